Source: an optimization exercise on an open RTL-to-GDS flow (aim: small area and a short achievable clock period). Production flows keep margins and buffers that such runs may drop.
At most, simulation tests tie the RTL to the original design; equivalence was not proved.
The runs stand in the order in which they began. Some may have run side by side, so a run need not build on the results above it, and the first need not be the original design.
Not every run is shown, and edits may drop behaviour that the tests do not exercise.
The RTL of run 5 was laid out without a check of its function.
Power figures rest on the tool's default switching activity, not on a simulated workload.

File: design/flow/run.sh
#!/bin/bash
# synth_recipe.tcl (not shown) runs the flow's synth.tcl, then flattens the netlist and writes it again
# the make line also repeats each setting of config.mk as NAME=value (left out here)
make -C /OpenROAD-flow-scripts/flow DESIGN_CONFIG=/design/flow/config.mk WORK_HOME=/design/flow/orfs CLKGATE_MAP_FILE= SYNTH_SCRIPT=/design/flow/synth_recipe.tcl finish
File: design/flow/config.mk
export PLATFORM = sky130hd
export DESIGN_NAME = rename_unit
export DESIGN_NICKNAME = rename_unit
export VERILOG_FILES = /design/flow/design.v
export SDC_FILE = /design/flow/constraint.sdc
export NUM_CORES = 4
export LEC_CHECK = 0
export CAP_MARGIN = 20
export CORE_MARGIN = 2
export CORE_UTILIZATION = 40
export SLEW_MARGIN = 20
File: design/flow/constraint.sdc
create_clock -name core_clock -period 8.0 [get_ports {clk}]
set_input_delay 1.6000 -clock core_clock [delete_from_list [all_inputs] [get_ports {clk}]]
set_output_delay 1.6000 -clock core_clock [all_outputs]
set_load 0.01 [all_outputs]
File: design/flow/design.v
`default_nettype none
package rename_pkg;
  localparam int NUM_AREG   = 32;   
  localparam int NUM_PREG   = 64;   
  localparam int FREE_DEPTH = 32;   
  localparam int BR_DEPTH   = 4;    
  localparam int ZERO_AREG  = 31;   
  localparam int AW         = 5;    
  localparam int PW         = 6;    
  localparam int FW         = 6;    
  localparam int BW         = 2;    
endpackage
`default_nettype wire
`timescale 1ns/10ps
`default_nettype none
module map_table (
  input  wire         clk,
  input  wire         rst,
  input  wire [4:0]   opa_areg_i,          
  input  wire [4:0]   opb_areg_i,
  input  wire [4:0]   dest_areg_i,
  input  wire         alloc_en_i,          
  input  wire [5:0]   new_preg_i,          
  input  wire         cdb_valid_i,
  input  wire [5:0]   cdb_preg_i,
  input  wire         restore_i,           
  input  wire [31:0]  restore_rdy_i,
  input  wire [191:0] restore_preg_i,
  output logic [5:0]  opa_preg_o,
  output logic        opa_rdy_o,
  output logic [5:0]  opb_preg_o,
  output logic        opb_rdy_o,
  output logic [5:0]  dest_preg_o,
  output logic [5:0]  dest_old_preg_o,
  output logic [31:0] next_rdy_o,          
  output logic [191:0] next_preg_o
);
  localparam int NUM_AREG  = rename_pkg::NUM_AREG;
  localparam int ZERO_AREG = rename_pkg::ZERO_AREG;
  logic [31:0]  rdy_q;        
  logic [191:0] preg_q;
  logic [31:0]  next_rdy;     
  logic [191:0] next_preg;
  logic [5:0]   opa_ent_preg;
  logic [5:0]   opb_ent_preg;
  logic [5:0]   dest_ent_preg;
  assign opa_ent_preg  = preg_q[opa_areg_i*6 +: 6];
  assign opb_ent_preg  = preg_q[opb_areg_i*6 +: 6];
  assign dest_ent_preg = preg_q[dest_areg_i*6 +: 6];
  always_comb begin
    opa_preg_o      = opa_ent_preg;
    opa_rdy_o       = rdy_q[opa_areg_i] | (cdb_valid_i && (cdb_preg_i == opa_ent_preg));   
    opb_preg_o      = opb_ent_preg;
    opb_rdy_o       = rdy_q[opb_areg_i] | (cdb_valid_i && (cdb_preg_i == opb_ent_preg));
    dest_old_preg_o = dest_ent_preg;
    if (alloc_en_i) begin
      dest_preg_o = new_preg_i;
    end else begin
      dest_preg_o = dest_ent_preg;
    end
  end
  always_comb begin
    if (restore_i) begin
      next_rdy  = restore_rdy_i;   
      next_preg = restore_preg_i;
    end else begin
      next_rdy  = rdy_q;
      next_preg = preg_q;
    end
    for (int i = 0; i < NUM_AREG; i++) begin
      if (cdb_valid_i && (cdb_preg_i == next_preg[i*6 +: 6])) begin
        next_rdy[i] = 1'b1;
      end
    end
    for (int i = 0; i < NUM_AREG; i++) begin
      if (alloc_en_i && !restore_i && (dest_areg_i == 5'(i))) begin
        next_rdy[i]        = 1'b0;
        next_preg[i*6 +: 6] = new_preg_i;
      end
    end
    next_rdy[ZERO_AREG] = 1'b1;   
  end
  assign next_rdy_o  = next_rdy;
  assign next_preg_o = next_preg;
  always_ff @(posedge clk) begin
    if (rst) begin
      for (int i = 0; i < NUM_AREG; i++) begin
        rdy_q[i]          <= 1'b1;         
        preg_q[i*6 +: 6]  <= 6'(i);
      end
    end else begin
      rdy_q  <= next_rdy;
      preg_q <= next_preg;
    end
  end
endmodule
`default_nettype wire
`timescale 1ns/10ps
`default_nettype none
module free_list (
  input  wire        clk,
  input  wire        rst,
  input  wire        alloc_en_i,       
  input  wire        retire_i,         
  input  wire [5:0]  retire_preg_i,
  input  wire        restore_i,
  input  wire [5:0]  restore_head_i,   
  output logic [5:0] free_preg_o,
  output logic       free_empty_o,
  output logic [5:0] free_head_o       
);
  localparam int NUM_AREG   = rename_pkg::NUM_AREG;
  localparam int FREE_DEPTH = rename_pkg::FREE_DEPTH;
  logic [191:0] fifo_q;
  logic [5:0]   head_q;
  logic [5:0]   tail_q;
  logic [5:0]   head_next;
  logic [5:0]   tail_next;
  always_comb begin
    tail_next = tail_q + 6'(retire_i);
    if (restore_i) begin
      head_next = restore_head_i;   
    end else begin
      head_next = head_q + 6'(alloc_en_i);
    end
  end
  assign free_preg_o  = fifo_q[head_q[4:0]*6 +: 6];
  assign free_empty_o = (tail_q == head_q);
  assign free_head_o  = head_next;   
  always_ff @(posedge clk) begin
    if (rst) begin
      head_q <= '0;
      tail_q <= 6'(FREE_DEPTH);   
    end else begin
      head_q <= head_next;
      tail_q <= tail_next;
    end
  end
  always_ff @(posedge clk) begin
    for (int i = 0; i < FREE_DEPTH; i++) begin
      if (rst) begin
        fifo_q[i*6 +: 6] <= 6'(NUM_AREG + i);
      end else if (retire_i && (tail_q[4:0] == 5'(i))) begin
        fifo_q[i*6 +: 6] <= retire_preg_i;
      end
    end
  end
endmodule
`default_nettype wire
`timescale 1ns/10ps
`default_nettype none
module branch_checkpoint_queue (
  input  wire          clk,
  input  wire          rst,
  input  wire          push_i,          
  input  wire [31:0]   push_rdy_i,
  input  wire [191:0]  push_preg_i,
  input  wire [5:0]    push_head_i,
  input  wire          pop_i,           
  input  wire          flush_i,         
  input  wire          cdb_valid_i,
  input  wire [5:0]    cdb_preg_i,
  output logic [31:0]  oldest_rdy_o,
  output logic [191:0] oldest_preg_o,
  output logic [5:0]   oldest_head_o,
  output logic         full_o
);
  localparam int NUM_AREG = rename_pkg::NUM_AREG;
  localparam int BR_DEPTH = rename_pkg::BR_DEPTH;
  logic [31:0]  ck_rdy_q  [BR_DEPTH];
  logic [191:0] ck_preg_q [BR_DEPTH];
  logic [5:0]   ck_head_q [BR_DEPTH];
  logic [1:0]   rd_ptr_q;   
  logic [1:0]   wr_ptr_q;   
  logic [2:0]   count_q;
  assign oldest_rdy_o  = ck_rdy_q[rd_ptr_q];
  assign oldest_preg_o = ck_preg_q[rd_ptr_q];
  assign oldest_head_o = ck_head_q[rd_ptr_q];
  assign full_o        = (count_q == 3'(BR_DEPTH));
  for (genvar e = 0; e < BR_DEPTH; e++) begin : g_ck
    always_ff @(posedge clk) begin
      for (int r = 0; r < NUM_AREG; r++) begin
        if (cdb_valid_i && (cdb_preg_i == ck_preg_q[e][r*6 +: 6])) begin
          ck_rdy_q[e][r] <= 1'b1;   
        end
      end
      if (push_i && (wr_ptr_q == 2'(e))) begin
        ck_rdy_q[e]  <= push_rdy_i;
        ck_preg_q[e] <= push_preg_i;
        ck_head_q[e] <= push_head_i;
      end
    end
  end
  always_ff @(posedge clk) begin
    if (rst) begin
      rd_ptr_q <= '0;
      wr_ptr_q <= '0;
      count_q  <= '0;
    end else if (flush_i) begin
      rd_ptr_q <= wr_ptr_q;   
      count_q  <= '0;
    end else begin
      if (push_i) begin
        wr_ptr_q <= wr_ptr_q + 1'b1;
      end
      if (pop_i) begin
        rd_ptr_q <= rd_ptr_q + 1'b1;
      end
      count_q <= count_q + 3'(push_i) - 3'(pop_i);
    end
  end
endmodule
`default_nettype wire
`timescale 1ns/10ps
`default_nettype none
module rename_ctrl (
  input  wire  clk,
  input  wire  rst,
  input  wire  dispatch_i,
  input  wire  [4:0] dest_areg_i,
  input  wire  is_branch_i,
  input  wire  free_empty_i,
  input  wire  ckpt_full_i,
  input  wire  resolve_i,      
  input  wire  mispredict_i,
  output logic alloc_en_o,
  output logic ckpt_push_o,
  output logic ckpt_pop_o,
  output logic recover_o,
  output logic stall_o
);
  localparam logic NORMAL  = 1'b0;
  localparam logic RECOVER = 1'b1;   
  logic state_q;
  logic needs_reg;   
  logic accept;
  assign needs_reg   = (dest_areg_i != 5'(rename_pkg::ZERO_AREG));
  assign recover_o   = resolve_i && mispredict_i;
  assign ckpt_pop_o  = resolve_i && !mispredict_i;
  assign stall_o = (state_q == RECOVER) || recover_o ||
                   (needs_reg && free_empty_i) ||
                   (is_branch_i && ckpt_full_i);
  assign accept      = dispatch_i && !stall_o;
  assign alloc_en_o  = accept && needs_reg;
  assign ckpt_push_o = accept && is_branch_i;   
  always_ff @(posedge clk) begin
    if (rst) begin
      state_q <= NORMAL;
    end else begin
      case (state_q)
        NORMAL:  state_q <= recover_o ? RECOVER : NORMAL;
        RECOVER: state_q <= NORMAL;   
        default: state_q <= NORMAL;
      endcase
    end
  end
endmodule
`default_nettype wire
`timescale 1ns/10ps
`default_nettype none
module rename_unit (
  input  wire        clk,
  input  wire        rst,
  input  wire        dispatch_i,
  input  wire [4:0]  req_opa_areg_i,
  input  wire [4:0]  req_opb_areg_i,
  input  wire [4:0]  req_dest_areg_i,
  input  wire        req_is_branch_i,
  input  wire        cdb_valid_i,
  input  wire [5:0]  cdb_preg_i,
  input  wire        retire_i,
  input  wire [5:0]  retire_preg_i,
  input  wire        resolve_i,
  input  wire        mispredict_i,
  output logic [5:0] rsp_opa_preg_o,       
  output logic       rsp_opa_rdy_o,
  output logic [5:0] rsp_opb_preg_o,
  output logic       rsp_opb_rdy_o,
  output logic [5:0] rsp_dest_preg_o,
  output logic [5:0] rsp_dest_old_preg_o,  
  output logic       stall_o
);
  logic         alloc_en;
  logic         ckpt_push;
  logic         ckpt_pop;
  logic         recover;
  logic [5:0]   free_preg;
  logic         free_empty;
  logic [5:0]   free_head;     
  logic [31:0]  next_rdy;
  logic [191:0] next_preg;
  logic [31:0]  oldest_rdy;    
  logic [191:0] oldest_preg;
  logic [5:0]   oldest_head;
  logic         ckpt_full;
  rename_ctrl i_ctrl (
    .clk          (clk),
    .rst          (rst),
    .dispatch_i   (dispatch_i),
    .dest_areg_i  (req_dest_areg_i),
    .is_branch_i  (req_is_branch_i),
    .free_empty_i (free_empty),
    .ckpt_full_i  (ckpt_full),
    .resolve_i    (resolve_i),
    .mispredict_i (mispredict_i),
    .alloc_en_o   (alloc_en),
    .ckpt_push_o  (ckpt_push),
    .ckpt_pop_o   (ckpt_pop),
    .recover_o    (recover),
    .stall_o      (stall_o)
  );
  map_table i_map (
    .clk             (clk),
    .rst             (rst),
    .opa_areg_i      (req_opa_areg_i),
    .opb_areg_i      (req_opb_areg_i),
    .dest_areg_i     (req_dest_areg_i),
    .alloc_en_i      (alloc_en),
    .new_preg_i      (free_preg),
    .cdb_valid_i     (cdb_valid_i),
    .cdb_preg_i      (cdb_preg_i),
    .restore_i       (recover),
    .restore_rdy_i   (oldest_rdy),
    .restore_preg_i  (oldest_preg),
    .opa_preg_o      (rsp_opa_preg_o),
    .opa_rdy_o       (rsp_opa_rdy_o),
    .opb_preg_o      (rsp_opb_preg_o),
    .opb_rdy_o       (rsp_opb_rdy_o),
    .dest_preg_o     (rsp_dest_preg_o),
    .dest_old_preg_o (rsp_dest_old_preg_o),
    .next_rdy_o      (next_rdy),
    .next_preg_o     (next_preg)
  );
  free_list i_free (
    .clk            (clk),
    .rst            (rst),
    .alloc_en_i     (alloc_en),
    .retire_i       (retire_i),
    .retire_preg_i  (retire_preg_i),
    .restore_i      (recover),
    .restore_head_i (oldest_head),
    .free_preg_o    (free_preg),
    .free_empty_o   (free_empty),
    .free_head_o    (free_head)
  );
  branch_checkpoint_queue i_ckpt (
    .clk           (clk),
    .rst           (rst),
    .push_i        (ckpt_push),
    .push_rdy_i    (next_rdy),
    .push_preg_i   (next_preg),
    .push_head_i   (free_head),
    .pop_i         (ckpt_pop),
    .flush_i       (recover),    
    .cdb_valid_i   (cdb_valid_i),
    .cdb_preg_i    (cdb_preg_i),
    .oldest_rdy_o  (oldest_rdy),
    .oldest_preg_o (oldest_preg),
    .oldest_head_o (oldest_head),
    .full_o        (ckpt_full)
  );
endmodule
`default_nettype wire
==> run summary, run 1 <==
* Die H at 427 um
* Top cell type's share of synthesized area at 0.385
* Syn_area_per_cell at 11.8 um^2
* Clock Latency Late Sink at 820 ps
* Max Cap Viol at 0
* Fin Setup TNS at 0 ps
* Largest net degree at the start of global routing at 175
* Final Wtd Congestion at 0.961
* Period utilization at 0.905
* Setup Crit Path Kind: in2out
* Period minus WS final at 7240 ps
* Cell count after synthesis at 6,032
* Setup crit end kind: primary output
* Core area at 0.178 mm^2
* Starting Density at 0.401
* Synth area leaders: edfxtp_1 38%, dfxtp_1 12%, mux4_2 6.7%
* Root Buffer: clkbuf_16
* Post-layout net count at 5,903
* Vias post-DR at 51.7k
* Pleak at 26.8 nW
* Layout Skew at 39.7 ps
* CTS resizes at 0
* Synthesized cell area at 0.0715 mm^2
* # port buffers at 61
* Fin util at 0.446
* DRT antenna net count at 0
* WL final at 251,000 um
* R2r setup slk at 3290 ps
* H-tree depth at 4
* Setup violators final at 0
* Most common cell on crit path: clkdlybuf4s50_1
* Ports at 62
* Postcts setup bufs at 0
* Status: complete, no violations
* Slew Viols, Final at 0
* Critical Path Fanout Max at 15
* Startpoint types: input pin
* Distinct cell type count after synthesis at 76
* Grt total ovfl at 0
* GR Util met2 at 0.435
* Met1 Use GR at 0.362
* DIE AREA at 0.182 mm^2
* Final HPWL DP at 159,000 um
* Main synth FF type: edfxtp_1
* Cell Chain, Critical Path: clkdlybuf4s50_1, inv_1, and4_1, or4b_1, xnor2_1, nor3_1, o2bb2ai_1, clkdlybuf4s50_1
* Clock sinks at 1,351
* Fillcell total at 16.3k
* Remaining DRCs at 0
* Std-Cell Rows at 155
* R2r startpoint: i_free.head_q[1]$_SDFF_PP0_
* TritonCTS buffer count at 154
* Die width at 427 um
* Initial antenna violation count at 13
* GR Util met3 at 0.0418
* Syn. warnings at 7
* Worst VDD drop at 0.000190 V
* Clk pin slew, worst setup/hold paths at 60 ps
* CTS max path bufs at 3
* Worst Max-Slew Pin Slew at 1180 ps
* First-pass GRT wire length at 362,000 um
* Avg WL per Cell at 30.1 um
* Max Freq at 138 MHz
* Power Density at 223 mW/mm^2
* All-layer global routing usage at 0.271
* Cell with the most instances after synthesis: edfxtp_1
* Number of flops mapped to enable cells by yosys at 916
* CTS tree: done
* Data required time at the worst endpoint at 6400 ps
* Final hold violations at 0
* Number of global-route vias before repair at 50.3k
* Worst hold start: i_free.fifo_q[40]$_SDFFE_PP0P_
* Vias/cell at 6.19
* Critical Path AT at 5640 ps
* Drt pass-1 iters at 12
* Worst hold path type: reg2reg
* CP startpoint: req_opb_areg_i[4]
* Crit-path max cell delay at 1200 ps
* Layout area overhead at 11.0%
* Register bit total from synthesis at 1,351
* Cell taking the most area after synthesis: edfxtp_1
* Worst slew margin at 0.214
* 1st-iter DRT viols at 6,871
* Slowest stage cell on the critical path: clkdlybuf4s50_1
* Sequential area share after synthesis at 0.507
* Unrepaired setup endpoints after global routing: no
* Gr busiest metal: met2
* Synth async-reset ratio at 0
* Hold_buf cts at 0
* Top cells by count, synth: 916 x edfxtp_1, 497 x nand2_1, 435 x dfxtp_1
* Share of post-route cells with drive strength above 1 at 0.109
## flip-flops by register name, summed over array words and instances (netlist names)
| register | count |
|---|---|
| i_map.preg_q | 192 |
| i_free.tail_q | 6 |
| i_ckpt.ck_head_q | 24 |
| i_ckpt.count_q | 3 |
| i_ckpt.rd_ptr_q | 2 |
| i_map.rdy_q | 31 |
| i_ckpt.wr_ptr_q | 2 |
| i_ctrl.state_q | 1 |
| i_free.head_q | 6 |
| i_ckpt.ck_preg_q | 768 |
| i_ckpt.ck_rdy_q | 124 |
| i_free.fifo_q | 192 |
## logic make-up (layout without fill, tap and decap cells)
logic type | after synthesis | in the layout | synth area share
buffers and inverters | 541 | 492 | 0.0315
DFF | 1351 | 1351 | 0.507
other | 0 | 9 | 0
and+or+nand+nor | 1697 | 1697 | 0.125
muxes | 661 | 661 | 0.131
adders and majority gates | 15 | 15 | 0.00273
xor gates and xnor gates | 824 | 824 | 0.101
AOI/OAI and AO/OA | 943 | 943 | 0.102
## stage by stage
| stage | setup slack (ps) | area (um^2) | power [mW] | cells | hold WS, ps |
|---|---|---|---|---|---|
| global placement | 827 | 74200 | 10.6 | 8052 | 435 |
| detailed placement | 821 | 74200 | 10.6 | 8052 | 444 |
| finish | 758 | 79300 | 17.7 | 8347 | 452 |
| floorplan | 1680 | 71500 | 9.62 | 6032 | 423 |
| global route | 711 | 79300 | 18.2 | 8343 | 471 |
| CTS | 809 | 79300 | 17.7 | 8338 | 452 |
## routing by layer
metal  vias up  share of wire
li1      22400              -
met4         0          0.047
met3       478          0.079
met2      2458           0.47
met1     26300           0.41
met5         -              0
## power breakdown
| group | internal (mW) | switching (mW) | leakage [nW] |
|---|---|---|---|
| Sequential | 7.73 | 0.287 | 12.1 |
| Clock | 4.19 | 3.00 | 2.51 |
| Combinational | 0.882 | 1.61 | 12.2 |
| Total | 12.8 | 4.89 | 26.8 |
## cell usage in the layout, fill, tap and decap left out, types with 17 or more instances in the layout
cell	synthesis	final
edfxtp_1	916	916
nand2_1	497	492
dfxtp_1	435	433
mux2i_1	430	430
xnor2_1	428	428
xor2_1	396	396
and2_1	260	259
a222oi_1	229	229
mux4_2	213	213
nor2_1	203	203
clkbuf_16	0	157
o21ai_0	154	154
nor2b_1	152	151
nand4_1	141	141
o41ai_1	124	124
nand3_1	116	116
a21oi_1	114	114
buf_4	23	108
a211oi_1	101	101
or2_1	69	69
a211o_1	57	57
nor3_1	50	49
clkdlybuf4s50_1	0	46
or3_1	43	43
clkbuf_1	311	37
and3_1	36	36
a21o_1	26	26
o211a_1	26	26
clkinv_2	0	25
clkbuf_8	0	23
a31oi_1	22	22
o21a_1	20	20
nor4b_1	19	19
nor3b_1	20	18
clkinv_1	4	17
o211ai_1	17	17
buf_12	0	17
## worst paths after layout
| check | endpoint | cells after the start |
|---|---|---|
| worst max-delay path | rsp_opb_rdy_o | 8 |
| worst min register to register | i_free.fifo_q[40]$_SDFFE_PP0P_ | 2 |
| worst min-delay path | i_free.fifo_q[40]$_SDFFE_PP0P_ | 2 |
| worst max register to register | i_ckpt.ck_preg_q[2][161]$_DFFE_PP_ | 7 |
## critical path, delay by kind of cell
family | cells | cell delay [ps]
buf+inv | 3 | 2390
simple gates | 3 | 1150
compound gates | 1 | 300
xor+xnor | 1 | 160
## area by class of cell
cell class	instances	area [um^2]	area share
tap	2355	2950	0.0371
multi-input combinational	4140	33100	0.417
timing repair buffer	182	1740	0.0220
antenna	9	22.5	0.000284
clock buffer	215	4360	0.0549
clock inverter	71	788	0.00994
inverter	24	135	0.00170
sequential	1351	36200	0.457
==> inputs of run 2 (changes only) <==
==> design/flow/design.v (replaced) <==
`default_nettype none
package rename_pkg;
  localparam int NUM_AREG   = 32;   
  localparam int NUM_PREG   = 64;   
  localparam int FREE_DEPTH = 32;   
  localparam int BR_DEPTH   = 4;    
  localparam int ZERO_AREG  = 31;   
  localparam int AW         = 5;    
  localparam int PW         = 6;    
  localparam int FW         = 6;    
  localparam int BW         = 2;    
endpackage
`default_nettype wire
`timescale 1ns/10ps
`default_nettype none
module rename_unit (
  input  wire        clk,
  input  wire        rst,
  input  wire        dispatch_i,
  input  wire [4:0]  req_opa_areg_i,
  input  wire [4:0]  req_opb_areg_i,
  input  wire [4:0]  req_dest_areg_i,
  input  wire        req_is_branch_i,
  input  wire        cdb_valid_i,
  input  wire [5:0]  cdb_preg_i,
  input  wire        retire_i,
  input  wire [5:0]  retire_preg_i,
  input  wire        resolve_i,
  input  wire        mispredict_i,
  output logic [5:0] rsp_opa_preg_o,
  output logic       rsp_opa_rdy_o,
  output logic [5:0] rsp_opb_preg_o,
  output logic       rsp_opb_rdy_o,
  output logic [5:0] rsp_dest_preg_o,
  output logic [5:0] rsp_dest_old_preg_o,
  output logic       stall_o
);
  localparam int NT = 64;
  logic [4:0]  areg_q [NT];
  logic [NT-1:0] vld_q;
  logic [NT-1:0] rdy_q;
  logic [NT-1:0] ck_vld_q  [4];
  logic [5:0]    ck_head_q [4];
  logic          ck_lap_q  [4];
  logic [1:0]    ck_rd_q;
  logic [1:0]    ck_wr_q;
  logic [2:0]    ck_cnt_q;
  logic [5:0]  fifo_q [32];
  logic [5:0]  head_q;
  logic        lap_q;      
  logic [5:0]  tail_q;
  logic        rec_q;      
  logic dest_real, recover, accept, alloc, push, pop, empty, full;
  assign dest_real = (req_dest_areg_i != 5'd31);
  assign recover   = resolve_i & mispredict_i;
  assign pop       = resolve_i & ~mispredict_i;
  assign empty     = (head_q == tail_q);
  assign full      = ck_cnt_q[2];
  assign stall_o   = rec_q | recover | (dest_real & empty) | (req_is_branch_i & full);
  assign accept    = dispatch_i & ~stall_o;
  assign alloc     = accept & dest_real;
  assign push      = accept & req_is_branch_i;
  logic [5:0] free_tag;
  assign free_tag = lap_q ? fifo_q[head_q[4:0]] : {1'b1, head_q[4:0]};
  logic [NT-1:0] m_a, m_b, m_d, new_dec, cdb_dec, rdy_fwd;
  always_comb begin
    for (int t = 0; t < NT; t++) begin
      if (t == 31) begin
        m_a[t] = (req_opa_areg_i == 5'd31);
        m_b[t] = (req_opb_areg_i == 5'd31);
        m_d[t] = (req_dest_areg_i == 5'd31);
      end else begin
        m_a[t] = vld_q[t] & (areg_q[t] == req_opa_areg_i);
        m_b[t] = vld_q[t] & (areg_q[t] == req_opb_areg_i);
        m_d[t] = vld_q[t] & (areg_q[t] == req_dest_areg_i);
      end
      new_dec[t] = (free_tag == 6'(t));
      cdb_dec[t] = cdb_valid_i & (cdb_preg_i == 6'(t));
      rdy_fwd[t] = (t == 31) ? 1'b1 : (rdy_q[t] | cdb_dec[t]);
    end
  end
  always_comb begin
    rsp_opa_preg_o      = '0;
    rsp_opb_preg_o      = '0;
    rsp_dest_old_preg_o = '0;
    rsp_opa_rdy_o       = 1'b0;
    rsp_opb_rdy_o       = 1'b0;
    for (int t = 0; t < NT; t++) begin
      rsp_opa_preg_o      = rsp_opa_preg_o      | ({6{m_a[t]}} & 6'(t));
      rsp_opb_preg_o      = rsp_opb_preg_o      | ({6{m_b[t]}} & 6'(t));
      rsp_dest_old_preg_o = rsp_dest_old_preg_o | ({6{m_d[t]}} & 6'(t));
      rsp_opa_rdy_o       = rsp_opa_rdy_o | (m_a[t] & rdy_fwd[t]);
      rsp_opb_rdy_o       = rsp_opb_rdy_o | (m_b[t] & rdy_fwd[t]);
    end
  end
  assign rsp_dest_preg_o = dest_real ? free_tag : 6'd31;
  logic [NT-1:0] vld_upd;    
  always_comb begin
    for (int t = 0; t < NT; t++)
      vld_upd[t] = (t == 31) ? 1'b1 : ((vld_q[t] & ~(alloc & m_d[t])) | (alloc & new_dec[t]));
  end
  always_ff @(posedge clk) begin
    for (int t = 0; t < NT; t++) begin
      if (t != 31) begin
        if (rst) begin
          vld_q[t] <= (t < 32);
          rdy_q[t] <= 1'b1;
        end else begin
          vld_q[t] <= recover ? ck_vld_q[ck_rd_q][t] : vld_upd[t];
          rdy_q[t] <= rdy_fwd[t] & ~(alloc & new_dec[t]);
        end
      end
    end
  end
  always_ff @(posedge clk) begin
    for (int t = 0; t < NT; t++) begin
      if (t != 31) begin
        if (t < 32 && rst) areg_q[t] <= 5'(t);
        else if (alloc & new_dec[t]) areg_q[t] <= req_dest_areg_i;
      end
    end
  end
  logic [5:0] head_nx;
  logic       lap_nx;
  always_comb begin
    head_nx = head_q + 6'(alloc);
    lap_nx  = lap_q | (alloc & (head_q[4:0] == 5'd31));
  end
  always_ff @(posedge clk) begin
    if (rst) begin
      head_q <= 6'd0;
      lap_q  <= 1'b0;
      tail_q <= 6'd32;
    end else begin
      head_q <= recover ? ck_head_q[ck_rd_q] : head_nx;
      lap_q  <= recover ? ck_lap_q[ck_rd_q]  : lap_nx;
      tail_q <= tail_q + 6'(retire_i);
    end
  end
  always_ff @(posedge clk) begin
    for (int i = 0; i < 32; i++)
      if (retire_i && tail_q[4:0] == 5'(i)) fifo_q[i] <= retire_preg_i;
  end
  always_ff @(posedge clk) begin
    for (int e = 0; e < 4; e++) begin
      if (push && ck_wr_q == 2'(e)) begin
        ck_vld_q[e]  <= vld_upd;
        ck_head_q[e] <= head_nx;
        ck_lap_q[e]  <= lap_nx;
      end
    end
  end
  always_ff @(posedge clk) begin
    if (rst) begin
      ck_rd_q  <= 2'd0;
      ck_wr_q  <= 2'd0;
      ck_cnt_q <= 3'd0;
      rec_q    <= 1'b0;
    end else begin
      rec_q <= recover;
      if (recover) begin
        ck_rd_q  <= ck_wr_q;
        ck_cnt_q <= 3'd0;
      end else begin
        ck_wr_q  <= ck_wr_q + 2'(push);
        ck_rd_q  <= ck_rd_q + 2'(pop);
        ck_cnt_q <= ck_cnt_q + 3'(push) - 3'(pop);
      end
    end
  end
endmodule
`default_nettype wire
==> run 2 against run 1 <==
Effect of this change:
- still clean on timing, DRC and antenna
- synthesized cell count down 31%
- wire length down 26%
- global-route usage up 2.6 points
- area after synthesis down 32%
- critical path type unchanged
- critical endpoint is now rsp_dest_old_preg_o[3]
- largest cell class unchanged
==> run summary, run 2 <==
* Startpoint types: input pin
* Synth async-reset ratio at 0 (unchanged)
* N_diodes at 0 (-9)
* Std-Cell Rows at 127 (-18%)
* R2R depth at 9 (+2)
* Cell Chain, Critical Path: buf_6, buf_12, xor2_1, nor4_1, and3_1, nor4_1, nand4_1, or4_1, clkdlybuf4s50_1
* Final HPWL DP at 132,000 um (-17%)
* # port buffers at 61 (unchanged)
* Slew Viols, Final at 0 (unchanged)
* Final Cell Area at 0.0550 mm^2 (-31%)
* Share of post-route cells with drive strength above 1 at 0.121 (+0.0119)
* Sequential area share after synthesis at 0.518 (+0.0113)
* Fin Setup TNS at 0 ps (unchanged)
* DIE AREA at 0.124 mm^2 (-32%)
* Most common cell on crit path: nor4_1
* Die H at 352 um (-18%)
* RR Endpoint: vld_q[58]$_SDFF_PP0_
* Period utilization at 0.920 (+0.0146)
* Hold_buf cts at 0 (unchanged)
* Slowest stage cell on the critical path: nor4_1
* Number of flops mapped to enable cells by yosys at 632 (-31%)
* Placed cell areas at 0.0514 mm^2 (-31%)
* Postcts setup bufs at 0 (unchanged)
* Hold_ws at 515 ps (+62.6 ps)
* Place WS at 991 ps (+170 ps)
* Critical Path Fanout Max at 41 (+26)
* Setup violators final at 0 (unchanged)
* Layout Skew at 61.0 ps (+21.2 ps)
* Number of global-route vias before repair at 34.7k (-31%)
* TritonCTS buffer count at 103 (-33%)
* Clock Latency Late Sink at 770 ps (-50 ps)
* Largest register by flop count: areg_q
* Status: complete, no violations
* Grt total ovfl at 0 (unchanged)
* Vias/cell at 6.08 (-1.8%)
* Clock sinks at 934 (-31%)
* Pleak at 20.4 nW (-24%)
* CP Depth at 9 (+1)
* Top cell type's share of synthesized area at 0.393 (+0.00803)
* Top cells by count, synth: 762 x xor2_1, 632 x edfxtp_1, 302 x dfxtp_1
* Layout area overhead at 13.8%
* Tot Pwr at 11.6 mW (-34%)
* Most frequent cells in the layout: 762 x xor2_1, 632 x edfxtp_1, 297 x dfxtp_1
* Final Wtd Congestion at 1.03 (+7.7%)
* Unrepaired setup endpoints after global routing: no
* Post-layout net count at 4,303 (-27%)
* Cell family with most CP delay: simple AND/OR/NAND/NOR gates
* Max Freq at 136 MHz (-1.6%)
* Power Density at 212 mW/mm^2 (-5.1%)
* Cell with the most instances after synthesis: xor2_1
* Ports at 62 (unchanged)
* Final Worst Setup Slack at 642 ps (-117 ps)
* Root Buffer: clkbuf_16
* Cells after DPL at 5,766 (-28%)
* Initial antenna violation count at 6 (-7)
* Distinct cell type count after synthesis at 89 (+17%)
* H-tree depth at 3 (-1)
* Cell count after synthesis at 4,182 (-31%)
* Final cell count without fillers at 5,959 (-29%)
* R2r setup slk at 2680 ps (-610 ps)
* Avg WL per Cell at 31.1 um (+3.3%)
* Cell taking the most area after synthesis: edfxtp_1
* R2r startpoint: head_q[3]$_SDFF_PP0_
* CTS max path bufs at 3 (unchanged)
* Starting Density at 0.403 (+0.00172)
* Remaining DRCs at 0 (unchanged)
* Clk pin slew, worst setup/hold paths at 60 ps (about the same)
* CP startpoint: req_dest_areg_i[2]
* DRT antenna net count at 0 (unchanged)
* Worst VDD drop at 0.000187 V (-1.4%)
* Setup crit end kind: primary output
* Worst Max-Slew Pin Slew at 1250 ps (+68.8 ps)
* Vias post-DR at 36.2k (-30%)
* First-pass GRT wire length at 264,000 um (-27%)
* Synthesized cell area at 0.0483 mm^2 (-32%)
* Syn. warnings at 6 (-1)
* CTS resizes at 0 (unchanged)
* Final hold violations at 0 (unchanged)
* WL final at 185,000 um (-26%)
* Worst hold start: tail_q[5]$_SDFF_PP1_
* Worst hold path type: reg2reg
* Syn_area_per_cell at 11.6 um^2 (-2.5%)
* Max reg flops at 315 (-59%)
* Data required time at the worst endpoint at 6400 ps (about the same)
* Critical Path AT at 5760 ps (+120 ps)
* Setup crit end: rsp_dest_old_preg_o[3]
* CTS tree: done
* Synth area leaders: edfxtp_1 39%, xor2_1 14%, dfxtp_1 13%
* Fin util at 0.459 (+0.0132)
* 1st-iter DRT viols at 4,332 (-37%)
* Most common cell after layout, fill and taps aside: xor2_1
* Largest registers: areg_q (315), ck_vld_q (252), fifo_q (192)
* CP bufs+invs at 3 (unchanged)
* Core area at 0.120 mm^2 (-33%)
* Main synth FF type: edfxtp_1
* Die width at 352 um (-18%)
* All-layer global routing usage at 0.297 (+0.0264)
* Crit-path max cell delay at 1050 ps (-150 ps)
* Largest net degree at the start of global routing at 65 (-63%)
* Setup Crit Path Kind: in2out
* Drt pass-1 iters at 6 (-6)
* Register bit total from synthesis at 934 (-31%)
* Period minus WS final at 7360 ps (+117 ps)
* Max Cap Viol at 0 (unchanged)
* Worst slew margin at 0.166 (-0.0479)
## run 2: layout make-up
cell class	instances	area, um^2
Fill cell	11000	64800
Sequential cell	934	25000
Multi-Input combinational cell	2956	22200
Clock buffer	135	2790
Tap cell	1612	2020
Timing Repair Buffer	224	1950
Clock inverter	58	781
Inverter	40	153
## run 2: worst min path at each step
stage / to / depth (start not counted)
after floorplan: vld_q[21]$_SDFF_PP1_ / 2
after global placement: tail_q[5]$_SDFF_PP1_ / 2
after detailed placement: tail_q[5]$_SDFF_PP1_ / 2
after CTS: tail_q[5]$_SDFF_PP1_ / 2
after global routing: tail_q[5]$_SDFF_PP1_ / 2
final: tail_q[5]$_SDFF_PP1_ / 2
## run 2: tightest hold or removal path, stage by stage, from the launching register on
cell and delay (ps):
dfxtp_1 350, xor2_1 80, nand2_1 50
## run 2: kinds of logic (layout without fill, tap and decap cells)
| family | count (synthesis) | after routing | synth area share |
|---|---|---|---|
| simple gates | 1261 | 1261 | 0.142 |
| xor+xnor | 963 | 963 | 0.175 |
| flops | 934 | 934 | 0.518 |
| compound gates | 506 | 506 | 0.0739 |
| buf+inv | 292 | 457 | 0.0255 |
| mux | 217 | 217 | 0.0634 |
| fa+ha+maj | 9 | 9 | 0.00249 |
## run 2: power by group
part	switching [mW]	total [mW]	internal, mW
Clock	2.10	5.03	2.93
Sequential	0.0750	5.30	5.23
Combinational	0.880	1.30	0.423
## run 2: metal layers
layer / track usage / vias to the layer above / part of all wire
met5: 0 / - / 0.00019
met4: 0.126 / 6 / 0.044
met3: 0.0544 / 374 / 0.091
met2: 0.439 / 1928 / 0.43
met1: 0.427 / 18400 / 0.43
li1: - / 15500 / -
==> inputs of run 3 (changes only) <==
--- a/design/flow/config.mk
+++ b/design/flow/config.mk
@@ -7,2 +7,3 @@
 export LEC_CHECK = 0
+export ABC_CLOCK_PERIOD_IN_PS = 4000
 export CAP_MARGIN = 20
@@ -10,2 +11,3 @@
 export CORE_UTILIZATION = 40
+export SETUP_SLACK_MARGIN = 3.5
 export SLEW_MARGIN = 20
==> run 3 against run 2 <==
Effect of this change:
- still clean on timing, DRC and antenna
- wire length up 13%
- critical path depth stayed put
- sequential power is essentially flat
- global-route usage is 3.5 points higher
- first-iteration DRC count grew 31%
- via count rose by 8.4%
- maximum frequency rose by 31%
- design area grew 14%
- total power up 3.8%
- clock skew shrank 11 ps
- cell count is 6.0% higher
- critical path type unchanged
- critical endpoint unchanged
- largest cell class unchanged
==> run summary, run 3 <==
* Number of global-route vias before repair at 36.7k (+5.9%)
* Register bit total from synthesis at 934 (unchanged)
* Comb power frac at 0.146 (+0.034)
* Worst hold start: tail_q[5]$_SDFF_PP1_
* Period minus WS final at 5610 ps (-1750 ps)
* CP bufs+invs at 2 (-1)
* Unrepaired setup endpoints after global routing: yes
* Syn. warnings at 6 (unchanged)
* Max Cap Viol at 0 (unchanged)
* WL final at 210,000 um (+13%)
* CTS max path bufs at 3 (unchanged)
* R2r startpoint: head_q[1]$_SDFF_PP0_
* Worst hold stages at 2 (unchanged)
* Place WS at 1360 ps (+368 ps)
* Synth async-reset ratio at 0 (unchanged)
* Slew Viols, Final at 0 (unchanged)
* Vias/cell at 6.21 (+2.2%)
* Startpoint types: input pin
* Top cells by count, synth: 762 x xor2_1, 632 x edfxtp_1, 302 x dfxtp_1
* Cell family with most CP delay: simple AND/OR/NAND/NOR gates
* Hold path endpoint: tail_q[5]$_SDFF_PP1_
* Most frequent cells in the layout: 739 x xor2_1, 632 x edfxtp_1, 326 x buf_4
* Cell Chain, Critical Path: buf_16, xor2_1, nor4_1, and3_4, nor4_4, nand3_1, or4b_4, or4_4, buf_6
* First-pass GRT wire length at 290,000 um (+9.8%)
* Cells after DPL at 5,746 (-0.35%)
* Post-layout net count at 4,660 (+8.3%)
* Cell count after synthesis at 4,182 (unchanged)
* Final Wtd Congestion at 1.05 (+1.4%)
* Clock power share at 0.416 (-0.016)
* Setup crit end kind: primary output
* Hold_ws at 520 ps (+4.69 ps)
* Main synth FF type: edfxtp_1
* Starting Density at 0.403 (unchanged)
* TritonCTS buffer count at 102 (-0.97%)
* Share of post-route cells with drive strength above 1 at 0.275 (+0.154)
* Clk pin slew, worst setup/hold paths at 60 ps (about the same)
* Worst hold path type: reg2reg
* Switching part of the total power at 0.271 (+0.00822)
* Number of flops mapped to enable cells by yosys at 632 (unchanged)
* Final HPWL DP at 130,000 um (-1.1%)
* R2R depth at 12 (+3)
* Max reg flops at 315 (unchanged)
* Largest registers: areg_q (315), ck_vld_q (252), fifo_q (192)
* Cell taking the most area after synthesis: edfxtp_1
* Synthesized cell area at 0.0483 mm^2 (unchanged)
* Layout Skew at 49.5 ps (-11.5 ps)
* Worst VDD drop at 0.000193 V (+3.2%)
* Status: complete, no violations
* Placed cell areas at 0.0514 mm^2 (unchanged)
* Slowest stage cell on the critical path: or4_4
* Critical Path Fanout Max at 6 (-85%)
* Distinct cell type count after synthesis at 89 (unchanged)
* Clock Latency Late Sink at 740 ps (-30 ps)
* Layout area overhead at 29.3%
* R2r setup slk at 3560 ps (+880 ps)
* Sequential area share after synthesis at 0.518 (unchanged)
* Syn_area_per_cell at 11.6 um^2 (unchanged)
* Std-Cell Rows at 127 (unchanged)
* Grt total ovfl at 0 (unchanged)
* Avg WL per Cell at 33.3 um (+7.0%)
* DIE AREA at 0.124 mm^2 (unchanged)
* # port buffers at 61 (unchanged)
* Cell with the most instances after synthesis: xor2_1
* Power Density at 193 mW/mm^2 (-8.6%)
* Pleak at 23.7 nW (+16%)
* Final Worst Setup Slack at 2390 ps (+1750 ps)
* 1st-iter DRT viols at 5,692 (+31%)
* Crit-path max cell delay at 580 ps (-470 ps)
* Largest net degree at the start of global routing at 62 (-4.6%)
* Most common cell after layout, fill and taps aside: xor2_1
* H-tree depth at 3 (unchanged)
* DRT antenna net count at 0 (unchanged)
* Final hold violations at 0 (unchanged)
* Root Buffer: clkbuf_16
* Final Cell Area at 0.0624 mm^2 (+14%)
* Switching pwr at 3.27 mW (+7.0%)
* Remaining DRCs at 0 (unchanged)
* Setup violators final at 0 (unchanged)
* Ports at 62 (unchanged)
* Top cell type's share of synthesized area at 0.393 (unchanged)
* Die width at 352 um (unchanged)
* CTS tree: done
* Core area at 0.120 mm^2 (unchanged)
* Vias post-DR at 39.3k (+8.4%)
* Fin Setup TNS at 0 ps (unchanged)
* Synth area leaders: edfxtp_1 39%, xor2_1 14%, dfxtp_1 13%
* Period utilization at 0.701 (-0.218)
* Worst slew margin at 0.226 (+0.0597)
* Final cell count without fillers at 6,319 (+6.0%)
* CP Depth at 9 (unchanged)
* Largest register by flop count: areg_q
* P_int at 8.80 mW (+2.6%)
* RR Endpoint: ck_vld_q[1][29]$_DFFE_PP_
* Die H at 352 um (unchanged)
* Data required time at the worst endpoint at 6400 ps (about the same)
* Drt pass-1 iters at 6 (unchanged)
* Clock sinks at 934 (unchanged)
* All-layer global routing usage at 0.332 (+0.0348)
* Max Freq at 178 MHz (+31%)
* Worst Max-Slew Pin Slew at 1160 ps (-88.6 ps)
* Sequential power share at 0.439 (-0.017)
* Initial antenna violation count at 9 (+3)
* Setup Crit Path Kind: in2out
* Critical Path AT at 4010 ps (-1750 ps)
-- run 3: cell types whose count changed in the layout (fill, tap and decap cells not counted), moves of 50 or more --
| cell | change |
|---|---|
| and3_1 | -97 |
| buf_4 | +163 |
| buf_6 | +62 |
| buf_12 | +50 |
| and3_4 | +63 |
| buf_16 | +53 |
-- run 3: power by group through the flow --
stage | clock [mW] | sequential (mW) | combinational [mW]
floorplan | 0 | 5.36 | 0.818
global placement | 0 | 5.41 | 1.24
detailed placement | 0 | 5.41 | 1.25
CTS | 5.06 | 5.29 | 1.63
global route | 5.25 | 5.30 | 1.80
finish | 5.02 | 5.30 | 1.76
-- run 3: repair_timing --
action | in CTS | in global routing
gates cloned | 44 | 5
pin swaps | 137 | 97
setup buffers | 253 | 75
hold buffers | 0 | 0
endpoints found under the setup margin | 821 | 175
resized for setup | 784 | 164
-- run 3: per-stage QoR --
step / total power, mW / utilization
after floorplan: 6.18 / -
after detailed placement: 6.65 / 0.429
final: 12.1 / 0.521
after global placement: 6.65 / 0.429
after global routing: 12.3 / 0.521
after CTS: 12.0 / 0.509
-- run 3: worst min-delay path: cells and delay by family, from the launching register on --
family | cells | cell delay (ps)
DFF | 1 | 360
xor gates and xnor gates | 1 | 80
and+or+nand+nor | 1 | 50
-- run 3: layout make-up --
| class | count | area [um^2] |
|---|---|---|
| inverters | 40 | 165 |
| diodes | 2 | 5.00 |
| flip-flops and latches | 934 | 25100 |
| repair buffers | 581 | 7180 |
| clock buffers | 123 | 2750 |
| clock inverters | 70 | 826 |
| well taps | 1612 | 2020 |
| multi-input cells | 2957 | 24400 |
| fillers | 10300 | 57400 |
-- run 3: worst max path at each step --
stage / endpoint / start / slack (ps)
after global placement: rsp_opb_rdy_o / cdb_preg_i[4] / 1340
final: rsp_dest_old_preg_o[3] / req_dest_areg_i[3] / 2390
after CTS: rsp_opb_rdy_o / req_opb_areg_i[2] / 2390
after detailed placement: rsp_opb_rdy_o / cdb_preg_i[4] / 1360
after global routing: rsp_opb_rdy_o / req_opb_areg_i[3] / 2360
after floorplan: rsp_dest_old_preg_o[3] / req_dest_areg_i[1] / 2770
-- run 3: kinds of logic after synthesis --
logic type,Yosys count,synth area share
compound gates,506,0.0739
xor+xnor,963,0.175
fa+ha+maj,9,0.00249
buf+inv,292,0.0255
flops,934,0.518
mux,217,0.0634
simple gates,1261,0.142
-- run 3: metal layers --
layer / track usage / routed length [um] / up-vias
met5: 0 / 30 / -
met4: 0.162 / 12000 / 6
met3: 0.0852 / 26200 / 619
met2: 0.477 / 87700 / 2693
met1: 0.464 / 84300 / 19700
li1: - / - / 16300
==> inputs of run 4 (changes only) <==
--- a/design/flow/config.mk
+++ b/design/flow/config.mk
@@ -7,3 +7,2 @@
 export LEC_CHECK = 0
-export ABC_CLOCK_PERIOD_IN_PS = 4000
 export CAP_MARGIN = 20
==> run 4 against run 3 <==
Effect of this change:
- first-iteration DRC count is the same
- core utilization is the same
- non-clock buffer count is the same
- critical path type unchanged
- critical endpoint unchanged
- largest cell class unchanged
- largest power group unchanged
==> run summary, run 4 <==
* Final hold violations at 0 (unchanged)
* TritonCTS buffer count at 102 (unchanged)
* Switching pwr at 3.27 mW (unchanged)
* Sequential power share at 0.439 (about the same)
* Main synth FF type: edfxtp_1
* Period utilization at 0.701 (unchanged)
* Pleak at 23.7 nW (unchanged)
* Power Density at 193 mW/mm^2 (unchanged)
* DRT antenna net count at 0 (unchanged)
* Clock Latency Late Sink at 740 ps (about the same)
* Setup Crit Path Kind: in2out
* Number of flops mapped to enable cells by yosys at 632 (unchanged)
* Setup crit end: rsp_dest_old_preg_o[3]
* Clock power share at 0.416 (about the same)
* Ports at 62 (unchanged)
* Distinct cell type count after synthesis at 89 (unchanged)
* Comb power frac at 0.146 (about the same)
* Sequential area share after synthesis at 0.518 (unchanged)
* Fin Setup TNS at 0 ps (unchanged)
* First-pass GRT wire length at 290,000 um (unchanged)
* Number of global-route vias before repair at 36.7k (unchanged)
* Switching part of the total power at 0.271 (unchanged)
* Cell taking the most area after synthesis: edfxtp_1
* Grt total ovfl at 0 (unchanged)
* # port buffers at 61 (unchanged)
* Register bit total from synthesis at 934 (unchanged)
* Synth async-reset ratio at 0 (unchanged)
* Clock sinks at 934 (unchanged)
* P_int at 8.80 mW (unchanged)
* Remaining DRCs at 0 (unchanged)
* Status: complete, no violations
* DIE AREA at 0.124 mm^2 (unchanged)
* Worst hold path type: reg2reg
* Top cell type's share of synthesized area at 0.393 (unchanged)
* 1st-iter DRT viols at 5,692 (unchanged)
* Root Buffer: clkbuf_16
* Setup crit end kind: primary output
* Syn_area_per_cell at 11.6 um^2 (unchanged)
* H-tree depth at 3 (unchanged)
* Max Freq at 178 MHz (unchanged)
* Hold_buf cts at 0 (unchanged)
* Critical Path Fanout Max at 6 (unchanged)
* Placed cell areas at 0.0514 mm^2 (unchanged)
* Layout area overhead at 29.3% (unchanged)
* Unrepaired setup endpoints after global routing: yes
* Max Cap Viol at 0 (unchanged)
* CP startpoint: req_dest_areg_i[3]
* Synthesized cell area at 0.0483 mm^2 (unchanged)
* Max reg flops at 315 (unchanged)
* Data required time at the worst endpoint at 6400 ps (about the same)
* Std-Cell Rows at 127 (unchanged)
* Period minus WS final at 5610 ps (unchanged)
* Slew Viols, Final at 0 (unchanged)
* Die H at 352 um (unchanged)
* R2r setup slk at 3560 ps (about the same)
* RR Endpoint: ck_vld_q[1][29]$_DFFE_PP_
* Final HPWL DP at 130,000 um (unchanged)
* CTS tree: done
* WL final at 210,000 um (unchanged)
* Critical Path AT at 4010 ps (about the same)
* Core area at 0.120 mm^2 (unchanged)
* Fillcell total at 10.3k (unchanged)
* Syn. warnings at 6 (unchanged)
* Die width at 352 um (unchanged)
* Vias post-DR at 39.3k (unchanged)
* Vias/cell at 6.21 (unchanged)
* Avg WL per Cell at 33.3 um (unchanged)
* Post-layout net count at 4,660 (unchanged)
* Starting Density at 0.403 (unchanged)
* Cell with the most instances after synthesis: xor2_1
* Worst VDD drop at 0.000193 V (unchanged)
* All-layer global routing usage at 0.332 (unchanged)
* CTS max path bufs at 3 (unchanged)
* Clk pin slew, worst setup/hold paths at 60 ps (about the same)
* Final Cell Area at 0.0624 mm^2 (unchanged)
* Most frequent cells in the layout: 739 x xor2_1, 632 x edfxtp_1, 326 x buf_4
* Cell count after synthesis at 4,182 (unchanged)
* Layout Skew at 49.5 ps (unchanged)
* Largest register by flop count: areg_q
* Share of post-route cells with drive strength above 1 at 0.275 (unchanged)
* Largest registers: areg_q (315), ck_vld_q (252), fifo_q (192)
* Worst slew margin at 0.226 (unchanged)
* Worst Max-Slew Pin Slew at 1160 ps (unchanged)
* Initial antenna violation count at 9 (unchanged)
* Startpoint types: input pin
* Setup violators final at 0 (unchanged)
* Most common cell after layout, fill and taps aside: xor2_1
* Drt pass-1 iters at 6 (unchanged)
* Final Wtd Congestion at 1.05 (unchanged)
* Largest net degree at the start of global routing at 62 (unchanged)
* Synth area leaders: edfxtp_1 39%, xor2_1 14%, dfxtp_1 13%
* R2r startpoint: head_q[1]$_SDFF_PP0_
* Top cells by count, synth: 762 x xor2_1, 632 x edfxtp_1, 302 x dfxtp_1
* R2R depth at 12 (unchanged)
==> run 4: worst min path at each step <==
stage | start | endpoint | slack [ps] | depth (start not counted)
5_1_grt | areg_q[6][4]$_SDFFE_PP0P_ | areg_q[6][4]$_SDFFE_PP0P_ | 540 | 2
2_1_floorplan | vld_q[21]$_SDFF_PP1_ | vld_q[21]$_SDFF_PP1_ | 470 | 2
3_3_place_gp | tail_q[5]$_SDFF_PP1_ | tail_q[5]$_SDFF_PP1_ | 500 | 2
3_5_place_dp | tail_q[5]$_SDFF_PP1_ | tail_q[5]$_SDFF_PP1_ | 510 | 2
6_report | tail_q[5]$_SDFF_PP1_ | tail_q[5]$_SDFF_PP1_ | 520 | 2
4_1_cts | tail_q[5]$_SDFF_PP1_ | tail_q[5]$_SDFF_PP1_ | 520 | 2
==> run 4: layout make-up <==
| class | count | area (um^2) | area share |
|---|---|---|---|
| clock inverters | 70 | 826 | 0.0132 |
| well taps | 1612 | 2020 | 0.0323 |
| repair buffers | 581 | 7180 | 0.115 |
| inverters | 40 | 165 | 0.00265 |
| clock buffers | 123 | 2750 | 0.0440 |
| multi-input cells | 2957 | 24400 | 0.391 |
| flip-flops and latches | 934 | 25100 | 0.401 |
| diodes | 2 | 5.00 | 0.0000802 |
==> run 4: per-stage QoR <==
step / worst slack [ps] / utilization / hold slack (ps) / total power, mW / instances
final: 2390 / 0.521 / 520 / 12.1 / 6319
after CTS: 2390 / 0.509 / 520 / 12.0 / 6236
after floorplan: 2770 / - / 473 / 6.18 / 4182
after global routing: 2360 / 0.521 / 545 / 12.3 / 6317
after detailed placement: 1360 / 0.429 / 508 / 6.65 / 5746
after global placement: 1340 / 0.429 / 497 / 6.65 / 5746
==> run 4: power by group through the flow <==
stage	logic [mW]	clock network (mW)	registers (mW)
after floorplan	0.818	0	5.36
after global placement	1.24	0	5.41
after detailed placement	1.25	0	5.41
after CTS	1.63	5.06	5.29
after global routing	1.80	5.25	5.30
final	1.76	5.02	5.30
==> run 4: timing repair <==
| action | in CTS | in global routing |
|---|---|---|
| setup endpoints to repair | 821 | 175 |
| cloned | 44 | 5 |
| hold endpoints to repair | 0 | 0 |
| pin swaps | 137 | 97 |
| resized for setup | 784 | 164 |
| setup buffers | 253 | 75 |
==> run 4: logic make-up (layout without fill, tap and decap cells) <==
kind of cell,Yosys count,in the layout,synth area share
and+or+nand+nor,1261,1262,0.142
xor gates and xnor gates,963,963,0.175
DFF,934,934,0.518
AOI/OAI and AO/OA,506,506,0.0739
buffers and inverters,292,814,0.0255
muxes,217,217,0.0634
adders and majority gates,9,9,0.00249
other,0,2,0
==> run 4: routing by layer <==
metal / GRT usage / part of all wire / routed length (um)
met1: 0.464 / 0.40 / 84300
met2: 0.477 / 0.42 / 87700
met3: 0.0852 / 0.12 / 26200
met4: 0.162 / 0.057 / 12000
met5: 0 / 0.00014 / 30
==> run 4: critical path: stages <==
cell and delay, ps:
buf_16 160, xor2_1 170, nor4_1 80, and3_4 220, nor4_4 360, nand3_1 140
or4b_4 520, or4_4 580, buf_6 160
==> inputs of run 5 (changes only) <==
--- a/design/flow/design.v
+++ b/design/flow/design.v
@@ -64,14 +64,7 @@
   assign free_tag = lap_q ? fifo_q[head_q[4:0]] : {1'b1, head_q[4:0]};
-  logic [NT-1:0] m_a, m_b, m_d, new_dec, cdb_dec, rdy_fwd;
+  logic [NT-1:0] new_dec, cdb_dec, rdy_fwd;
+  logic [NT-1:0] vld_w;
+  logic [NT-1:0] n1_a, n2_a, n2r_a, n1_b, n2_b, n2r_b, n1_d, n2_d, m_d;
   always_comb begin
     for (int t = 0; t < NT; t++) begin
-      if (t == 31) begin
-        m_a[t] = (req_opa_areg_i == 5'd31);
-        m_b[t] = (req_opb_areg_i == 5'd31);
-        m_d[t] = (req_dest_areg_i == 5'd31);
-      end else begin
-        m_a[t] = vld_q[t] & (areg_q[t] == req_opa_areg_i);
-        m_b[t] = vld_q[t] & (areg_q[t] == req_opb_areg_i);
-        m_d[t] = vld_q[t] & (areg_q[t] == req_dest_areg_i);
-      end
       new_dec[t] = (free_tag == 6'(t));
@@ -79,18 +72,34 @@
       rdy_fwd[t] = (t == 31) ? 1'b1 : (rdy_q[t] | cdb_dec[t]);
-    end
-  end
-  always_comb begin
-    rsp_opa_preg_o      = '0;
-    rsp_opb_preg_o      = '0;
-    rsp_dest_old_preg_o = '0;
-    rsp_opa_rdy_o       = 1'b0;
-    rsp_opb_rdy_o       = 1'b0;
-    for (int t = 0; t < NT; t++) begin
-      rsp_opa_preg_o      = rsp_opa_preg_o      | ({6{m_a[t]}} & 6'(t));
-      rsp_opb_preg_o      = rsp_opb_preg_o      | ({6{m_b[t]}} & 6'(t));
-      rsp_dest_old_preg_o = rsp_dest_old_preg_o | ({6{m_d[t]}} & 6'(t));
-      rsp_opa_rdy_o       = rsp_opa_rdy_o | (m_a[t] & rdy_fwd[t]);
-      rsp_opb_rdy_o       = rsp_opb_rdy_o | (m_b[t] & rdy_fwd[t]);
-    end
-  end
+      vld_w[t]   = (t == 31) ? 1'b1 : vld_q[t];
+    end
+  end
+  for (genvar t = 0; t < NT; t++) begin : g_cam
+    logic [4:0] a;
+    if (t == 31) begin : g_z
+      assign a = 5'd31;
+    end else begin : g_r
+      assign a = areg_q[t];
+    end
+    ru_tagcmp u_a (.a(a), .k(req_opa_areg_i),  .v(vld_w[t]), .r(rdy_fwd[t]), .n1(n1_a[t]), .n2(n2_a[t]), .n2r(n2r_a[t]));
+    ru_tagcmp u_b (.a(a), .k(req_opb_areg_i),  .v(vld_w[t]), .r(rdy_fwd[t]), .n1(n1_b[t]), .n2(n2_b[t]), .n2r(n2r_b[t]));
+    ru_tagcmp2 u_d (.a(a), .k(req_dest_areg_i), .v(vld_w[t]), .n1(n1_d[t]), .n2(n2_d[t]));
+    assign m_d[t] = ~(n1_d[t] | n2_d[t]);
+  end
+  for (genvar b = 0; b < 6; b++) begin : g_enc
+    logic [31:0] a1, a2, b1, b2, d1, d2;
+    for (genvar j = 0; j < 32; j++) begin : g_sel
+      localparam int T = ((j >> b) << (b + 1)) | (1 << b) | (j & ((1 << b) - 1));
+      assign a1[j] = n1_a[T];
+      assign a2[j] = n2_a[T];
+      assign b1[j] = n1_b[T];
+      assign b2[j] = n2_b[T];
+      assign d1[j] = n1_d[T];
+      assign d2[j] = n2_d[T];
+    end
+    ru_or32 u_a (.n1(a1), .n2(a2), .y(rsp_opa_preg_o[b]));
+    ru_or32 u_b (.n1(b1), .n2(b2), .y(rsp_opb_preg_o[b]));
+    ru_or32 u_d (.n1(d1), .n2(d2), .y(rsp_dest_old_preg_o[b]));
+  end
+  ru_or64 u_rdy_a (.n1(n1_a), .n2(n2r_a), .y(rsp_opa_rdy_o));
+  ru_or64 u_rdy_b (.n1(n1_b), .n2(n2r_b), .y(rsp_opb_rdy_o));
   assign rsp_dest_preg_o = dest_real ? free_tag : 6'd31;
@@ -171,2 +180,76 @@
 endmodule
+module ru_xnor2 (input wire a, input wire b, output wire y);
+  assign y = ~(a ^ b);
+endmodule
+module ru_nand3 (input wire a, input wire b, input wire c, output wire y);
+  assign y = ~(a & b & c);
+endmodule
+module ru_nand4 (input wire a, input wire b, input wire c, input wire d, output wire y);
+  assign y = ~(a & b & c & d);
+endmodule
+module ru_nor4 (input wire a, input wire b, input wire c, input wire d, output wire y);
+  assign y = ~(a | b | c | d);
+endmodule
+module ru_o22ai (input wire a1, input wire a2, input wire b1, input wire b2, output wire y);
+  assign y = ~((a1 | a2) & (b1 | b2));
+endmodule
+module ru_or2 (input wire a, input wire b, output wire y);
+  assign y = a | b;
+endmodule
+module ru_tagcmp (
+  input  wire [4:0] a,
+  input  wire [4:0] k,
+  input  wire       v,
+  input  wire       r,
+  output wire       n1,
+  output wire       n2,
+  output wire       n2r
+);
+  wire [4:0] e;
+  for (genvar i = 0; i < 5; i++) begin : g_x
+    ru_xnor2 u_x (.a(a[i]), .b(k[i]), .y(e[i]));
+  end
+  ru_nand3 u_n1  (.a(e[0]), .b(e[1]), .c(e[2]), .y(n1));
+  ru_nand3 u_n2  (.a(e[3]), .b(e[4]), .c(v), .y(n2));
+  ru_nand4 u_n2r (.a(e[3]), .b(e[4]), .c(v), .d(r), .y(n2r));
+endmodule
+module ru_tagcmp2 (
+  input  wire [4:0] a,
+  input  wire [4:0] k,
+  input  wire       v,
+  output wire       n1,
+  output wire       n2
+);
+  wire [4:0] e;
+  for (genvar i = 0; i < 5; i++) begin : g_x
+    ru_xnor2 u_x (.a(a[i]), .b(k[i]), .y(e[i]));
+  end
+  ru_nand3 u_n1 (.a(e[0]), .b(e[1]), .c(e[2]), .y(n1));
+  ru_nand3 u_n2 (.a(e[3]), .b(e[4]), .c(v), .y(n2));
+endmodule
+module ru_or32 (
+  input  wire [31:0] n1,
+  input  wire [31:0] n2,
+  output wire        y
+);
+  wire [15:0] p;
+  wire [3:0]  q;
+  for (genvar i = 0; i < 16; i++) begin : g_p
+    ru_o22ai u_p (.a1(n1[2*i]), .a2(n2[2*i]), .b1(n1[2*i+1]), .b2(n2[2*i+1]), .y(p[i]));
+  end
+  for (genvar i = 0; i < 4; i++) begin : g_q
+    ru_nor4 u_q (.a(p[4*i]), .b(p[4*i+1]), .c(p[4*i+2]), .d(p[4*i+3]), .y(q[i]));
+  end
+  ru_nand4 u_y (.a(q[0]), .b(q[1]), .c(q[2]), .d(q[3]), .y(y));
+endmodule
+module ru_or64 (
+  input  wire [63:0] n1,
+  input  wire [63:0] n2,
+  output wire        y
+);
+  wire lo, hi;
+  ru_or32 u_lo (.n1(n1[31:0]),  .n2(n2[31:0]),  .y(lo));
+  ru_or32 u_hi (.n1(n1[63:32]), .n2(n2[63:32]), .y(hi));
+  ru_or2  u_y  (.a(lo), .b(hi), .y(y));
+endmodule
 `default_nettype wire
--- a/design/flow/config.mk
+++ b/design/flow/config.mk
@@ -12 +12,3 @@
 export SLEW_MARGIN = 20
+export SYNTH_HIERARCHICAL = 1
+export SYNTH_MINIMUM_KEEP_SIZE = 0
==> run 5 against run 4 <==
Effect of this change:
- still clean
- total power is 2.9% higher
- die area grew 4.4%
- register-to-register slack got worse by 110 ps
- sequential power about the same
- core utilization rose by 0.49 points
- cell count is 4.3% higher
- maximum frequency rose by 2.2%
- first-iteration DRC count fell by 4.5%
- combinational power rose by 18%
- global-route usage is 2.4 points lower
- area after synthesis rose by 4.5%
==> run summary, run 5 <==
* Status: complete, no violations
* Switching pwr at 3.45 mW (+5.3%)
* CTS tree: done
* Clock sinks at 934 (unchanged)
* Met1 Use GR at 0.405 (-0.0590)
* Slew Viols, Final at 0 (unchanged)
* R2r startpoint: head_q[1]$_SDFF_PP0_
* TritonCTS buffer count at 104 (+2.0%)
* Fin Setup TNS at 0 ps (unchanged)
* Post-layout net count at 4,888 (+4.9%)
* Max reg flops at 315 (unchanged)
* Starting Density at 0.402 (-0.000727)
* Gr busiest metal: met2
* GR Util met3 at 0.0778 (-0.00738)
* Vias post-DR at 42.2k (+7.5%)
* Period minus WS final at 5490 ps (-119 ps)
* DIE AREA at 0.129 mm^2 (+4.4%)
* Worst hold path type: reg2reg
* Final Worst Setup Slack at 2510 ps (+119 ps)
* Synthesized cell area at 0.0505 mm^2 (+4.5%)
* Switching part of the total power at 0.277 (+0.00642)
* Max Cap Viol at 0 (unchanged)
* Critical Path AT at 3890 ps (-120 ps)
* Grt total ovfl at 0 (unchanged)
* Share of post-route cells with drive strength above 1 at 0.268 (-0.00673)
* Setup violators final at 0 (unchanged)
* Root Buffer: clkbuf_16
* All-layer global routing usage at 0.309 (-0.0237)
* Unrepaired setup endpoints after global routing: yes
* GR Util met2 at 0.459 (-0.0183)
* Most common cell after layout, fill and taps aside: xnor2_1
* # port buffers at 61 (unchanged)
* Worst VDD drop at 0.000176 V (-8.8%)
* Core area at 0.125 mm^2 (+4.7%)
* DRT antenna net count at 0 (unchanged)
* Syn. warnings at 12 (+6)
* Vias/cell at 6.41 (+3.1%)
* Die width at 359 um (+2.2%)
* WL final at 209,000 um (-0.76%)
* CP startpoint: cdb_preg_i[3]
* Clock Latency Late Sink at 740 ps (about the same)
* 1st-iter DRT viols at 5,438 (-4.5%)
* Comb power frac at 0.166 (+0.020)
* Sequential power share at 0.428 (-0.011)
* CP bufs+invs at 4 (+2)
* Number of global-route vias before repair at 39.7k (+8.1%)
* Setup Crit Path Kind: in2out
* Std-Cell Rows at 130 (+2.4%)
* Tot Pwr at 12.4 mW (+2.9%)
* Layout Skew at 60.1 ps (+10.7 ps)
* Data required time at the worst endpoint at 6400 ps (about the same)
* Setup crit end kind: primary output
* Period utilization at 0.687 (-0.0149)
* Crit-path max cell delay at 410 ps (-170 ps)
* Most frequent cells in the layout: 933 x xnor2_1, 632 x edfxtp_1, 295 x dfxtp_1
* Avg WL per Cell at 31.7 um (-4.8%)
* Startpoint types: input pin
* Drt pass-1 iters at 6 (unchanged)
* Worst hold start: rdy_q[38]$_SDFF_PP1_
* CTS max path bufs at 3 (unchanged)
* Syn_area_per_cell at 11.5 um^2 (-0.42%)
* Hold_buf cts at 0 (unchanged)
* Hold_ws at 503 ps (-17.1 ps)
* Cell family with most CP delay: simple AND/OR/NAND/NOR gates
* First-pass GRT wire length at 291,000 um (+0.40%)
* Largest registers: areg_q (315), ck_vld_q (252), fifo_q (192)
* Die H at 359 um (+2.2%)
* Initial antenna violation count at 9 (unchanged)
* Final HPWL DP at 119,000 um (-8.4%)
* Most common cell on crit path: nand4_1
* Clk pin slew, worst setup/hold paths at 60 ps (about the same)
* Max Freq at 182 MHz (+2.2%)
* Slowest stage cell on the critical path: nor4_4
* Place WS at 1350 ps (-5.74 ps)
* Clock power share at 0.406 (-0.010)
* H-tree depth at 3 (unchanged)
* P_int at 8.98 mW (+2.0%)
* Final Wtd Congestion at 0.969 (-7.6%)
* Largest register by flop count: areg_q
* Ports at 62 (unchanged)
* Remaining DRCs at 0 (unchanged)
* Layout area overhead at 30.7%
* Pleak at 21.7 nW (-8.7%)
* Largest net degree at the start of global routing at 115 (+85%)
* Worst slew margin at 0.185 (-0.0407)
* Cell Chain, Critical Path: buf_12, nand2_4, buf_4, nor2_2, a21oi_1, inv_1, nand4_1, o22ai_1, nor4_4, nand4_1, or2_4, buf_6
* Final hold violations at 0 (unchanged)
* Worst Max-Slew Pin Slew at 1220 ps (+61.9 ps)
* Power Density at 188 mW/mm^2 (-2.6%)
* Cell count after synthesis at 4,388 (+4.9%)
* Critical Path Fanout Max at 7 (+1)
-- run 5: worst paths after layout --
path                            depth (start not counted)                      end  slack, ps
worst max-delay path                                   12            rsp_opa_rdy_o       2510
worst min-delay path                                    2     rdy_q[38]$_SDFF_PP1_        500
worst max register to register                         12  areg_q[37][4]$_DFFE_PP_       3450
worst min register to register                          2     rdy_q[38]$_SDFF_PP1_        500
-- run 5: worst register-to-register path, stage by stage, from the launching register on --
cell      delay (ps)
dfxtp_4          400
buf_12           120
buf_12           110
buf_8            130
mux2i_4          250
o32ai_2          100
a311oi_2         360
nand4_1          240
buf_4            200
o31ai_2          470
o211ai_4         480
buf_4            420
nor3_1           870
-- run 5: power groups by stage --
stage | clock, mW | sequential, mW | combinational [mW]
final | 5.04 | 5.31 | 2.07
after global routing | 5.27 | 5.32 | 2.11
after CTS | 5.08 | 5.31 | 1.88
after detailed placement | 0 | 5.41 | 1.43
after global placement | 0 | 5.41 | 1.42
after floorplan | 0 | 5.37 | 0.814
-- run 5: timing repair --
item,in CTS,in global routing
gates cloned,64,4
gates resized for setup,826,220
endpoints found under the setup margin,564,54
pin swaps,202,136
endpoints found under the hold margin,0,0
setup buffers,200,87
-- run 5: final cells by class --
class                           instances  area [um^2]
Fill cell                           10500        59400
Multi-Input combinational cell       3260        28300
Sequential cell                       934        25100
Timing Repair Buffer                  500         6820
Clock buffer                          137         2870
Tap cell                             1650         2060
Clock inverter                         60          727
Inverter                               44          165
Antenna cell                            3         7.51
-- run 5: per-layer routing --
layer  vias to the layer above  part of all wire
met4                        16             0.075
met1                     20900              0.38
li1                      17700                 -
met2                      2852              0.43
met5                         -           0.00057
met3                       784              0.12
-- run 5: per-stage QoR --
| stage | utilization | cell area (um^2) | instances |
|---|---|---|---|
| after detailed placement | 0.426 | 53400 | 6033 |
| after global placement | 0.425 | 53400 | 6032 |
| after global routing | 0.526 | 66000 | 6586 |
| after CTS | 0.509 | 63800 | 6494 |
| final | 0.526 | 66000 | 6588 |
| after floorplan | - | 50700 | 4409 |
==> inputs of run 6 (changes only) <==
==> design/flow/design.v: back to that of run 2 <==
--- a/design/flow/config.mk
+++ b/design/flow/config.mk
@@ -9,6 +9,4 @@
 export CORE_MARGIN = 2
-export CORE_UTILIZATION = 40
+export CORE_UTILIZATION = 60
 export SETUP_SLACK_MARGIN = 3.5
 export SLEW_MARGIN = 20
-export SYNTH_HIERARCHICAL = 1
-export SYNTH_MINIMUM_KEEP_SIZE = 0
==> run 6 against run 5 <==
Effect of this change:
- still clean
- clock power shrank 7.1%
- non-clock buffer count grew 78
- first-iteration DRC count grew 18%
- combinational power shrank 14%
- die area shrank 36%
- clock skew shrank 13 ps
- global-route usage grew 17 points
- critical path type unchanged
==> run summary, run 6 <==
* Status: complete, no violations
* Drt pass-1 iters at 8 (+2)
* Slew Viols, Final at 0 (unchanged)
* Post-layout net count at 4,651 (-4.8%)
* Clock Latency Late Sink at 700 ps (-40 ps)
* Place WS at 1110 ps (-246 ps)
* H-tree depth at 3 (unchanged)
* All-layer global routing usage at 0.476 (+0.167)
* Critical Path AT at 4150 ps (+260 ps)
* Vias post-DR at 40.8k (-3.4%)
* Largest registers: areg_q (315), ck_vld_q (252), fifo_q (192)
* Tot Pwr at 11.8 mW (-5.3%)
* Startpoint types: input pin
* Fin Setup TNS at 0 ps (unchanged)
* Main synth FF type: edfxtp_1
* Avg WL per Cell at 35.8 um (+13%)
* Top cells by count, synth: 762 x xor2_1, 632 x edfxtp_1, 302 x dfxtp_1
* Share of post-route cells with drive strength above 1 at 0.277 (+0.00889)
* Grt total ovfl at 0 (unchanged)
* Syn_area_per_cell at 11.6 um^2 (+0.43%)
* Starting Density at 0.603 (+0.200)
* Setup crit end kind: primary output
* Max Freq at 174 MHz (-4.5%)
* Clock sinks at 934 (unchanged)
* 1st-iter DRT viols at 6,438 (+18%)
* First-pass GRT wire length at 280,000 um (-3.8%)
* Register area at 0.0251 mm^2 (about the same)
* Final Wtd Congestion at 1.11 (+15%)
* Layout area overhead at 27.4%
* Final hold violations at 0 (unchanged)
* CTS tree: done
* Hold_buf cts at 0 (unchanged)
* Cell taking the most area after synthesis: edfxtp_1
* Setup Crit Path Kind: in2out
* Largest register by flop count: areg_q
* Number of flops mapped to enable cells by yosys at 632
* Remaining DRCs at 0 (unchanged)
* Die width at 288 um (-20%)
* R2r setup slk at 3520 ps (+70 ps)
* Initial antenna violation count at 11 (+2)
* Cells after DPL at 5,198 (-14%)
* Period minus WS final at 5750 ps (+257 ps)
* Final cell count without fillers at 5,751 (-13%)
* Most frequent cells in the layout: 716 x xor2_1, 632 x edfxtp_1, 325 x buf_4
* Critical Path Fanout Max at 11 (+4)
* Worst Max-Slew Pin Slew at 1220 ps (-5.45 ps)
* Number of global-route vias before repair at 37.7k (-5.0%)
* WL final at 206,000 um (-1.4%)
* Worst VDD drop at 0.000220 V (+25%)
* Largest net degree at the start of global routing at 70 (-39%)
* Register bit total from synthesis at 934
* Ports at 62 (unchanged)
* Pleak at 23.6 nW (+8.8%)
* Worst slew margin at 0.188 (+0.00302)
* Synthesized cell area at 0.0483 mm^2 (-4.3%)
* Power Density at 191 mW/mm^2 (+1.4%)
* Synth async-reset ratio at 0
* DRT antenna net count at 0 (unchanged)
* Period utilization at 0.719 (+0.0321)
* CTS max path bufs at 3 (unchanged)
* Clk pin slew, worst setup/hold paths at 60 ps (about the same)
* Setup violators final at 0 (unchanged)
* RR Endpoint: areg_q[51][0]$_DFFE_PP_
* Data required time at the worst endpoint at 6400 ps (about the same)
* Sequential area share after synthesis at 0.518
* Std-Cell Rows at 104 (-20%)
* # port buffers at 61 (unchanged)
* Final HPWL DP at 124,000 um (+3.5%)
* Cell count after synthesis at 4,182 (-4.7%)
* Worst hold start: tail_q[5]$_SDFF_PP1_
* R2R depth at 9 (-3)
* Hold path endpoint: tail_q[5]$_SDFF_PP1_
* Synth area leaders: edfxtp_1 39%, xor2_1 14%, dfxtp_1 13%
* Vias/cell at 7.09 (+11%)
* Final Worst Setup Slack at 2250 ps (-257 ps)
* Worst hold stages at 2 (unchanged)
* Root Buffer: clkbuf_16
* Fin util at 0.768 (+0.242)
* Worst hold path type: reg2reg
* R2r startpoint: head_q[3]$_SDFF_PP0_
* Die H at 288 um (-20%)
* Multi-input logic area at 0.0247 mm^2 (-13%)
* Cell with the most instances after synthesis: xor2_1
* Layout Skew at 46.8 ps (-13.3 ps)
* DIE AREA at 0.0828 mm^2 (-36%)
* Core area at 0.0802 mm^2 (-36%)
* Max Cap Viol at 0 (unchanged)
* Max reg flops at 315 (unchanged)
* Top cell type's share of synthesized area at 0.393
* Unrepaired setup endpoints after global routing: yes
* Fillcell total at 4,906 (-53%)
* Most common cell after layout, fill and taps aside: xor2_1
* TritonCTS buffer count at 96 (-7.7%)
* Syn. warnings at 6 (-6)
* Distinct cell type count after synthesis at 89
[run 6: worst max-delay path by stage]
stage                  startpoint                      to  slack [ps]  depth (start not counted)
4_1_cts        req_dest_areg_i[4]  rsp_dest_old_preg_o[4]        2420                          9
6_report        req_opa_areg_i[2]           rsp_opa_rdy_o        2250                         11
3_5_place_dp   req_dest_areg_i[2]  rsp_dest_old_preg_o[1]        1110                         10
5_1_grt         req_opa_areg_i[2]           rsp_opa_rdy_o        2290                         11
2_1_floorplan  req_dest_areg_i[1]  rsp_dest_old_preg_o[3]        2770                          9
3_3_place_gp   req_dest_areg_i[2]  rsp_dest_old_preg_o[1]        1130                         10
[run 6: through the flow]
stage	cell area [um^2]	hold WS [ps]
2_1_floorplan	49600	473
3_3_place_gp	50600	495
3_5_place_dp	50600	511
4_1_cts	59200	527
5_1_grt	61600	553
6_report	61600	529
[run 6: cell type report]
cell class,count,share of cell area
inverter,40,0.00270
sequential,934,0.407
timing repair buffer,578,0.114
tap,1060,0.0215
antenna,1,0.0000407
clock buffer,122,0.0423
clock inverter,59,0.0110
multi-input combinational,2957,0.402
[run 6: cells by family after synthesis]
group	synth area share
compound gates	0.0739
buf+inv	0.0255
xor+xnor	0.175
flops	0.518
fa+ha+maj	0.00249
simple gates	0.142
mux	0.0634
[run 6: power by group]
group | leakage, nW | total (mW) | switching (mW) | internal (mW)
Sequential | 8.12 | 5.30 | 0.0710 | 5.23
Clock | 1.56 | 4.68 | 2.06 | 2.63
Combinational | 13.9 | 1.78 | 1.06 | 0.719
[run 6: what timing repair did]
action / CTS / global route
setup buffers: 197 / 123
pin swaps: 142 / 145
cloned: 42 / 9
endpoints found under the setup margin: 968 / 164
gates resized for setup: 698 / 256
[run 6: worst max-delay path: stages]
cell and delay (ps):
buf_16 140, buf_12 180, xor2_1 270, nor4_1 120
and3_2 320, nor2b_1 230, nor4_4 230, o2111ai_2 200
nor4_2 350, nand4_1 260, buf_2 220
[run 6: metal layers]
metal  up-vias  GRT usage  routed length [um]
met3      1047      0.136               29500
met2      3646      0.691               85700
li1      16200          -                   -
met1     19900      0.616               71100
met4        12      0.333               19200
met5         -          0                  87
==> inputs of run 7 (changes only) <==
--- a/design/flow/config.mk
+++ b/design/flow/config.mk
@@ -9,3 +9,4 @@
 export CORE_MARGIN = 2
-export CORE_UTILIZATION = 60
+export CORE_UTILIZATION = 70
+export PLACE_DENSITY = 0.75
 export SETUP_SLACK_MARGIN = 3.5
==> run 7 against run 6 <==
Effect of this change:
- the flow now stops in global routing
- area after synthesis unchanged
- synthesized cell count did not move
==> run summary, run 7 <==
* Status: did not finish
* Failing step: global routing
* Err: [ERROR GRT-0232] Routing congestion too high. Check the congestion heatmap in the GUI.
* Syn. warnings at 6 (unchanged)
* Worst Endpoint after GRT Repair: rsp_dest_old_preg_o[4]
* Worst endpoint pin kind: top-level output
* Place WS at 1130 ps (+18.3 ps)
* Placed cell areas at 0.0502 mm^2 (-0.88%)
* Std-Cell Rows at 96 (-7.7%)
* Final Wtd Congestion at 1.16 (+4.1%)
* Syn_area_per_cell at 11.6 um^2 (unchanged)
* Final HPWL DP at 119,000 um (-4.0%)
* Register bit total from synthesis at 934 (unchanged)
* Starting Density at 0.706 (+0.103)
* Clock sinks at 934 (unchanged)
* Root Buffer: clkbuf_16
* Top cells by count, synth: 762 x xor2_1, 632 x edfxtp_1, 302 x dfxtp_1
* Ports at 62 (unchanged)
* Sequential area share after synthesis at 0.518 (unchanged)
* H-tree depth at 3 (unchanged)
* CTS max path bufs at 3 (unchanged)
* All-layer global routing usage at 0.829
* Cell count after synthesis at 4,182 (unchanged)
* Number of flops mapped to enable cells by yosys at 632 (unchanged)
* Synthesized cell area at 0.0483 mm^2 (unchanged)
* Synth async-reset ratio at 0 (unchanged)
* Top cell type's share of synthesized area at 0.393 (unchanged)
* Cell with the most instances after synthesis: xor2_1
* Hold_buf cts at 0 (unchanged)
* Main synth FF type: edfxtp_1
* Grt total ovfl at 465
* Cells after DPL at 4,997 (-3.9%)
* # port buffers at 61 (unchanged)
* Distinct cell type count after synthesis at 89 (unchanged)
* Synth area leaders: edfxtp_1 39%, xor2_1 14%, dfxtp_1 13%
* Largest net degree at the start of global routing at 77
* Die H at 267 um (-7.3%)
* Die width at 267 um (-7.3%)
* TritonCTS buffer count at 95 (-1.0%)
* Cell taking the most area after synthesis: edfxtp_1
## run 7: cell counts after synthesis
Identical to the previous run, type by type.
## run 7: how the worst max path moves through the flow
stage          slack [ps]                      to                from  depth (start not counted)
4_1_cts              2440  rsp_dest_old_preg_o[4]  req_dest_areg_i[1]                         10
2_1_floorplan        2770  rsp_dest_old_preg_o[3]  req_dest_areg_i[1]                          9
3_3_place_gp         1170  rsp_dest_old_preg_o[4]  req_dest_areg_i[1]                         10
3_5_place_dp         1130  rsp_dest_old_preg_o[4]  req_dest_areg_i[1]                         10
## run 7: kinds of logic after synthesis
| logic type | count (synthesis) | share of synthesized area |
|---|---|---|
| xor+xnor | 963 | 0.175 |
| flops | 934 | 0.518 |
| fa+ha+maj | 9 | 0.00249 |
| mux | 217 | 0.0634 |
| compound gates | 506 | 0.0739 |
| simple gates | 1261 | 0.142 |
| buf+inv | 292 | 0.0255 |
## run 7: power by group through the flow
stage	registers (mW)	logic (mW)	clock network, mW
CTS	5.30	1.60	4.91
global placement	5.39	1.17	0
detailed placement	5.39	1.20	0
floorplan	5.36	0.818	0
## run 7: per-layer routing
layer	track usage	overflow
met5	0.449	0
met4	0.818	202
met3	0.712	23
met2	0.954	233
met1	0.837	7
## run 7: timing repair
action                                  in CTS
endpoints found under the setup margin     784
resized for setup                          780
setup buffers                              264
pin swaps                                  157
cloned                                      51
==> inputs of run 8 (changes only) <==
--- a/design/flow/config.mk
+++ b/design/flow/config.mk
@@ -9,5 +9,5 @@
 export CORE_MARGIN = 2
-export CORE_UTILIZATION = 70
-export PLACE_DENSITY = 0.75
+export CORE_UTILIZATION = 40
 export SETUP_SLACK_MARGIN = 3.5
 export SLEW_MARGIN = 20
+export TNS_END_PERCENT = 10
==> run 8 against run 7 <==
Effect of this change:
- the run now finishes clean
- synthesized cell count is the same
- area after synthesis is the same
==> run summary, run 8 <==
* Status: complete, no violations
* CTS max path bufs at 3 (unchanged)
* Clock sinks at 934 (unchanged)
* Final HPWL DP at 130,000 um (+10%)
* Worst Max-Slew Pin Slew at 1180 ps
* Avg WL per Cell at 33.5 um
* Vias/cell at 6.25
* Core area at 0.120 mm^2
* TritonCTS buffer count at 102 (+7.4%)
* Die H at 352 um (+32%)
* Largest register by flop count: areg_q
* Critical Path AT at 4130 ps
* Initial antenna violation count at 5
* CTS tree: done
* Max reg flops at 315
* Period minus WS final at 5730 ps
* WL final at 212,000 um
* Fin util at 0.524
* Ports at 62 (unchanged)
* Synth async-reset ratio at 0 (unchanged)
* Fin Setup TNS at 0 ps
* Worst hold path type: reg2reg
* All-layer global routing usage at 0.336
* Sequential area share after synthesis at 0.518 (unchanged)
* Worst slew margin at 0.211
* Cell count after synthesis at 4,182 (unchanged)
* Drt pass-1 iters at 19
* Distinct cell type count after synthesis at 89 (unchanged)
* Pleak at 23.9 nW
* Synth area leaders: edfxtp_1 39%, xor2_1 14%, dfxtp_1 13%
* Data required time at the worst endpoint at 6400 ps
* Worst VDD drop at 0.000173 V
* Synthesized cell area at 0.0483 mm^2 (unchanged)
* Slew Viols, Final at 0
* DRT antenna net count at 0
* Std-Cell Rows at 127 (+32%)
* Top cell type's share of synthesized area at 0.393 (unchanged)
* DIE AREA at 0.124 mm^2
* 1st-iter DRT viols at 5,570
* Grt total ovfl at 0
* Top cells by count, synth: 762 x xor2_1, 632 x edfxtp_1, 302 x dfxtp_1
* Setup Crit Path Kind: in2out
* Clk pin slew, worst setup/hold paths at 60 ps
* Cell taking the most area after synthesis: edfxtp_1
* Syn. warnings at 6 (unchanged)
* Largest registers: areg_q (315), ck_vld_q (252), fifo_q (192)
* Place WS at 835 ps (-290 ps)
* Most common cell after layout, fill and taps aside: xor2_1
* Period utilization at 0.717
* Starting Density at 0.403 (-0.302)
* Die width at 352 um (+32%)
* Syn_area_per_cell at 11.6 um^2 (unchanged)
* Unrepaired setup endpoints after global routing: yes
* Share of post-route cells with drive strength above 1 at 0.274
* H-tree depth at 3 (unchanged)
* Final Worst Setup Slack at 2270 ps
* Final hold violations at 0
* Largest net degree at the start of global routing at 96
* Hold_buf cts at 0 (unchanged)
* Layout Skew at 53.8 ps
* Power Density at 194 mW/mm^2
* Setup crit end kind: primary output
* Register bit total from synthesis at 934 (unchanged)
* Most frequent cells in the layout: 733 x xor2_1, 632 x edfxtp_1, 313 x buf_4
* Final Wtd Congestion at 1.05 (-9.6%)
* Max Cap Viol at 0
* Max Freq at 174 MHz
* Remaining DRCs at 0
* Clock Latency Late Sink at 740 ps
* Root Buffer: clkbuf_16
* Vias post-DR at 39.5k
* Critical Path Fanout Max at 6
* First-pass GRT wire length at 294,000 um
* Number of global-route vias before repair at 37.4k
* Layout area overhead at 30.1%
* Number of flops mapped to enable cells by yosys at 632 (unchanged)
* Tot Pwr at 12.2 mW
* Main synth FF type: edfxtp_1
* Post-layout net count at 4,659
* # port buffers at 61 (unchanged)
* Startpoint types: input pin
* Setup violators final at 0
* Cell with the most instances after synthesis: xor2_1
-- run 8: cell counts after synthesis --
No cell type changed its count.
-- run 8: report_power, final --
part           internal (mW)  switching [mW]  leakage [nW]
Sequential              5.23          0.0744          8.12
Clock                   2.99            2.11          1.77
Combinational          0.722            1.03          14.0
-- run 8: routing by layer --
metal  part of all wire  vias up  GRT usage
met3               0.12      717     0.0898
met5            0.00013        -          0
li1                   -    16300          -
met1               0.39    19700      0.444
met4              0.070        4      0.188
met2               0.43     2771      0.498
-- run 8: through the flow --
stage / cell area [um^2] / hold WS [ps] / std cells
2_1_floorplan: 48600 / 473 / 4182
3_3_place_gp: 51300 / 493 / 5760
3_5_place_dp: 51300 / 502 / 5760
4_1_cts: 61300 / 515 / 6246
5_1_grt: 62800 / 535 / 6317
6_report: 62800 / 519 / 6318
-- run 8: cells by family (layout without fill, tap and decap cells) --
logic type,after synthesis,after routing,synth area share
adders and majority gates,9,9,0.00249
AOI/OAI and AO/OA,506,506,0.0739
xor gates and xnor gates,963,963,0.175
other,0,1,0
and+or+nand+nor,1261,1261,0.142
buffers and inverters,292,815,0.0255
DFF,934,934,0.518
muxes,217,217,0.0634
-- run 8: timing repair --
| item | CTS | global route |
|---|---|---|
| gates resized for setup | 762 | 184 |
| endpoints found under the setup margin | 768 | 479 |
| setup buffers | 235 | 67 |
| pin swaps | 174 | 89 |
| gates cloned | 57 | 3 |
-- run 8: cell type report --
class | count | area, um^2
fill | 10200 | 57000
clock buffer | 142 | 2880
multi-input combinational | 2956 | 24600
tap | 1612 | 2020
inverter | 40 | 160
clock inverter | 52 | 773
antenna | 1 | 2.50
sequential | 934 | 25100
timing repair buffer | 581 | 7390
-- run 8: final timing paths --
path,from,end,slack [ps],depth (start not counted)
worst max-delay path,req_dest_areg_i[4],rsp_dest_old_preg_o[4],2270,10
worst min-delay path,tail_q[5]$_SDFF_PP1_,tail_q[5]$_SDFF_PP1_,520,2
worst max register to register,head_q[0]$_SDFF_PP0_,ck_vld_q[3][22]$_DFFE_PP_,3390,21
worst min register to register,tail_q[5]$_SDFF_PP1_,tail_q[5]$_SDFF_PP1_,520,2
-- run 8: worst max-delay path, stage by stage --
cell      delay (ps)
buf_16           140
xor2_1           250
nor4_1            90
and3_2           260
nor4b_4          270
buf_4            190
nand4b_1         280
or3_1            420
or4_4            460
buf_6            150
==> inputs of run 9 (changes only) <==
--- a/design/flow/config.mk
+++ b/design/flow/config.mk
@@ -10,4 +10,4 @@
 export CORE_UTILIZATION = 40
-export SETUP_SLACK_MARGIN = 3.5
+export SETUP_SLACK_MARGIN = 4.0
 export SLEW_MARGIN = 20
-export TNS_END_PERCENT = 10
+export TNS_END_PERCENT = 5
==> run 9 against run 8 <==
Effect of this change:
- combinational power hardly changed
- cell count is 0.11% lower
- area after synthesis stayed put
- flip-flop and latch count stayed put
- critical path type unchanged
- largest cell class unchanged
- largest power group unchanged
==> run summary, run 9 <==
* Most frequent cells in the layout: 734 x xor2_1, 632 x edfxtp_1, 313 x buf_4
* CTS max path bufs at 3 (unchanged)
* # port buffers at 61 (unchanged)
* R2r startpoint: head_q[0]$_SDFF_PP0_
* WL final at 212,000 um (about the same)
* Worst hold path type: reg2reg
* Final HPWL DP at 130,000 um (unchanged)
* Avg WL per Cell at 33.5 um (about the same)
* Worst hold stages at 2 (unchanged)
* Synthesized cell area at 0.0483 mm^2 (unchanged)
* Remaining DRCs at 0 (unchanged)
* Slowest stage cell on the critical path: or4_4
* Number of flops mapped to enable cells by yosys at 632 (unchanged)
* Clk pin slew, worst setup/hold paths at 60 ps (about the same)
* Period minus WS final at 5720 ps (-17.2 ps)
* Number of global-route vias before repair at 37.5k (+0.091%)
* Worst slew margin at 0.199 (-0.0116)
* Die H at 352 um (unchanged)
* Ports at 62 (unchanged)
* Most common cell after layout, fill and taps aside: xor2_1
* Largest registers: areg_q (315), ck_vld_q (252), fifo_q (192)
* Fin Setup TNS at 0 ps (unchanged)
* Synth area leaders: edfxtp_1 39%, xor2_1 14%, dfxtp_1 13%
* Synth async-reset ratio at 0 (unchanged)
* Root Buffer: clkbuf_16
* Slew Viols, Final at 0 (unchanged)
* Final Wtd Congestion at 1.05 (unchanged)
* Critical Path AT at 4120 ps (about the same)
* 1st-iter DRT viols at 5,527 (-0.77%)
* Hold_ws at 518 ps (-0.898 ps)
* Setup violators final at 0 (unchanged)
* R2r setup slk at 3310 ps (-80 ps)
* Max Freq at 175 MHz (+0.30%)
* Starting Density at 0.403 (unchanged)
* Period utilization at 0.714 (-0.00215)
* Drt pass-1 iters at 6 (-13)
* Core area at 0.120 mm^2 (unchanged)
* Pleak at 23.8 nW (-0.27%)
* Share of post-route cells with drive strength above 1 at 0.273 (-0.00160)
* Initial antenna violation count at 5 (unchanged)
* Cell count after synthesis at 4,182 (unchanged)
* Cell with the most instances after synthesis: xor2_1
* Setup Crit Path Kind: in2out
* Layout area overhead at 29.9%
* Syn. warnings at 6 (unchanged)
* Startpoint types: input pin
* Status: complete, no violations
* Top cell type's share of synthesized area at 0.393 (unchanged)
* DIE AREA at 0.124 mm^2 (unchanged)
* Distinct cell type count after synthesis at 89 (unchanged)
* Worst VDD drop at 0.000174 V (+0.87%)
* Clock Latency Late Sink at 750 ps (about the same)
* Post-layout net count at 4,650 (-0.19%)
* Most common cell on crit path: buf_6
* Final hold violations at 0 (unchanged)
* Std-Cell Rows at 127 (unchanged)
* DRT antenna net count at 0 (unchanged)
* Setup crit end kind: primary output
* Crit-path max cell delay at 590 ps (+130 ps)
* CTS tree: done
* Hold path endpoint: tail_q[5]$_SDFF_PP1_
* Vias post-DR at 39.5k (-0.033%)
* Hold_buf cts at 0 (unchanged)
* Grt total ovfl at 0 (unchanged)
* Worst Max-Slew Pin Slew at 1190 ps (+10.3 ps)
* All-layer global routing usage at 0.336 (about the same)
* Die width at 352 um (unchanged)
* Cell taking the most area after synthesis: edfxtp_1
* TritonCTS buffer count at 102 (unchanged)
* Main synth FF type: edfxtp_1
* Syn_area_per_cell at 11.6 um^2 (unchanged)
* Layout Skew at 51.0 ps (-2.76 ps)
* Largest register by flop count: areg_q
* Max reg flops at 315 (unchanged)
* Worst hold start: tail_q[5]$_SDFF_PP1_
* Register bit total from synthesis at 934 (unchanged)
* Cell Chain, Critical Path: buf_16, buf_6, xor2_1, nor4_1, and3_4, nor4_4, buf_6, nand3_2, or4b_4, or4_4, buf_6
* R2R depth at 22 (+4.8%)
* Final Worst Setup Slack at 2280 ps (+17.2 ps)
* H-tree depth at 3 (unchanged)
* Power Density at 194 mW/mm^2 (+0.26%)
* RR Endpoint: ck_vld_q[3][22]$_DFFE_PP_
* Clock sinks at 934 (unchanged)
* Largest net degree at the start of global routing at 96 (unchanged)
* Unrepaired setup endpoints after global routing: yes
* Critical Path Fanout Max at 8 (+2)
* Place WS at 835 ps (unchanged)
* Top cells by count, synth: 762 x xor2_1, 632 x edfxtp_1, 302 x dfxtp_1
* Sequential area share after synthesis at 0.518 (unchanged)
* First-pass GRT wire length at 294,000 um (+0.13%)
* Vias/cell at 6.26 (about the same)
* Max Cap Viol at 0 (unchanged)
* Data required time at the worst endpoint at 6400 ps (about the same)
## run 9: cell counts after synthesis
No cell type changed its count.
## run 9: kinds of logic after synthesis
family | synth area share
simple gates | 0.142
compound gates | 0.0739
flops | 0.518
mux | 0.0634
xor+xnor | 0.175
buf+inv | 0.0255
fa+ha+maj | 0.00249
## run 9: what timing repair did
item,CTS,global route
gates cloned,57,3
setup buffers,241,53
pin swaps,176,80
resized for setup,766,185
endpoints found under the setup margin,1018,928
## run 9: worst max path at each step
stage	cells past startpoint	to	slack (ps)	start
after global placement	10	rsp_dest_old_preg_o[0]	820	req_dest_areg_i[1]
after global routing	11	rsp_dest_old_preg_o[3]	2280	req_dest_areg_i[1]
final	11	rsp_dest_old_preg_o[3]	2280	req_dest_areg_i[1]
after floorplan	9	rsp_dest_old_preg_o[3]	2770	req_dest_areg_i[1]
after CTS	12	rsp_dest_old_preg_o[3]	2410	req_dest_areg_i[4]
after detailed placement	10	rsp_dest_old_preg_o[0]	840	req_dest_areg_i[1]
## run 9: cell type report
| class | instances | area, um^2 |
|---|---|---|
| Antenna cell | 3 | 7.51 |
| Clock buffer | 142 | 2880 |
| Clock inverter | 52 | 773 |
| Fill cell | 10300 | 57100 |
| Inverter | 40 | 158 |
| Multi-Input combinational cell | 2956 | 24600 |
| Sequential cell | 934 | 25100 |
| Tap cell | 1612 | 2020 |
| Timing Repair Buffer | 572 | 7280 |
## run 9: power breakdown
part,internal (mW),total (mW),leakage (nW),switching (mW)
Clock,2.99,5.12,1.77,2.12
Combinational,0.724,1.76,13.9,1.04
Sequential,5.23,5.30,8.12,0.0744
Total,8.94,12.2,23.8,3.23
## run 9: per-layer routing
metal  share of wire  wire length (um)  global-route usage  vias to the layer above
li1                -                 -                   -                    16300
met4           0.068             14400               0.181                        2
met3            0.11             24200              0.0850                      690
met5        0.000052                11                   0                        -
met2            0.43             90500               0.500                     2725
met1            0.39             82600               0.447                    19800
## run 9: worst max-delay path: cells and delay by family
| family | cells | cell delay [ps] |
|---|---|---|
| buffers and inverters | 4 | 620 |
| AND/OR/NAND/NOR | 6 | 1720 |
| XOR/XNOR | 1 | 150 |
## run 9: stage by stage
stage	power [mW]	utilization	std cells	cell area, um^2
3_5_place_dp	6.64	0.428	5760	51300
2_1_floorplan	6.12	-	4182	48600
3_3_place_gp	6.63	0.428	5760	51300
5_1_grt	12.4	0.524	6308	62700
6_report	12.2	0.524	6311	62700
4_1_cts	12.1	0.512	6252	61300
==> inputs of run 10 (changes only) <==
--- a/design/flow/config.mk
+++ b/design/flow/config.mk
@@ -9,5 +9,5 @@
 export CORE_MARGIN = 2
-export CORE_UTILIZATION = 40
-export SETUP_SLACK_MARGIN = 4.0
+export CORE_UTILIZATION = 55
+export PLACE_DENSITY = 0.75
+export SETUP_SLACK_MARGIN = 3.5
 export SLEW_MARGIN = 20
-export TNS_END_PERCENT = 5
==> run 10 against run 9 <==
Effect of this change:
- still clean
- register-to-register slack lost 100 ps
- non-clock buffer count shrank 42
- clock-buffer cell count shrank 7
- critical endpoint unchanged
- largest power group unchanged
==> run summary, run 10 <==
* R2R depth at 14 (-36%)
* Critical Path Fanout Max at 6 (-2)
* Data required time at the worst endpoint at 6400 ps (about the same)
* Largest register by flop count: areg_q
* Layout area overhead at 25.7%
* Hold path endpoint: areg_q[6][3]$_SDFFE_PP0P_
* Post-layout net count at 4,605 (-0.97%)
* All-layer global routing usage at 0.432 (+0.0967)
* Setup violators final at 0 (unchanged)
* Layout Skew at 44.3 ps (-6.75 ps)
* Setup Crit Path Kind: in2out
* Cell Chain, Critical Path: buf_16, buf_4, xor2_1, nor4_1, and3_4, nor4_4, nand3_1, or4b_4, or4_4, buf_6
* Initial antenna violation count at 10 (+5)
* Number of global-route vias before repair at 38.3k (+2.2%)
* Vias/cell at 6.98 (+11%)
* Distinct cell type count after synthesis at 89 (unchanged)
* Die width at 300 um (-15%)
* Fin Setup TNS at 0 ps (unchanged)
* Tot Pwr at 11.7 mW (-4.3%)
* Largest net degree at the start of global routing at 80 (-17%)
* R2r setup slk at 3210 ps (-100 ps)
* Final hold violations at 0 (unchanged)
* Syn_area_per_cell at 11.6 um^2 (unchanged)
* CTS tree: done
* Cell count after synthesis at 4,182 (unchanged)
* Vias post-DR at 40.5k (+2.4%)
* Worst hold start: areg_q[6][3]$_SDFFE_PP0P_
* Cell taking the most area after synthesis: edfxtp_1
* R2r startpoint: head_q[0]$_SDFF_PP0_
* Worst hold stages at 2 (unchanged)
* Drt pass-1 iters at 9 (+3)
* DIE AREA at 0.0902 mm^2 (-27%)
* Synthesized cell area at 0.0483 mm^2 (unchanged)
* Slowest stage cell on the critical path: or4_4
* Setup crit end kind: primary output
* Core area at 0.0869 mm^2 (-27%)
* Power Density at 192 mW/mm^2 (-1.1%)
* Max Freq at 175 MHz (-0.19%)
* Main synth FF type: edfxtp_1
* Number of flops mapped to enable cells by yosys at 632 (unchanged)
* Ports at 62 (unchanged)
* DRT antenna net count at 0 (unchanged)
* Most common cell after layout, fill and taps aside: xor2_1
* Pleak at 23.2 nW (-2.7%)
* Worst VDD drop at 0.000299 V (+72%)
* Sequential area share after synthesis at 0.518 (unchanged)
* RR Endpoint: ck_vld_q[2][20]$_DFFE_PP_
* H-tree depth at 3 (unchanged)
* Clock sinks at 934 (unchanged)
* Remaining DRCs at 0 (unchanged)
* Final Wtd Congestion at 1.04 (-0.37%)
* Status: complete, no violations
* Hold_buf cts at 0 (unchanged)
* CP startpoint: req_dest_areg_i[4]
* Starting Density at 0.556 (+0.153)
* First-pass GRT wire length at 278,000 um (-5.3%)
* Die H at 300 um (-15%)
* Root Buffer: clkbuf_16
* Period utilization at 0.716 (+0.00139)
* Startpoint types: input pin
* Synth async-reset ratio at 0 (unchanged)
* Critical Path AT at 4130 ps (about the same)
* Worst hold path type: reg2reg
* TritonCTS buffer count at 97 (-4.9%)
* Max reg flops at 315 (unchanged)
* Most frequent cells in the layout: 742 x xor2_1, 632 x edfxtp_1, 309 x buf_4
* Unrepaired setup endpoints after global routing: yes
* Register bit total from synthesis at 934 (unchanged)
* Clk pin slew, worst setup/hold paths at 60 ps (about the same)
* Crit-path max cell delay at 570 ps (-20 ps)
* Slew Viols, Final at 0 (unchanged)
* # port buffers at 61 (unchanged)
* Std-Cell Rows at 108 (-15%)
* 1st-iter DRT viols at 6,337 (+15%)
* Period minus WS final at 5730 ps (+11.1 ps)
* Worst Max-Slew Pin Slew at 1190 ps (-1.94 ps)
* Syn. warnings at 6 (unchanged)
* Largest registers: areg_q (315), ck_vld_q (252), fifo_q (192)
* Clock Latency Late Sink at 750 ps (about the same)
* N_diodes at 0 (-3)
* WL final at 202,000 um (-4.5%)
* Fillcell total at 5,815 (-43%)
* Max Cap Viol at 0 (unchanged)
* Top cells by count, synth: 762 x xor2_1, 632 x edfxtp_1, 302 x dfxtp_1
* Cell with the most instances after synthesis: xor2_1
* Avg WL per Cell at 34.8 um (+3.9%)
* Synth area leaders: edfxtp_1 39%, xor2_1 14%, dfxtp_1 13%
* Grt total ovfl at 0 (unchanged)
* CTS max path bufs at 3 (unchanged)
* Final HPWL DP at 121,000 um (-7.1%)
* Share of post-route cells with drive strength above 1 at 0.258 (-0.0149)
* Top cell type's share of synthesized area at 0.393 (unchanged)
* Worst slew margin at 0.206 (+0.00705)
## run 10: worst max path at each step
| stage | to |
|---|---|
| after floorplan | rsp_dest_old_preg_o[3] |
| after global placement | rsp_opb_rdy_o |
| after detailed placement | rsp_dest_old_preg_o[4] |
| after CTS | rsp_dest_old_preg_o[3] |
| after global routing | rsp_dest_old_preg_o[3] |
| final | rsp_dest_old_preg_o[3] |
## run 10: logic make-up after synthesis
logic type	count (synthesis)	share of synthesized area
simple gates	1261	0.142
flops	934	0.518
buf+inv	292	0.0255
compound gates	506	0.0739
xor+xnor	963	0.175
fa+ha+maj	9	0.00249
mux	217	0.0634
## run 10: critical path: cells and delay by family
family | cells | cell delay (ps)
buffers and inverters | 3 | 480
and+or+nand+nor | 6 | 1890
xor gates and xnor gates | 1 | 140
## run 10: repair_timing
action                                  in CTS  in global routing
setup buffers                              203                 82
pin swaps                                  133                127
endpoints found under the setup margin     903                195
cloned                                      41                  7
resized for setup                          714                189
## run 10: layer usage
| metal | GRT usage | up-vias | routed length [um] |
|---|---|---|---|
| met3 | 0.141 | 1067 | 29100 |
| met2 | 0.626 | 3461 | 84100 |
| met5 | 0 | - | 62 |
| met4 | 0.293 | 10 | 18600 |
| li1 | - | 16100 | - |
| met1 | 0.553 | 19800 | 70300 |
## run 10: power by group
part	switching, mW	internal (mW)
Clock	2.03	2.58
Sequential	0.0732	5.23
Combinational	1.04	0.701
Total	3.14	8.51
## run 10: layout make-up
type | count | area [um^2] | share of cell area
clock buffer | 135 | 2630 | 0.0433
clock inverter | 48 | 566 | 0.00931
inverter | 40 | 155 | 0.00256
multi-input combinational | 2958 | 24400 | 0.402
sequential | 934 | 25000 | 0.413
tap | 1155 | 1450 | 0.0238
timing repair buffer | 530 | 6450 | 0.106
## run 10: per-stage QoR
step	cell area, um^2	setup WS [ps]	util	std cells	hold slack, ps
2_1_floorplan	49600	2770	-	4182	473
4_1_cts	59100	2360	0.680	5711	524
5_1_grt	60700	2260	0.699	5800	545
3_3_place_gp	50600	1140	0.583	5283	492
6_report	60700	2270	0.699	5800	529
3_5_place_dp	50700	1150	0.583	5284	510
==> inputs of run 11 (changes only) <==
--- a/design/flow/design.v
+++ b/design/flow/design.v
@@ -52,2 +52,4 @@
   logic        rec_q;      
+  logic        cap_q;      
+  logic [1:0]  cap_e_q;    
   logic dest_real, recover, accept, alloc, push, pop, empty, full;
@@ -101,2 +103,9 @@
   end
+  logic restore;
+  assign restore = recover & ~(cap_q & (cap_e_q == ck_rd_q));
+  logic [NT-1:0] head_dec;
+  always_comb begin
+    for (int t = 0; t < NT; t++)
+      head_dec[t] = ~empty & new_dec[t];
+  end
   always_ff @(posedge clk) begin
@@ -104,9 +113,6 @@
       if (t != 31) begin
-        if (rst) begin
-          vld_q[t] <= (t < 32);
-          rdy_q[t] <= 1'b1;
-        end else begin
-          vld_q[t] <= recover ? ck_vld_q[ck_rd_q][t] : vld_upd[t];
-          rdy_q[t] <= rdy_fwd[t] & ~(alloc & new_dec[t]);
-        end
+        if (rst) vld_q[t] <= (t < 32);
+        else     vld_q[t] <= restore ? ck_vld_q[ck_rd_q][t] : vld_upd[t];
+        if (rst && t < 32) rdy_q[t] <= 1'b1;
+        else               rdy_q[t] <= rdy_fwd[t] & ~head_dec[t];
       end
@@ -118,3 +124,3 @@
         if (t < 32 && rst) areg_q[t] <= 5'(t);
-        else if (alloc & new_dec[t]) areg_q[t] <= req_dest_areg_i;
+        else if (head_dec[t]) areg_q[t] <= req_dest_areg_i;
       end
@@ -145,4 +151,5 @@
     for (int e = 0; e < 4; e++) begin
+      if (cap_q && cap_e_q == 2'(e))
+        ck_vld_q[e]  <= vld_q;
       if (push && ck_wr_q == 2'(e)) begin
-        ck_vld_q[e]  <= vld_upd;
         ck_head_q[e] <= head_nx;
@@ -152,2 +159,3 @@
   end
+  always_ff @(posedge clk) cap_e_q <= ck_wr_q;
   always_ff @(posedge clk) begin
@@ -158,4 +166,6 @@
       rec_q    <= 1'b0;
+      cap_q    <= 1'b0;
     end else begin
       rec_q <= recover;
+      cap_q <= push;
       if (recover) begin
--- a/design/flow/config.mk
+++ b/design/flow/config.mk
@@ -9,4 +9,3 @@
 export CORE_MARGIN = 2
-export CORE_UTILIZATION = 55
-export PLACE_DENSITY = 0.75
+export CORE_UTILIZATION = 40
 export SETUP_SLACK_MARGIN = 3.5
==> run 11 against run 10 <==
Effect of this change:
- clock-buffer cell count shrank 7
- combinational power grew 5%
- global-route usage shrank 11 points
- clock skew grew 28 ps
- critical path depth grew 2
- maximum frequency grew 0.82%
- flip-flop and latch count grew 3
- register-to-register slack gained 220 ps
- die area grew 37%
- first-iteration DRC count shrank 20%
- critical endpoint is now rsp_opb_rdy_o
- largest power group unchanged
==> run summary, run 11 <==
* Critical Path Fanout Max at 6 (unchanged)
* Cell taking the most area after synthesis: edfxtp_1
* Period utilization at 0.710 (-0.00583)
* Cell with the most instances after synthesis: xor2_1
* Most common cell after layout, fill and taps aside: xor2_1
* Power Density at 201 mW/mm^2 (+4.6%)
* Largest registers: areg_q (315), ck_vld_q (252), fifo_q (192)
* Max Cap Viol at 0 (unchanged)
* First-pass GRT wire length at 287,000 um (+3.0%)
* Vias post-DR at 38.5k (-4.9%)
* Setup Crit Path Kind: in2out
* Startpoint types: input pin
* All-layer global routing usage at 0.325 (-0.108)
* Final hold violations at 0 (unchanged)
* Clock Latency Late Sink at 780 ps (+30 ps)
* Die H at 352 um (+17%)
* Number of flops mapped to enable cells by yosys at 632 (unchanged)
* GR Util met2 at 0.490 (-0.137)
* Max reg flops at 315 (unchanged)
* Post-layout net count at 4,592 (-0.28%)
* Starting Density at 0.404 (-0.152)
* Largest net degree at the start of global routing at 50 (-38%)
* Final Cell Area at 0.0617 mm^2 (+1.6%)
* Placed cell areas at 0.0510 mm^2 (+0.59%)
* Setup crit end: rsp_opb_rdy_o
* Final Wtd Congestion at 1.07 (+2.1%)
* # port buffers at 61 (unchanged)
* Setup crit end kind: primary output
* Share of post-route cells with drive strength above 1 at 0.254 (-0.00355)
* Clk pin slew, worst setup/hold paths at 60 ps (about the same)
* CP startpoint: req_opb_areg_i[2]
* Main synth FF type: edfxtp_1
* Clock sinks at 937 (+0.32%)
* Layout Skew at 72.1 ps (+27.8 ps)
* Final HPWL DP at 128,000 um (+5.3%)
* Syn_area_per_cell at 11.6 um^2 (+0.53%)
* Layout area overhead at 27.2%
* Syn. warnings at 7 (+1)
* Data required time at the worst endpoint at 6400 ps (about the same)
* CTS max path bufs at 3 (unchanged)
* Core area at 0.120 mm^2 (+38%)
* R2R depth at 13 (-1)
* GR Util met3 at 0.0834 (-0.0572)
* Grt total ovfl at 0 (unchanged)
* 1st-iter DRT viols at 5,091 (-20%)
* Max Freq at 176 MHz (+0.82%)
* TritonCTS buffer count at 103 (+6.2%)
* Slew Viols, Final at 0 (unchanged)
* Worst VDD drop at 0.000200 V (-33%)
* Std-Cell Rows at 127 (+18%)
* Sequential area share after synthesis at 0.517 (-0.000620)
* Distinct cell type count after synthesis at 88 (-1.1%)
* Avg WL per Cell at 33.4 um (-4.2%)
* R2r setup slk at 3430 ps (+220 ps)
* CTS tree: done
* Critical Path AT at 4080 ps (-50 ps)
* Met1 Use GR at 0.415 (-0.138)
* H-tree depth at 3 (unchanged)
* Worst Max-Slew Pin Slew at 1220 ps (+34.5 ps)
* Unrepaired setup endpoints after global routing: yes
* Status: complete, no violations
* Synthesized cell area at 0.0485 mm^2 (+0.36%)
* Hold_ws at 445 ps (-83.8 ps)
* Pleak at 23.3 nW (+0.41%)
* DRT antenna net count at 0 (unchanged)
* Number of global-route vias before repair at 36.6k (-4.3%)
* RR Endpoint: areg_q[40][0]$_DFFE_PP_
* Synth area leaders: edfxtp_1 39%, xor2_1 14%, dfxtp_1 13%
* Synth async-reset ratio at 0 (unchanged)
* Root Buffer: clkbuf_16
* Period minus WS final at 5680 ps (-46.7 ps)
* Register bit total from synthesis at 937 (+0.32%)
* Hold_buf cts at 0 (unchanged)
* Fin Setup TNS at 0 ps (unchanged)
* DIE AREA at 0.124 mm^2 (+37%)
* Remaining DRCs at 0 (unchanged)
* Worst slew margin at 0.184 (-0.0221)
* Vias/cell at 6.15 (-12%)
* Gr busiest metal: met2
* Die width at 352 um (+17%)
* Final cell count without fillers at 6,255 (+7.8%)
* Setup violators final at 0 (unchanged)
* WL final at 209,000 um (+3.3%)
* Top cells by count, synth: 759 x xor2_1, 632 x edfxtp_1, 305 x dfxtp_1
* Worst hold path type: reg2reg
* Cells after DPL at 5,702 (+7.9%)
* Most frequent cells in the layout: 731 x xor2_1, 632 x edfxtp_1, 295 x dfxtp_1
* Largest register by flop count: areg_q
* Cell count after synthesis at 4,175 (-0.17%)
* Tot Pwr at 12.4 mW (+6.2%)
* R2r startpoint: head_q[2]$_SDFF_PP0_
* Drt pass-1 iters at 9 (unchanged)
* Ports at 62 (unchanged)
* Initial antenna violation count at 7 (-3)
* Top cell type's share of synthesized area at 0.391 (-0.00141)
==> run 11: changes by cell type in the layout (fill, tap and decap cells not counted), moves of 33 or more <==
| cell | delta |
|---|---|
| o21ai_0 | -42 |
| nor2_1 | +70 |
| mux2i_1 | +36 |
| a22o_1 | -33 |
| nand3_1 | -54 |
| a21o_1 | -62 |
==> run 11: worst max-delay path, stage by stage <==
cell,delay (ps)
buf_16,140
buf_12,150
buf_16,140
xor2_1,150
nor4_1,70
and3_4,200
nor2b_1,180
nor4_1,320
nand3_1,270
nor4_2,280
nand4_1,300
buf_2,240
==> run 11: worst min-delay path by stage <==
stage / from / end / slack, ps / depth (start not counted)
after floorplan: ck_wr_q[0]$_SDFFE_PP0N_ / cap_e_q[0]$_DFF_P_ / 400 / 0
after global placement: ck_wr_q[0]$_SDFFE_PP0N_ / cap_e_q[0]$_DFF_P_ / 420 / 0
after detailed placement: ck_wr_q[1]$_SDFFE_PP0N_ / cap_e_q[1]$_DFF_P_ / 440 / 0
after CTS: ck_wr_q[1]$_SDFFE_PP0N_ / cap_e_q[1]$_DFF_P_ / 450 / 0
after global routing: ck_wr_q[0]$_SDFFE_PP0N_ / cap_e_q[0]$_DFF_P_ / 460 / 0
final: ck_wr_q[1]$_SDFFE_PP0N_ / cap_e_q[1]$_DFF_P_ / 450 / 0
==> run 11: metal layers <==
metal	routed length, um	part of all wire
met5	42	0.00020
met4	17000	0.081
met3	22600	0.11
met2	90400	0.43
met1	78700	0.38
==> run 11: area by class of cell <==
class                           count  area (um^2)
Multi-Input combinational cell   2928        24100
Tap cell                         1612         2020
Fill cell                       10500        58500
Antenna cell                        4         10.0
Clock buffer                      128         2730
Timing Repair Buffer              531         6670
Sequential cell                   937        25100
Clock inverter                     68          873
Inverter                           47          181
==> run 11: cells by family after synthesis <==
| kind of cell | Yosys count | share of synthesized area |
|---|---|---|
| simple gates | 1281 | 0.144 |
| xor+xnor | 965 | 0.174 |
| flops | 937 | 0.517 |
| compound gates | 418 | 0.0583 |
| buf+inv | 311 | 0.0321 |
| mux | 254 | 0.0713 |
| fa+ha+maj | 9 | 0.00248 |
==> run 11: timing repair <==
item,CTS,global route
setup buffers,203,98
endpoints found under the setup margin,266,40
pin swaps,109,127
gates resized for setup,641,225
gates cloned,47,5
==> run 11: power by group <==
part	leakage [nW]	internal, mW	total (mW)	switching [mW]
clock network	1.72	2.94	5.12	2.18
registers	8.17	5.29	5.43	0.143
logic	13.4	0.754	1.83	1.07
total	23.3	8.98	12.4	3.39
==> run 11: metrics by stage <==
| step | util | setup slack, ps |
|---|---|---|
| 5_1_grt | 0.513 | 2320 |
| 3_3_place_gp | 0.424 | 547 |
| 2_1_floorplan | - | 3010 |
| 4_1_cts | 0.498 | 2430 |
| 6_report | 0.513 | 2320 |
| 3_5_place_dp | 0.424 | 1140 |
==> inputs of run 12 (changes only) <==
--- a/design/flow/config.mk
+++ b/design/flow/config.mk
@@ -9,3 +9,4 @@
 export CORE_MARGIN = 2
-export CORE_UTILIZATION = 40
+export CORE_UTILIZATION = 55
+export PLACE_DENSITY = 0.75
 export SETUP_SLACK_MARGIN = 3.5
==> run 12 against run 11 <==
Effect of this change:
- still clean
- core utilization is 19 points higher
- critical path depth is 1 lower
- flip-flop and latch count stayed put
- synthesized cell count stayed put
- combinational power is 3% higher
- clock skew is 21 ps lower
- register-to-register slack worse by 30 ps
- via count is 4.8% higher
- critical endpoint is now rsp_dest_old_preg_o[4]
- largest cell class unchanged
==> run summary, run 12 <==
* Critical Path AT at 4150 ps (+70 ps)
* Switching part of the total power at 0.276 (+0.00171)
* R2r setup slk at 3400 ps (-30 ps)
* Max reg flops at 315 (unchanged)
* Number of flops mapped to enable cells by yosys at 632 (unchanged)
* Distinct cell type count after synthesis at 88 (unchanged)
* Root Buffer: clkbuf_16
* Share of post-route cells with drive strength above 1 at 0.266 (+0.0118)
* Cell Chain, Critical Path: buf_16, buf_16, buf_8, xor2_1, nor4_1, and3_4, a31oi_4, nor3b_2, nand4_1, or4_4, buf_6
* # port buffers at 61 (unchanged)
* Syn. warnings at 7 (unchanged)
* RR Endpoint: areg_q[29][1]$_SDFFE_PP0P_
* Cell with the most instances after synthesis: xor2_1
* Core area at 0.0870 mm^2 (-28%)
* Main synth FF type: edfxtp_1
* Fillcell total at 5,714 (-45%)
* H-tree depth at 3 (unchanged)
* Top cells by count, synth: 759 x xor2_1, 632 x edfxtp_1, 305 x dfxtp_1
* Largest registers: areg_q (315), ck_vld_q (252), fifo_q (192)
* TritonCTS buffer count at 97 (-5.8%)
* Most common cell after layout, fill and taps aside: xor2_1
* Worst Max-Slew Pin Slew at 1300 ps (+78.4 ps)
* Synthesized cell area at 0.0485 mm^2 (unchanged)
* CP startpoint: req_dest_areg_i[3]
* Vias/cell at 6.96 (+13%)
* Initial antenna violation count at 12 (+5)
* Number of global-route vias before repair at 37.8k (+3.0%)
* Layout area overhead at 26.5%
* Grt total ovfl at 0 (unchanged)
* Setup crit end kind: primary output
* Power Density at 199 mW/mm^2 (-0.75%)
* Data required time at the worst endpoint at 6400 ps (about the same)
* Sequential power share at 0.445 (+0.006)
* Largest register by flop count: areg_q
* WL final at 206,000 um (-1.3%)
* Fin Setup TNS at 0 ps (unchanged)
* Final Wtd Congestion at 1.07 (+0.33%)
* Post-layout net count at 4,592 (unchanged)
* Slowest stage cell on the critical path: or4_4
* Unrepaired setup endpoints after global routing: yes
* Drt pass-1 iters at 6 (-3)
* Cells after DPL at 5,251 (-7.9%)
* Slew Viols, Final at 0 (unchanged)
* Period minus WS final at 5750 ps (+67.3 ps)
* Top cell type's share of synthesized area at 0.391 (unchanged)
* CTS tree: done
* Startpoint types: input pin
* Clock Latency Late Sink at 750 ps (-30 ps)
* Setup crit end: rsp_dest_old_preg_o[4]
* Place WS at 734 ps (-407 ps)
* Cell count after synthesis at 4,175 (unchanged)
* Starting Density at 0.557 (+0.154)
* Ports at 62 (unchanged)
* DIE AREA at 0.0905 mm^2 (-27%)
* Cell taking the most area after synthesis: edfxtp_1
* Synth area leaders: edfxtp_1 39%, xor2_1 14%, dfxtp_1 13%
* Register bit total from synthesis at 937 (unchanged)
* Most frequent cells in the layout: 720 x xor2_1, 632 x edfxtp_1, 297 x dfxtp_1
* Final Worst Setup Slack at 2250 ps (-67.3 ps)
* Switching pwr at 3.37 mW (-0.72%)
* Status: complete, no violations
* Hold_buf cts at 0 (unchanged)
* Setup violators final at 0 (unchanged)
* Worst hold start: ck_wr_q[0]$_SDFFE_PP0N_
* Clock sinks at 937 (unchanged)
* Worst hold path type: reg2reg
* Clk pin slew, worst setup/hold paths at 60 ps (about the same)
* Critical Path Fanout Max at 7 (+1)
* Syn_area_per_cell at 11.6 um^2 (unchanged)
* R2R depth at 12 (-1)
* Setup Crit Path Kind: in2out
* Max Freq at 174 MHz (-1.2%)
* Pleak at 23.3 nW (about the same)
* Period utilization at 0.718 (+0.00841)
* Synth async-reset ratio at 0 (unchanged)
* Remaining DRCs at 0 (unchanged)
* First-pass GRT wire length at 280,000 um (-2.4%)
* Worst VDD drop at 0.000228 V (+14%)
* Die H at 301 um (-15%)
* Max Cap Viol at 0 (unchanged)
* Avg WL per Cell at 35.5 um (+6.5%)
* P_int at 8.84 mW (-1.6%)
* DRT antenna net count at 0 (unchanged)
* Worst hold stages at 0 (unchanged)
* R2r startpoint: head_q[2]$_SDFF_PP0_
* Tot Pwr at 12.2 mW (-1.3%)
* 1st-iter DRT viols at 6,548 (+29%)
* Comb power frac at 0.155 (+0.007)
* Crit-path max cell delay at 590 ps (+270 ps)
* Vias post-DR at 40.3k (+4.8%)
* Final cell count without fillers at 5,795 (-7.4%)
* All-layer global routing usage at 0.436 (+0.111)
* Layout Skew at 50.9 ps (-21.1 ps)
* Die width at 301 um (-15%)
* Final HPWL DP at 123,000 um (-4.1%)
* Multi-input logic area at 0.0245 mm^2 (+1.7%)
* Std-Cell Rows at 108 (-15%)
* Clock power share at 0.400 (-0.013)
* Worst slew margin at 0.130 (-0.0543)
* Largest net degree at the start of global routing at 99 (+98%)
* Register area at 0.0251 mm^2 (about the same)
* Sequential area share after synthesis at 0.517 (unchanged)
* CTS max path bufs at 3 (unchanged)
* Most common cell on crit path: buf_16
* Final hold violations at 0 (unchanged)
-- run 12: cell counts after synthesis --
No cell type changed its count.
-- run 12: worst max-delay path, delay by kind of cell --
kind	cells	cell delay, ps
xor gates and xnor gates	1	160
and+or+nand+nor	5	1530
buffers and inverters	4	560
AOI/OAI and AO/OA	1	260
-- run 12: worst min-delay path by stage --
stage	end	slack [ps]
3_3_place_gp	cap_e_q[0]$_DFF_P_	420
3_5_place_dp	cap_e_q[0]$_DFF_P_	430
4_1_cts	cap_e_q[0]$_DFF_P_	450
6_report	cap_e_q[0]$_DFF_P_	460
5_1_grt	cap_e_q[0]$_DFF_P_	460
2_1_floorplan	cap_e_q[0]$_DFF_P_	400
-- run 12: layer usage --
metal | vias to the layer above | global-route usage | share of wire
met1 | 19500 | 0.555 | 0.35
met3 | 1154 | 0.130 | 0.14
met4 | 6 | 0.305 | 0.096
met2 | 3662 | 0.639 | 0.42
li1 | 16000 | - | -
met5 | - | 0 | 0.00024
-- run 12: cell families after synthesis --
family,Yosys count,share of synthesized area
simple gates,1281,0.144
xor+xnor,965,0.174
flops,937,0.517
compound gates,418,0.0583
buf+inv,311,0.0321
mux,254,0.0713
fa+ha+maj,9,0.00248
-- run 12: repair_timing --
item | CTS | global route
pin swaps | 139 | 129
cloned | 37 | 3
setup endpoints to repair | 181 | 27
setup buffers | 198 | 115
gates resized for setup | 732 | 220
hold endpoints to repair | 0 | 0
-- run 12: power groups by stage --
stage | registers [mW] | logic [mW] | clock network [mW]
after floorplan | 5.45 | 0.896 | 0
after global placement | 5.53 | 1.29 | 0
after detailed placement | 5.53 | 1.31 | 0
after CTS | 5.43 | 1.68 | 4.85
after global routing | 5.44 | 1.91 | 5.05
final | 5.44 | 1.89 | 4.88
-- run 12: layout make-up --
type,count,area share
diodes,8,0.000327
clock buffers,124,0.0429
clock inverters,59,0.0132
inverters,47,0.00296
multi-input cells,2927,0.400
flip-flops and latches,937,0.410
well taps,1155,0.0236
repair buffers,538,0.108
-- run 12: per-stage QoR --
step / instance area, um^2 / hold slack, ps / util
CTS: 59200 / 453 / 0.680
detailed placement: 50400 / 433 / 0.579
global route: 61300 / 460 / 0.704
global placement: 50400 / 417 / 0.579
floorplan: 49400 / 400 / -
finish: 61300 / 457 / 0.705
==> inputs of run 13 (changes only) <==
--- a/design/flow/config.mk
+++ b/design/flow/config.mk
@@ -11,3 +11,3 @@
 export PLACE_DENSITY = 0.75
-export SETUP_SLACK_MARGIN = 3.5
+export SETUP_SLACK_MARGIN = 3.0
 export SLEW_MARGIN = 20
==> run 13 against run 12 <==
Effect of this change:
- total power down 0.13%
- cell count down 0.76%
- core utilization down 1.6 points
- maximum frequency down 0.86%
- area after synthesis unchanged
- critical endpoint is now rsp_opa_rdy_o
- highest routed layer unchanged
==> run summary, run 13 <==
* TritonCTS buffer count at 99 (+2.1%)
* DRT antenna net count at 0 (unchanged)
* Root Buffer: clkbuf_16
* Post-layout net count at 4,550 (-0.91%)
* H-tree depth at 3 (unchanged)
* Die width at 301 um (unchanged)
* DIE AREA at 0.0905 mm^2 (unchanged)
* Power Density at 203 mW/mm^2 (+2.2%)
* Cell Chain, Critical Path: clkdlybuf4s15_2, nand2b_1, nor2_1, a21oi_1, o221ai_1, nor4_2, nand4_1, buf_2
* Remaining DRCs at 0 (unchanged)
* Core area at 0.0870 mm^2 (unchanged)
* Share of post-route cells with drive strength above 1 at 0.232 (-0.0344)
* Setup crit end kind: primary output
* Final cell count without fillers at 5,751 (-0.76%)
* Unrepaired setup endpoints after global routing: yes
* Synth async-reset ratio at 0 (unchanged)
* R2r setup slk at 3600 ps (+200 ps)
* Max reg flops at 315 (unchanged)
* Largest registers: areg_q (315), ck_vld_q (252), fifo_q (192)
* Status: complete, no violations
* Max Cap Viol at 0 (unchanged)
* Die H at 301 um (unchanged)
* Cell count after synthesis at 4,175 (unchanged)
* Syn_area_per_cell at 11.6 um^2 (unchanged)
* Slew Viols, Final at 0 (unchanged)
* Critical Path AT at 4200 ps (+50 ps)
* Worst hold path type: reg2reg
* Final Worst Setup Slack at 2200 ps (-50.1 ps)
* Top cells by count, synth: 759 x xor2_1, 632 x edfxtp_1, 305 x dfxtp_1
* Grt total ovfl at 0 (unchanged)
* Final Wtd Congestion at 1.11 (+4.2%)
* Initial antenna violation count at 14 (+2)
* Period utilization at 0.725 (+0.00627)
* Worst slew margin at 0.170 (+0.0395)
* Worst hold stages at 0 (unchanged)
* Final hold violations at 0 (unchanged)
* Main synth FF type: edfxtp_1
* Hold_ws at 457 ps (-0.215 ps)
* Top cell type's share of synthesized area at 0.391 (unchanged)
* Max Freq at 172 MHz (-0.86%)
* Register bit total from synthesis at 937 (unchanged)
* Hold_buf cts at 0 (unchanged)
* Largest net degree at the start of global routing at 58 (-41%)
* Syn. warnings at 7 (unchanged)
* Layout area overhead at 23.6%
* Critical Path Fanout Max at 7 (unchanged)
* Clock Latency Late Sink at 730 ps (-20 ps)
* Crit-path max cell delay at 690 ps (+100 ps)
* Fin Setup TNS at 0 ps (unchanged)
* Slowest stage cell on the critical path: nor2_1
* Layout Skew at 44.9 ps (-6.07 ps)
* Hold path endpoint: cap_e_q[0]$_DFF_P_
* CP bufs+invs at 2 (-2)
* Drt pass-1 iters at 9 (+3)
* Worst Max-Slew Pin Slew at 1240 ps (-62.9 ps)
* All-layer global routing usage at 0.438 (+0.00197)
* 1st-iter DRT viols at 6,143 (-6.2%)
* Number of global-route vias before repair at 38.4k (+1.6%)
* Placed cell areas at 0.0503 mm^2 (-0.26%)
* Pleak at 22.9 nW (-1.5%)
* Starting Density at 0.557 (unchanged)
* Most frequent cells in the layout: 727 x xor2_1, 632 x edfxtp_1, 297 x dfxtp_1
* Std-Cell Rows at 108 (unchanged)
* Data required time at the worst endpoint at 6400 ps (about the same)
* Worst hold start: ck_wr_q[0]$_SDFFE_PP0N_
* CTS tree: done
* Distinct cell type count after synthesis at 88 (unchanged)
* Setup Crit Path Kind: in2out
* R2R depth at 9 (-3)
* Place WS at 1120 ps (+382 ps)
* Most common cell after layout, fill and taps aside: xor2_1
* Cells after DPL at 5,240 (-0.21%)
* Cell taking the most area after synthesis: edfxtp_1
* # port buffers at 61 (unchanged)
* Synth area leaders: edfxtp_1 39%, xor2_1 14%, dfxtp_1 13%
* Cell family with most CP delay: simple AND/OR/NAND/NOR gates
* R2r startpoint: head_q[2]$_SDFF_PP0_
* Setup violators final at 0 (unchanged)
* Vias/cell at 6.94 (-0.19%)
* Clock sinks at 937 (unchanged)
* Vias post-DR at 39.9k (-0.95%)
* RR Endpoint: areg_q[36][0]$_DFFE_PP_
* WL final at 202,000 um (-1.9%)
* Cell with the most instances after synthesis: xor2_1
* Fin util at 0.689 (-0.0159)
* Tot Pwr at 12.2 mW (-0.13%)
* Period minus WS final at 5800 ps (+50.1 ps)
* Startpoint types: input pin
* CTS max path bufs at 3 (unchanged)
* Synthesized cell area at 0.0485 mm^2 (unchanged)
* Avg WL per Cell at 35.1 um (-1.1%)
* First-pass GRT wire length at 282,000 um (+0.75%)
* Fillcell total at 5,913 (+3.5%)
* Final Cell Area at 0.0599 mm^2 (-2.3%)
* Final HPWL DP at 122,000 um (-0.58%)
* Largest register by flop count: areg_q
* Sequential area share after synthesis at 0.517 (unchanged)
* Number of flops mapped to enable cells by yosys at 632 (unchanged)
* Ports at 62 (unchanged)
* Worst VDD drop at 0.000208 V (-8.7%)
* Clk pin slew, worst setup/hold paths at 60 ps (about the same)
==> run 13: cell types whose count changed in the layout (fill, tap and decap cells not counted), sizes merged, moves of 2 or more <==
cell | previous run | this run
dlygate4sd2 | 0 | 4
clkbuf | 127 | 137
clkdlybuf4s15 | 2 | 4
buf | 502 | 441
bufbuf | 21 | 27
dlymetal6s2s | 0 | 3
clkinv | 34 | 27
diode | 8 | 5
inv | 48 | 51
==> run 13: worst max path at each step <==
stage                              to  slack (ps)  cells past startpoint                from
4_1_cts                 rsp_opa_rdy_o        2370                     13   req_opa_areg_i[1]
3_5_place_dp   rsp_dest_old_preg_o[0]        1120                      9  req_dest_areg_i[4]
3_3_place_gp        rsp_opb_preg_o[4]        1160                      9   req_opb_areg_i[2]
5_1_grt             rsp_opa_preg_o[3]        2300                     10   req_opa_areg_i[1]
6_report                rsp_opa_rdy_o        2200                      8       cdb_preg_i[1]
2_1_floorplan  rsp_dest_old_preg_o[0]        2990                      8  req_dest_areg_i[0]
==> run 13: cell families after synthesis <==
kind of cell | share of synthesized area
mux | 0.0713
fa+ha+maj | 0.00248
xor+xnor | 0.174
flops | 0.517
buf+inv | 0.0321
simple gates | 0.144
compound gates | 0.0583
==> run 13: area by class of cell <==
class / count / area [um^2] / area share
clock inverter: 53 / 714 / 0.0119
inverter: 47 / 181 / 0.00303
antenna: 5 / 12.5 / 0.000209
tap: 1155 / 1450 / 0.0241
sequential: 937 / 25100 / 0.419
clock buffer: 133 / 2810 / 0.0469
timing repair buffer: 493 / 6080 / 0.101
multi-input combinational: 2928 / 23600 / 0.393
==> run 13: power breakdown <==
| part | switching, mW | total [mW] | internal [mW] |
|---|---|---|---|
| clock network | 2.08 | 4.96 | 2.89 |
| logic | 1.08 | 1.80 | 0.719 |
| registers | 0.145 | 5.43 | 5.29 |
==> run 13: what timing repair did <==
item,4_1_cts,5_1_grt
resized for setup,539,156
cloned,35,2
pin swaps,115,94
setup buffers,196,86
setup endpoints to repair,107,26
==> run 13: layer usage <==
layer	global-route usage	wire length [um]	vias up
li1	-	-	15800
met1	0.539	69000	19400
met2	0.643	85300	3563
met3	0.147	28400	1122
met4	0.321	19300	18
met5	0	120	-
==> inputs of run 14 (changes only) <==
--- a/design/flow/config.mk
+++ b/design/flow/config.mk
@@ -10,4 +10,6 @@
 export CORE_UTILIZATION = 55
+export CTS_CLUSTER_DIAMETER = 70
+export CTS_CLUSTER_SIZE = 25
 export PLACE_DENSITY = 0.75
-export SETUP_SLACK_MARGIN = 3.0
+export SETUP_SLACK_MARGIN = 3.5
 export SLEW_MARGIN = 20
==> run 14 against run 13 <==
Effect of this change:
- largest cell class unchanged
- area after synthesis unchanged
- sequential share of layout area rose by 0.57 points
- still clean on timing, DRC and antenna
- cell count decreased by 1.0%
- largest power group unchanged
- highest routed layer unchanged
- wire length decreased by 0.94%
- critical endpoint is now rsp_dest_old_preg_o[4]
- global-route usage decreased by 0.65 points
- flip-flop and latch count did not move
==> run summary, run 14 <==
* Number of flops mapped to enable cells by yosys at 632 (unchanged)
* Place WS at 734 ps (-382 ps)
* Tot Pwr at 10.7 mW (-13%)
* All-layer global routing usage at 0.432 (-0.00650)
* 1st-iter DRT viols at 6,271 (+2.1%)
* DRT antenna net count at 0 (unchanged)
* Main synth FF type: edfxtp_1
* Pleak at 22.3 nW (-2.6%)
* TritonCTS buffer count at 56 (-43%)
* Hold_ws at 458 ps (+0.567 ps)
* Comb power frac at 0.172 (+0.025)
* Initial antenna violation count at 13 (-1)
* Most common cell after layout, fill and taps aside: xor2_1
* Avg WL per Cell at 35.2 um (about the same)
* Register bit total from synthesis at 937 (unchanged)
* Synth async-reset ratio at 0 (unchanged)
* CTS max path bufs at 3 (unchanged)
* Max reg flops at 315 (unchanged)
* Status: complete, no violations
* Slew Viols, Final at 0 (unchanged)
* Syn. warnings at 7 (unchanged)
* Critical Path Fanout Max at 6 (-1)
* Die H at 301 um (unchanged)
* # port buffers at 61 (unchanged)
* Largest net degree at the start of global routing at 99 (+71%)
* R2r setup slk at 3460 ps (-140 ps)
* DIE AREA at 0.0905 mm^2 (unchanged)
* Core area at 0.0870 mm^2 (unchanged)
* Fillcell total at 6,104 (+3.2%)
* Sequential power share at 0.509 (+0.063)
* Grt total ovfl at 0 (unchanged)
* Remaining DRCs at 0 (unchanged)
* Worst slew margin at 0.190 (+0.0204)
* Final hold violations at 0 (unchanged)
* Setup crit end kind: primary output
* Post-layout net count at 4,530 (-0.44%)
* Top cells by count, synth: 759 x xor2_1, 632 x edfxtp_1, 305 x dfxtp_1
* Synth area leaders: edfxtp_1 39%, xor2_1 14%, dfxtp_1 13%
* Ports at 62 (unchanged)
* Placed cell areas at 0.0504 mm^2 (+0.26%)
* Clock sinks at 937 (unchanged)
* Final Worst Setup Slack at 2260 ps (+61.5 ps)
* Top cell type's share of synthesized area at 0.391 (unchanged)
* Unrepaired setup endpoints after global routing: yes
* Setup violators final at 0 (unchanged)
* Clock Latency Late Sink at 730 ps (about the same)
* Die width at 301 um (unchanged)
* Worst hold start: ck_wr_q[0]$_SDFFE_PP0N_
* Vias post-DR at 39.2k (-1.8%)
* Power Density at 180 mW/mm^2 (-11%)
* Hold_buf cts at 0 (unchanged)
* Drt pass-1 iters at 8 (-1)
* Worst hold path type: reg2reg
* Worst VDD drop at 0.000255 V (+22%)
* WL final at 200,000 um (-0.94%)
* Final cell count without fillers at 5,692 (-1.0%)
* Cell with the most instances after synthesis: xor2_1
* Layout area overhead at 22.0%
* Switching part of the total power at 0.293 (+0.0224)
* Most frequent cells in the layout: 737 x xor2_1, 632 x edfxtp_1, 297 x dfxtp_1
* R2r startpoint: head_q[1]$_SDFF_PP0_
* Vias/cell at 6.89 (-0.75%)
* Worst Max-Slew Pin Slew at 1210 ps (-30.5 ps)
* Final HPWL DP at 123,000 um (+0.59%)
* Data required time at the worst endpoint at 6400 ps (about the same)
* Layout Skew at 48.0 ps (+3.14 ps)
* Period utilization at 0.717 (-0.00769)
* Switching pwr at 3.12 mW (-5.3%)
* Starting Density at 0.557 (unchanged)
* Startpoint types: input pin
* Max Cap Viol at 0 (unchanged)
* Setup Crit Path Kind: in2out
* P_int at 7.54 mW (-15%)
* First-pass GRT wire length at 277,000 um (-1.6%)
* Largest register by flop count: areg_q
* Sequential area share after synthesis at 0.517 (unchanged)
* Synthesized cell area at 0.0485 mm^2 (unchanged)
* Critical Path AT at 4140 ps (-60 ps)
* CTS tree: done
* Number of global-route vias before repair at 37.2k (-3.0%)
* Largest registers: areg_q (315), ck_vld_q (252), fifo_q (192)
* Clock power share at 0.319 (-0.088)
* Fin Setup TNS at 0 ps (unchanged)
* CP startpoint: req_dest_areg_i[3]
* Final Cell Area at 0.0591 mm^2 (-1.3%)
* Max Freq at 174 MHz (+1.1%)
* Cell taking the most area after synthesis: edfxtp_1
* Distinct cell type count after synthesis at 88 (unchanged)
* Period minus WS final at 5740 ps (-61.5 ps)
* Clk pin slew, worst setup/hold paths at 100 ps (+40 ps)
* Root Buffer: clkbuf_16
* Share of post-route cells with drive strength above 1 at 0.235 (+0.00335)
* Syn_area_per_cell at 11.6 um^2 (unchanged)
* Final Wtd Congestion at 1.07 (-4.0%)
* Cell count after synthesis at 4,175 (unchanged)
* Std-Cell Rows at 108 (unchanged)
* H-tree depth at 2 (-1)
* Cells after DPL at 5,251 (+0.21%)
* Fin util at 0.679 (-0.00923)
==> run 14: cell counts after synthesis <==
No cell type changed its count.
==> run 14: final cells by class <==
class,count,area (um^2),area share
Multi-Input combinational cell,2927,24100,0.407
Inverter,47,181,0.00307
Clock buffer,79,1560,0.0264
Antenna cell,3,7.51,0.000127
Tap cell,1155,1450,0.0244
Clock inverter,27,428,0.00724
Sequential cell,937,25100,0.425
Timing Repair Buffer,517,6330,0.107
==> run 14: layer usage <==
metal / wire, um / track usage / up-vias
met5: 55 / 0 / -
met4: 18900 / 0.300 / 8
met3: 27200 / 0.125 / 993
met2: 83700 / 0.638 / 3269
met1: 70300 / 0.547 / 19200
li1: - / - / 15800
==> run 14: timing repair <==
item                       in CTS  in global routing
gates resized for setup       681                157
setup endpoints to repair     169                 27
setup buffers                 211                 77
cloned                         38                  4
pin swaps                     121                103
==> run 14: worst max-delay path, stage by stage <==
cell and delay (ps):
buf_16 130, buf_16 160, buf_12 150, buf_12 140, xor2_4 170, nor4_4 60, a31oi_4 310, nor3b_2 230
nand4_1 400, or4_4 600, buf_6 150
==> run 14: path summary, 6_finish.rpt <==
kind,to,depth (start not counted)
setup / recovery,rsp_dest_old_preg_o[4],11
hold reg to reg,cap_e_q[0]$_DFF_P_,0
setup reg to reg,areg_q[29][1]$_SDFFE_PP0P_,12
hold / removal,cap_e_q[0]$_DFF_P_,0
==> run 14: power groups by stage <==
stage          combinational, mW  clock (mW)  sequential, mW
3_3_place_gp                1.29           0            5.53
4_1_cts                     1.66        3.38            5.42
2_1_floorplan              0.896           0            5.45
3_5_place_dp                1.31           0            5.53
5_1_grt                     1.87        3.55            5.44
6_report                    1.84        3.40            5.43
==> run 14: cells by family (layout without fill, tap and decap cells) <==
group | count (synthesis) | after routing | synth area share
AOI/OAI and AO/OA | 418 | 418 | 0.0583
other | 0 | 3 | 0
muxes | 254 | 254 | 0.0713
xor gates and xnor gates | 965 | 965 | 0.174
DFF | 937 | 937 | 0.517
adders and majority gates | 9 | 9 | 0.00248
buffers and inverters | 311 | 670 | 0.0321
and+or+nand+nor | 1281 | 1281 | 0.144
==> inputs of run 15 (changes only) <==
--- a/design/flow/config.mk
+++ b/design/flow/config.mk
@@ -10,4 +10,4 @@
 export CORE_UTILIZATION = 55
-export CTS_CLUSTER_DIAMETER = 70
-export CTS_CLUSTER_SIZE = 25
+export CTS_CLUSTER_DIAMETER = 60
+export CTS_CLUSTER_SIZE = 30
 export PLACE_DENSITY = 0.75
==> run 15 against run 14 <==
Effect of this change:
- die area unchanged
- cell count is essentially flat
- global-route usage rose by 0.48 points
- critical path depth down 1
- clock skew up 3.7 ps
- clock-buffer cell count down 3
- flip-flop and latch count is the same
- critical path type unchanged
==> run summary, run 15 <==
* Status: complete, no violations
* Period utilization at 0.716 (-0.000800)
* Clock Latency Late Sink at 710 ps (-20 ps)
* # port buffers at 61 (unchanged)
* Fillcell total at 6,033 (-1.2%)
* Worst slew margin at 0.216 (+0.0260)
* Post-layout net count at 4,516 (-0.31%)
* Cell taking the most area after synthesis: edfxtp_1
* Setup violators final at 0 (unchanged)
* Core area at 0.0870 mm^2 (unchanged)
* Final hold violations at 0 (unchanged)
* Worst hold stages at 0 (unchanged)
* Vias/cell at 6.92 (+0.35%)
* DRT antenna net count at 0 (unchanged)
* Clk pin slew, worst setup/hold paths at 90 ps (about the same)
* R2R depth at 13 (+1)
* Syn. warnings at 7 (unchanged)
* Worst VDD drop at 0.000262 V (+2.9%)
* Top cells by count, synth: 759 x xor2_1, 632 x edfxtp_1, 305 x dfxtp_1
* Data required time at the worst endpoint at 6400 ps (about the same)
* Clock sinks at 937 (unchanged)
* Power Density at 193 mW/mm^2 (+6.9%)
* Startpoint types: input pin
* Pleak at 22.6 nW (+1.0%)
* Starting Density at 0.557 (unchanged)
* Syn_area_per_cell at 11.6 um^2 (unchanged)
* Number of global-route vias before repair at 37.7k (+1.5%)
* Setup crit end kind: primary output
* Final Worst Setup Slack at 2270 ps (+6.40 ps)
* Fin Setup TNS at 0 ps (unchanged)
* Largest registers: areg_q (315), ck_vld_q (252), fifo_q (192)
* Cell with the most instances after synthesis: xor2_1
* Most frequent cells in the layout: 727 x xor2_1, 632 x edfxtp_1, 297 x dfxtp_1
* Initial antenna violation count at 15 (+2)
* Slew Viols, Final at 0 (unchanged)
* All-layer global routing usage at 0.436 (+0.00483)
* Largest net degree at the start of global routing at 99 (unchanged)
* Unrepaired setup endpoints after global routing: yes
* CTS tree: done
* Final Wtd Congestion at 1.07 (unchanged)
* Synthesized cell area at 0.0485 mm^2 (unchanged)
* Remaining DRCs at 0 (unchanged)
* CTS max path bufs at 3 (unchanged)
* First-pass GRT wire length at 281,000 um (+1.2%)
* Sequential area share after synthesis at 0.517 (unchanged)
* Share of post-route cells with drive strength above 1 at 0.241 (+0.00628)
* Max Cap Viol at 0 (unchanged)
* Synth area leaders: edfxtp_1 39%, xor2_1 14%, dfxtp_1 13%
* Worst Max-Slew Pin Slew at 1170 ps (-38.9 ps)
* Worst hold path type: reg2reg
* Max Freq at 175 MHz (+0.11%)
* Max reg flops at 315 (unchanged)
* Layout area overhead at 23.1%
* Distinct cell type count after synthesis at 88 (unchanged)
* Setup Crit Path Kind: in2out
* Layout Skew at 51.7 ps (+3.70 ps)
* Drt pass-1 iters at 6 (-2)
* Tot Pwr at 11.5 mW (+7.8%)
* TritonCTS buffer count at 72 (+29%)
* Final HPWL DP at 123,000 um (unchanged)
* Ports at 62 (unchanged)
* Cell count after synthesis at 4,175 (unchanged)
* Largest register by flop count: areg_q
* Root Buffer: clkbuf_16
* Top cell type's share of synthesized area at 0.391 (unchanged)
* 1st-iter DRT viols at 6,001 (-4.3%)
* WL final at 200,000 um (-0.13%)
* Synth async-reset ratio at 0 (unchanged)
* Critical Path AT at 4130 ps (about the same)
* Std-Cell Rows at 108 (unchanged)
* R2r setup slk at 3470 ps (about the same)
* Die H at 301 um (unchanged)
* Most common cell after layout, fill and taps aside: xor2_1
* Vias post-DR at 39.4k (+0.44%)
* Critical Path Fanout Max at 10 (+4)
* DIE AREA at 0.0905 mm^2 (unchanged)
* Number of flops mapped to enable cells by yosys at 632 (unchanged)
* Register bit total from synthesis at 937 (unchanged)
* Hold_buf cts at 0 (unchanged)
* H-tree depth at 3 (+1)
* Main synth FF type: edfxtp_1
* Die width at 301 um (unchanged)
* Avg WL per Cell at 35.1 um (-0.21%)
* Grt total ovfl at 0 (unchanged)
* Period minus WS final at 5730 ps (-6.40 ps)
* Place WS at 734 ps (unchanged)
[run 15: logic make-up (layout without fill, tap and decap cells)]
logic type	after synthesis	count (layout)	synth area share
AO/OA/AOI/OAI	418	419	0.0583
XOR/XNOR	965	965	0.174
adder cells (fa/ha/maj)	9	9	0.00248
buffers and inverters	311	667	0.0321
flip-flops	937	937	0.517
multiplexers	254	254	0.0713
other	0	10	0
AND/OR/NAND/NOR	1281	1281	0.144
[run 15: path summary, 6_finish.rpt]
check | startpoint | to
setup / recovery | req_dest_areg_i[4] | rsp_dest_old_preg_o[4]
hold / removal | ck_wr_q[0]$_SDFFE_PP0N_ | cap_e_q[0]$_DFF_P_
setup reg to reg | head_q[1]$_SDFF_PP0_ | areg_q[8][0]$_SDFFE_PP0P_
hold reg to reg | ck_wr_q[0]$_SDFFE_PP0N_ | cap_e_q[0]$_DFF_P_
[run 15: where the power goes]
group	switching, mW	internal (mW)
clock network	2.26	2.00
logic	1.08	0.725
registers	0.147	5.28
[run 15: what timing repair did]
action | in CTS | in global routing
endpoints found under the setup margin | 165 | 49
gates cloned | 37 | 1
resized for setup | 728 | 117
pin swaps | 129 | 95
setup buffers | 216 | 47
[run 15: final cells by class]
cell class | count | area [um^2] | share of cell area
Clock buffer | 76 | 1860 | 0.0312
Sequential cell | 937 | 25100 | 0.421
Timing Repair Buffer | 486 | 5940 | 0.0995
Antenna cell | 10 | 25.0 | 0.000419
Clock inverter | 58 | 978 | 0.0164
Inverter | 47 | 179 | 0.00300
Multi-Input combinational cell | 2928 | 24100 | 0.404
Tap cell | 1155 | 1450 | 0.0242
[run 15: metal layers]
| layer | global-route usage | part of all wire |
|---|---|---|
| met5 | 0 | 0.00069 |
| met4 | 0.324 | 0.096 |
| met3 | 0.135 | 0.13 |
| met2 | 0.635 | 0.42 |
| met1 | 0.547 | 0.35 |
[run 15: per-stage QoR]
step,instance area [um^2],util,hold WS [ps],instances
after floorplan,49400,-,400,4175
after global placement,50400,0.579,417,5249
after detailed placement,50400,0.579,433,5251
after CTS,58600,0.673,445,5638
after global routing,59600,0.685,469,5691
final,59700,0.686,465,5697
[run 15: worst max-delay path, cell delays in order]
cell and delay [ps]:
buf_16 180, buf_4 250, xor2_1 160, nor4_1 60, and3_1 240, nor2_1 110
and3b_2 360, nand4_1 410, or4_4 570, buf_6 140
==> inputs of run 16 (changes only) <==
--- a/design/flow/config.mk
+++ b/design/flow/config.mk
@@ -9,5 +9,5 @@
 export CORE_MARGIN = 2
-export CORE_UTILIZATION = 55
-export CTS_CLUSTER_DIAMETER = 60
-export CTS_CLUSTER_SIZE = 30
+export CORE_UTILIZATION = 60
+export CTS_CLUSTER_DIAMETER = 70
+export CTS_CLUSTER_SIZE = 25
 export PLACE_DENSITY = 0.75
==> run 16 against run 15 <==
Effect of this change:
- still clean on timing, DRC and antenna
- total power shrank 9.2%
- register-to-register slack is essentially flat
- largest cell class unchanged
- setup slack barely moved
- flip-flop and latch count unchanged
==> run summary, run 16 <==
* Status: complete, no violations
* DRT antenna net count at 0 (unchanged)
* Cell taking the most area after synthesis: edfxtp_1
* Syn. warnings at 7 (unchanged)
* Vias/cell at 7.02 (+1.5%)
* WL final at 205,000 um (+2.4%)
* Period utilization at 0.716 (about the same)
* Slew Viols, Final at 0 (unchanged)
* Critical Path Fanout Max at 5 (-5)
* Clock sinks at 937 (unchanged)
* Main synth FF type: edfxtp_1
* Starting Density at 0.604 (+0.0467)
* Final cell count without fillers at 5,622 (-1.3%)
* Number of global-route vias before repair at 37.4k (-1.0%)
* Top cells by count, synth: 759 x xor2_1, 632 x edfxtp_1, 305 x dfxtp_1
* Startpoint types: input pin
* Final Wtd Congestion at 1.05 (-1.4%)
* Worst VDD drop at 0.000182 V (-31%)
* Clk pin slew, worst setup/hold paths at 90 ps (about the same)
* H-tree depth at 2 (-1)
* Post-layout net count at 4,554 (+0.84%)
* Distinct cell type count after synthesis at 88 (unchanged)
* Final HPWL DP at 121,000 um (-1.4%)
* CP bufs+invs at 6 (+3)
* Initial antenna violation count at 9 (-6)
* Data required time at the worst endpoint at 6400 ps (about the same)
* Setup crit end kind: primary output
* Syn_area_per_cell at 11.6 um^2 (unchanged)
* Worst hold path type: reg2reg
* Die H at 288 um (-4.2%)
* TritonCTS buffer count at 53 (-26%)
* First-pass GRT wire length at 282,000 um (+0.49%)
* Most common cell after layout, fill and taps aside: xor2_1
* Final Cell Area at 0.0591 mm^2 (-0.91%)
* Worst slew margin at 0.158 (-0.0575)
* 1st-iter DRT viols at 6,162 (+2.7%)
* Largest net degree at the start of global routing at 66 (-33%)
* Cells after DPL at 5,138 (-2.2%)
* Grt total ovfl at 0 (unchanged)
* Power Density at 177 mW/mm^2 (-8.4%)
* Max reg flops at 315 (unchanged)
* Sequential area share after synthesis at 0.517 (unchanged)
* Setup violators final at 0 (unchanged)
* Cell with the most instances after synthesis: xor2_1
* Register bit total from synthesis at 937 (unchanged)
* Synth async-reset ratio at 0 (unchanged)
* Period minus WS final at 5730 ps (-0.170 ps)
* Clock Latency Late Sink at 700 ps (about the same)
* Max Freq at 175 MHz (about the same)
* Worst Max-Slew Pin Slew at 1260 ps (+92.7 ps)
* Cell Chain, Critical Path: buf_16, buf_12, buf_16, buf_4, xor2_2, nor4_1, nand3_1, nor4b_4, buf_4, nand3_2, or4_4, buf_6
* Synth area leaders: edfxtp_1 39%, xor2_1 14%, dfxtp_1 13%
* Final hold violations at 0 (unchanged)
* Largest register by flop count: areg_q
* Avg WL per Cell at 36.4 um (+3.8%)
* All-layer global routing usage at 0.482 (+0.0456)
* CTS tree: done
* Setup Crit Path Kind: in2out
* Fin Setup TNS at 0 ps (unchanged)
* Fillcell total at 5,281 (-12%)
* # port buffers at 61 (unchanged)
* Number of flops mapped to enable cells by yosys at 632 (unchanged)
* Most frequent cells in the layout: 739 x xor2_1, 632 x edfxtp_1, 309 x buf_4
* Ports at 62 (unchanged)
* Crit-path max cell delay at 610 ps (+40 ps)
* Core area at 0.0803 mm^2 (-7.7%)
* Cell family with most CP delay: simple AND/OR/NAND/NOR gates
* CTS max path bufs at 3 (unchanged)
* Share of post-route cells with drive strength above 1 at 0.242 (+0.000758)
* Placed cell areas at 0.0501 mm^2 (-0.52%)
* Slowest stage cell on the critical path: or4_4
* Fin util at 0.736 (+0.0508)
* Cell count after synthesis at 4,175 (unchanged)
* Unrepaired setup endpoints after global routing: yes
* Root Buffer: clkbuf_16
* Pleak at 22.5 nW (-0.35%)
* Synthesized cell area at 0.0485 mm^2 (unchanged)
* Layout area overhead at 21.9%
* Layout Skew at 47.9 ps (-3.79 ps)
* Drt pass-1 iters at 6 (unchanged)
* DIE AREA at 0.0831 mm^2 (-8.2%)
* Max Cap Viol at 0 (unchanged)
* Top cell type's share of synthesized area at 0.391 (unchanged)
* Remaining DRCs at 0 (unchanged)
* Die width at 288 um (-4.2%)
* Largest registers: areg_q (315), ck_vld_q (252), fifo_q (192)
* Std-Cell Rows at 104 (-3.7%)
* Critical Path AT at 4130 ps (about the same)
* Vias post-DR at 39.5k (+0.19%)
==> run 16: worst reg2reg max path, cell delays in order (launching register included) <==
cell and delay, ps:
dfxtp_4 400, buf_12 120, mux4_2 540, nor3b_4 200, nor4_4 390, nand4_1 230, o221ai_2 270, buf_12 150
buf_4 130, buf_4 140, and4_1 1040, nand2_2 490, a21o_1 310
==> run 16: worst paths after layout <==
path	from	cells after the start	slack, ps	end
worst min register to register	ck_wr_q[0]$_SDFFE_PP0N_	0	450	cap_e_q[0]$_DFF_P_
worst max-delay path	req_dest_areg_i[3]	12	2270	rsp_dest_old_preg_o[3]
worst max register to register	head_q[2]$_SDFF_PP0_	12	3460	rdy_q[4]$_SDFF_PP1_
worst min-delay path	ck_wr_q[0]$_SDFFE_PP0N_	0	450	cap_e_q[0]$_DFF_P_
==> run 16: stage by stage <==
step                hold slack, ps  setup WS, ps  power (mW)
floorplan                      400          3010        6.35
global placement               425          1220        6.81
detailed placement             435          1200        6.83
CTS                            449          2470        10.2
global route                   480          2330        10.6
finish                         451          2270        10.4
==> run 16: logic make-up (layout without fill, tap and decap cells) <==
| group | Yosys count | count (layout) | synth area share |
|---|---|---|---|
| AND/OR/NAND/NOR | 1281 | 1283 | 0.144 |
| AO/OA/AOI/OAI | 418 | 418 | 0.0583 |
| buffers and inverters | 311 | 689 | 0.0321 |
| adder cells (fa/ha/maj) | 9 | 9 | 0.00248 |
| multiplexers | 254 | 254 | 0.0713 |
| other | 0 | 7 | 0 |
| flip-flops | 937 | 937 | 0.517 |
| XOR/XNOR | 965 | 965 | 0.174 |
==> run 16: repair_timing <==
action	in CTS	in global routing
setup buffers	217	106
gates cloned	48	6
endpoints found under the setup margin	226	50
pin swaps	122	89
hold buffers	0	0
gates resized for setup	651	168
==> run 16: area by class of cell <==
type | instances | area, um^2 | share of cell area
flip-flops and latches | 937 | 25100 | 0.425
inverters | 47 | 179 | 0.00303
multi-input cells | 2929 | 24000 | 0.406
repair buffers | 542 | 6730 | 0.114
clock inverters | 28 | 354 | 0.00599
clock buffers | 72 | 1400 | 0.0236
diodes | 7 | 17.5 | 0.000296
well taps | 1060 | 1330 | 0.0224
==> run 16: routing by layer <==
layer,wire [um],global-route usage,part of all wire,vias to the layer above
met1,72400,0.620,0.35,19200
met3,30100,0.174,0.15,1037
met5,258,0.00170,0.0013,-
met4,18300,0.314,0.090,17
li1,-,-,-,15800
met2,83700,0.688,0.41,3374
==> run 16: power breakdown <==
group | internal [mW] | switching, mW | total [mW]
combinational | 0.762 | 1.11 | 1.87
sequential | 5.28 | 0.143 | 5.43
clock | 1.35 | 1.80 | 3.15
total | 7.39 | 3.05 | 10.4

## static timing again, ports no longer ideal
The flow's constraints put no driver on any port. The routed layouts listed below were extracted and timed again, unchanged, in two steps. Step 1 sets driving cells, clkbuf_16 on the clock port and buf_2 on the other inputs (assumed; they add their load-dependent delay and slew). Step 2 times the ports against the registers' clock, not the clock port: input delays grow and output delays shrink by t, the midpoint of the rising clock arrivals with the driver on. Three values: ideal, step 1, step 2; two values: the first two.
run | t, ns | setup slack, ns | clock arrival spread, ns
run 1 | 0.886 | 0.758 / 0.735 / 0.735 | 0.052 / 0.052
run 2 | 0.818 | 0.642 / 0.590 / 0.590 | 0.061 / 0.061
run 3 | 0.798 | 2.389 / 2.011 / 2.011 | 0.050 / 0.049
run 4 | 0.798 | 2.389 / 2.011 / 2.011 | 0.050 / 0.049
run 5 | 0.792 | 2.508 / 2.309 / 1.899 | 0.061 / 0.061
run 6 | 0.752 | 2.251 / 1.959 / 1.959 | 0.047 / 0.047
run 8 | 0.793 | 2.267 / 1.915 / 1.915 | 0.061 / 0.060
run 9 | 0.802 | 2.284 / 1.933 / 1.933 | 0.057 / 0.056
run 10 | 0.788 | 2.273 / 1.859 / 1.859 | 0.066 / 0.065
run 11 | 0.817 | 2.320 / 1.943 / 1.943 | 0.074 / 0.074
run 12 | 0.794 | 2.253 / 1.961 / 1.961 | 0.051 / 0.051
run 13 | 0.775 | 2.202 / 2.014 / 2.014 | 0.048 / 0.048
run 14 | 0.773 | 2.264 / 1.979 / 1.979 | 0.048 / 0.048
run 15 | 0.760 | 2.270 / 1.953 / 1.953 | 0.053 / 0.054
run 16 | 0.747 | 2.270 / 2.037 / 2.037 | 0.050 / 0.050
After both steps setup and hold are still met in every run listed. For run 5, which loses most, drivers alone change the setup slack by -0.199 ns; drivers and shift together by -0.609 ns.
